Source: an optimization exercise on an open RTL-to-GDS flow (aim: a short achievable clock period and few clock cycles per item). Production flows keep margins and buffers that such runs may drop.
Function was checked by simulation only, so behaviour that the tests miss may differ from the original.
The runs stand in the order in which they began. Some may have run side by side, so a run need not build on the results above it, and the first need not be the original design.
The series may have gaps, and a smaller design here may also do less where the tests do not look.
Power is estimated from default activity; no workload was simulated.

===== flow/run.sh =====
#!/bin/bash
# synth_recipe.tcl (not shown) runs the flow's synth.tcl, then flattens the netlist and writes it again
# the make line also repeats each setting of config.mk as NAME=value (left out here)
make -C /OpenROAD-flow-scripts/flow DESIGN_CONFIG=/design/flow/config.mk WORK_HOME=/design/flow/orfs CLKGATE_MAP_FILE= SYNTH_SCRIPT=/design/flow/synth_recipe.tcl finish

===== flow/config.mk =====
export PLATFORM = sky130hd
export DESIGN_NAME = dcache
export DESIGN_NICKNAME = dcache
export VERILOG_FILES = /design/flow/design.v
export SDC_FILE = /design/flow/constraint.sdc
export NUM_CORES = 4
export LEC_CHECK = 0
export CAP_MARGIN = 20
export CORE_MARGIN = 2
export CORE_UTILIZATION = 40
export PLACE_DENSITY = 0.6
export SETUP_SLACK_MARGIN = 0.4
export SLEW_MARGIN = 20

===== flow/constraint.sdc =====
create_clock -name core_clock -period 10.0 [get_ports {CLK}]
set_input_delay 2.0000 -clock core_clock [delete_from_list [all_inputs] [get_ports {CLK}]]
set_output_delay 2.0000 -clock core_clock [all_outputs]
set_load 0.01 [all_outputs]

===== flow/design.v =====
package dcache_pkg;
  typedef logic [32-1:0] word_t;
  typedef struct packed {
    logic                     valid;
    logic                     dirty;
    logic [(32 - 3 - 3)-1:0] tag;
    word_t [2-1:0] data;
  } dcache_frame_t;
  typedef enum logic [3:0] {
    IDLE,
    INV_REQ,
    EVICT_WB1,
    EVICT_WB2,
    FILL1,
    FILL2,
    FILL_DONE,
    SNOOP_WB1,
    SNOOP_WB2,
    SNOOP_TRANS
  } dcache_state_t;
endpackage
`timescale 1ns/1ps
module dcache_frame_array (
  input  logic                       CLK,
  input  logic                       nRST,
  input  logic [3-1:0]   idx,
  input  logic [3-1:0]   snoop_idx,
  input  logic [(32 - 3 - 3)-1:0]   tag,
  input  logic [(32 - 3 - 3)-1:0]   snoop_tag,
  input  logic                       wen,
  input  logic                       wword,
  input  dcache_pkg::word_t          wdat,
  input  logic                       set_valid,
  input  logic                       clear_valid,
  input  logic                       set_dirty,
  input  logic                       clear_dirty,
  input  logic                       write_tag,
  output logic                       hit,
  output logic                       snoop_hit,
  output dcache_pkg::dcache_frame_t  frame,
  output dcache_pkg::dcache_frame_t  snoop_frame
);
  localparam int N_SETS = 2**3;
  logic [N_SETS-1:0]         valid;
  logic [N_SETS-1:0]         dirty;
  logic [(32 - 3 - 3)-1:0]  tags [N_SETS];
  logic [2-1:0][32-1:0] data_mem [N_SETS];
  always_ff @(posedge CLK, negedge nRST)
  begin
    if (!nRST)
    begin
      valid <= '0;
      dirty <= '0;
    end
    else
    begin
      if (set_valid)
        valid[idx] <= 1'b1;
      else if (clear_valid)
        valid[idx] <= 1'b0;
      if (set_dirty)
        dirty[idx] <= 1'b1;
      else if (clear_dirty)
        dirty[idx] <= 1'b0;
    end
  end
  always_ff @(posedge CLK)
  begin
    if (write_tag)
      tags[idx] <= tag;
    if (wen)
      data_mem[idx][wword] <= wdat;
  end
  always_comb
  begin
    frame.valid = valid[idx];
    frame.dirty = dirty[idx];
    frame.tag   = tags[idx];
    frame.data  = data_mem[idx];
  end
  always_comb
  begin
    snoop_frame.valid = valid[snoop_idx];
    snoop_frame.dirty = dirty[snoop_idx];
    snoop_frame.tag   = tags[snoop_idx];
    snoop_frame.data  = data_mem[snoop_idx];
  end
  assign hit       = frame.valid && (frame.tag == tag);
  assign snoop_hit = snoop_frame.valid && (snoop_frame.tag == snoop_tag);
endmodule
`timescale 1ns/1ps
module dcache_ctrl (
  input  logic                       CLK,
  input  logic                       nRST,
  input  logic                       dmem_ren, dmem_wen,
  input  dcache_pkg::word_t          dmem_addr, dmem_store,
  output logic                       dhit,
  output dcache_pkg::word_t          dmem_load,
  input  logic                       dwait,
  input  dcache_pkg::word_t          dload,
  output logic                       dren, dwen,
  output dcache_pkg::word_t          daddr, dstore,
  input  logic                       cc_grant,
  output logic                       cc_inv_req,
  output dcache_pkg::word_t          cc_addr,
  input  logic                       snoop_req, snoop_excl,
  input  dcache_pkg::word_t          snoop_addr,
  output logic                       snoop_ack,
  output logic [3-1:0]   idx, snoop_idx,
  output logic [(32 - 3 - 3)-1:0]   tag, snoop_tag,
  output logic                       wword,
  output dcache_pkg::word_t          wdat,
  output logic                       way0_wen, way1_wen,
  output logic                       way0_set_valid, way1_set_valid,
  output logic                       way0_clear_valid, way1_clear_valid,
  output logic                       way0_set_dirty, way1_set_dirty,
  output logic                       way0_clear_dirty, way1_clear_dirty,
  output logic                       way0_write_tag, way1_write_tag,
  input  logic                       way0_hit, way1_hit,
  input  logic                       way0_snoop_hit, way1_snoop_hit,
  input  dcache_pkg::dcache_frame_t  way0_frame, way1_frame,
  input  dcache_pkg::dcache_frame_t  way0_snoop_frame, way1_snoop_frame
);
  localparam int N_SETS = 2**3;
  dcache_pkg::dcache_state_t state;
  dcache_pkg::dcache_state_t nxt_state;
  logic [N_SETS-1:0] lru;
  logic lru_upd;
  logic victim_q, pick;
  logic hit_way, dem_any;
  logic snoop_way, snoop_any;
  logic [3-1:0] dm_idx;
  logic dm_word;
  dcache_pkg::dcache_frame_t hit_fr;
  dcache_pkg::dcache_frame_t pick_fr;
  dcache_pkg::dcache_frame_t vic_fr;
  dcache_pkg::dcache_frame_t snoop_fr;
  dcache_pkg::dcache_state_t miss_state;
  logic [1:0] wen_v, set_valid_v, clear_valid_v;
  logic [1:0] set_dirty_v, clear_dirty_v, write_tag_v;
  assign dm_idx    = dmem_addr[3+2:3];
  assign dm_word   = dmem_addr[2];
  assign tag       = dmem_addr[32-1:3+3];
  assign snoop_idx = snoop_addr[3+2:3];
  assign snoop_tag = snoop_addr[32-1:3+3];
  assign idx = (state == dcache_pkg::SNOOP_WB1 || state == dcache_pkg::SNOOP_WB2 ||
               state == dcache_pkg::SNOOP_TRANS) ? snoop_idx : dm_idx;
  assign dem_any   = way0_hit | way1_hit;
  assign hit_way   = way1_hit;
  assign hit_fr    = hit_way ? way1_frame : way0_frame;
  assign snoop_any = way0_snoop_hit | way1_snoop_hit;
  assign snoop_way = way1_snoop_hit;
  assign snoop_fr  = snoop_way ? way1_snoop_frame : way0_snoop_frame;
  always_comb
  begin
    if (!way0_frame.valid)
      pick = 1'b0;
    else if (!way1_frame.valid)
      pick = 1'b1;
    else
      pick = lru[dm_idx];
  end
  assign pick_fr    = pick ? way1_frame : way0_frame;
  assign vic_fr     = victim_q ? way1_frame : way0_frame;
  assign miss_state = pick_fr.dirty ? dcache_pkg::EVICT_WB1 : dcache_pkg::FILL1;
  assign dmem_load = hit_fr.data[dm_word];
  assign cc_addr   = {dmem_addr[32-1:3], 3'b000};
  assign way0_wen         = wen_v[0];
  assign way1_wen         = wen_v[1];
  assign way0_set_valid   = set_valid_v[0];
  assign way1_set_valid   = set_valid_v[1];
  assign way0_clear_valid = clear_valid_v[0];
  assign way1_clear_valid = clear_valid_v[1];
  assign way0_set_dirty   = set_dirty_v[0];
  assign way1_set_dirty   = set_dirty_v[1];
  assign way0_clear_dirty = clear_dirty_v[0];
  assign way1_clear_dirty = clear_dirty_v[1];
  assign way0_write_tag   = write_tag_v[0];
  assign way1_write_tag   = write_tag_v[1];
  always_ff @(posedge CLK, negedge nRST)
  begin
    if (!nRST)
    begin
      state    <= dcache_pkg::IDLE;
      lru      <= '0;
      victim_q <= 1'b0;
    end
    else
    begin
      state <= nxt_state;
      if (lru_upd)
        lru[dm_idx] <= ~hit_way;
      if (state == dcache_pkg::IDLE || state == dcache_pkg::INV_REQ)
        victim_q <= pick;
    end
  end
  always_comb
  begin
    nxt_state     = state;
    dhit          = 1'b0;
    dren          = 1'b0;
    dwen          = 1'b0;
    daddr         = '0;
    dstore        = '0;
    cc_inv_req    = 1'b0;
    snoop_ack     = 1'b0;
    lru_upd       = 1'b0;
    wword         = 1'b0;
    wdat          = '0;
    wen_v         = '0;
    set_valid_v   = '0;
    clear_valid_v = '0;
    set_dirty_v   = '0;
    clear_dirty_v = '0;
    write_tag_v   = '0;
    case (state)
      dcache_pkg::IDLE:
      begin
        if (snoop_req)
        begin
          if (snoop_any && snoop_fr.dirty)
            nxt_state = dcache_pkg::SNOOP_WB1;
          else
            nxt_state = dcache_pkg::SNOOP_TRANS;
        end
        else if (dmem_ren)
        begin
          if (dem_any)
          begin
            dhit    = 1'b1;
            lru_upd = 1'b1;
          end
          else
            nxt_state = miss_state;
        end
        else if (dmem_wen)
        begin
          if (dem_any && hit_fr.dirty)
          begin
            dhit           = 1'b1;
            lru_upd        = 1'b1;
            wen_v[hit_way] = 1'b1;
            wword          = dm_word;
            wdat           = dmem_store;
          end
          else
            nxt_state = dcache_pkg::INV_REQ;
        end
      end
      dcache_pkg::INV_REQ:
      begin
        cc_inv_req = 1'b1;
        if (cc_grant)
          nxt_state = dem_any ? dcache_pkg::FILL_DONE : miss_state;
      end
      dcache_pkg::EVICT_WB1, dcache_pkg::EVICT_WB2:
      begin
        dwen   = 1'b1;
        daddr  = {vic_fr.tag, dm_idx, (state == dcache_pkg::EVICT_WB2), 2'b00};
        dstore = vic_fr.data[state == dcache_pkg::EVICT_WB2];
        if (!dwait)
          nxt_state = (state == dcache_pkg::EVICT_WB1) ? dcache_pkg::EVICT_WB2 : dcache_pkg::FILL1;
      end
      dcache_pkg::FILL1:
      begin
        dren  = 1'b1;
        daddr = {tag, dm_idx, 1'b0, 2'b00};
        if (!dwait)
        begin
          wen_v[victim_q]         = 1'b1;
          wdat                    = dload;
          write_tag_v[victim_q]   = 1'b1;
          clear_valid_v[victim_q] = 1'b1;
          clear_dirty_v[victim_q] = 1'b1;
          nxt_state               = dcache_pkg::FILL2;
        end
      end
      dcache_pkg::FILL2:
      begin
        dren  = 1'b1;
        daddr = {tag, dm_idx, 1'b1, 2'b00};
        if (!dwait)
        begin
          wen_v[victim_q]       = 1'b1;
          wword                 = 1'b1;
          wdat                  = dload;
          set_valid_v[victim_q] = 1'b1;
          nxt_state             = dcache_pkg::FILL_DONE;
        end
      end
      dcache_pkg::FILL_DONE:
      begin
        dhit    = 1'b1;
        lru_upd = 1'b1;
        if (dmem_wen)
        begin
          wen_v[hit_way]       = 1'b1;
          wword                = dm_word;
          wdat                 = dmem_store;
          set_dirty_v[hit_way] = 1'b1;
        end
        nxt_state = dcache_pkg::IDLE;
      end
      dcache_pkg::SNOOP_WB1, dcache_pkg::SNOOP_WB2:
      begin
        dwen   = 1'b1;
        daddr  = {snoop_addr[32-1:3], (state == dcache_pkg::SNOOP_WB2), 2'b00};
        dstore = snoop_fr.data[state == dcache_pkg::SNOOP_WB2];
        if (!dwait)
          nxt_state = (state == dcache_pkg::SNOOP_WB1) ? dcache_pkg::SNOOP_WB2 : dcache_pkg::SNOOP_TRANS;
      end
      dcache_pkg::SNOOP_TRANS:
      begin
        snoop_ack = 1'b1;
        if (snoop_any)
        begin
          clear_dirty_v[snoop_way] = 1'b1;
          if (snoop_excl)
            clear_valid_v[snoop_way] = 1'b1;
        end
        nxt_state = dcache_pkg::IDLE;
      end
      default:
        nxt_state = dcache_pkg::IDLE;
    endcase
  end
endmodule
`timescale 1ns/1ps
module dcache (
  input  logic               CLK,
  input  logic               nRST,
  input  logic               dmem_ren,
  input  logic               dmem_wen,
  input  dcache_pkg::word_t  dmem_addr,
  input  dcache_pkg::word_t  dmem_store,
  output logic               dhit,
  output dcache_pkg::word_t  dmem_load,
  input  logic               dwait,
  input  dcache_pkg::word_t  dload,
  output logic               dren,
  output logic               dwen,
  output dcache_pkg::word_t  daddr,
  output dcache_pkg::word_t  dstore,
  input  logic               cc_grant,
  output logic               cc_inv_req,
  output dcache_pkg::word_t  cc_addr,
  input  logic               snoop_req,
  input  logic               snoop_excl,
  input  dcache_pkg::word_t  snoop_addr,
  output logic               snoop_ack
);
  logic [3-1:0] idx, snoop_idx;
  logic [(32 - 3 - 3)-1:0] tag, snoop_tag;
  logic wword;
  dcache_pkg::word_t wdat;
  logic way0_wen, way1_wen;
  logic way0_set_valid, way1_set_valid;
  logic way0_clear_valid, way1_clear_valid;
  logic way0_set_dirty, way1_set_dirty;
  logic way0_clear_dirty, way1_clear_dirty;
  logic way0_write_tag, way1_write_tag;
  logic way0_hit, way1_hit;
  logic way0_snoop_hit, way1_snoop_hit;
  dcache_pkg::dcache_frame_t way0_frame, way1_frame;
  dcache_pkg::dcache_frame_t way0_snoop_frame, way1_snoop_frame;
  dcache_ctrl u_ctrl (.*);
  dcache_frame_array u_way0 (
    .CLK         (CLK),
    .nRST        (nRST),
    .idx         (idx),
    .snoop_idx   (snoop_idx),
    .tag         (tag),
    .snoop_tag   (snoop_tag),
    .wen         (way0_wen),
    .wword       (wword),
    .wdat        (wdat),
    .set_valid   (way0_set_valid),
    .clear_valid (way0_clear_valid),
    .set_dirty   (way0_set_dirty),
    .clear_dirty (way0_clear_dirty),
    .write_tag   (way0_write_tag),
    .hit         (way0_hit),
    .snoop_hit   (way0_snoop_hit),
    .frame       (way0_frame),
    .snoop_frame (way0_snoop_frame)
  );
  dcache_frame_array u_way1 (
    .CLK         (CLK),
    .nRST        (nRST),
    .idx         (idx),
    .snoop_idx   (snoop_idx),
    .tag         (tag),
    .snoop_tag   (snoop_tag),
    .wen         (way1_wen),
    .wword       (wword),
    .wdat        (wdat),
    .set_valid   (way1_set_valid),
    .clear_valid (way1_clear_valid),
    .set_dirty   (way1_set_dirty),
    .clear_dirty (way1_clear_dirty),
    .write_tag   (way1_write_tag),
    .hit         (way1_hit),
    .snoop_hit   (way1_snoop_hit),
    .frame       (way1_frame),
    .snoop_frame (way1_snoop_frame)
  );
endmodule

==> flow_results.org, run 1 <==
** Outcome
- Status :: finished clean

** Global routing
- Global routing finished with a remaining overflow of 0.
- The number of global-route vias before repair was 47800.
- Maximum number of pins on one net before global-route repair :: 116
- First-pass GRT wire length :: 356 mm
- The number of antenna violations at the first check in global routing was 9.
- Overall fraction of global-route tracks in use :: 27.7%

** Place
- Prior to clock tree synthesis, the placed netlist has a worst setup slack of 265 ps.
- The count of buffers added on input and output ports is 258.
- The number of placed instances, taps included, is 7040.
- Routability-driven placement finished with a final weighted congestion of 0.937.
- Detailed placement finished with a half-perimeter wire length of 155 mm.

** CTS
- Clock tree from TritonCTS :: built
- TritonCTS sink count :: 1485
- The H-tree was split into 4 levels.
- At the later pin of the worst-skew pair, clock insertion delay measures 830 ps.
- No sink is reached through more buffers than the 3 on the longest clock path.
- After clock tree synthesis, the flow added hold-fix buffers numbering 0.
- Number of clock buffers inserted by TritonCTS :: 158
- After clock tree synthesis, the clock-pin slew on the worst setup and hold paths is 60 ps.
- Clock root buffer master :: sky130_fd_sc_hd__clkbuf_16

** Setup path
- Path type of the worst setup path :: primary input to output pin
- The worst setup path is launched from a primary input.
- STA puts the critical path data arrival time at 7520 ps.
- Largest fanout on the critical path :: 58
- Element type at the critical path end :: output pin
- Critical path required time :: 8000 ps

** Timing
- At the pin with the least slew margin, the transition time is 1110 ps.
- Worst-case headroom to the max-slew limit :: 25.2%
- The total count of max-transition violations in the final report came to 0.
- Static timing analysis puts the maximum clock frequency at 105 MHz.
- Final worst setup slack :: 479 ps
- Maximum clock skew at final layout :: 47.4 ps
- After layout, the minimum clock period comes to 9520 ps.
- Adding up every negative setup slack in the final design gives 0 ps.
- Setup violations remaining at the end of the flow were counted as 0.
- Final number of hold-violating endpoints :: 0
- Setup repair after global routing could not meet its margin everywhere.
- Period utilization :: 95.2%

** Synth
- Counting flops and latches in the post-synthesis netlist gives 1485.
- The synthesized netlist devotes 10.9% of its cell area to compound gates.
- The portion of synthesized area spent on multiplexers is 15.7%.
- Counting flops with a built-in enable in the synthesized netlist gives 1440.
- Dividing the synthesized area by the synthesized cell count gives 15.3 um2.
- Top FF cell, synth :: sky130_fd_sc_hd__edfxtp_1
- Summing the areas of all fa, ha and maj instances in the mapped netlist gives 0.142% of the synthesized area.
- Largest family of logic cells by synthesized area :: multiplexers
- The biggest area contributor in the post-synthesis netlist is sky130_fd_sc_hd__edfxtp_1.
- Cell types occupying the most area after synthesis :: sky130_fd_sc_hd__edfxtp_1 61%, sky130_fd_sc_hd__mux4_2 14%, sky130_fd_sc_hd__o22ai_1 4.8%
- Synth top area share :: 61.3%
- Post-synthesis instance area :: 70600 um2
- Fraction of registers with async set or reset after synthesis :: 3.03%
- Number of distinct standard cells referenced by the synthesized netlist :: 94
- The synthesized netlist devotes 1.17% of its cell area to XOR and XNOR gates.
- Proportion of synthesized chip area in sequential cells :: 62.9%
- Post-synthesis simple-gate area fraction :: 6.36%
- Count of mapped cells out of synthesis :: 4618
- Number of warning messages in the yosys log :: 2

** Final layout
- Fill cells in the final layout number 15000.
- For this run, the post-layout net count is 5007.
- Area taken by multi-input logic gates :: 24700 um2
- The count of cells in the finished layout, fillers not included, comes to 7332.
- Combined flip-flop and latch cell area :: 44400 um2
- Cells fill 46.8% of the core in the end.
- Relative to the synthesized area, the layout overhead comes to 16.5%.
- Fraction of final layout cells sized beyond drive strength 1 :: 20.8%

** Routing
- After detailed routing, the number of vias per cell comes to 6.84.
- DRT iter0 DRCs :: 8180
- Total detailed-routing wirelength :: 255 mm
- The final route contains 50100 vias.
- Number of antenna-violating nets in the routed design :: 0
- After detailed routing, the average wire length per cell comes to 34.8 um.
- Pre-Repair DR Iteration Count :: 5
- In the routed design, unresolved DRC markers number 0.

** Floorplan
- The floorplan has 154 rows.
- The die covers 180000 um2.
- For this configuration, the core starts out at a cell density of 40.2%.
- Die Width :: 424 um
- From bottom edge to top edge, the die measures 424 um.
- During I/O placement, the number of pins put on the boundary was 269.
- Area inside the core boundary :: 176000 um2

** Pwr
- Proportion of total power due to net switching :: 37.3%
- Seq pwr share :: 35.2%
- NetSw :: 7.77 mW
- IR analysis of the VDD net gives a maximum drop of 214 uV.
- Part of the total power dissipated in the clock network :: 28.1%
- Internal power comes to 13.1 mW.
- Pwr per Cell Area :: 254 nW/um2
- The share of total power dissipated in combinational logic is 36.7%.
- The analysis attributes to cell leakage a power of 24.9 nW.

** Worst hold path
- In this run the worst hold path is classified as flip-flop to flip-flop.

** Flow run
- Maximum Capacitance Violations :: 0
timing repair:
item,in CTS,in global routing
pin swaps,1,3
setup buffers,0,1
resized for setup,3,12
cloned,1,0
endpoints found under the setup margin,20,34
per-layer routing:
metal | up-vias | GRT usage [%] | wire length [um]
met1 | 25600 | 36.8 | 92400
li1 | 19800 | - | -
met5 | - | 0 | 0
met3 | 648 | 6.08 | 31900
met2 | 3985 | 43.5 | 118000
met4 | 0 | 12.7 | 13300
path summary, 6_finish.rpt:
check | start | to | slack (ps) | cells past startpoint
max | dmem_addr[3] | dmem_load[30] | 480 | 18
min | u_ctrl.lru[7] | u_ctrl.lru[7] | 500 | 1
max reg2reg | u_ctrl.state[2] | u_way1.data_mem[3][19] | 2340 | 18
min reg2reg | u_ctrl.lru[7] | u_ctrl.lru[7] | 500 | 1
max in group asynchronous | nRST | u_ctrl.victim_q | 8330 | 1
min in group asynchronous | nRST | async pin | 1200 | 1
placed cells by master, fill, tap and decap left out, types with 110 or more instances in the layout:
cell type                         count
sky130_fd_sc_hd__a21oi_1            120
sky130_fd_sc_hd__buf_4              201
sky130_fd_sc_hd__clkbuf_16          160
sky130_fd_sc_hd__clkdlybuf4s50_1    253
sky130_fd_sc_hd__edfxtp_1          1440
sky130_fd_sc_hd__mux2i_1            113
sky130_fd_sc_hd__mux4_2             433
sky130_fd_sc_hd__nand2_1            166
sky130_fd_sc_hd__nor2_1             227
sky130_fd_sc_hd__o21ai_0            110
sky130_fd_sc_hd__o22ai_1            543
registers in the layout, summed over array words and instances, names as in the netlist, named ones only:
signal	count
u_ctrl.lru	8
u_ctrl.victim_q	1
u_way0.data_mem	512
u_way1.tags	208
u_way0.tags	208
u_ctrl.state	4
u_way1.data_mem	512
through the flow:
| stage | power (mW) | hold WS [ps] | area, um2 |
|---|---|---|---|
| detailed placement | 14.9 | 478 | 77000 |
| finish | 20.8 | 500 | 82200 |
| CTS | 20.7 | 495 | 82100 |
| floorplan | 11.5 | 451 | 70600 |
| global placement | 14.8 | 482 | 77000 |
| global route | 21.4 | 517 | 82200 |
worst max-delay path, stage by stage:
cell and delay (ps):
sky130_fd_sc_hd__clkdlybuf4s50_1 640, sky130_fd_sc_hd__inv_1 200, sky130_fd_sc_hd__and3_4 230, sky130_fd_sc_hd__nor2_8 160, sky130_fd_sc_hd__buf_6 370, sky130_fd_sc_hd__buf_4 290
sky130_fd_sc_hd__nand2_1 330, sky130_fd_sc_hd__o221ai_1 320, sky130_fd_sc_hd__a2bb2oi_1 160, sky130_fd_sc_hd__xnor2_1 280, sky130_fd_sc_hd__nand4_1 200, sky130_fd_sc_hd__nor4_4 480
sky130_fd_sc_hd__buf_12 200, sky130_fd_sc_hd__bufbuf_16 460, sky130_fd_sc_hd__nor2_1 100, sky130_fd_sc_hd__a211oi_1 230, sky130_fd_sc_hd__a21oi_1 120, sky130_fd_sc_hd__clkdlybuf4s50_1 630
layout make-up:
cell class	instances	share of cell area, %
Antenna cell	2	0.00609
Clock buffer	194	5.02
Clock inverter	93	1.17
Inverter	17	0.0822
Multi-Input combinational cell	2697	30.1
Sequential cell	1485	54.0
Tap cell	2340	3.56
Timing Repair Buffer	504	6.14
cell families after synthesis:
| logic type | count (synthesis) |
|---|---|
| compound gates | 1150 |
| fa+ha+maj | 8 |
| simple gates | 877 |
| xor+xnor | 94 |
| other cells | 1 |
| flops | 1485 |
| mux | 563 |
| buf+inv | 440 |
synthesized netlist by cell type, types with 23 or more instances:
library cell and n:
sky130_fd_sc_hd__a2111oi_0 25, sky130_fd_sc_hd__a211oi_1 59, sky130_fd_sc_hd__a21oi_1 122, sky130_fd_sc_hd__a221o_1 32, sky130_fd_sc_hd__a22oi_1 76, sky130_fd_sc_hd__and3_1 56, sky130_fd_sc_hd__buf_1 43, sky130_fd_sc_hd__buf_2 62
sky130_fd_sc_hd__buf_4 58, sky130_fd_sc_hd__clkbuf_1 250, sky130_fd_sc_hd__dfrtp_1 45, sky130_fd_sc_hd__edfxtp_1 1440, sky130_fd_sc_hd__mux2i_1 113, sky130_fd_sc_hd__mux4_2 433, sky130_fd_sc_hd__nand2_1 176, sky130_fd_sc_hd__nand3_1 64
sky130_fd_sc_hd__nand4_1 33, sky130_fd_sc_hd__nor2_1 252, sky130_fd_sc_hd__nor3_1 59, sky130_fd_sc_hd__nor4_1 88, sky130_fd_sc_hd__o21ai_0 111, sky130_fd_sc_hd__o221ai_1 23, sky130_fd_sc_hd__o22ai_1 543, sky130_fd_sc_hd__or4_1 62
sky130_fd_sc_hd__xnor2_1 53, sky130_fd_sc_hd__xor2_1 41
power by group through the flow:
| stage | Sequential [mW] | Combinational, mW | Clock, mW |
|---|---|---|---|
| after floorplan | 7.36 | 4.14 | 0 |
| after global placement | 7.46 | 7.39 | 0 |
| after detailed placement | 7.46 | 7.41 | 0 |
| after CTS | 7.33 | 7.45 | 5.88 |
| after global routing | 7.36 | 7.95 | 6.13 |
| final | 7.34 | 7.65 | 5.85 |
Testbench counts, summed over its fixed seeds: cycles 354,199, requests 64,000.
==> run 2, diff against run 1 <==
==> flow/design.v (replaced) <==
package dcache_pkg;
  typedef logic [32-1:0] word_t;
  typedef struct packed {
    logic                     valid;
    logic                     dirty;
    logic [(32 - 3 - 3)-1:0] tag;
    word_t [2-1:0] data;
  } dcache_frame_t;
  typedef enum logic [3:0] {
    IDLE,
    INV_REQ,
    EVICT_WB1,
    EVICT_WB2,
    FILL1,
    FILL2,
    FILL_DONE,
    SNOOP_WB1,
    SNOOP_WB2,
    SNOOP_TRANS
  } dcache_state_t;
endpackage
`timescale 1ns/1ps
module dcache (
  input  logic               CLK,
  input  logic               nRST,
  input  logic               dmem_ren,
  input  logic               dmem_wen,
  input  dcache_pkg::word_t  dmem_addr,
  input  dcache_pkg::word_t  dmem_store,
  output logic               dhit,
  output dcache_pkg::word_t  dmem_load,
  input  logic               dwait,
  input  dcache_pkg::word_t  dload,
  output logic               dren,
  output logic               dwen,
  output dcache_pkg::word_t  daddr,
  output dcache_pkg::word_t  dstore,
  input  logic               cc_grant,
  output logic               cc_inv_req,
  output dcache_pkg::word_t  cc_addr,
  input  logic               snoop_req,
  input  logic               snoop_excl,
  input  dcache_pkg::word_t  snoop_addr,
  output logic               snoop_ack
);
  localparam int IW = 3;
  localparam int TW = (32 - 3 - 3);
  localparam int NS = 2**IW;
  localparam int NE = 2*NS;      
  logic [NE-1:0]             valid_r, dirty_r;
  logic [NE-1:0][TW-1:0]     tag_r;
  logic [NE-1:0][1:0][31:0]  data_r;
  logic [NS-1:0]             lru_r;     
  logic        busy;        
  logic        miss_q;      
  logic [2:0]  step;        
  logic        wb_q;        
  logic        way_q;       
  logic        own_q;       
  logic [31:0] fb0, fb1;    
  logic        sbusy;       
  logic [1:0]  sstep;       
  logic [IW-1:0] a_idx, s_idx;
  logic [TW-1:0] a_tag, s_tag;
  logic          a_word;
  assign a_idx  = dmem_addr[IW+2:3];
  assign a_tag  = dmem_addr[31:IW+3];
  assign a_word = dmem_addr[2];
  assign s_idx  = snoop_addr[IW+2:3];
  assign s_tag  = snoop_addr[31:IW+3];
  logic [NS-1:0] a_dec, s_dec;
  logic [1:0]    a_hw, a_dw, s_hw, s_dw;
  always_comb
  begin
    a_hw = '0;
    a_dw = '0;
    s_hw = '0;
    s_dw = '0;
    for (int s = 0; s < NS; s++)
    begin
      a_dec[s] = (a_idx == s[IW-1:0]);
      s_dec[s] = (s_idx == s[IW-1:0]);
      for (int w = 0; w < 2; w++)
      begin
        if (a_dec[s] && valid_r[2*s+w] && tag_r[2*s+w] == a_tag)
        begin
          a_hw[w] = 1'b1;
          a_dw[w] = dirty_r[2*s+w];
        end
        if (s_dec[s] && valid_r[2*s+w] && tag_r[2*s+w] == s_tag)
        begin
          s_hw[w] = 1'b1;
          s_dw[w] = dirty_r[2*s+w];
        end
      end
    end
  end
  logic a_hit, a_hway, a_hdirty;
  logic s_hit, s_hway, s_hdirty;
  assign a_hit    = |a_hw;
  assign a_hway   = a_hw[1];
  assign a_hdirty = |a_dw;
  assign s_hit    = |s_hw;
  assign s_hway   = s_hw[1];
  assign s_hdirty = |s_dw;
  logic [1:0][31:0] a_l0, a_l1, s_l0, s_l1;
  logic [TW-1:0]    a_t0, a_t1;
  logic             a_v0, a_v1, a_d0, a_d1;
  assign a_l0 = data_r[{a_idx, 1'b0}];
  assign a_l1 = data_r[{a_idx, 1'b1}];
  assign a_t0 = tag_r[{a_idx, 1'b0}];
  assign a_t1 = tag_r[{a_idx, 1'b1}];
  assign a_v0 = valid_r[{a_idx, 1'b0}];
  assign a_v1 = valid_r[{a_idx, 1'b1}];
  assign a_d0 = dirty_r[{a_idx, 1'b0}];
  assign a_d1 = dirty_r[{a_idx, 1'b1}];
  assign s_l0 = data_r[{s_idx, 1'b0}];
  assign s_l1 = data_r[{s_idx, 1'b1}];
  logic pick;
  always_comb
  begin
    if (!a_v0)
      pick = 1'b0;
    else if (!a_v1)
      pick = 1'b1;
    else
      pick = lru_r[a_idx];
  end
  logic pick_wb;
  assign pick_wb = pick ? (a_v1 && a_d1) : (a_v0 && a_d0);
  logic idle, a_req, s_go, c_go;
  assign idle  = !busy && !sbusy;
  assign a_req = dmem_ren || dmem_wen;
  assign s_go  = idle && snoop_req;                
  assign c_go  = idle && !snoop_req && a_req;      
  logic x_rd, x_wr, x_last, x_done;
  assign x_rd   = busy && miss_q && (step == 3'd0 || step == 3'd1);
  assign x_wr   = busy && miss_q && (step == 3'd2 || step == 3'd3);
  assign x_last = !dwait && ((step == 3'd1 && !wb_q) || step == 3'd3);
  assign x_done = !miss_q || step == 3'd4 || x_last;
  logic c_first_done, c_busy_done, c_done;
  assign c_first_done = c_go && a_hit && (dmem_ren || a_hdirty || cc_grant);
  assign c_busy_done  = busy && x_done && (own_q || cc_grant);
  assign c_done       = c_first_done || c_busy_done;
  logic c_way;
  assign c_way = busy ? way_q : a_hway;
  logic [TW-1:0]    v_tag;
  logic [1:0][31:0] v_line;
  assign v_tag  = way_q ? a_t1 : a_t0;
  assign v_line = way_q ? a_l1 : a_l0;
  logic [31:0] f_w0, f_w1;
  assign f_w0 = fb0;
  assign f_w1 = (step == 3'd1) ? dload : fb1;
  logic s_wr;
  assign s_wr = (s_go && s_hit && s_hdirty) || (sbusy && sstep != 2'd2);
  logic s_ack;
  logic [1:0][31:0] s_line;
  assign s_line = s_hway ? s_l1 : s_l0;
  assign s_ack = sbusy && (sstep == 2'd2 || (sstep == 2'd1 && !dwait));
  logic [1:0][31:0] h_line;
  assign h_line = a_hway ? a_l1 : a_l0;
  assign dhit       = c_done;
  assign dmem_load  = busy ? (a_word ? f_w1 : f_w0) : h_line[a_word];
  assign cc_addr    = {dmem_addr[31:3], 3'b000};
  assign cc_inv_req = (c_go && dmem_wen && !(a_hit && a_hdirty)) || (busy && !own_q);
  assign dren       = (c_go && !a_hit) || x_rd;
  assign dwen       = s_wr || x_wr;
  assign snoop_ack  = s_ack;
  always_comb
  begin
    if (s_wr)
    begin
      daddr  = {snoop_addr[31:3], (sbusy && sstep == 2'd1), 2'b00};
      dstore = s_line[sbusy && sstep == 2'd1];
    end
    else if (x_wr)
    begin
      daddr  = {v_tag, a_idx, step[0], 2'b00};
      dstore = v_line[step[0]];
    end
    else
    begin
      daddr  = {dmem_addr[31:3], busy && step == 3'd1, 2'b00};
      dstore = v_line[step[0]];
    end
  end
  always_ff @(posedge CLK, negedge nRST)
  begin
    if (!nRST)
    begin
      busy  <= 1'b0;
      sbusy <= 1'b0;
    end
    else
    begin
      if (c_go && !c_first_done)
        busy <= 1'b1;
      else if (c_busy_done)
        busy <= 1'b0;
      if (s_go)
        sbusy <= 1'b1;
      else if (s_ack)
        sbusy <= 1'b0;
    end
  end
  always_ff @(posedge CLK)
  begin
    if (c_go)
    begin
      miss_q <= !a_hit;
      wb_q   <= pick_wb;
      way_q  <= a_hit ? a_hway : pick;
      own_q  <= dmem_ren || cc_grant;
      step   <= dwait ? 3'd0 : 3'd1;
    end
    else if (busy)
    begin
      if (cc_grant)
        own_q <= 1'b1;
      if (!dwait && miss_q && step != 3'd4)
        step <= x_last ? 3'd4 : step + 3'd1;
    end
    if ((c_go && !dwait) || (x_rd && step == 3'd0 && !dwait))
      fb0 <= dload;
    if (x_rd && step == 3'd1 && !dwait)
      fb1 <= dload;
    if (s_go)
      sstep <= (s_hit && s_hdirty) ? (dwait ? 2'd0 : 2'd1) : 2'd2;
    else if (sbusy && sstep == 2'd0 && !dwait)
      sstep <= 2'd1;
  end
  logic c_fill;
  assign c_fill = c_busy_done && miss_q;
  always_ff @(posedge CLK)
  begin
    for (int e = 0; e < NE; e++)
    begin
      if (c_done && e[IW:1] == a_idx && e[0] == c_way)
      begin
        if (c_fill)
          tag_r[e] <= a_tag;
        for (int k = 0; k < 2; k++)
        begin
          if (dmem_wen && a_word == k[0])
            data_r[e][k] <= dmem_store;
          else if (c_fill)
            data_r[e][k] <= (k == 0) ? f_w0 : f_w1;
        end
      end
    end
  end
  always_ff @(posedge CLK, negedge nRST)
  begin
    if (!nRST)
    begin
      valid_r <= '0;
      dirty_r <= '0;
      lru_r   <= '0;
    end
    else
    begin
      for (int e = 0; e < NE; e++)
      begin
        if (c_done && e[IW:1] == a_idx && e[0] == c_way)
        begin
          if (c_fill)
            valid_r[e] <= 1'b1;
          if (dmem_wen)
            dirty_r[e] <= 1'b1;
          else if (c_fill)
            dirty_r[e] <= 1'b0;
        end
        if (s_ack && s_hit && e[IW:1] == s_idx && e[0] == s_hway)
        begin
          dirty_r[e] <= 1'b0;
          if (snoop_excl)
            valid_r[e] <= 1'b0;
        end
      end
      if (c_done)
        lru_r[a_idx] <= ~c_way;
    end
  end
endmodule
==> run 2 against run 1 <==
Net effect: combinational power fell by about 50%; routed wire length up 39%; cell area is 18% higher.
==> flow_results.org, run 2 <==
** Final layout
- Fraction of final layout cells sized beyond drive strength 1 :: 27.0% (+6.2 points)
- The top cell types in the final layout, fill and taps aside, are 1513 x sky130_fd_sc_hd__edfxtp_1, 781 x sky130_fd_sc_hd__mux4_2, 520 x sky130_fd_sc_hd__xnor2_1, 325 x sky130_fd_sc_hd__xor2_1, 246 x sky130_fd_sc_hd__nand4_1.
- Utilization after layout :: 46.3% (-0.53 points)
- The register with the most flip-flops in the final layout is data_r.
- Final Net Count :: 5593 (+12%)
- Biggest regs :: data_r x1024, tag_r x416
- Leaving out fill and tap cells, the most frequent cell in the layout is sky130_fd_sc_hd__edfxtp_1.
- The register with the most flip-flops in the layout has 1024 of them.
- The area growth from synthesis to layout is 15.1%.

** Synth
- The share of cell area taken by muxes after synthesis is 24.8% (+9.1 points).
- The area of the mapped netlist was 84100 um2 (+19%).
- Proportion of synthesized chip area in sequential cells :: 55.3% (-7.6 points)
- The post-synthesis share of cell area spent on full adders, half adders and majority gates is 0.179% (+0.037 points).
- The average size of a mapped cell was 16.3 um2 (+6.8%).
- In the synthesized netlist the dominant register cell turns out to be sky130_fd_sc_hd__edfxtp_1.
- FF+latch count, synth :: 1555 (+4.7%)
- The number of enable-type register cells in the synthesized netlist was 1513 (+5.1%).
- Count of mapped cells out of synthesis :: 5155 (+12%)
- Synthesized-area fraction occupied by xor and xnor cells :: 8.80% (+7.6 points)
- Dominant cell by count in the synthesized netlist :: sky130_fd_sc_hd__edfxtp_1
- The number of warning messages in the yosys log was 1 (-1).
- Largest family of logic cells by synthesized area :: multiplexers
- The largest total area in the synthesized netlist belongs to sky130_fd_sc_hd__edfxtp_1.
- The simple-gate area share of the yosys netlist is 6.81% (+0.45 points).
- Number of distinct standard cells referenced by the synthesized netlist :: 79 (-16%)
- Cell types occupying the most area after synthesis :: sky130_fd_sc_hd__edfxtp_1 54%, sky130_fd_sc_hd__mux4_2 21%, sky130_fd_sc_hd__xnor2_1 5.4%
- Synth top area share :: 54.0% (-7.3 points)
- Cell types with the highest counts after synthesis :: 1513 x sky130_fd_sc_hd__edfxtp_1, 781 x sky130_fd_sc_hd__mux4_2, 520 x sky130_fd_sc_hd__xnor2_1
- Fraction of the mapped netlist area in compound gates :: 1.87% (-9.0 points)
- Fraction of registers with async set or reset after synthesis :: 2.70% (-0.33 points)

** Routing
- The count of TritonRoute iterations in the first routing pass was 8 (+3).
- Number of antenna-violating nets in the routed design :: 0 (unchanged)
- Via-per-instance ratio :: 6.71 (-1.9%)
- Post-detailed-route wirelength per cell :: 42.3 um (+22%)
- Total detailed-routing wirelength :: 356 mm (+39%)
- DRT iter0 DRCs :: 8119 (-0.75%)
- Total via count after detailed routing :: 56400 (+13%)
- Residual DRC :: 0 (unchanged)

** Timing
- Maximum clock skew at final layout :: 43.1 ps (-4.32 ps)
- Number of max-slew violations in the final report :: 0 (unchanged)
- Period utilization :: 93.9% (-1.3 points)
- The headroom to the max-slew limit was 19.8% (-5.4 points).
- Fmax :: 107 MHz (+1.4%)
- The worst-case hold slack came to 486 ps (-13.8 ps).
- The count of endpoints failing setup in the final report came to 0 (unchanged).
- The clock period minus worst slack was 9390 ps (-133 ps).
- Worst Max-Slew Pin Slew :: 1200 ps (+92.2 ps)
- Setup repair after global routing left no endpoint under its margin.
- Final number of hold-violating endpoints :: 0 (unchanged)
- The total negative slack came to 0 ps (unchanged).
- The setup slack of the critical path after layout came to 612 ps (+133 ps).

** Setup path
- Setup slack of the most critical reg-to-reg path :: 4410 ps (+2070 ps)
- The cell that appears most often on the critical path is sky130_fd_sc_hd__clkdlybuf4s50_1.
- Critical path cell sequence :: clkdlybuf4s50_1 -> xnor2_1 -> nand4_1 -> nor4b_1 -> nand3_1 -> o21ai_0 -> o2bb2ai_1 -> o211ai_1 -> a22oi_2 -> buf_12 -> mux2i_1 -> buf_4 -> clkdlybuf4s50_1
- Slowest stage cell on the critical path :: sky130_fd_sc_hd__clkdlybuf4s50_1
- Reg-to-Reg Start :: tag_r[265]
- Crit path launch :: snoop_addr[16]
- The total buffers and inverters traversed by the critical path is 4 (-3).
- The critical path data required time is 8000 ps (about the same).
- In this design, the largest share of critical-path delay is due to buffers and inverters.
- R2R Path End :: data_r[761]
- Stage delay of the slowest cell on the critical path :: 1020 ps (+380 ps)
- R2r worst-path depth :: 12 (-6)
- Kind of start point of the critical path :: primary input
- The setup path with the least slack is of type primary input to output pin.
- STA classifies the critical path endpoint as an output pin.
- Data arrival time of the critical path :: 7390 ps (-130 ps)
- The highest net fanout along the worst path came to 27 (-53%).

** Place
- Worst Setup Slack post-DPL :: 771 ps (+506 ps)
- The number of buffers added on ports came to 258 (unchanged).
- The placer's final routability congestion estimate was 1.07 (+14%).
- The post-DP HPWL is 235 mm (+52%).

** Flow run
- The number of maximum-capacitance violations came to 0 (unchanged).

** Pwr
- The peak supply drop came to 238 uV (+11%).
- The cell area power density was 189 nW/um2 (-25%).
- The post-route total power came to 18.3 mW (-12%).
- The cell leakage power came to 30.2 nW (+21%).

** Outcome
- The flow ran to the end and the layout has no timing, DRC or antenna violations.

** CTS
- Maximum clock path buffer count :: 3 (unchanged)
- The number of clock buffers inserted by TritonCTS was 176 (+11%).
- The total clock sinks is 1555 (+4.7%).
- The H-tree depth is 4 (unchanged).
- TritonCTS built the clock tree.
- The number of cells upsized or downsized after cts is 0 (-3).
- The tree is rooted in a sky130_fd_sc_hd__clkbuf_16.
- Clock latency reported for the late side of the worst-skew pair :: 880 ps (+50 ps)
- Hold-fix buffer count after cts :: 0 (unchanged)
- The CTS clock-pin slew for the worst setup and hold paths was 60 ps (about the same).
- Number of post-CTS setup repair buffers :: 0 (unchanged)

** Worst hold path
- In this run the worst hold path is classified as flip-flop to flip-flop.
- Critical hold path startpoint :: lru_r[7]
- For hold timing, the worst endpoint is lru_r[7].
- The worst hold path cell count is 1 (unchanged).

** Floorplan
- The floorplan row count was 168 (+9.1%).
- Area inside the core boundary :: 209000 um2 (+19%)
- The height of the chip was 463 um (+9.1%).
- Area enclosed by the die boundary :: 214000 um2 (+19%)
- The die width came to 463 um (+9.1%).
- The number of primary I/O pins is 269 (unchanged).
- Starting Density :: 40.2% (about the same)

** Global routing
- Maximum number of pins on one net before global-route repair :: 138 (+19%)
- Total grt overflow :: 0 (unchanged)
- Initial antenna violation count :: 53 (+44)
- The first-pass GRT wire length came to 479 mm (+35%).
- The overall track demand over capacity in global routing is 32.8% (+5.1 points).
- Via count of the first global-routing pass :: 55400 (+16%)
[run 2: worst reg2reg max path: cells and delay by family (launching register included)]
family | cells | cell delay [ps]
AND/OR/NAND/NOR | 7 | 2620
buffers and inverters | 3 | 1290
AO/OA/AOI/OAI | 1 | 590
flip-flops | 1 | 490
XOR/XNOR | 1 | 200
[run 2: final cells by class]
class	instances	area [um2]
antenna	14	35.0
clock buffer	212	4560
clock inverter	113	1220
fill	18000	113000
inverter	19	80.1
multi-input combinational	3179	36100
sequential	1555	46500
tap	2805	3510
timing repair buffer	514	4850
[run 2: cell families after synthesis]
logic type / Yosys count
flops: 1555
buf+inv: 425
compound gates: 229
xor+xnor: 845
mux: 1095
other cells: 1
simple gates: 993
fa+ha+maj: 12
[run 2: power by group]
group	switching, mW	leakage, nW	internal [mW]
Sequential	0.335	14.1	7.53
Clock	2.86	2.81	3.74
Combinational	2.33	13.3	1.51
Total	5.52	30.2	12.8
[run 2: metal layers]
layer  share of wire, %  GRT usage [%]  vias to the layer above
met5              0.054              0                        -
met4                6.0           16.9                       28
met3                 11           8.61                      852
met2                 45           49.4                     3779
met1                 39           43.8                    30000
li1                   -              -                    21800
[run 2: worst max path at each step]
stage,cells after the start,end
finish,13,dstore[31]
global route,13,dstore[31]
CTS,13,dstore[31]
detailed placement,13,dstore[31]
global placement,13,dstore[31]
floorplan,17,data_r[160]
[run 2: through the flow]
step                      cell area, um2  instances
final                              96800       8411
after floorplan                    84100       5159
after global routing               96800       8402
after global placement             90900       8070
after CTS                          96700       8395
after detailed placement           90900       8070
Testbench counts for the RTL of run 2, summed over its fixed seeds: cycles 236,087, requests 64,000.
==> run 3, diff against run 2 <==
==> flow/design.v (replaced) <==
package dcache_pkg;
  typedef logic [32-1:0] word_t;
  typedef struct packed {
    logic                     valid;
    logic                     dirty;
    logic [(32 - 3 - 3)-1:0] tag;
    word_t [2-1:0] data;
  } dcache_frame_t;
  typedef enum logic [3:0] {
    IDLE,
    INV_REQ,
    EVICT_WB1,
    EVICT_WB2,
    FILL1,
    FILL2,
    FILL_DONE,
    SNOOP_WB1,
    SNOOP_WB2,
    SNOOP_TRANS
  } dcache_state_t;
endpackage
`timescale 1ns/1ps
module dcache (
  input  logic               CLK,
  input  logic               nRST,
  input  logic               dmem_ren,
  input  logic               dmem_wen,
  input  dcache_pkg::word_t  dmem_addr,
  input  dcache_pkg::word_t  dmem_store,
  output logic               dhit,
  output dcache_pkg::word_t  dmem_load,
  input  logic               dwait,
  input  dcache_pkg::word_t  dload,
  output logic               dren,
  output logic               dwen,
  output dcache_pkg::word_t  daddr,
  output dcache_pkg::word_t  dstore,
  input  logic               cc_grant,
  output logic               cc_inv_req,
  output dcache_pkg::word_t  cc_addr,
  input  logic               snoop_req,
  input  logic               snoop_excl,
  input  dcache_pkg::word_t  snoop_addr,
  output logic               snoop_ack
);
  localparam int IW = 3;
  localparam int TW = (32 - 3 - 3);
  localparam int NS = 2**IW;
  localparam int NE = 2*NS;      
  typedef enum logic [2:0] {
    S_IDLE,      
    S_CPU,       
    S_SNP,       
    S_CFIN,      
    S_SFIN       
  } state_t;
  logic [NE-1:0]             valid_r, dirty_r;
  logic [NE-1:0][TW-1:0]     tag_r;
  logic [NE-1:0][1:0][31:0]  data_r;
  logic [NS-1:0]             lru_r;     
  logic        wen_q, sexcl_q;
  logic [31:0] addr_q, store_q;
  state_t      state;
  logic        miss_q;      
  logic        way_q;       
  logic        xd_q;        
  logic [1:0]  step;        
  logic        wb_q;        
  logic [IW-1:0] wb_idx;    
  logic        wb_way;
  logic        s_hit_q, s_way_q;
  logic [31:0] fb0, fb1;    
  logic        dhit_q, dren_q, dwen_q, inv_q, sack_q;
  logic [31:0] load_q, daddr_q, dstore_q;
  assign dhit       = dhit_q;
  assign dmem_load  = load_q;
  assign dren       = dren_q;
  assign dwen       = dwen_q;
  assign daddr      = daddr_q;
  assign dstore     = dstore_q;
  assign cc_inv_req = inv_q;
  assign cc_addr    = {addr_q[31:3], 3'b000};
  assign snoop_ack  = sack_q;
  logic          look, look_s, look_c;
  logic [31:0]   l_addr;
  logic [IW-1:0] l_idx, a_idx;
  logic [TW-1:0] l_tag;
  assign look   = (state == S_IDLE) && (snoop_req || dmem_ren || dmem_wen);
  assign look_s = (state == S_IDLE) && snoop_req;
  assign look_c = (state == S_IDLE) && !snoop_req && (dmem_ren || dmem_wen);
  assign l_addr = snoop_req ? snoop_addr : dmem_addr;
  assign l_idx  = l_addr[IW+2:3];
  assign l_tag  = l_addr[31:IW+3];
  assign a_idx  = addr_q[IW+2:3];
  logic [1:0] hw, dw;
  always_comb
  begin
    hw = '0;
    dw = '0;
    for (int s = 0; s < NS; s++)
      for (int w = 0; w < 2; w++)
        if (l_idx == s[IW-1:0] && valid_r[2*s+w] && tag_r[2*s+w] == l_tag)
        begin
          hw[w] = 1'b1;
          dw[w] = dirty_r[2*s+w];
        end
  end
  logic l_hit, l_way, l_dirty;
  assign l_hit   = |hw;
  assign l_way   = hw[1];
  assign l_dirty = |dw;
  logic [1:0][31:0] l_line0, l_line1, l_line;
  logic             l_v0, l_v1, l_d0, l_d1;
  assign l_line0 = data_r[{l_idx, 1'b0}];
  assign l_line1 = data_r[{l_idx, 1'b1}];
  assign l_line  = l_way ? l_line1 : l_line0;
  assign l_v0    = valid_r[{l_idx, 1'b0}];
  assign l_v1    = valid_r[{l_idx, 1'b1}];
  assign l_d0    = dirty_r[{l_idx, 1'b0}];
  assign l_d1    = dirty_r[{l_idx, 1'b1}];
  logic pick, pick_wb;
  always_comb
  begin
    if (!l_v0)
      pick = 1'b0;
    else if (!l_v1)
      pick = 1'b1;
    else
      pick = lru_r[l_idx];
  end
  assign pick_wb = pick ? (l_v1 && l_d1) : (l_v0 && l_d0);
  logic c_hit_done, c_miss, c_upg, s_wb;
  assign c_hit_done = look_c && l_hit && (!dmem_wen || l_dirty);
  assign c_miss     = look_c && !l_hit;
  assign c_upg      = look_c && l_hit && dmem_wen && !l_dirty;
  assign s_wb       = look_s && l_hit && l_dirty;
  logic xfer, x_ok, x_last;
  assign xfer   = dren_q || dwen_q;
  assign x_ok   = xfer && !dwait;                     
  assign x_last = step[0] && (step[1] || !wb_q);
  logic [TW-1:0]    wb_tag;
  logic [1:0][31:0] wb_line;
  assign wb_tag  = tag_r[{wb_idx, wb_way}];
  assign wb_line = data_r[{wb_idx, wb_way}];
  logic c_end, s_end;
  assign c_end = (state == S_CPU) && (xd_q || (x_ok && x_last)) && (!inv_q || cc_grant);
  assign s_end = (state == S_SNP) && x_ok && x_last;
  always_ff @(posedge CLK)
  begin
    wen_q   <= dmem_wen;
    addr_q  <= dmem_addr;
    store_q <= dmem_store;
    sexcl_q <= snoop_excl;
  end
  always_ff @(posedge CLK, negedge nRST)
  begin
    if (!nRST)
    begin
      state  <= S_IDLE;
      dhit_q <= 1'b0;
      dren_q <= 1'b0;
      dwen_q <= 1'b0;
      inv_q  <= 1'b0;
      sack_q <= 1'b0;
    end
    else
    begin
      case (state)
        S_IDLE:
        begin
          if (look_s)
          begin
            state  <= s_wb ? S_SNP : S_SFIN;
            dwen_q <= s_wb;
            sack_q <= !s_wb;
          end
          else if (look_c)
          begin
            state  <= c_hit_done ? S_CFIN : S_CPU;
            dhit_q <= c_hit_done;
            dren_q <= c_miss;
            inv_q  <= c_miss ? dmem_wen : c_upg;
          end
        end
        S_CPU:
        begin
          if (cc_grant)
            inv_q <= 1'b0;
          if (x_ok)
          begin
            if (x_last)
            begin
              dren_q <= 1'b0;
              dwen_q <= 1'b0;
            end
            else if (step == 2'd1)
            begin
              dren_q <= 1'b0;
              dwen_q <= 1'b1;
            end
          end
          if (c_end)
          begin
            state  <= S_CFIN;
            dhit_q <= 1'b1;
          end
        end
        S_SNP:
        begin
          if (s_end)
          begin
            state  <= S_SFIN;
            dwen_q <= 1'b0;
            sack_q <= 1'b1;
          end
        end
        S_CFIN:
        begin
          state  <= S_IDLE;
          dhit_q <= 1'b0;
        end
        S_SFIN:
        begin
          state  <= S_IDLE;
          sack_q <= 1'b0;
        end
        default:
          state <= S_IDLE;
      endcase
    end
  end
  always_ff @(posedge CLK)
  begin
    if (look)
    begin
      miss_q  <= !l_hit;
      way_q   <= l_hit ? l_way : pick;
      xd_q    <= l_hit;
      step    <= snoop_req ? 2'd2 : 2'd0;
      wb_q    <= snoop_req ? 1'b1 : pick_wb;
      wb_idx  <= l_idx;
      wb_way  <= snoop_req ? l_way : pick;
      s_hit_q <= l_hit;
      s_way_q <= l_way;
      daddr_q <= {l_addr[31:3], 3'b000};
      dstore_q <= l_line[0];
    end
    else if (x_ok)
    begin
      if (x_last)
        xd_q <= 1'b1;
      else
        step <= step + 2'd1;
      case (step)
        2'd0: daddr_q[2] <= 1'b1;
        2'd1:
        begin
          daddr_q  <= {wb_tag, wb_idx, 3'b000};
          dstore_q <= wb_line[0];
        end
        2'd2:
        begin
          daddr_q[2] <= 1'b1;
          dstore_q   <= wb_line[1];
        end
        default: ;
      endcase
    end
    if (dren_q && step == 2'd0)
      fb0 <= dload;
    if (dren_q && step == 2'd1)
      fb1 <= dload;
    if (look)
      load_q <= l_line[l_addr[2]];
    else if (state == S_CPU && miss_q)
      load_q <= addr_q[2] ? ((dren_q && step == 2'd1) ? dload : fb1) : fb0;
  end
  logic cfin, sfin;
  assign cfin = (state == S_CFIN);
  assign sfin = (state == S_SFIN);
  always_ff @(posedge CLK)
  begin
    for (int e = 0; e < NE; e++)
    begin
      if (cfin && e[IW:1] == a_idx && e[0] == way_q)
      begin
        if (miss_q)
          tag_r[e] <= addr_q[31:IW+3];
        for (int k = 0; k < 2; k++)
        begin
          if (wen_q && addr_q[2] == k[0])
            data_r[e][k] <= store_q;
          else if (miss_q)
            data_r[e][k] <= (k == 0) ? fb0 : fb1;
        end
      end
    end
  end
  always_ff @(posedge CLK, negedge nRST)
  begin
    if (!nRST)
    begin
      valid_r <= '0;
      dirty_r <= '0;
      lru_r   <= '0;
    end
    else
    begin
      for (int e = 0; e < NE; e++)
      begin
        if (cfin && e[IW:1] == a_idx && e[0] == way_q)
        begin
          if (miss_q)
            valid_r[e] <= 1'b1;
          if (wen_q)
            dirty_r[e] <= 1'b1;
          else if (miss_q)
            dirty_r[e] <= 1'b0;
        end
        if (sfin && s_hit_q && e[IW:1] == wb_idx && e[0] == s_way_q)
        begin
          dirty_r[e] <= 1'b0;
          if (sexcl_q)
            valid_r[e] <= 1'b0;
        end
      end
      if (cfin)
        lru_r[a_idx] <= ~way_q;
    end
  end
endmodule
--- a/flow/config.mk
+++ b/flow/config.mk
@@ -7,7 +7,8 @@
 export LEC_CHECK = 0
+export ABC_CLOCK_PERIOD_IN_PS = 2500
 export CAP_MARGIN = 20
 export CORE_MARGIN = 2
-export CORE_UTILIZATION = 40
-export PLACE_DENSITY = 0.6
-export SETUP_SLACK_MARGIN = 0.4
+export CORE_UTILIZATION = 45
+export PLACE_DENSITY = 0.65
+export SETUP_SLACK_MARGIN = 5
 export SLEW_MARGIN = 20
==> run 3 against run 2 <==
Net effect: still clean; routed wire length down 15%; clock power up 3.6%; critical path depth up 1; cell area up 0.14%; sequential cell count up 167; non-clock buffer count up 80; area after synthesis down 2.9%; first-iteration DRC count up 6.6%; largest cell class unchanged; highest routed layer unchanged.
==> flow_results.org, run 3 <==
** Timing
- The clock period minus worst slack was 5110 ps (-4280 ps).
- Setup repair after global routing could not meet its margin everywhere.
- The total negative slack is 0 ps (unchanged).
- The headroom to the max-slew limit was 22.6% (+2.8 points).
- Worst Max-Slew Pin Slew :: 1160 ps (-42.5 ps)
- The total count of max-transition violations in the final report is 0 (unchanged).
- The count of endpoints failing setup in the final report came to 0 (unchanged).
- The setup clock skew after layout came to 73.0 ps (+29.9 ps).
- The post-route fraction of the period consumed by the critical path was 51.1% (-43 points).
- The total count of hold-check failures in the final report is 0 (unchanged).
- The maximum clock frequency came to 196 MHz (+84%).

** Final layout
- In the layout the commonest cells are 1577 x sky130_fd_sc_hd__edfxtp_1, 798 x sky130_fd_sc_hd__nand2_1, 427 x sky130_fd_sc_hd__mux4_2, 333 x sky130_fd_sc_hd__xnor2_1, 292 x sky130_fd_sc_hd__mux2i_1.
- Relative to the synthesized area, the layout overhead comes to 18.7%.
- The footprint of the flip-flops and latches was 50500 um2 (+8.6%).
- In the final layout, the registers with the most flip-flops are data_r x1024, tag_r x416.
- Largest reg by FF count :: data_r
- Area taken by multi-input logic gates :: 31100 um2 (-14%)
- The flip-flop count of the largest register, all copies and words added was 1024 (unchanged).
- The fill cell total of the finished layout was 14500 (-20%).
- Layout Cells excl Fill :: 8448 (+0.44%)
- Fraction of final layout cells sized beyond drive strength 1 :: 23.6% (-3.5 points)
- Most frequent standard cell in the layout excluding fill and tap cells :: sky130_fd_sc_hd__edfxtp_1
- The number of nets at the end of the flow came to 6054 (+8.2%).

** Floorplan
- Die Width :: 430 um (-7.0%)
- Starting Density :: 45.2% (+5.1 points)
- Die Y-Extent :: 430 um (-7.0%)
- Num rows :: 156 (-7.1%)
- The floorplan core area is 181000 um2 (-14%).
- I/O Pins :: 269 (unchanged)
- The full die area came to 185000 um2 (-14%).

** Flow run
- Maximum Capacitance Violations :: 0 (unchanged)

** Setup path
- Following the worst setup path forward leads to its endpoint at dwen_q.
- Kind of start point of the critical path :: primary input
- For this design, the slowest cell found on the critical path is sky130_fd_sc_hd__a222oi_1.
- The cell that appears most often on the critical path is sky130_fd_sc_hd__nor4_4.
- Reg-to-Reg Start :: state[0]
- Critical path cell sequence :: clkdlybuf4s50_1 -> mux2i_4 -> buf_12 -> buf_4 -> xnor2_1 -> nor4_4 -> nand4_1 -> nor4_4 -> a222oi_1 -> o41ai_2 -> a2bb2oi_1 -> a31oi_2 -> nor2_1 -> o31a_1
- Element type at the critical path end :: flip-flop
- Sum of buffers and inverters on the critical path :: 3 (-1)
- R2r worst-path depth :: 6 (-6)
- Critical path's top delay family :: compound AO/OA/AOI/OAI gates
- The highest net fanout along the worst path was 8 (-70%).
- Critical path required time :: 10700 ps (+2700 ps)
- The logic depth of the worst path, buffers included was 14 (+1).
- In this run the critical register-to-register path is captured at load_q[22].
- Stage delay of the slowest cell on the critical path :: 560 ps (-460 ps)
- The critical path data arrival time came to 5810 ps (-1580 ps).
- The most critical setup path has its startpoint at dmem_addr[6].
- By startpoint and endpoint, the worst setup path is classified as primary input to flip-flop.
- Setup slack of the most critical reg-to-reg path :: 5740 ps (+1330 ps)

** CTS
- TritonCTS built the clock tree.
- Clock root buffer master :: sky130_fd_sc_hd__clkbuf_16
- Clock transition at the registers of the reported paths :: 60 ps (about the same)
- Maximum clock path buffer count :: 3 (unchanged)
- The insertion delay of the later-clocked pin in the worst-skew pair came to 890 ps (about the same).
- H-tree lvl count :: 4 (unchanged)
- The number of hold-repair buffers added at the cts stage was 0 (unchanged).
- The total clock sinks is 1722 (+11%).
- Number of clock buffers inserted by TritonCTS :: 182 (+3.4%)

** Outcome
- Status :: finished clean

** Synth
- Count of mapped cells out of synthesis :: 5532 (+7.3%)
- Ranked by instance count, the synthesized netlist is headed by 1577 x sky130_fd_sc_hd__edfxtp_1, 802 x sky130_fd_sc_hd__nand2_1, 427 x sky130_fd_sc_hd__mux4_2.
- Synth top area share :: 58.0% (+4.0 points)
- The async set-reset flop share out of synthesis came to 2.79% (+0.086 points).
- The post-synthesis cell type count was 72 (-8.9%).
- FF+latch count, synth :: 1722 (+11%)
- sky130_fd_sc_hd__edfxtp_1 is the most common cell in the netlist.
- The number of enable-type register cells in the synthesized netlist was 1577 (+4.2%).
- The area of the mapped netlist was 81700 um2 (-2.9%).
- The average size of a mapped cell was 14.8 um2 (-9.5%).
- The sequential fraction of the synthesis area is 61.8% (+6.5 points).
- For this run, the leading register cell type out of synthesis is sky130_fd_sc_hd__edfxtp_1.
- Cell types occupying the most area after synthesis :: sky130_fd_sc_hd__edfxtp_1 58%, sky130_fd_sc_hd__mux4_2 12%, sky130_fd_sc_hd__xnor2_1 4.2%
- Number of warning messages in the yosys log :: 1 (unchanged)
- Cell type contributing the most total cell area after synthesis :: sky130_fd_sc_hd__edfxtp_1

** Place
- The post-DP HPWL came to 185 mm (-21%).
- The placer's final routability congestion estimate was 0.953 (-11%).
- Placed insts :: 7900 (-2.1%)
- The number of buffers added on ports is 259 (+0.39%).

** Global routing
- The first-pass GRT wire length is 413 mm (-14%).
- Global-route track usage on met2 :: 48.2% (-1.2 points)
- The number of antenna violations at the first check in global routing came to 17 (-68%).
- Global route hottest layer :: met2
- Total grt overflow :: 0 (unchanged)
- Maximum number of pins on one net before global-route repair :: 187 (+36%)
- Met3 Track Usage GR :: 7.08% (-1.5 points)
- The number of global-route vias before repair came to 53900 (-2.8%).
- The global routing met1 resource utilization came to 42.9% (-0.86 points).
- The overall track demand over capacity in global routing is 31.7% (-1.0 points).

** Routing
- The ratio of routed vias to standard cells came to 6.66 (-0.71%).
- The via count came to 56300 (-0.27%).
- Pre-Repair DR Iteration Count :: 8 (unchanged)
- DRT iter0 DRCs :: 8658 (+6.6%)
- The post-detailed-route wirelength per cell was 35.9 um (-15%).
- Number of antenna-violating nets in the routed design :: 0 (unchanged)
- Total detailed-routing wirelength :: 303 mm (-15%)
- Residual DRC :: 0 (unchanged)

** Pwr
- Worst IR Drop VDD :: 157 uV (-34%)
- The cell area power density is 236 nW/um2 (+25%).
- The post-route total power is 22.9 mW (+25%).
- Static power due to leakage :: 33.5 nW (+11%)

** Worst hold path
- The worst hold path cell count is 2 (+1).
- The path class of the tightest hold or removal check is flip-flop to flip-flop.
-- run 3: cells by family after synthesis --
group	Yosys count	synth area share [%]
AOI/OAI and AO/OA	575	5.14
xor gates and xnor gates	428	4.59
adders and majority gates	10	0.153
buffers and inverters	445	2.45
DFF	1722	61.8
muxes	843	17.4
other	1	0.00459
and+or+nand+nor	1508	8.49
-- run 3: per-stage QoR --
stage          instance area [um2]  setup slack [ps]  hold WS (ps)  utilization [%]
2_1_floorplan                81900              5030           442                -
3_3_place_gp                 87100              1990           467             48.2
3_5_place_dp                 87100              1920           474             48.3
4_1_cts                      94900              4930           485             52.5
5_1_grt                      97000              4930           511             53.7
6_report                     97000              4890           479             53.7
-- run 3: worst reg2reg max path, delay by kind of cell, from the launching register on --
kind,cells,cell delay [ps]
flip-flops,1,550
buffers and inverters,2,1270
AND/OR/NAND/NOR,3,1850
AO/OA/AOI/OAI,1,410
-- run 3: worst min-delay path by stage --
stage               startpoint         end  slack (ps)
finish              daddr_q[2]  daddr_q[2]         480
global route            fb1[2]      fb1[2]         510
CTS                 daddr_q[2]  daddr_q[2]         490
detailed placement  daddr_q[2]  daddr_q[2]         470
global placement      lru_r[0]    lru_r[0]         470
floorplan             lru_r[5]    lru_r[5]         440
-- run 3: cell type report --
class | instances | area share, %
flip-flops and latches | 1722 | 52.1
multi-input cells | 3373 | 32.1
repair buffers | 594 | 6.42
clock buffers | 247 | 5.17
well taps | 2370 | 3.06
clock inverters | 94 | 0.993
inverters | 35 | 0.159
diodes | 13 | 0.0335
-- run 3: what timing repair did --
item	CTS	global route
gates cloned	6	12
hold endpoints to repair	0	0
resized for setup	152	197
setup endpoints to repair	77	69
pin swaps	14	54
setup buffers	93	80
-- run 3: power breakdown --
group          total, mW  internal (mW)  switching, mW
sequential          9.31           8.88          0.432
clock               6.83           3.81           3.02
combinational       6.74           2.70           4.04
total               22.9           15.4           7.49
-- run 3: metal layers --
metal / vias to the layer above / wire length [um]
met4: 10 / 19200
met3: 846 / 35800
met2: 4050 / 136000
met1: 28900 / 112000
li1: 22500 / -
met5: - / 73
Testbench counts for the RTL of run 3, summed over its fixed seeds: cycles 345,349, requests 64,000.
==> run 4, diff against run 3 <==
==> flow/flow/run.sh (new file) <==
#!/bin/bash
# The standard layout (standard synthesis included), with timing repair aimed well below the
# clock period: the repair margin is raised so that paths far shorter than the period are
# still improved. The SDC, the period and every other step are the standard flow's own.
set -euo pipefail
bash standard.sh SETUP_SLACK_MARGIN=6.5 finish > make_finish.log 2>&1
==> flow/standard.sh (new file) <==
#!/bin/bash
# synth_recipe.tcl (not shown) runs the flow's synth.tcl, then flattens the netlist and writes it again
# the make line also repeats each setting of config.mk as NAME=value (left out here)
make -C /OpenROAD-flow-scripts/flow DESIGN_CONFIG=/design/flow/config.mk WORK_HOME=/design/flow/orfs CLKGATE_MAP_FILE= SYNTH_SCRIPT=/design/flow/synth_recipe.tcl "${@:-finish}"
--- a/flow/config.mk
+++ b/flow/config.mk
@@ -12,3 +12,2 @@
 export PLACE_DENSITY = 0.65
-export SETUP_SLACK_MARGIN = 5
 export SLEW_MARGIN = 20
removed: flow/run.sh
==> run 4 against run 3 <==
Net effect: still clean on timing, DRC and antenna; die area is the same; power increased by 1.5%; routed wire length rose by 4.5%; global-route usage up 1.7 points; hold slack gained 8.1 ps; via count up 2.6%; sequential cell count unchanged; synthesized cell count unchanged; critical path type unchanged; largest cell class unchanged; highest routed layer unchanged.
==> flow_results.org, run 4 <==
** Outcome
- Status :: finished clean

** Final layout
- Most frequent standard cell in the layout excluding fill and tap cells :: sky130_fd_sc_hd__edfxtp_1
- The number of nets at the end of the flow came to 6188 (+2.2%).
- The top cell types in the final layout, fill and taps aside, are 1577 x sky130_fd_sc_hd__edfxtp_1, 794 x sky130_fd_sc_hd__nand2_1, 427 x sky130_fd_sc_hd__mux4_2, 304 x sky130_fd_sc_hd__xnor2_1, 268 x sky130_fd_sc_hd__buf_4.
- Number of flip-flops under the largest register name :: 1024 (unchanged)
- The fill cell total of the finished layout is 13800 (-4.2%).
- Fraction of final layout cells sized beyond drive strength 1 :: 30.8% (+7.2 points)
- In the final layout, the registers with the most flip-flops are data_r x1024, tag_r x416.
- Area taken by multi-input logic gates :: 32700 um2 (+5.1%)
- From synthesis to final layout, the design area changed by 22.9%.
- The area of all placed cells without fillers was 100000 um2 (+3.6%).
- Utilization after layout :: 55.6% (+1.9 points)
- More flip-flops sit in one register than any other, and that register is data_r.
- Combined flip-flop and latch cell area :: 50600 um2 (+0.19%)
- The non-filler instance count after layout came to 8582 (+1.6%).

** CTS
- Number of clock buffers inserted by TritonCTS :: 179 (-1.6%)
- The maximum clock insertion buffer count came to 3 (unchanged).
- Clock transition at the registers of the reported paths :: 60 ps (about the same)
- TritonCTS built the clock tree.
- Hold-fix buffer count after cts :: 0 (unchanged)
- TritonCTS sink count :: 1722 (unchanged)
- Clock latency reported for the late side of the worst-skew pair :: 870 ps (-20 ps)
- The H-tree depth came to 4 (unchanged).
- Clock root buffer master :: sky130_fd_sc_hd__clkbuf_16

** Place
- The placer's final routability congestion estimate was 0.962 (+0.93%).
- Instance area after placement :: 87300 um2 (+0.23%)
- The number of buffers added on ports was 259 (unchanged).
- Worst Setup Slack post-DPL :: 1490 ps (-432 ps)
- Dpl hpwl :: 183 mm (-1.0%)
- Placed insts :: 7901 (+0.013%)

** Routing
- The post-detailed-route wirelength per cell is 36.9 um (+2.9%).
- The initial detailed-routing violation count is 8746 (+1.0%).
- The count of TritonRoute iterations in the first routing pass was 6 (-2).
- Residual DRC :: 0 (unchanged)
- The via count came to 57800 (+2.6%).
- The total detailed-routing wirelength was 317 mm (+4.5%).
- The final antenna-violating net count came to 0 (unchanged).
- Via-per-instance ratio :: 6.73 (+1.0%)

** Pwr
- The cell area power density came to 231 nW/um2 (-2.0%).
- Worst IR Drop VDD :: 214 uV (+36%)
- Static power due to leakage :: 35.0 nW (+4.7%)
- Total Power Consumption :: 23.2 mW (+1.5%)

** Synth
- The number of warning messages in the yosys log is 1 (unchanged).
- Fraction of the mapped netlist area in compound gates :: 5.14% (unchanged)
- Number of flops mapped to enable cells by yosys :: 1577 (unchanged)
- The simple-gate area share of the yosys netlist came to 8.49% (unchanged).
- Count of mapped cells out of synthesis :: 5532 (unchanged)
- Cell types with the highest counts after synthesis :: 1577 x sky130_fd_sc_hd__edfxtp_1, 802 x sky130_fd_sc_hd__nand2_1, 427 x sky130_fd_sc_hd__mux4_2
- Among all cell types in the netlist, the one instantiated most often is sky130_fd_sc_hd__edfxtp_1.
- The post-synthesis share of cell area spent on full adders, half adders and majority gates was 0.153% (unchanged).
- Fraction of registers with async set or reset after synthesis :: 2.79% (unchanged)
- The area of the mapped netlist came to 81700 um2 (unchanged).
- Mux share of post-synthesis cell area :: 17.4% (unchanged)
- The sequential fraction of the synthesis area came to 61.8% (unchanged).
- The area share of xor/xnor cells in the synthesized design was 4.59% (unchanged).
- The post-synthesis cell type count is 72 (unchanged).
- Top FF cell, synth :: sky130_fd_sc_hd__edfxtp_1
- The share of the synthesized area in the top cell type came to 58.0% (unchanged).
- The flop and latch count out of synthesis is 1722 (unchanged).
- Cell type contributing the most total cell area after synthesis :: sky130_fd_sc_hd__edfxtp_1
- After synthesis, the largest family of logic cells by area is multiplexers.
- Synth Area per Inst :: 14.8 um2 (unchanged)
- Cell types occupying the most area after synthesis :: sky130_fd_sc_hd__edfxtp_1 58%, sky130_fd_sc_hd__mux4_2 12%, sky130_fd_sc_hd__xnor2_1 4.2%

** Global routing
- Maximum number of pins on one net before global-route repair :: 121 (-35%)
- The overall track demand over capacity in global routing is 33.5% (+1.7 points).
- Via count of the first global-routing pass :: 55500 (+3.1%)
- Initial antenna violation count :: 32 (+15)
- The remaining global-route overflow is 0 (unchanged).
- The first-pass GRT wire length came to 432 mm (+4.6%).

** Timing
- The post-route fraction of the period consumed by the critical path was 49.9% (-1.2 points).
- The clock period minus worst slack came to 4990 ps (-117 ps).
- The setup slack of the critical path after layout is 5010 ps (+117 ps).
- Setup violations, final :: 0 (unchanged)
- The headroom to the max-slew limit was 15.5% (-7.2 points).
- Maximum clock skew at final layout :: 34.6 ps (-38.3 ps)
- Unrepaired setup endpoints after global routing :: true
- Number of max-slew violations in the final report :: 0 (unchanged)
- The worst-case hold slack came to 487 ps (+8.08 ps).
- Final number of hold-violating endpoints :: 0 (unchanged)
- Setup tns final :: 0 ps (unchanged)
- Fmax :: 200 MHz (+2.3%)
- The worst-margin pin slew came to 1230 ps (+72.3 ps).

** Floorplan
- Area enclosed by the die boundary :: 185000 um2 (unchanged)
- Die Y-Extent :: 430 um (unchanged)
- Area inside the core boundary :: 181000 um2 (unchanged)
- The effective utilization at floorplan is 45.2% (unchanged).
- The floorplan row count is 156 (unchanged).
- Die Width :: 430 um (unchanged)
- The number of primary I/O pins was 269 (unchanged).

** Setup path
- Element type at the critical path end :: flip-flop
- The critical path data arrival time was 5710 ps (-100 ps).
- The critical path data required time is 10720 ps (+20 ps).
- STA classifies the critical path startpoint as a primary input.
- The highest net fanout along the worst path is 9 (+1).
- The critical path is of the primary input to flip-flop type.

** Flow run
- Maximum Capacitance Violations :: 0 (unchanged)

** Worst hold path
- Type of the worst min-delay path :: flip-flop to flip-flop
-- run 4: cell types whose count changed in the layout (fill, tap and decap cells not counted), moves of 27 or more --
cell,before,now
sky130_fd_sc_hd__clkdlybuf4s50_1,222,74
sky130_fd_sc_hd__buf_2,1,63
sky130_fd_sc_hd__buf_6,20,74
sky130_fd_sc_hd__dlygate4sd2_1,12,45
sky130_fd_sc_hd__mux2i_1,292,262
sky130_fd_sc_hd__buf_12,43,72
sky130_fd_sc_hd__xnor2_1,333,304
sky130_fd_sc_hd__clkdlybuf4s15_2,1,28
sky130_fd_sc_hd__dfxtp_1,96,69
-- run 4: logic make-up (layout without fill, tap and decap cells) --
group,after synthesis,after routing
and+or+nand+nor,1508,1519
buffers and inverters,445,1093
AOI/OAI and AO/OA,575,576
adders and majority gates,10,10
xor gates and xnor gates,428,428
other,1,21
DFF,1722,1722
muxes,843,843
-- run 4: worst max-delay path, stage by stage --
cell	delay, ps
sky130_fd_sc_hd__buf_16	130
sky130_fd_sc_hd__buf_12	110
sky130_fd_sc_hd__mux2i_4	230
sky130_fd_sc_hd__buf_12	190
sky130_fd_sc_hd__xnor2_1	200
sky130_fd_sc_hd__nor4_2	290
sky130_fd_sc_hd__nand3_1	170
sky130_fd_sc_hd__nor3_4	480
sky130_fd_sc_hd__nor4_4	60
sky130_fd_sc_hd__buf_6	170
sky130_fd_sc_hd__and2_4	210
sky130_fd_sc_hd__buf_12	160
sky130_fd_sc_hd__buf_8	140
sky130_fd_sc_hd__buf_12	140
sky130_fd_sc_hd__mux2i_1	110
sky130_fd_sc_hd__o22ai_1	210
sky130_fd_sc_hd__nor2_2	90
sky130_fd_sc_hd__a221oi_2	320
sky130_fd_sc_hd__buf_4	230
-- run 4: where the power goes --
part	internal, mW	switching, mW	total (mW)
sequential	8.88	0.477	9.36
clock	3.95	2.98	6.93
combinational	2.72	4.21	6.93
total	15.5	7.67	23.2
-- run 4: layer usage --
| metal | part of all wire, % | track usage [%] |
|---|---|---|
| met1 | 36 | 44.5 |
| met2 | 44 | 49.1 |
| met3 | 12 | 8.35 |
| met4 | 7.7 | 21.4 |
| met5 | 0.049 | 0 |
-- run 4: path summary, 6_finish.rpt --
| kind | start | end | slack [ps] | cells past startpoint |
|---|---|---|---|---|
| max in group asynchronous | nRST | inv_q | 8190 | 2 |
| max reg2reg | state[0] | load_q[29] | 6180 | 7 |
| min reg2reg | lru_r[4] | lru_r[4] | 490 | 1 |
| min | lru_r[4] | lru_r[4] | 490 | 1 |
| min in group asynchronous | nRST | valid_r[14] | 1270 | 2 |
| max | snoop_req | dstore_q[2] | 5010 | 19 |
-- run 4: cell type report --
cell class                 count  share of cell area [%]
antenna                       16                  0.0399
clock buffer                 225                    4.83
clock inverter               110                    1.20
inverter                      35                   0.154
multi-input combinational   3381                    32.6
sequential                  1722                    50.4
tap                         2370                    2.95
timing repair buffer         723                    7.87
-- run 4: timing repair --
action                                  4_1_cts  5_1_grt
cloned                                       37        8
setup buffers                               209       73
endpoints found under the setup margin      845      246
pin swaps                                   126      117
resized for setup                          1033      243
==> run 5, diff against run 4 <==
--- a/flow/design.v
+++ b/flow/design.v
@@ -83,7 +83,5 @@
   assign snoop_ack  = sack_q;
-  logic          look, look_s, look_c;
+  logic          look_s, look_c;
   logic [31:0]   l_addr;
-  logic [IW-1:0] l_idx, a_idx;
-  logic [TW-1:0] l_tag;
-  assign look   = (state == S_IDLE) && (snoop_req || dmem_ren || dmem_wen);
+  logic [IW-1:0] c_idx, s_idx, a_idx;
   assign look_s = (state == S_IDLE) && snoop_req;
@@ -91,31 +89,44 @@
   assign l_addr = snoop_req ? snoop_addr : dmem_addr;
-  assign l_idx  = l_addr[IW+2:3];
-  assign l_tag  = l_addr[31:IW+3];
+  assign c_idx  = dmem_addr[IW+2:3];
+  assign s_idx  = snoop_addr[IW+2:3];
   assign a_idx  = addr_q[IW+2:3];
-  logic [1:0] hw, dw;
+  logic [1:0] c_hw, c_dw, s_hw, s_dw;
   always_comb
   begin
-    hw = '0;
-    dw = '0;
+    c_hw = '0;
+    c_dw = '0;
+    s_hw = '0;
+    s_dw = '0;
     for (int s = 0; s < NS; s++)
       for (int w = 0; w < 2; w++)
-        if (l_idx == s[IW-1:0] && valid_r[2*s+w] && tag_r[2*s+w] == l_tag)
+      begin
+        if (c_idx == s[IW-1:0] && valid_r[2*s+w] && tag_r[2*s+w] == dmem_addr[31:IW+3])
         begin
-          hw[w] = 1'b1;
-          dw[w] = dirty_r[2*s+w];
+          c_hw[w] = 1'b1;
+          c_dw[w] = dirty_r[2*s+w];
         end
+        if (s_idx == s[IW-1:0] && valid_r[2*s+w] && tag_r[2*s+w] == snoop_addr[31:IW+3])
+        begin
+          s_hw[w] = 1'b1;
+          s_dw[w] = dirty_r[2*s+w];
+        end
+      end
   end
-  logic l_hit, l_way, l_dirty;
-  assign l_hit   = |hw;
-  assign l_way   = hw[1];
-  assign l_dirty = |dw;
-  logic [1:0][31:0] l_line0, l_line1, l_line;
-  logic             l_v0, l_v1, l_d0, l_d1;
-  assign l_line0 = data_r[{l_idx, 1'b0}];
-  assign l_line1 = data_r[{l_idx, 1'b1}];
-  assign l_line  = l_way ? l_line1 : l_line0;
-  assign l_v0    = valid_r[{l_idx, 1'b0}];
-  assign l_v1    = valid_r[{l_idx, 1'b1}];
-  assign l_d0    = dirty_r[{l_idx, 1'b0}];
-  assign l_d1    = dirty_r[{l_idx, 1'b1}];
+  logic c_hit, c_way, c_dirty, s_hit, s_way, s_dirty;
+  assign c_hit   = |c_hw;
+  assign c_way   = c_hw[1];
+  assign c_dirty = |c_dw;
+  assign s_hit   = |s_hw;
+  assign s_way   = s_hw[1];
+  assign s_dirty = |s_dw;
+  logic [31:0] c_w0, c_w1, c_word, s_w0;
+  assign c_w0   = data_r[{c_idx, 1'b0}][dmem_addr[2]];
+  assign c_w1   = data_r[{c_idx, 1'b1}][dmem_addr[2]];
+  assign c_word = c_way ? c_w1 : c_w0;
+  assign s_w0   = s_way ? data_r[{s_idx, 1'b1}][0] : data_r[{s_idx, 1'b0}][0];
+  logic c_v0, c_v1, c_d0, c_d1;
+  assign c_v0 = valid_r[{c_idx, 1'b0}];
+  assign c_v1 = valid_r[{c_idx, 1'b1}];
+  assign c_d0 = dirty_r[{c_idx, 1'b0}];
+  assign c_d1 = dirty_r[{c_idx, 1'b1}];
   logic pick, pick_wb;
@@ -123,15 +134,15 @@
   begin
-    if (!l_v0)
+    if (!c_v0)
       pick = 1'b0;
-    else if (!l_v1)
+    else if (!c_v1)
       pick = 1'b1;
     else
-      pick = lru_r[l_idx];
+      pick = lru_r[c_idx];
   end
-  assign pick_wb = pick ? (l_v1 && l_d1) : (l_v0 && l_d0);
+  assign pick_wb = pick ? (c_v1 && c_d1) : (c_v0 && c_d0);
   logic c_hit_done, c_miss, c_upg, s_wb;
-  assign c_hit_done = look_c && l_hit && (!dmem_wen || l_dirty);
-  assign c_miss     = look_c && !l_hit;
-  assign c_upg      = look_c && l_hit && dmem_wen && !l_dirty;
-  assign s_wb       = look_s && l_hit && l_dirty;
+  assign c_hit_done = look_c && c_hit && (!dmem_wen || c_dirty);
+  assign c_miss     = look_c && !c_hit;
+  assign c_upg      = look_c && c_hit && dmem_wen && !c_dirty;
+  assign s_wb       = look_s && s_hit && s_dirty;
   logic xfer, x_ok, x_last;
@@ -233,15 +244,15 @@
   begin
-    if (look)
+    if (state == S_IDLE)
     begin
-      miss_q  <= !l_hit;
-      way_q   <= l_hit ? l_way : pick;
-      xd_q    <= l_hit;
-      step    <= snoop_req ? 2'd2 : 2'd0;
-      wb_q    <= snoop_req ? 1'b1 : pick_wb;
-      wb_idx  <= l_idx;
-      wb_way  <= snoop_req ? l_way : pick;
-      s_hit_q <= l_hit;
-      s_way_q <= l_way;
-      daddr_q <= {l_addr[31:3], 3'b000};
-      dstore_q <= l_line[0];
+      miss_q   <= !c_hit;
+      way_q    <= c_hit ? c_way : pick;
+      xd_q     <= c_hit;
+      step     <= snoop_req ? 2'd2 : 2'd0;
+      wb_q     <= snoop_req ? 1'b1 : pick_wb;
+      wb_idx   <= snoop_req ? s_idx : c_idx;
+      wb_way   <= snoop_req ? s_way : pick;
+      s_hit_q  <= s_hit;
+      s_way_q  <= s_way;
+      daddr_q  <= {l_addr[31:3], 3'b000};
+      dstore_q <= s_w0;
     end
@@ -272,6 +283,6 @@
       fb1 <= dload;
-    if (look)
-      load_q <= l_line[l_addr[2]];
-    else if (state == S_CPU && miss_q)
+    if (state == S_CPU)
       load_q <= addr_q[2] ? ((dren_q && step == 2'd1) ? dload : fb1) : fb0;
+    else
+      load_q <= c_word;
   end
==> flow/run.sh (new file) <==
#!/bin/bash
# synth_recipe.tcl (not shown) runs the flow's synth.tcl, then flattens the netlist and writes it again
# the make line also repeats each setting of config.mk as NAME=value (left out here)
make -C /OpenROAD-flow-scripts/flow DESIGN_CONFIG=/design/flow/config.mk WORK_HOME=/design/flow/orfs CLKGATE_MAP_FILE= SYNTH_SCRIPT=/design/flow/synth_recipe.tcl finish
--- a/flow/config.mk
+++ b/flow/config.mk
@@ -12,2 +12,3 @@
 export PLACE_DENSITY = 0.65
+export SETUP_SLACK_MARGIN = 5
 export SLEW_MARGIN = 20
removed: flow/flow/run.sh
removed: flow/standard.sh
==> run 5 against run 4 <==
Net effect: still clean on timing, DRC and antenna; hold slack better by 0.90 ps; final cell count decreased by 5.1%; cell area fell by 0.22%; area after synthesis grew 8.0%; first-iteration DRC count rose by 1.2%; non-clock buffer count decreased by 306; synthesized cell count down 6.6%; critical path depth fell by 7; sequential share of layout area fell by 0.30 points; power shrank 1.9%; via count decreased by 2.4%; critical path type unchanged; largest power group unchanged.
==> flow_results.org, run 5 <==
** Outcome
- The run finished with no timing, DRC or antenna violations.

** Place
- Dpl hpwl :: 197 mm (+7.9%)
- The placer's final routability congestion estimate came to 1.02 (+6.4%).
- The setup slack after placement is 3300 ps (+1810 ps).
- Port buffer count :: 258 (-0.39%)

** Pwr
- Pwr per Cell Area :: 227 nW/um2 (-1.7%)
- The peak supply drop came to 269 uV (+26%).
- The cell leakage power came to 31.4 nW (-10%).

** CTS
- TritonCTS sink count :: 1722 (unchanged)
- Clock transition at the registers of the reported paths :: 60 ps (about the same)
- The number of clock buffers inserted by TritonCTS was 183 (+2.2%).
- The number of hold-repair buffers added at the cts stage came to 0 (unchanged).
- Clock root buffer master :: sky130_fd_sc_hd__clkbuf_16
- Clock latency reported for the late side of the worst-skew pair :: 880 ps (about the same)
- The H-tree depth is 4 (unchanged).
- Clock tree from TritonCTS :: built
- Maximum clock path buffer count :: 3 (unchanged)

** Floorplan
- I/O Pins :: 269 (unchanged)
- The die width came to 447 um (+3.9%).
- The full die area was 200000 um2 (+7.9%).
- The floorplan core area was 195000 um2 (+7.9%).
- The effective utilization at floorplan was 45.3% (about the same).
- The height of the chip came to 447 um (+3.9%).
- Num rows :: 162 (+3.8%)

** Final layout
- Final Net Count :: 5495 (-11%)
- Most frequent standard cell in the layout excluding fill and tap cells :: sky130_fd_sc_hd__edfxtp_1
- In the final layout, the registers with the most flip-flops are data_r x1024, tag_r x416.
- Fillers :: 15700 (+13%)
- More flip-flops sit in one register than any other, and that register is data_r.
- In the layout the commonest cells are 1545 x sky130_fd_sc_hd__edfxtp_1, 883 x sky130_fd_sc_hd__mux4_2, 656 x sky130_fd_sc_hd__xnor2_1, 234 x sky130_fd_sc_hd__clkdlybuf4s50_1, 203 x sky130_fd_sc_hd__mux2i_1.
- Fraction of final layout cells sized beyond drive strength 1 :: 27.6% (-3.2 points)
- The flip-flop count of the largest register, all copies and words added is 1024 (unchanged).
- Area grow syn2layout :: 13.6%
- Utilization after layout :: 51.4% (-4.2 points)

** Worst hold path
- The startpoint identified for the worst hold timing path is lru_r[4].
- Type of the worst min-delay path :: flip-flop to flip-flop
- The worst hold path cell count is 1 (unchanged).

** Synth
- Proportion of synthesized chip area in sequential cells :: 56.9% (-4.9 points)
- Number of distinct standard cells referenced by the synthesized netlist :: 65 (-9.7%)
- After synthesis, the cell types taking the most area are sky130_fd_sc_hd__edfxtp_1 53%, sky130_fd_sc_hd__mux4_2 23%, sky130_fd_sc_hd__xnor2_1 6.5%.
- Cell types with the highest counts after synthesis :: 1545 x sky130_fd_sc_hd__edfxtp_1, 883 x sky130_fd_sc_hd__mux4_2, 656 x sky130_fd_sc_hd__xnor2_1
- Number of warning messages in the yosys log :: 1 (unchanged)
- The largest total area in the synthesized netlist belongs to sky130_fd_sc_hd__edfxtp_1.
- Post-synthesis instance area :: 88200 um2 (+8.0%)
- The async set-reset flop share out of synthesis came to 2.79% (unchanged).
- Among all flip-flop cells after synthesis, the most frequent one is sky130_fd_sc_hd__edfxtp_1.
- The number of instances in the synthesized netlist is 5168 (-6.6%).
- The share of the synthesized area in the top cell type came to 52.6% (-5.4 points).
- FF+latch count, synth :: 1722 (unchanged)
- Dominant cell by count in the synthesized netlist :: sky130_fd_sc_hd__edfxtp_1
- Synth Area per Inst :: 17.1 um2 (+16%)
- The number of enable-type register cells in the synthesized netlist came to 1545 (-2.0%).

** Setup path
- Kind of start point of the critical path :: primary input
- The worst setup path is captured at a flip-flop.
- Crit path capture :: load_q[26]
- The critical path is of the primary input to flip-flop type.
- The register-to-register path setup slack is 5340 ps (-840 ps).
- The worst register-to-register path begins at wen_q.
- The critical path data arrival time came to 5780 ps (+70 ps).
- R2R Path End :: data_r[325]
- The critical path data required time came to 10690 ps (-30 ps).
- The path depth of the worst reg2reg path came to 6 (-1).
- The highest net fanout along the worst path came to 48 (+39).
- Crit path launch :: dmem_addr[28]

** Global routing
- Initial antenna violation count :: 12 (-63%)
- Via count of the first global-routing pass :: 55100 (-0.83%)
- The maximum number of pins on one net before global-route repair was 144 (+19%).
- The remaining global-route overflow came to 0 (unchanged).
- First-pass GRT wire length :: 450 mm (+4.1%)
- The overall track demand over capacity in global routing is 32.9% (-0.57 points).

** Timing
- Setup repair after global routing could not meet its margin everywhere.
- Number of max-slew violations in the final report :: 0 (unchanged)
- The headroom to the max-slew limit is 15.7% (+0.20 points).
- Worst Max-Slew Pin Slew :: 1260 ps (+29.3 ps)
- Period utilization :: 50.9% (+0.98 points)
- The setup slack of the critical path after layout came to 4910 ps (-97.9 ps).
- The clock period minus worst slack came to 5090 ps (+97.9 ps).
- Maximum clock skew at final layout :: 82.5 ps (+47.8 ps)
- Setup tns final :: 0 ps (unchanged)
- The count of endpoints failing setup in the final report came to 0 (unchanged).
- Fmax :: 196 MHz (-1.9%)
- The total count of hold-check failures in the final report is 0 (unchanged).

** Routing
- Via-per-instance ratio :: 6.93 (+2.9%)
- Residual DRC :: 0 (unchanged)
- Total detailed-routing wirelength :: 330 mm (+4.2%)
- The post-detailed-route wirelength per cell is 40.5 um (+9.8%).
- The via count is 56400 (-2.4%).
- DRT iter0 DRCs :: 8851 (+1.2%)
- Number of antenna-violating nets in the routed design :: 0 (unchanged)
- Pre-Repair DR Iteration Count :: 7 (+1)

** Flow run
- Maximum Capacitance Violations :: 0 (unchanged)
run 5: per-stage QoR:
stage	power, mW	instance area (um2)	std cells	hold WS, ps
2_1_floorplan	13.2	88200	5172	444
3_3_place_gp	15.7	93700	7783	467
3_5_place_dp	15.8	93700	7784	467
4_1_cts	22.7	100000	8133	484
5_1_grt	23.4	100000	8137	512
6_report	22.8	100000	8141	488
run 5: worst max-delay path, stage by stage:
cell	delay (ps)
sky130_fd_sc_hd__clkdlybuf4s15_1	660
sky130_fd_sc_hd__buf_4	490
sky130_fd_sc_hd__xnor2_1	170
sky130_fd_sc_hd__nand4_1	180
sky130_fd_sc_hd__nor4_1	550
sky130_fd_sc_hd__a22oi_1	210
sky130_fd_sc_hd__nand4_4	330
sky130_fd_sc_hd__buf_16	490
sky130_fd_sc_hd__mux2i_1	260
sky130_fd_sc_hd__nand2_1	100
sky130_fd_sc_hd__nand3_1	140
sky130_fd_sc_hd__a22oi_1	120
run 5: final cells by class:
type | instances | area, um2 | area share, %
clock inverters | 108 | 1230 | 1.22
repair buffers | 417 | 3950 | 3.94
diodes | 5 | 12.5 | 0.0125
well taps | 2624 | 3280 | 3.28
clock buffers | 240 | 5070 | 5.06
inverters | 32 | 126 | 0.126
flip-flops and latches | 1722 | 50200 | 50.1
multi-input cells | 2993 | 36400 | 36.3
run 5: cell families after synthesis:
logic type	Yosys count	synth area share [%]
AOI/OAI and AO/OA	269	2.02
xor gates and xnor gates	832	8.27
adders and majority gates	10	0.142
buffers and inverters	457	2.40
DFF	1722	56.9
muxes	1189	26.2
other	1	0.00425
and+or+nand+nor	688	4.12
run 5: worst min path at each step:
stage | to | slack, ps
after detailed placement | lru_r[4] | 470
final | lru_r[4] | 490
after floorplan | lru_r[5] | 440
after CTS | lru_r[4] | 480
after global placement | lru_r[5] | 470
after global routing | fb1[19] | 510
run 5: routing by layer:
metal	part of all wire, %	up-vias	global-route usage [%]
li1	-	21300	-
met1	36	29500	44.4
met2	44	4657	48.7
met3	13	894	9.01
met4	6.3	4	17.4
met5	0.0052	-	0
run 5: what timing repair did:
action	CTS	global route
endpoints found under the setup margin	72	64
gates cloned	1	1
pin swaps	0	1
resized for setup	29	15
setup buffers	0	2
run 5: power by group:
| part | internal [mW] | switching (mW) |
|---|---|---|
| clock network | 4.01 | 3.05 |
| logic | 2.74 | 3.67 |
| registers | 8.84 | 0.470 |
Testbench counts for the RTL of run 5, summed over its fixed seeds: cycles 345,349, requests 64,000.
==> run 6, diff against run 5 <==
--- a/flow/design.v
+++ b/flow/design.v
@@ -22,2 +22,35 @@
 `timescale 1ns/1ps
+module dcache_line_match (
+  input  logic [(32 - 3 - 3)-1:0] tag_in,
+  input  logic [(32 - 3 - 3)-1:0] tag_line,
+  input  logic                     sel,
+  output logic                     match
+);
+  assign match = sel && (tag_in == tag_line);
+endmodule
+module dcache_way_hit #(parameter int NS = 8) (
+  input  logic [NS-1:0] match,
+  input  logic [NS-1:0] dirty,
+  output logic          hit,
+  output logic          hdirty
+);
+  assign hit    = |match;
+  assign hdirty = |(match & dirty);
+endmodule
+module dcache_word_sel #(parameter int N = 16, parameter int SW = 4) (
+  input  logic [N-1:0][32-1:0] words,
+  input  logic [SW-1:0]                    sel,
+  output logic [32-1:0]        word
+);
+  assign word = words[sel];
+endmodule
+module dcache_way_sel (
+  input  logic                       way,
+  input  logic [32-1:0]  w0,
+  input  logic [32-1:0]  w1,
+  output logic [32-1:0]  word
+);
+  assign word = way ? w1 : w0;
+endmodule
+`timescale 1ns/1ps
 module dcache (
@@ -52,2 +85,3 @@
     S_CPU,       
+    S_SPRE,      
     S_SNP,       
@@ -92,23 +126,38 @@
   assign a_idx  = addr_q[IW+2:3];
-  logic [1:0] c_hw, c_dw, s_hw, s_dw;
+  logic [NS-1:0] c_dec, s_dec;
+  logic [NE-1:0] c_m, s_m;
   always_comb
-  begin
-    c_hw = '0;
-    c_dw = '0;
-    s_hw = '0;
-    s_dw = '0;
     for (int s = 0; s < NS; s++)
-      for (int w = 0; w < 2; w++)
-      begin
-        if (c_idx == s[IW-1:0] && valid_r[2*s+w] && tag_r[2*s+w] == dmem_addr[31:IW+3])
-        begin
-          c_hw[w] = 1'b1;
-          c_dw[w] = dirty_r[2*s+w];
-        end
-        if (s_idx == s[IW-1:0] && valid_r[2*s+w] && tag_r[2*s+w] == snoop_addr[31:IW+3])
-        begin
-          s_hw[w] = 1'b1;
-          s_dw[w] = dirty_r[2*s+w];
-        end
-      end
+    begin
+      c_dec[s] = (c_idx == s[IW-1:0]);
+      s_dec[s] = (s_idx == s[IW-1:0]);
+    end
+  for (genvar e = 0; e < NE; e++)
+  begin : g_line
+    dcache_line_match u_cm (
+      .tag_in   (dmem_addr[31:IW+3]),
+      .tag_line (tag_r[e]),
+      .sel      (c_dec[e/2] && valid_r[e]),
+      .match    (c_m[e])
+    );
+    dcache_line_match u_sm (
+      .tag_in   (snoop_addr[31:IW+3]),
+      .tag_line (tag_r[e]),
+      .sel      (s_dec[e/2] && valid_r[e]),
+      .match    (s_m[e])
+    );
+  end
+  logic [1:0] c_hw, c_dw, s_hw, s_dw;
+  for (genvar w = 0; w < 2; w++)
+  begin : g_way
+    logic [NS-1:0] cm_w, sm_w, d_w;
+    logic [NS-1:0][31:0] words_w0, words_w1;
+    for (genvar t = 0; t < NS; t++)
+    begin : g_set
+      assign cm_w[t] = c_m[2*t+w];
+      assign sm_w[t] = s_m[2*t+w];
+      assign d_w[t]  = dirty_r[2*t+w];
+    end
+    dcache_way_hit #(.NS(NS)) u_ch (.match(cm_w), .dirty(d_w), .hit(c_hw[w]), .hdirty(c_dw[w]));
+    dcache_way_hit #(.NS(NS)) u_sh (.match(sm_w), .dirty(d_w), .hit(s_hw[w]), .hdirty(s_dw[w]));
   end
@@ -121,7 +170,14 @@
   assign s_dirty = |s_dw;
-  logic [31:0] c_w0, c_w1, c_word, s_w0;
-  assign c_w0   = data_r[{c_idx, 1'b0}][dmem_addr[2]];
-  assign c_w1   = data_r[{c_idx, 1'b1}][dmem_addr[2]];
-  assign c_word = c_way ? c_w1 : c_w0;
-  assign s_w0   = s_way ? data_r[{s_idx, 1'b1}][0] : data_r[{s_idx, 1'b0}][0];
+  logic [2*NS-1:0][31:0] c_words0, c_words1;
+  always_comb
+    for (int t = 0; t < NS; t++)
+      for (int k = 0; k < 2; k++)
+      begin
+        c_words0[2*t+k] = data_r[2*t][k];
+        c_words1[2*t+k] = data_r[2*t+1][k];
+      end
+  logic [31:0] c_w0, c_w1, c_word;
+  dcache_word_sel #(.N(2*NS), .SW(IW+1)) u_cw0 (.words(c_words0), .sel({c_idx, dmem_addr[2]}), .word(c_w0));
+  dcache_word_sel #(.N(2*NS), .SW(IW+1)) u_cw1 (.words(c_words1), .sel({c_idx, dmem_addr[2]}), .word(c_w1));
+  dcache_way_sel u_cws (.way(c_way), .w0(c_w0), .w1(c_w1), .word(c_word));
   logic c_v0, c_v1, c_d0, c_d1;
@@ -183,4 +239,3 @@
           begin
-            state  <= s_wb ? S_SNP : S_SFIN;
-            dwen_q <= s_wb;
+            state  <= s_wb ? S_SPRE : S_SFIN;
             sack_q <= !s_wb;
@@ -218,2 +273,7 @@
         end
+        S_SPRE:
+        begin
+          state  <= S_SNP;
+          dwen_q <= 1'b1;
+        end
         S_SNP:
@@ -256,4 +316,5 @@
       daddr_q  <= {l_addr[31:3], 3'b000};
-      dstore_q <= s_w0;
     end
+    else if (state == S_SPRE)
+      dstore_q <= wb_line[0];
     else if (x_ok)
==> flow/flow/run.sh (new file) <==
#!/bin/bash
# The standard layout (the standard synthesis script and ORFS steps), with two changes to
# how it is made:
#  - timing repair aims well below the clock period (a larger setup margin), so that paths far
#    shorter than the period are still improved;
#  - the slow 4-input NOR-type cells (and 3-input ORs) are added to the cells synthesis and
#    repair may not use, next to the platform's own don't-use list.
# The SDC, the clock period and everything measured are the standard flow's own.
set -euo pipefail
PLATFORM_DONT_USE="sky130_fd_sc_hd__probe_p_8 sky130_fd_sc_hd__probec_p_8 sky130_fd_sc_hd__lpflow_bleeder_1 sky130_fd_sc_hd__lpflow_clkbufkapwr_1 sky130_fd_sc_hd__lpflow_clkbufkapwr_16 sky130_fd_sc_hd__lpflow_clkbufkapwr_2 sky130_fd_sc_hd__lpflow_clkbufkapwr_4 sky130_fd_sc_hd__lpflow_clkbufkapwr_8 sky130_fd_sc_hd__lpflow_clkinvkapwr_1 sky130_fd_sc_hd__lpflow_clkinvkapwr_16 sky130_fd_sc_hd__lpflow_clkinvkapwr_2 sky130_fd_sc_hd__lpflow_clkinvkapwr_4 sky130_fd_sc_hd__lpflow_clkinvkapwr_8 sky130_fd_sc_hd__lpflow_decapkapwr_12 sky130_fd_sc_hd__lpflow_decapkapwr_3 sky130_fd_sc_hd__lpflow_decapkapwr_4 sky130_fd_sc_hd__lpflow_decapkapwr_6 sky130_fd_sc_hd__lpflow_decapkapwr_8 sky130_fd_sc_hd__lpflow_inputiso0n_1 sky130_fd_sc_hd__lpflow_inputiso0p_1 sky130_fd_sc_hd__lpflow_inputiso1n_1 sky130_fd_sc_hd__lpflow_inputiso1p_1 sky130_fd_sc_hd__lpflow_inputisolatch_1 sky130_fd_sc_hd__lpflow_isobufsrc_1 sky130_fd_sc_hd__lpflow_isobufsrc_16 sky130_fd_sc_hd__lpflow_isobufsrc_2 sky130_fd_sc_hd__lpflow_isobufsrc_4 sky130_fd_sc_hd__lpflow_isobufsrc_8 sky130_fd_sc_hd__lpflow_isobufsrckapwr_16 sky130_fd_sc_hd__lpflow_lsbuf_lh_hl_isowell_tap_1 sky130_fd_sc_hd__lpflow_lsbuf_lh_hl_isowell_tap_2 sky130_fd_sc_hd__lpflow_lsbuf_lh_hl_isowell_tap_4 sky130_fd_sc_hd__lpflow_lsbuf_lh_isowell_4 sky130_fd_sc_hd__lpflow_lsbuf_lh_isowell_tap_1 sky130_fd_sc_hd__lpflow_lsbuf_lh_isowell_tap_2 sky130_fd_sc_hd__lpflow_lsbuf_lh_isowell_tap_4"
SLOW_CELLS="sky130_fd_sc_hd__or4_1 sky130_fd_sc_hd__or4_2 sky130_fd_sc_hd__or4_4 sky130_fd_sc_hd__or4b_1 sky130_fd_sc_hd__or4b_2 sky130_fd_sc_hd__or4b_4 sky130_fd_sc_hd__or4bb_1 sky130_fd_sc_hd__or4bb_2 sky130_fd_sc_hd__or4bb_4 sky130_fd_sc_hd__nor4_1 sky130_fd_sc_hd__nor4_2 sky130_fd_sc_hd__nor4_4 sky130_fd_sc_hd__nor4b_1 sky130_fd_sc_hd__nor4b_2 sky130_fd_sc_hd__nor4b_4 sky130_fd_sc_hd__nor4bb_1 sky130_fd_sc_hd__nor4bb_2 sky130_fd_sc_hd__nor4bb_4 sky130_fd_sc_hd__a2111oi_0 sky130_fd_sc_hd__a2111oi_1 sky130_fd_sc_hd__a2111oi_2 sky130_fd_sc_hd__a2111oi_4 sky130_fd_sc_hd__a2111o_1 sky130_fd_sc_hd__a2111o_2 sky130_fd_sc_hd__a2111o_4 sky130_fd_sc_hd__or3_1 sky130_fd_sc_hd__or3_2 sky130_fd_sc_hd__or3_4 sky130_fd_sc_hd__or3b_1 sky130_fd_sc_hd__or3b_2 sky130_fd_sc_hd__or3b_4 "
bash standard.sh SETUP_SLACK_MARGIN=6.5 "DONT_USE_CELLS=$PLATFORM_DONT_USE $SLOW_CELLS" finish > make_finish.log 2>&1
==> flow/standard.sh (new file) <==
#!/bin/bash
# synth_recipe.tcl (not shown) runs the flow's synth.tcl, then flattens the netlist and writes it again
# the make line also repeats each setting of config.mk as NAME=value (left out here)
make -C /OpenROAD-flow-scripts/flow DESIGN_CONFIG=/design/flow/config.mk WORK_HOME=/design/flow/orfs CLKGATE_MAP_FILE= SYNTH_SCRIPT=/design/flow/synth_recipe.tcl "${@:-finish}"
--- a/flow/config.mk
+++ b/flow/config.mk
@@ -12,3 +12,3 @@
 export PLACE_DENSITY = 0.65
-export SETUP_SLACK_MARGIN = 5
 export SLEW_MARGIN = 20
+export SYNTH_HIERARCHICAL = 1
removed: flow/run.sh
==> run 6 against run 5 <==
Net effect: critical path type unchanged; routed wire length shrank 14%; still clean; largest cell class unchanged; critical endpoint unchanged; largest power group unchanged; non-clock buffer count grew 233; cell area grew 0.45%.
==> flow_results.org, run 6 <==
** Outcome
- Status :: finished clean

** Setup path
- Element type at the critical path end :: flip-flop
- Reg-to-Reg Start :: wen_q
- Crit path top cell by count :: sky130_fd_sc_hd__buf_12
- R2R Path End :: data_r[850]
- Data arrival time of the critical path :: 4520 ps (-1260 ps)
- The total buffers and inverters traversed by the critical path is 5 (+2).
- Crit path launch :: dmem_addr[23]
- Critical path cell sequence :: buf_8 -> buf_12 -> xnor2_2 -> nand4_1 -> nor2_2 -> and3_4 -> nor2_1 -> nand4_1 -> buf_12 -> buf_12 -> buf_16 -> mux2_4 -> nand2_2 -> o21ai_1
- Critical path required time :: 10680 ps (about the same)
- Stage delay of the slowest cell on the critical path :: 350 ps (-310 ps)
- Kind of start point of the critical path :: primary input
- R2r worst-path depth :: 5 (-1)
- Slowest stage cell on the critical path :: sky130_fd_sc_hd__nand4_1
- Path type of the worst setup path :: primary input to flip-flop
- Largest fanout on the critical path :: 7 (-85%)
- Critical path's top delay family :: simple AND/OR/NAND/NOR gates
- Setup slack of the most critical reg-to-reg path :: 6540 ps (+1200 ps)

** CTS
- Clock latency reported for the late side of the worst-skew pair :: 870 ps (about the same)
- Clock tree synthesis selected as its root buffer the cell sky130_fd_sc_hd__clkbuf_16.
- Clock tree from TritonCTS :: built
- Number of clock buffers inserted by TritonCTS :: 180 (-1.6%)
- The H-tree depth was 4 (unchanged).
- Hold-fix buffer count after cts :: 0 (unchanged)
- The total clock sinks is 1722 (unchanged).
- The maximum clock insertion buffer count was 3 (unchanged).
- The CTS clock-pin slew for the worst setup and hold paths came to 60 ps (about the same).

** Routing
- The ratio of routed vias to standard cells came to 6.46 (-6.8%).
- The final routed DRC violation total came to 0 (unchanged).
- The total detailed-routing wirelength is 285 mm (-14%).
- Total via count after detailed routing :: 52200 (-7.5%)
- Pre-Repair DR Iteration Count :: 6 (-1)
- Number of antenna-violating nets in the routed design :: 0 (unchanged)
- Post-detailed-route wirelength per cell :: 35.3 um (-13%)
- DRT iter0 DRCs :: 6738 (-24%)

** Final layout
- Fraction of final layout cells sized beyond drive strength 1 :: 36.2% (+8.6 points)
- Number of flip-flops under the largest register name :: 1024 (unchanged)
- Leaving out fill and tap cells, the most frequent cells in the layout are 1545 x sky130_fd_sc_hd__edfxtp_1, 781 x sky130_fd_sc_hd__xnor2_1, 690 x sky130_fd_sc_hd__mux4_2, 274 x sky130_fd_sc_hd__buf_4, 201 x sky130_fd_sc_hd__nand4_1.
- In the final layout, the registers with the most flip-flops are data_r x1024, tag_r x416.
- Final Net Count :: 5577 (+1.5%)
- Most frequent standard cell in the layout excluding fill and tap cells :: sky130_fd_sc_hd__edfxtp_1
- The share of the core filled with cells came to 54.3% (+2.9 points).
- Largest reg by FF count :: data_r
- From synthesis to final layout, the design area changed by 20.2%.
- Layout Cells excl Fill :: 8076 (-0.80%)

** Timing
- The maximum clock frequency was 260 MHz (+32%).
- The post-route fraction of the period consumed by the critical path was 38.5% (-12 points).
- Worst Max-Slew Pin Slew :: 1160 ps (-101 ps)
- Unrepaired setup endpoints after global routing :: true
- Number of max-slew violations in the final report :: 0 (unchanged)
- The total count of hold-check failures in the final report came to 0 (unchanged).
- Setup tns final :: 0 ps (unchanged)
- The count of endpoints failing setup in the final report is 0 (unchanged).
- Maximum clock skew at final layout :: 67.3 ps (-15.2 ps)
- Worst-case headroom to the max-slew limit :: 22.6% (+6.9 points)
- The clock period minus worst slack is 3850 ps (-1240 ps).

** Synth
- The flop and latch count out of synthesis came to 1722 (unchanged).
- Synth Area per Inst :: 17.2 um2 (+0.51%)
- The post-synthesis cell type count was 51 (-22%).
- The sequential fraction of the synthesis area came to 59.9% (+3.0 points).
- Cell types occupying the most area after synthesis :: sky130_fd_sc_hd__edfxtp_1 55%, sky130_fd_sc_hd__mux4_2 19%, sky130_fd_sc_hd__xnor2_1 8.7%
- Yosys instantiated no cell more often than sky130_fd_sc_hd__edfxtp_1.
- The share of the synthesized area in the top cell type came to 55.4% (+2.8 points).
- Count of mapped cells out of synthesis :: 4881 (-5.6%)
- The area of the mapped netlist came to 83700 um2 (-5.1%).
- The synthesized design spends more area on one cell type than any other, namely sky130_fd_sc_hd__edfxtp_1.
- Number of warning messages in the yosys log :: 7 (+6)
- Ranked by instance count, the synthesized netlist is headed by 1545 x sky130_fd_sc_hd__edfxtp_1, 832 x sky130_fd_sc_hd__xnor2_1, 690 x sky130_fd_sc_hd__mux4_2.
- In the synthesized netlist the dominant register cell turns out to be sky130_fd_sc_hd__edfxtp_1.
- The async set-reset flop share out of synthesis is 2.79% (unchanged).
- Number of flops mapped to enable cells by yosys :: 1545 (unchanged)

** Floorplan
- Die Width :: 435 um (-2.5%)
- Area inside the core boundary :: 185000 um2 (-4.9%)
- Area enclosed by the die boundary :: 190000 um2 (-5.0%)
- Die Y-Extent :: 435 um (-2.5%)
- The effective utilization at floorplan is 45.2% (-0.080 points).
- The floorplan row count is 158 (-2.5%).
- I/O Pins :: 269 (unchanged)

** Pwr
- The post-route total power was 22.8 mW (+0.23%).
- Worst IR Drop VDD :: 172 uV (-36%)
- The cell area power density came to 227 nW/um2 (-0.22%).
- Static power due to leakage :: 33.0 nW (+4.9%)

** Global routing
- The number of antenna violations at the first check in global routing came to 22 (+10).
- The remaining global-route overflow is 0 (unchanged).
- Maximum number of pins on one net before global-route repair :: 145 (+0.69%)
- The overall track demand over capacity in global routing was 29.8% (-3.1 points).
- The first-pass GRT wire length is 401 mm (-11%).
- The number of global-route vias before repair was 52800 (-4.1%).

** Place
- Placed insts :: 7467 (-4.1%)
- Port buffer count :: 258 (unchanged)
- Routability Congestion :: 0.920 (-10%)
- Dpl hpwl :: 160 mm (-19%)

** Worst hold path
- Destination of the worst hold path :: tag_r[340]
- The tightest min-delay check is of the flip-flop to flip-flop type.
- The worst hold path cell count came to 0 (-1).
- The worst hold path begins at addr_q[8].

** Flow run
- Maximum Capacitance Violations :: 0 (unchanged)
[run 6: kinds of logic (layout without fill, tap and decap cells)]
logic type,count (synthesis),count (layout),synth area share [%]
flip-flops,1722,1722,59.9
XOR/XNOR,832,832,8.70
other,1,12,0.00448
AO/OA/AOI/OAI,322,322,2.61
AND/OR/NAND/NOR,706,706,4.29
adder cells (fa/ha/maj),11,11,0.164
multiplexers,970,970,22.4
buffers and inverters,317,1021,1.93
[run 6: how the worst max path moves through the flow]
stage / slack, ps / to / depth (start not counted)
after detailed placement: 3380 / load_q[13] / 12
after floorplan: 6130 / load_q[1] / 14
after global placement: 3410 / load_q[13] / 12
after global routing: 6210 / load_q[26] / 14
final: 6150 / load_q[26] / 14
after CTS: 6320 / daddr[17] / 1
[run 6: cell type report]
cell class,count,area [um2]
timing repair buffer,650,7350
tap,2480,3100
sequential,1722,50300
multi-input combinational,2846,33500
inverter,30,113
clock buffer,233,4880
fill,14300,84600
antenna,7,17.5
clock inverter,108,1330
[run 6: modules after synthesis (local to each module, per instance), a selection]
module | cells | area [um2] | copies in the design
dcache | 3079 | 66300 | 1
dcache_way_sel | 36 | 544 | 1
dcache_line_match | 37 | 289 | 32
[run 6: metal layers]
| layer | GRT usage, % | vias to the layer above | part of all wire, % |
|---|---|---|---|
| met2 | 47.1 | 3513 | 47 |
| met4 | 15.3 | 20 | 5.9 |
| li1 | - | 20800 | - |
| met1 | 38.7 | 27100 | 37 |
| met5 | 0 | - | 0.042 |
| met3 | 6.65 | 701 | 10 |
[run 6: metrics by stage]
stage / cell area (um2) / worst slack, ps / hold slack, ps
floorplan: 83900 / 6130 / 443
global placement: 89400 / 3410 / 458
detailed placement: 89400 / 3380 / 469
CTS: 100000 / 6320 / 470
global route: 101000 / 6210 / 482
finish: 101000 / 6150 / 472
[run 6: timing repair]
| action | 4_1_cts | 5_1_grt |
|---|---|---|
| gates cloned | 48 | 2 |
| setup endpoints to repair | 739 | 121 |
| gates resized for setup | 1041 | 87 |
| setup buffers | 200 | 11 |
| pin swaps | 117 | 43 |
[run 6: power by group]
group | total (mW) | internal [mW] | switching [mW]
clock network | 7.07 | 4.08 | 3.00
registers | 9.40 | 8.96 | 0.438
logic | 6.35 | 2.88 | 3.47
[run 6: worst reg2reg max path: cells and delay by family, from the launching register on]
kind                   cells  cell delay [ps]
buffers and inverters      2             1270
and+or+nand+nor            3             1160
DFF                        1              640
Testbench counts for the RTL of run 6, summed over its fixed seeds: cycles 345,737, requests 64,000.
==> run 7, diff against run 6 <==
==> flow/design.v (replaced) <==
package dcache_pkg;
  typedef logic [32-1:0] word_t;
  typedef struct packed {
    logic                     valid;
    logic                     dirty;
    logic [(32 - 3 - 3)-1:0] tag;
    word_t [2-1:0] data;
  } dcache_frame_t;
  typedef enum logic [3:0] {
    IDLE,
    INV_REQ,
    EVICT_WB1,
    EVICT_WB2,
    FILL1,
    FILL2,
    FILL_DONE,
    SNOOP_WB1,
    SNOOP_WB2,
    SNOOP_TRANS
  } dcache_state_t;
endpackage
`timescale 1ns/1ps
module dcache_tag_eq (
  input  logic [(32 - 3 - 3)-1:0] tag_in,
  input  logic [(32 - 3 - 3)-1:0] tag_line,
  output logic                     eq
);
  assign eq = (tag_in == tag_line);
endmodule
module dcache_hit_any #(parameter int N = 16) (
  input  logic [N-1:0] eq,
  input  logic [N-1:0] qual,
  output logic         hit
);
  assign hit = |(eq & qual);
endmodule
module dcache_hit_word #(parameter int N = 16) (
  input  logic [N-1:0]                     eq,
  input  logic [N-1:0]                     sel,
  input  logic [N-1:0][32-1:0] words,
  output logic [32-1:0]        word
);
  always_comb
  begin
    word = '0;
    for (int i = 0; i < N; i++)
      word = word | (words[i] & {32{eq[i] && sel[i]}});
  end
endmodule
`timescale 1ns/1ps
module dcache (
  input  logic               CLK,
  input  logic               nRST,
  input  logic               dmem_ren,
  input  logic               dmem_wen,
  input  dcache_pkg::word_t  dmem_addr,
  input  dcache_pkg::word_t  dmem_store,
  output logic               dhit,
  output dcache_pkg::word_t  dmem_load,
  input  logic               dwait,
  input  dcache_pkg::word_t  dload,
  output logic               dren,
  output logic               dwen,
  output dcache_pkg::word_t  daddr,
  output dcache_pkg::word_t  dstore,
  input  logic               cc_grant,
  output logic               cc_inv_req,
  output dcache_pkg::word_t  cc_addr,
  input  logic               snoop_req,
  input  logic               snoop_excl,
  input  dcache_pkg::word_t  snoop_addr,
  output logic               snoop_ack
);
  localparam int IW = 3;
  localparam int TW = (32 - 3 - 3);
  localparam int NS = 2**IW;
  localparam int NE = 2*NS;      
  logic [NE-1:0]             valid_r, dirty_r;
  logic [NE-1:0][TW-1:0]     tag_r;
  logic [NE-1:0][1:0][31:0]  data_r;
  logic [NS-1:0]             lru_r;     
  logic        wen_q, sexcl_q;
  logic [31:0] addr_q, store_q;
  logic        c_busy;      
  logic        s_pre;       
  logic        s_busy;      
  logic        miss_q;      
  logic        way_q;       
  logic        xd_q;        
  logic [1:0]  step;        
  logic        wb_q;        
  logic [IW-1:0] wb_idx;    
  logic        wb_way;
  logic        s_hit_q, s_way_q;
  logic [31:0] fb0, fb1;    
  logic        dhit_q, dren_q, dwen_q, inv_q, sack_q;
  logic [31:0] load_q, daddr_q, dstore_q;
  assign dhit       = dhit_q;
  assign dmem_load  = load_q;
  assign dren       = dren_q;
  assign dwen       = dwen_q;
  assign daddr      = daddr_q;
  assign dstore     = dstore_q;
  assign cc_inv_req = inv_q;
  assign cc_addr    = {addr_q[31:3], 3'b000};
  assign snoop_ack  = sack_q;
  logic idle;
  assign idle = !(c_busy || s_pre || s_busy || dhit_q || sack_q);
  logic [IW-1:0] c_idx, s_idx, a_idx;
  assign c_idx = dmem_addr[IW+2:3];
  assign s_idx = snoop_addr[IW+2:3];
  assign a_idx = addr_q[IW+2:3];
  logic [NE-1:0] c_eq, s_eq;
  for (genvar e = 0; e < NE; e++)
  begin : g_line
    dcache_tag_eq u_ceq (.tag_in(dmem_addr[31:IW+3]),  .tag_line(tag_r[e]), .eq(c_eq[e]));
    dcache_tag_eq u_seq (.tag_in(snoop_addr[31:IW+3]), .tag_line(tag_r[e]), .eq(s_eq[e]));
  end
  logic [NE-1:0] c_sel, s_sel, c_q_dirty, c_q_w1, c_q_done, s_q_dirty, s_q_w1;
  always_comb
    for (int e = 0; e < NE; e++)
    begin
      c_sel[e]     = valid_r[e] && (c_idx == e[IW:1]);
      s_sel[e]     = valid_r[e] && (s_idx == e[IW:1]);
      c_q_dirty[e] = c_sel[e] && dirty_r[e];
      c_q_w1[e]    = c_sel[e] && e[0];
      c_q_done[e]  = c_sel[e] && (!dmem_wen || dirty_r[e]);
      s_q_dirty[e] = s_sel[e] && dirty_r[e];
      s_q_w1[e]    = s_sel[e] && e[0];
    end
  logic c_hit, c_way, c_dirty, c_hd, s_hit, s_way, s_wb;
  dcache_hit_any #(.N(NE)) u_chit  (.eq(c_eq), .qual(c_sel),     .hit(c_hit));
  dcache_hit_any #(.N(NE)) u_cway  (.eq(c_eq), .qual(c_q_w1),    .hit(c_way));
  dcache_hit_any #(.N(NE)) u_cdirt (.eq(c_eq), .qual(c_q_dirty), .hit(c_dirty));
  dcache_hit_any #(.N(NE)) u_cdone (.eq(c_eq), .qual(c_q_done),  .hit(c_hd));
  dcache_hit_any #(.N(NE)) u_shit  (.eq(s_eq), .qual(s_sel),     .hit(s_hit));
  dcache_hit_any #(.N(NE)) u_sway  (.eq(s_eq), .qual(s_q_w1),    .hit(s_way));
  dcache_hit_any #(.N(NE)) u_swb   (.eq(s_eq), .qual(s_q_dirty), .hit(s_wb));
  logic [NE-1:0][31:0] c_lw;
  logic [31:0]         c_word;
  always_comb
    for (int e = 0; e < NE; e++)
      c_lw[e] = data_r[e][dmem_addr[2]];
  dcache_hit_word #(.N(NE)) u_cword (.eq(c_eq), .sel(c_sel), .words(c_lw), .word(c_word));
  logic c_v0, c_v1, c_d0, c_d1;
  assign c_v0 = valid_r[{c_idx, 1'b0}];
  assign c_v1 = valid_r[{c_idx, 1'b1}];
  assign c_d0 = dirty_r[{c_idx, 1'b0}];
  assign c_d1 = dirty_r[{c_idx, 1'b1}];
  logic pick, pick_wb;
  always_comb
  begin
    if (!c_v0)
      pick = 1'b0;
    else if (!c_v1)
      pick = 1'b1;
    else
      pick = lru_r[c_idx];
  end
  assign pick_wb = pick ? (c_v1 && c_d1) : (c_v0 && c_d0);
  logic look_s, look_c;
  assign look_s = idle && snoop_req;
  assign look_c = idle && !snoop_req && (dmem_ren || dmem_wen);
  logic x_ok, x_last;
  assign x_ok   = (dren_q || dwen_q) && !dwait;       
  assign x_last = step[0] && (step[1] || !wb_q);
  logic [TW-1:0]    wb_tag;
  logic [1:0][31:0] wb_line;
  assign wb_tag  = tag_r[{wb_idx, wb_way}];
  assign wb_line = data_r[{wb_idx, wb_way}];
  logic c_end, s_end;
  assign c_end = c_busy && (xd_q || (x_ok && x_last)) && (!inv_q || cc_grant);
  assign s_end = s_busy && x_ok && x_last;
  always_ff @(posedge CLK)
  begin
    wen_q   <= dmem_wen;
    addr_q  <= dmem_addr;
    store_q <= dmem_store;
    sexcl_q <= snoop_excl;
  end
  always_ff @(posedge CLK, negedge nRST)
  begin
    if (!nRST)
    begin
      c_busy <= 1'b0;
      s_pre  <= 1'b0;
      s_busy <= 1'b0;
      dhit_q <= 1'b0;
      sack_q <= 1'b0;
      dren_q <= 1'b0;
      dwen_q <= 1'b0;
      inv_q  <= 1'b0;
    end
    else
    begin
      dhit_q <= (look_c && c_hd) || c_end;
      c_busy <= (look_c && !c_hd) || (c_busy && !c_end);
      sack_q <= (look_s && !s_wb) || s_end;
      s_pre  <= look_s && s_wb;
      s_busy <= s_pre || (s_busy && !s_end);
      dren_q <= (look_c && !c_hit) || (dren_q && !(x_ok && step[0]));
      dwen_q <= s_pre || (dren_q && x_ok && step[0] && wb_q) || (dwen_q && !(x_ok && step[0]));
      inv_q  <= (look_c && dmem_wen && !(c_hit && c_dirty)) || (inv_q && !cc_grant);
    end
  end
  always_ff @(posedge CLK)
  begin
    if (idle)
    begin
      miss_q  <= !c_hit;
      way_q   <= c_hit ? c_way : pick;
      xd_q    <= c_hit;
      step    <= snoop_req ? 2'd2 : 2'd0;
      wb_q    <= snoop_req ? 1'b1 : pick_wb;
      wb_idx  <= snoop_req ? s_idx : c_idx;
      wb_way  <= snoop_req ? s_way : pick;
      s_hit_q <= s_hit;
      s_way_q <= s_way;
      daddr_q <= snoop_req ? {snoop_addr[31:3], 3'b000} : {dmem_addr[31:3], 3'b000};
    end
    else if (s_pre)
      dstore_q <= wb_line[0];
    else if (x_ok)
    begin
      if (x_last)
        xd_q <= 1'b1;
      else
        step <= step + 2'd1;
      case (step)
        2'd0: daddr_q[2] <= 1'b1;
        2'd1:
        begin
          daddr_q  <= {wb_tag, wb_idx, 3'b000};
          dstore_q <= wb_line[0];
        end
        2'd2:
        begin
          daddr_q[2] <= 1'b1;
          dstore_q   <= wb_line[1];
        end
        default: ;
      endcase
    end
    if (dren_q && step == 2'd0)
      fb0 <= dload;
    if (dren_q && step == 2'd1)
      fb1 <= dload;
    if (c_busy)
      load_q <= addr_q[2] ? ((dren_q && step == 2'd1) ? dload : fb1) : fb0;
    else
      load_q <= c_word;
  end
  always_ff @(posedge CLK)
  begin
    for (int e = 0; e < NE; e++)
    begin
      if (dhit_q && e[IW:1] == a_idx && e[0] == way_q)
      begin
        if (miss_q)
          tag_r[e] <= addr_q[31:IW+3];
        for (int k = 0; k < 2; k++)
        begin
          if (wen_q && addr_q[2] == k[0])
            data_r[e][k] <= store_q;
          else if (miss_q)
            data_r[e][k] <= (k == 0) ? fb0 : fb1;
        end
      end
    end
  end
  always_ff @(posedge CLK, negedge nRST)
  begin
    if (!nRST)
    begin
      valid_r <= '0;
      dirty_r <= '0;
      lru_r   <= '0;
    end
    else
    begin
      for (int e = 0; e < NE; e++)
      begin
        if (dhit_q && e[IW:1] == a_idx && e[0] == way_q)
        begin
          if (miss_q)
            valid_r[e] <= 1'b1;
          if (wen_q)
            dirty_r[e] <= 1'b1;
          else if (miss_q)
            dirty_r[e] <= 1'b0;
        end
        if (sack_q && s_hit_q && e[IW:1] == wb_idx && e[0] == s_way_q)
        begin
          dirty_r[e] <= 1'b0;
          if (sexcl_q)
            valid_r[e] <= 1'b0;
        end
      end
      if (dhit_q)
        lru_r[a_idx] <= ~way_q;
    end
  end
endmodule
==> run 7 against run 6 <==
Net effect: still clean on timing, DRC and antenna; utilization increased by 1.6 points; synthesized cell count grew 18%; highest routed layer unchanged; global-route usage increased by 5.9 points; final cell count grew 14%; fmax fell by 0.33%; non-clock buffer count rose by 213; critical endpoint is now load_q[22]; power up 4.1%; sequential share of layout area shrank 3.8 points; cell area is 8.1% higher; sequential cell count did not move.
==> flow_results.org, run 7 <==
** Setup path
- The peak per-stage delay on the critical path came to 390 ps (+40 ps).
- Kind of start point of the critical path :: primary input
- Walking the worst path, the cells encountered are buf_12 -> buf_12 -> buf_8 -> xnor2_2 -> nand4_1 -> nor3_4 -> and3_4 -> buf_12 -> buf_16 -> buf_12 -> nand3_2 -> and4_1 -> nand4_1 -> nand2_2 -> o21ai_2.
- Data arrival time of the critical path :: 4630 ps (+110 ps)
- The highest net fanout along the worst path is 7 (unchanged).
- Sum of buffers and inverters on the critical path :: 6 (+1)
- The critical path data required time is 10770 ps (+90 ps).
- Grouping stages by cell kind, the critical path spends the most delay in simple AND/OR/NAND/NOR gates.
- Crit path top cell by count :: sky130_fd_sc_hd__buf_12
- The worst setup path is captured at a flip-flop.
- The setup path with the least slack is of type primary input to flip-flop.
- Slowest stage cell on the critical path :: sky130_fd_sc_hd__and3_4

** Timing
- The total negative slack came to 0 ps (unchanged).
- Worst Max-Slew Pin Slew :: 1220 ps (+62.7 ps)
- Fmax :: 259 MHz (-0.33%)
- Setup violations, final :: 0 (unchanged)
- Worst-case headroom to the max-slew limit :: 18.4% (-4.2 points)
- Period utilization :: 38.6% (+0.13 points)
- Setup repair after global routing could not meet its margin everywhere.
- The clock period minus worst slack is 3860 ps (+12.6 ps).
- The total count of max-transition violations in the final report was 0 (unchanged).
- Hold Slack :: 489 ps (+17.0 ps)
- Maximum clock skew at final layout :: 66.1 ps (-1.14 ps)
- Final number of hold-violating endpoints :: 0 (unchanged)

** Pwr
- The clock network fraction of total power was 30.0% (-1.0 points).
- Total Power Consumption :: 23.8 mW (+4.1%)
- The cell internal power dissipation was 16.0 mW (+0.47%).
- Seq pwr share :: 39.3% (-1.9 points)
- Proportion of total power due to net switching :: 32.7% (+2.5 points)
- The switching power summed over all nets came to 7.78 mW (+13%).
- Combinational group share of total power :: 30.7% (+2.9 points)
- Pwr per Cell Area :: 218 nW/um2 (-3.7%)
- Static power due to leakage :: 36.0 nW (+9.2%)
- The peak supply drop is 285 uV (+66%).

** CTS
- The number of clock buffers inserted by TritonCTS is 185 (+2.8%).
- The number of hold-repair buffers added at the cts stage came to 0 (unchanged).
- Clock transition at the registers of the reported paths :: 60 ps (about the same)
- TritonCTS built the clock tree.
- H-tree lvl count :: 4 (unchanged)
- TritonCTS sink count :: 1722 (unchanged)
- The insertion delay of the later-clocked pin in the worst-skew pair was 870 ps (about the same).
- Maximum clock path buffer count :: 3 (unchanged)
- The cell sitting at the root of the clock tree is a sky130_fd_sc_hd__clkbuf_16.

** Routing
- Number of antenna-violating nets in the routed design :: 0 (unchanged)
- The initial detailed-routing violation count was 10300 (+53%).
- Pre-Repair DR Iteration Count :: 6 (unchanged)
- Total detailed-routing wirelength :: 361 mm (+27%)
- The via count is 63000 (+21%).
- Via-per-instance ratio :: 6.85 (+6.0%)
- Post-detailed-route wirelength per cell :: 39.3 um (+11%)
- The final routed DRC violation total is 0 (unchanged).

** Global routing
- Maximum number of pins on one net before global-route repair :: 119 (-18%)
- The met2 demand-to-capacity share in global routing came to 52.1% (+5.0 points).
- Total grt overflow :: 0 (unchanged)
- The number of antenna violations at the first check in global routing came to 43 (+95%).
- The number of global-route vias before repair was 61200 (+16%).
- Met3 Track Usage GR :: 13.3% (+6.6 points)
- Overall fraction of global-route tracks in use :: 35.6% (+5.9 points)
- In this run the most used layer during global routing was met2.
- The global routing met1 resource utilization is 44.0% (+5.3 points).
- First-pass GRT wire length :: 488 mm (+22%)

** Synth
- Adder-cell share of the synthesized area :: 0.143% (-0.022 points)
- Post-synthesis instance area :: 87700 um2 (+4.8%)
- FF+latch count, synth :: 1722 (unchanged)
- The post-synthesis cell type count was 56 (+9.8%).
- Among all flip-flop cells after synthesis, the most frequent one is sky130_fd_sc_hd__edfxtp_1.
- The number of instances in the synthesized netlist came to 5748 (+18%).
- The sequential fraction of the synthesis area came to 57.2% (-2.7 points).
- Cell type contributing the most total cell area after synthesis :: sky130_fd_sc_hd__edfxtp_1
- The share of cell area taken by muxes after synthesis came to 20.1% (-2.2 points).
- The area share of xor/xnor cells in the synthesized design was 8.58% (-0.12 points).
- Fraction of registers with async set or reset after synthesis :: 2.79% (unchanged)
- Post-synthesis simple-gate area fraction :: 8.13% (+3.8 points)
- The number of enable-type register cells in the synthesized netlist is 1546 (+0.065%).
- The average size of a mapped cell came to 15.3 um2 (-11%).
- Cell types with the highest counts after synthesis :: 1546 x sky130_fd_sc_hd__edfxtp_1, 768 x sky130_fd_sc_hd__xnor2_1, 613 x sky130_fd_sc_hd__mux2_2
- Cell types occupying the most area after synthesis :: sky130_fd_sc_hd__edfxtp_1 53%, sky130_fd_sc_hd__mux4_2 9.4%, sky130_fd_sc_hd__mux2_2 7.9%
- sky130_fd_sc_hd__edfxtp_1 is the most common cell in the netlist.
- By area, the combinational part of the netlist is dominated by multiplexers.
- The complex-gate fraction of the synthesized area was 2.93% (+0.31 points).
- The share of the synthesized area in the top cell type is 52.9% (-2.5 points).
- Number of warning messages in the yosys log :: 8 (+1)

** Worst hold path
- Type of the worst min-delay path :: flip-flop to flip-flop

** Floorplan
- The floorplan row count is 162 (+2.5%).
- Die Width :: 446 um (+2.3%)
- The floorplan core area came to 194000 um2 (+4.9%).
- Area enclosed by the die boundary :: 199000 um2 (+4.7%)
- I/O Pins :: 269 (unchanged)
- Die Y-Extent :: 446 um (+2.3%)
- Starting Density :: 45.1% (-0.068 points)

** Place
- Dpl hpwl :: 181 mm (+13%)
- Routability Congestion :: 0.917 (-0.32%)
- The total placed cells including tap cells is 8344 (+12%).
- Port buffer count :: 258 (unchanged)

** Final layout
- Biggest regs :: data_r x1024, tag_r x416
- In the layout the commonest cells are 1546 x sky130_fd_sc_hd__edfxtp_1, 687 x sky130_fd_sc_hd__xnor2_1, 611 x sky130_fd_sc_hd__mux2_2, 460 x sky130_fd_sc_hd__nand3_1, 366 x sky130_fd_sc_hd__mux4_2.
- The number of nets at the end of the flow came to 6621 (+19%).
- The proportion of layout cells with a drive suffix above 1 is 37.1% (+0.87 points).
- Leaving out fill and tap cells, the most frequent cell in the layout is sky130_fd_sc_hd__edfxtp_1.
- Number of flip-flops under the largest register name :: 1024 (unchanged)
- Layout Cells excl Fill :: 9199 (+14%)
- The register with the most flip-flops in the final layout is data_r.
- Compared with the post-synthesis result, the final layout area differs by 24.0%.

** Outcome
- The run finished with no timing, DRC or antenna violations.

** Flow run
- The number of maximum-capacitance violations came to 0 (unchanged).
==> run 7: cell families (layout without fill, tap and decap cells) <==
logic type | count (synthesis) | after routing
fa+ha+maj | 10 | 10
mux | 1225 | 1225
other cells | 1 | 42
simple gates | 1271 | 1284
compound gates | 300 | 300
buf+inv | 387 | 1242
flops | 1722 | 1722
xor+xnor | 832 | 832
==> run 7: worst paths after layout <==
check                              start     endpoint  slack (ps)  depth (start not counted)
max in group asynchronous           nRST  dirty_r[14]        8240                          2
setup / recovery           dmem_addr[15]   load_q[22]        6140                         15
setup reg to reg                  dhit_q  data_r[290]        6480                          5
hold reg to reg                 lru_r[7]     lru_r[7]         490                          2
hold / removal                  lru_r[7]     lru_r[7]         490                          2
min in group asynchronous           nRST   valid_r[9]        1250                          2
==> run 7: worst register-to-register path, stage by stage, from the launching register on <==
cell and delay, ps:
sky130_fd_sc_hd__dfrtp_2 430, sky130_fd_sc_hd__buf_4 240, sky130_fd_sc_hd__nor3b_1 610, sky130_fd_sc_hd__nand2_1 410, sky130_fd_sc_hd__nor2_4 680, sky130_fd_sc_hd__buf_4 690
==> run 7: power by group through the flow <==
stage / clock network (mW) / logic, mW / registers (mW)
3_5_place_dp: 0 / 6.73 / 9.46
5_1_grt: 7.41 / 7.51 / 9.37
3_3_place_gp: 0 / 6.66 / 9.44
6_report: 7.12 / 7.30 / 9.35
4_1_cts: 7.12 / 7.12 / 9.32
2_1_floorplan: 0 / 4.58 / 9.33
==> run 7: area by class of cell <==
cell class | instances | area [um2]
Sequential cell | 1722 | 50300
Clock buffer | 256 | 5150
Timing Repair Buffer | 863 | 11500
Tap cell | 2542 | 3180
Clock inverter | 92 | 1080
Fill cell | 14900 | 85600
Antenna cell | 21 | 52.6
Multi-Input combinational cell | 3672 | 37400
Inverter | 31 | 119
==> run 7: timing repair <==
item,in CTS,in global routing
setup endpoints to repair,182,113
resized for setup,1263,156
gates cloned,97,2
pin swaps,207,144
setup buffers,354,32
==> run 7: Yosys stat by module, one instance, submodules excluded, excerpt <==
module         cells  area [um2]  times used
dcache_tag_eq     36         293          32
dcache          3765       73100           1
==> run 7: routing by layer <==
metal | share of wire [%] | wire (um)
met1 | 34 | 123000
met2 | 43 | 155000
met3 | 15 | 53300
met4 | 8.4 | 30200
met5 | 0.12 | 424
==> run 7: stage by stage <==
| stage | setup WS (ps) | util, % | instance area [um2] |
|---|---|---|---|
| global route | 6200 | 56.0 | 109000 |
| finish | 6140 | 56.0 | 109000 |
| floorplan | 6250 | - | 88000 |
| global placement | 3730 | 47.7 | 92700 |
| detailed placement | 3660 | 47.7 | 92700 |
| CTS | 6290 | 55.5 | 108000 |
Testbench counts for the RTL of run 7, summed over its fixed seeds: cycles 345,737, requests 64,000.
==> run 8, diff against run 7 <==
--- a/flow/design.v
+++ b/flow/design.v
@@ -29,2 +29,9 @@
 endmodule
+module dcache_tag_eq_word (
+  input  logic [(32 - 3 - 3)-1:0] tag_in,
+  input  logic [(32 - 3 - 3)-1:0] tag_line,
+  output logic                     eq
+);
+  assign eq = (tag_in == tag_line);
+endmodule
 module dcache_hit_any #(parameter int N = 16) (
@@ -112,3 +119,3 @@
   assign a_idx = addr_q[IW+2:3];
-  logic [NE-1:0] c_eq, s_eq;
+  logic [NE-1:0] c_eq, c_eqw, s_eq;
   for (genvar e = 0; e < NE; e++)
@@ -116,2 +123,3 @@
     dcache_tag_eq u_ceq (.tag_in(dmem_addr[31:IW+3]),  .tag_line(tag_r[e]), .eq(c_eq[e]));
+    dcache_tag_eq_word u_ceqw (.tag_in(dmem_addr[31:IW+3]), .tag_line(tag_r[e]), .eq(c_eqw[e]));
     dcache_tag_eq u_seq (.tag_in(snoop_addr[31:IW+3]), .tag_line(tag_r[e]), .eq(s_eq[e]));
@@ -143,3 +151,3 @@
       c_lw[e] = data_r[e][dmem_addr[2]];
-  dcache_hit_word #(.N(NE)) u_cword (.eq(c_eq), .sel(c_sel), .words(c_lw), .word(c_word));
+  dcache_hit_word #(.N(NE)) u_cword (.eq(c_eqw), .sel(c_sel), .words(c_lw), .word(c_word));
   logic c_v0, c_v1, c_d0, c_d1;
==> flow/flow/run.sh (replaced) <==
#!/bin/bash
# The standard layout (the standard synthesis script and ORFS steps), with two changes to
# how it is made:
#  - timing repair aims well below the clock period (a larger setup margin), so that paths far
#    shorter than the period are still improved;
#  - the slow NOR-type cells (4- and 3-input NORs and ORs) are added to the cells synthesis and
#    repair may not use, next to the platform's own don't-use list.
# The SDC, the clock period and everything measured are the standard flow's own.
set -euo pipefail
PLATFORM_DONT_USE="sky130_fd_sc_hd__probe_p_8 sky130_fd_sc_hd__probec_p_8 sky130_fd_sc_hd__lpflow_bleeder_1 sky130_fd_sc_hd__lpflow_clkbufkapwr_1 sky130_fd_sc_hd__lpflow_clkbufkapwr_16 sky130_fd_sc_hd__lpflow_clkbufkapwr_2 sky130_fd_sc_hd__lpflow_clkbufkapwr_4 sky130_fd_sc_hd__lpflow_clkbufkapwr_8 sky130_fd_sc_hd__lpflow_clkinvkapwr_1 sky130_fd_sc_hd__lpflow_clkinvkapwr_16 sky130_fd_sc_hd__lpflow_clkinvkapwr_2 sky130_fd_sc_hd__lpflow_clkinvkapwr_4 sky130_fd_sc_hd__lpflow_clkinvkapwr_8 sky130_fd_sc_hd__lpflow_decapkapwr_12 sky130_fd_sc_hd__lpflow_decapkapwr_3 sky130_fd_sc_hd__lpflow_decapkapwr_4 sky130_fd_sc_hd__lpflow_decapkapwr_6 sky130_fd_sc_hd__lpflow_decapkapwr_8 sky130_fd_sc_hd__lpflow_inputiso0n_1 sky130_fd_sc_hd__lpflow_inputiso0p_1 sky130_fd_sc_hd__lpflow_inputiso1n_1 sky130_fd_sc_hd__lpflow_inputiso1p_1 sky130_fd_sc_hd__lpflow_inputisolatch_1 sky130_fd_sc_hd__lpflow_isobufsrc_1 sky130_fd_sc_hd__lpflow_isobufsrc_16 sky130_fd_sc_hd__lpflow_isobufsrc_2 sky130_fd_sc_hd__lpflow_isobufsrc_4 sky130_fd_sc_hd__lpflow_isobufsrc_8 sky130_fd_sc_hd__lpflow_isobufsrckapwr_16 sky130_fd_sc_hd__lpflow_lsbuf_lh_hl_isowell_tap_1 sky130_fd_sc_hd__lpflow_lsbuf_lh_hl_isowell_tap_2 sky130_fd_sc_hd__lpflow_lsbuf_lh_hl_isowell_tap_4 sky130_fd_sc_hd__lpflow_lsbuf_lh_isowell_4 sky130_fd_sc_hd__lpflow_lsbuf_lh_isowell_tap_1 sky130_fd_sc_hd__lpflow_lsbuf_lh_isowell_tap_2 sky130_fd_sc_hd__lpflow_lsbuf_lh_isowell_tap_4"
SLOW_CELLS="sky130_fd_sc_hd__or4_1 sky130_fd_sc_hd__or4_2 sky130_fd_sc_hd__or4_4 sky130_fd_sc_hd__or4b_1 sky130_fd_sc_hd__or4b_2 sky130_fd_sc_hd__or4b_4 sky130_fd_sc_hd__or4bb_1 sky130_fd_sc_hd__or4bb_2 sky130_fd_sc_hd__or4bb_4 sky130_fd_sc_hd__nor4_1 sky130_fd_sc_hd__nor4_2 sky130_fd_sc_hd__nor4_4 sky130_fd_sc_hd__nor4b_1 sky130_fd_sc_hd__nor4b_2 sky130_fd_sc_hd__nor4b_4 sky130_fd_sc_hd__nor4bb_1 sky130_fd_sc_hd__nor4bb_2 sky130_fd_sc_hd__nor4bb_4 sky130_fd_sc_hd__a2111oi_0 sky130_fd_sc_hd__a2111oi_1 sky130_fd_sc_hd__a2111oi_2 sky130_fd_sc_hd__a2111oi_4 sky130_fd_sc_hd__a2111o_1 sky130_fd_sc_hd__a2111o_2 sky130_fd_sc_hd__a2111o_4 sky130_fd_sc_hd__or3_1 sky130_fd_sc_hd__or3_2 sky130_fd_sc_hd__or3_4 sky130_fd_sc_hd__or3b_1 sky130_fd_sc_hd__or3b_2 sky130_fd_sc_hd__or3b_4 sky130_fd_sc_hd__nor3_1 sky130_fd_sc_hd__nor3_2 sky130_fd_sc_hd__nor3_4 sky130_fd_sc_hd__nor3b_1 sky130_fd_sc_hd__nor3b_2 sky130_fd_sc_hd__nor3b_4"
bash standard.sh SETUP_SLACK_MARGIN=6.5 "DONT_USE_CELLS=$PLATFORM_DONT_USE $SLOW_CELLS" finish > make_finish.log 2>&1
==> run 8 against run 7 <==
Net effect: utilization down 0.78 points; setup slack better by 110 ps; critical endpoint is now way_q; final cell count is 8.2% higher; largest power group unchanged; critical path type unchanged; clock power about the same; count of clock-buffer cells in the layout down 8; fmax up 2.9%.
==> flow_results.org, run 8 <==
** Synth
- Number of flops mapped to enable cells by yosys :: 1546 (unchanged)
- The sequential fraction of the synthesis area was 54.4% (-2.8 points).
- Top FF cell, synth :: sky130_fd_sc_hd__edfxtp_1
- The share of the synthesized area in the top cell type came to 50.3% (-2.6 points).
- Synth Area per Inst :: 14.5 um2 (-5.1%)
- By area the synthesized netlist is led by sky130_fd_sc_hd__edfxtp_1 50%, sky130_fd_sc_hd__xnor2_1 12%, sky130_fd_sc_hd__mux4_2 8.9%.
- After synthesis, the most frequently instantiated cells are 1546 x sky130_fd_sc_hd__edfxtp_1, 1248 x sky130_fd_sc_hd__xnor2_1, 613 x sky130_fd_sc_hd__mux2_2.
- Number of distinct standard cells referenced by the synthesized netlist :: 55 (-1.8%)
- sky130_fd_sc_hd__edfxtp_1 is the most common cell in the netlist.
- Cell type contributing the most total cell area after synthesis :: sky130_fd_sc_hd__edfxtp_1
- Number of warning messages in the yosys log :: 8 (unchanged)
- The area of the mapped netlist came to 92300 um2 (+5.2%).
- The flop and latch count out of synthesis is 1722 (unchanged).
- The number of instances in the synthesized netlist is 6375 (+11%).
- The async set-reset flop share out of synthesis is 2.79% (unchanged).

** Floorplan
- Area inside the core boundary :: 204000 um2 (+5.1%)
- The height of the chip came to 457 um (+2.6%).
- The full die area is 209000 um2 (+5.2%).
- I/O Pins :: 269 (unchanged)
- The effective utilization at floorplan came to 45.2% (about the same).
- The floorplan row count is 166 (+2.5%).
- The die width came to 457 um (+2.6%).

** Timing
- Setup repair after global routing could not meet its margin everywhere.
- The total negative slack is 0 ps (unchanged).
- Worst-case headroom to the max-slew limit :: 18.9% (+0.50 points)
- Period minus WS final :: 3750 ps (-108 ps)
- The setup clock skew after layout was 66.6 ps (+0.470 ps).
- The total count of hold-check failures in the final report was 0 (unchanged).
- The post-route fraction of the period consumed by the critical path came to 37.5% (-1.1 points).
- The worst-case hold slack is 478 ps (-11.4 ps).
- The maximum clock frequency is 267 MHz (+2.9%).
- Worst Max-Slew Pin Slew :: 1220 ps (-7.47 ps)
- The total count of max-transition violations in the final report is 0 (unchanged).
- Setup violations, final :: 0 (unchanged)

** Final layout
- Most frequent standard cell in the layout excluding fill and tap cells :: sky130_fd_sc_hd__edfxtp_1
- The proportion of layout cells with a drive suffix above 1 is 33.4% (-3.6 points).
- Largest reg by FF count :: data_r
- Final Net Count :: 7223 (+9.1%)
- Final instance area :: 113000 um2 (+3.7%)
- Number of flip-flops under the largest register name :: 1024 (unchanged)
- Area grow syn2layout :: 22.2%
- Highest-count cells in the layout ignoring fill and taps :: 1546 x sky130_fd_sc_hd__edfxtp_1, 1203 x sky130_fd_sc_hd__xnor2_1, 611 x sky130_fd_sc_hd__mux2_2, 449 x sky130_fd_sc_hd__nand3_1, 365 x sky130_fd_sc_hd__mux4_2
- Biggest regs :: data_r x1024, tag_r x416
- The share of the core filled with cells is 55.2% (-0.78 points).

** Worst hold path
- In this run the most critical hold path is launched from lru_r[4].
- The tightest min-delay check is of the flip-flop to flip-flop type.

** Pwr
- Proportion of total power due to net switching :: 33.3% (+0.62 points)
- Internal cell power :: 16.0 mW (-0.15%)
- Pwr per Cell Area :: 212 nW/um2 (-2.8%)
- The share of power burned in registers came to 39.2% (about the same).
- Static power due to leakage :: 36.5 nW (+1.5%)
- The combinational power share came to 31.2% (+0.5 points).
- Part of the total power dissipated in the clock network :: 29.7% (-0.3 points)
- The peak supply drop came to 384 uV (+35%).
- NetSw :: 7.99 mW (+2.7%)

** Global routing
- The number of global-route vias before repair is 65100 (+6.3%).
- Overall fraction of global-route tracks in use :: 35.2% (-0.42 points)
- The maximum number of pins on one net before global-route repair came to 117 (-1.7%).
- First-pass GRT wire length :: 513 mm (+5.1%)
- Total grt overflow :: 0 (unchanged)
- Initial antenna violation count :: 39 (-9.3%)

** CTS
- TritonCTS built the clock tree.
- The insertion delay of the later-clocked pin in the worst-skew pair was 880 ps (about the same).
- Hold-fix buffer count after cts :: 0 (unchanged)
- Number of clock buffers inserted by TritonCTS :: 187 (+1.1%)
- H-tree lvl count :: 4 (unchanged)
- Clock root buffer master :: sky130_fd_sc_hd__clkbuf_16
- TritonCTS sink count :: 1722 (unchanged)
- Clock transition at the registers of the reported paths :: 60 ps (about the same)
- Maximum clock path buffer count :: 3 (unchanged)

** Routing
- The count of TritonRoute iterations in the first routing pass was 9 (+3).
- The initial detailed-routing violation count came to 11000 (+6.9%).
- The post-detailed-route wirelength per cell came to 39.0 um (-0.77%).
- Total detailed-routing wirelength :: 388 mm (+7.3%)
- The via count was 67900 (+7.8%).
- Via-per-instance ratio :: 6.82 (-0.33%)
- Number of antenna-violating nets in the routed design :: 0 (unchanged)
- Residual DRC :: 0 (unchanged)

** Place
- The placer's final routability congestion estimate is 0.916 (about the same).
- Dpl hpwl :: 193 mm (+7.1%)
- Port buffer count :: 258 (unchanged)
- Instance area after placement :: 97400 um2 (+5.1%)

** Setup path
- The critical path data required time was 10590 ps (-180 ps).
- Tracing the worst setup path back leads to its startpoint at dmem_addr[10].
- The startpoint identified for the worst register-to-register timing path is wb_idx[1].
- The highest net fanout along the worst path came to 5 (-2).
- Path type of the worst setup path :: primary input to flip-flop
- Element type at the critical path end :: flip-flop
- The critical path data arrival time is 4340 ps (-290 ps).
- Kind of start point of the critical path :: primary input

** Flow run
- Maximum Capacitance Violations :: 0 (unchanged)

** Outcome
- Status :: finished clean
## run 8: repair_timing
action                     4_1_cts  5_1_grt
pin swaps                       94      206
setup endpoints to repair      238      125
setup buffers                  287       55
gates cloned                    81       25
gates resized for setup        994      330
hold endpoints to repair         0        0
## run 8: final timing paths
kind	endpoint	slack (ps)	cells after the start
max in group asynchronous	sack_q	8220	2
max	way_q	6250	11
min	lru_r[4]	480	1
min in group asynchronous	dwen_q	1270	2
min reg2reg	lru_r[4]	480	1
max reg2reg	dstore_q[2]	6480	6
## run 8: stage by stage
stage | cells | worst slack, ps | total power [mW]
6_report | 9949 | 6250 | 24.0
3_5_place_dp | 9128 | 4320 | 16.4
2_1_floorplan | 6395 | 6250 | 14.0
5_1_grt | 9934 | 6230 | 24.4
4_1_cts | 9846 | 6310 | 23.6
3_3_place_gp | 9128 | 4370 | 16.3
## run 8: layer usage
layer  track usage, %  vias up  routed length, um
li1                 -    26300                  -
met1             44.4    34100             133000
met2             50.8     5931             163000
met3             13.1     1554              59400
met4             22.8       40              31700
met5                0        -                479
## run 8: area by class of cell
type / count / area [um2]
Antenna cell: 23 / 57.6
Inverter: 36 / 138
Timing Repair Buffer: 836 / 11100
Clock inverter: 102 / 1100
Sequential cell: 1722 / 50300
Multi-Input combinational cell: 4294 / 41600
Tap cell: 2688 / 3360
Clock buffer: 248 / 5110
Fill cell: 16000 / 91600
## run 8: power by group through the flow
stage	logic (mW)	registers [mW]	clock network, mW
after global routing	7.65	9.41	7.38
after CTS	7.16	9.35	7.10
after detailed placement	6.91	9.48	0
after global placement	6.81	9.46	0
final	7.47	9.39	7.11
after floorplan	4.66	9.34	0
## run 8: cell families (layout without fill, tap and decap cells)
| family | after synthesis | count (layout) | share of synthesized area [%] |
|---|---|---|---|
| buf+inv | 388 | 1222 | 2.69 |
| compound gates | 302 | 302 | 2.80 |
| other cells | 1 | 44 | 0.00406 |
| flops | 1722 | 1722 | 54.4 |
| xor+xnor | 1248 | 1248 | 11.8 |
| mux | 1225 | 1225 | 19.1 |
| simple gates | 1479 | 1488 | 9.03 |
| fa+ha+maj | 10 | 10 | 0.136 |
## run 8: modules after synthesis, one instance, submodules excluded, excerpt
module              copies in the design  cells inside  area [um2]  flops+latches
dcache                                 1          3768       73100           1722
dcache_tag_eq                         32            37         292              0
dcache_tag_eq_word                    16            37         292              0
## run 8: critical path, cell delays in order
cell	delay, ps
sky130_fd_sc_hd__buf_16	130
sky130_fd_sc_hd__buf_12	150
sky130_fd_sc_hd__xnor2_1	160
sky130_fd_sc_hd__nand4_1	290
sky130_fd_sc_hd__nor2_1	460
sky130_fd_sc_hd__and4_2	460
sky130_fd_sc_hd__a221oi_4	100
sky130_fd_sc_hd__nand4_1	80
sky130_fd_sc_hd__buf_4	150
sky130_fd_sc_hd__inv_2	50
sky130_fd_sc_hd__mux2_4	290
Testbench counts for the RTL of run 8, summed over its fixed seeds: cycles 345,737, requests 64,000.
==> run 9, diff against run 8 <==
--- a/flow/design.v
+++ b/flow/design.v
@@ -45,4 +45,4 @@
   input  logic [N-1:0]                     eq,
-  input  logic [N-1:0]                     sel,
   input  logic [N-1:0][32-1:0] words,
+  input  logic [32-1:0]        extra,
   output logic [32-1:0]        word
@@ -51,5 +51,5 @@
   begin
-    word = '0;
+    word = extra;
     for (int i = 0; i < N; i++)
-      word = word | (words[i] & {32{eq[i] && sel[i]}});
+      word = word | (words[i] & {32{eq[i]}});
   end
@@ -94,3 +94,4 @@
   logic        miss_q;      
-  logic        way_q;       
+  logic        c_way_q;     
+  logic        pick_q;      
   logic        xd_q;        
@@ -99,6 +100,6 @@
   logic [IW-1:0] wb_idx;    
-  logic        wb_way;
   logic        s_hit_q, s_way_q;
   logic [31:0] fb0, fb1;    
-  logic        dhit_q, dren_q, dwen_q, inv_q, sack_q;
+  logic        dhit_q, dren_q, dwen_q, sack_q;
+  logic        inv_a, inv_b;  
   logic [31:0] load_q, daddr_q, dstore_q;
@@ -110,3 +111,3 @@
   assign dstore     = dstore_q;
-  assign cc_inv_req = inv_q;
+  assign cc_inv_req = inv_a || inv_b;
   assign cc_addr    = {addr_q[31:3], 3'b000};
@@ -150,4 +151,7 @@
     for (int e = 0; e < NE; e++)
-      c_lw[e] = data_r[e][dmem_addr[2]];
-  dcache_hit_word #(.N(NE)) u_cword (.eq(c_eqw), .sel(c_sel), .words(c_lw), .word(c_word));
+      c_lw[e] = c_sel[e] ? data_r[e][dmem_addr[2]] : '0;
+  logic [31:0] c_fill;
+  assign c_fill = c_busy ? (addr_q[2] ? ((dren_q && step == 2'd1) ? dload : fb1) : fb0) : '0;
+  dcache_hit_word #(.N(NE)) u_cword (.eq(c_eqw), .words(c_lw), .extra(c_fill),
+                                     .word(c_word));
   logic c_v0, c_v1, c_d0, c_d1;
@@ -176,6 +180,11 @@
   logic [1:0][31:0] wb_line;
+  logic way_q, wb_way;
+  assign way_q   = miss_q ? pick_q : c_way_q;
+  assign wb_way  = (s_pre || s_busy) ? s_way_q : pick_q;
   assign wb_tag  = tag_r[{wb_idx, wb_way}];
   assign wb_line = data_r[{wb_idx, wb_way}];
+  logic [1:0] step_n;
+  assign step_n = (x_ok && !x_last) ? step + 2'd1 : step;
   logic c_end, s_end;
-  assign c_end = c_busy && (xd_q || (x_ok && x_last)) && (!inv_q || cc_grant);
+  assign c_end = c_busy && (xd_q || (x_ok && x_last)) && (!(inv_a || inv_b) || cc_grant);
   assign s_end = s_busy && x_ok && x_last;
@@ -199,3 +208,4 @@
       dwen_q <= 1'b0;
-      inv_q  <= 1'b0;
+      inv_a  <= 1'b0;
+      inv_b  <= 1'b0;
     end
@@ -210,3 +220,4 @@
       dwen_q <= s_pre || (dren_q && x_ok && step[0] && wb_q) || (dwen_q && !(x_ok && step[0]));
-      inv_q  <= (look_c && dmem_wen && !(c_hit && c_dirty)) || (inv_q && !cc_grant);
+      inv_a  <= look_c && dmem_wen && !c_dirty;
+      inv_b  <= (inv_a || inv_b) && !cc_grant;
     end
@@ -218,3 +229,4 @@
       miss_q  <= !c_hit;
-      way_q   <= c_hit ? c_way : pick;
+      c_way_q <= c_way;
+      pick_q  <= pick;
       xd_q    <= c_hit;
@@ -223,9 +235,5 @@
       wb_idx  <= snoop_req ? s_idx : c_idx;
-      wb_way  <= snoop_req ? s_way : pick;
       s_hit_q <= s_hit;
       s_way_q <= s_way;
-      daddr_q <= snoop_req ? {snoop_addr[31:3], 3'b000} : {dmem_addr[31:3], 3'b000};
     end
-    else if (s_pre)
-      dstore_q <= wb_line[0];
     else if (x_ok)
@@ -236,17 +244,10 @@
         step <= step + 2'd1;
-      case (step)
-        2'd0: daddr_q[2] <= 1'b1;
-        2'd1:
-        begin
-          daddr_q  <= {wb_tag, wb_idx, 3'b000};
-          dstore_q <= wb_line[0];
-        end
-        2'd2:
-        begin
-          daddr_q[2] <= 1'b1;
-          dstore_q   <= wb_line[1];
-        end
-        default: ;
-      endcase
     end
+    if (idle)
+      daddr_q <= snoop_req ? {snoop_addr[31:3], 3'b000} : {dmem_addr[31:3], 3'b000};
+    else if (step_n[1])
+      daddr_q <= {wb_tag, wb_idx, step_n[0], 2'b00};
+    else
+      daddr_q <= {addr_q[31:3], step_n[0], 2'b00};
+    dstore_q <= wb_line[step_n[0]];
     if (dren_q && step == 2'd0)
@@ -255,6 +256,3 @@
       fb1 <= dload;
-    if (c_busy)
-      load_q <= addr_q[2] ? ((dren_q && step == 2'd1) ? dload : fb1) : fb0;
-    else
-      load_q <= c_word;
+    load_q <= c_word;
   end
--- a/flow/flow/run.sh
+++ b/flow/flow/run.sh
@@ -11,2 +11,2 @@
 SLOW_CELLS="sky130_fd_sc_hd__or4_1 sky130_fd_sc_hd__or4_2 sky130_fd_sc_hd__or4_4 sky130_fd_sc_hd__or4b_1 sky130_fd_sc_hd__or4b_2 sky130_fd_sc_hd__or4b_4 sky130_fd_sc_hd__or4bb_1 sky130_fd_sc_hd__or4bb_2 sky130_fd_sc_hd__or4bb_4 sky130_fd_sc_hd__nor4_1 sky130_fd_sc_hd__nor4_2 sky130_fd_sc_hd__nor4_4 sky130_fd_sc_hd__nor4b_1 sky130_fd_sc_hd__nor4b_2 sky130_fd_sc_hd__nor4b_4 sky130_fd_sc_hd__nor4bb_1 sky130_fd_sc_hd__nor4bb_2 sky130_fd_sc_hd__nor4bb_4 sky130_fd_sc_hd__a2111oi_0 sky130_fd_sc_hd__a2111oi_1 sky130_fd_sc_hd__a2111oi_2 sky130_fd_sc_hd__a2111oi_4 sky130_fd_sc_hd__a2111o_1 sky130_fd_sc_hd__a2111o_2 sky130_fd_sc_hd__a2111o_4 sky130_fd_sc_hd__or3_1 sky130_fd_sc_hd__or3_2 sky130_fd_sc_hd__or3_4 sky130_fd_sc_hd__or3b_1 sky130_fd_sc_hd__or3b_2 sky130_fd_sc_hd__or3b_4 sky130_fd_sc_hd__nor3_1 sky130_fd_sc_hd__nor3_2 sky130_fd_sc_hd__nor3_4 sky130_fd_sc_hd__nor3b_1 sky130_fd_sc_hd__nor3b_2 sky130_fd_sc_hd__nor3b_4"
-bash standard.sh SETUP_SLACK_MARGIN=6.5 "DONT_USE_CELLS=$PLATFORM_DONT_USE $SLOW_CELLS" finish > make_finish.log 2>&1
+bash standard.sh SETUP_SLACK_MARGIN=7.0 "DONT_USE_CELLS=$PLATFORM_DONT_USE $SLOW_CELLS" finish > make_finish.log 2>&1
==> run 9 against run 8 <==
Net effect: critical path depth decreased by 8; hold slack improved by 15 ps; die area decreased by 1.1%; register-to-register slack improved by 270 ps; sequential share of layout area decreased by 0.82 points; utilization increased by 1.2 points; sequential power decreased by 0.5%; largest cell class unchanged; highest routed layer unchanged.
==> flow_results.org, run 9 <==
** Outcome
- Status :: finished clean

** Setup path
- R2r worst-path depth :: 7 (+1)
- The critical path data required time was 8000 ps (-2590 ps).
- Reg-to-Reg Start :: step[0]
- The critical path data arrival time came to 1570 ps (-2770 ps).
- Element type at the critical path end :: output pin
- R2R Path End :: load_q[27]
- The critical path is of the flip-flop to output pin type.
- Largest fanout on the critical path :: 2 (-3)
- Kind of start point of the critical path :: flip-flop
- Setup slack of the most critical reg-to-reg path :: 6750 ps (+270 ps)

** CTS
- H-tree lvl count :: 4 (unchanged)
- The tree is rooted in a sky130_fd_sc_hd__clkbuf_16.
- The number of clock buffers inserted by TritonCTS was 184 (-1.6%).
- The maximum clock insertion buffer count came to 3 (unchanged).
- The CTS clock-pin slew for the worst setup and hold paths is 60 ps (about the same).
- TritonCTS sink count :: 1723 (+0.058%)
- The insertion delay of the later-clocked pin in the worst-skew pair is 890 ps (about the same).
- Clock tree from TritonCTS :: built

** Place
- Port buffer count :: 258 (unchanged)
- Dpl hpwl :: 195 mm (+0.81%)
- Routability Congestion :: 0.934 (+1.9%)

** Timing
- Period minus WS final :: 3570 ps (-179 ps)
- Setup repair after global routing could not meet its margin everywhere.
- The post-route fraction of the period consumed by the critical path is 35.7% (-1.8 points).
- The total count of hold-check failures in the final report was 0 (unchanged).
- The total count of max-transition violations in the final report came to 0 (unchanged).
- Setup tns final :: 0 ps (unchanged)
- The headroom to the max-slew limit came to 19.0% (+0.087 points).
- Hold Slack :: 493 ps (+14.7 ps)
- The count of endpoints failing setup in the final report came to 0 (unchanged).
- Worst Max-Slew Pin Slew :: 1220 ps (-1.30 ps)
- The maximum clock frequency came to 280 MHz (+5.0%).
- Maximum clock skew at final layout :: 66.9 ps (+0.304 ps)

** Synth
- The average size of a mapped cell was 13.9 um2 (-4.2%).
- Synth top area share :: 48.8% (-1.5 points)
- Number of warning messages in the yosys log :: 8 (unchanged)
- The async set-reset flop share out of synthesis was 2.84% (+0.056 points).
- The sequential fraction of the synthesis area came to 54.3% (about the same).
- The area of the mapped netlist is 91300 um2 (-1.1%).
- Cell types occupying the most area after synthesis :: sky130_fd_sc_hd__edfxtp_1 49%, sky130_fd_sc_hd__xnor2_1 12%, sky130_fd_sc_hd__mux4_2 9.1%
- The number of enable-type register cells in the synthesized netlist was 1484 (-4.0%).
- In the synthesized netlist the dominant register cell turns out to be sky130_fd_sc_hd__edfxtp_1.
- Cell types with the highest counts after synthesis :: 1484 x sky130_fd_sc_hd__edfxtp_1, 1248 x sky130_fd_sc_hd__xnor2_1, 813 x sky130_fd_sc_hd__nor2_1
- Count of mapped cells out of synthesis :: 6578 (+3.2%)
- The most common cell in the synthesized netlist is sky130_fd_sc_hd__edfxtp_1.
- The post-synthesis cell type count came to 48 (-13%).
- Cell type contributing the most total cell area after synthesis :: sky130_fd_sc_hd__edfxtp_1
- FF+latch count, synth :: 1723 (+0.058%)

** Floorplan
- Die Y-Extent :: 454 um (-0.56%)
- I/O Pins :: 269 (unchanged)
- Num rows :: 165 (-0.60%)
- Die Width :: 454 um (-0.56%)
- Starting Density :: 45.2% (about the same)
- Area enclosed by the die boundary :: 206000 um2 (-1.1%)
- The floorplan core area was 202000 um2 (-1.2%).

** Final layout
- Final Net Count :: 7421 (+2.7%)
- The area growth from synthesis to layout is 24.6%.
- The largest registers in the layout are data_r x1024, tag_r x416.
- Most frequent standard cell in the layout excluding fill and tap cells :: sky130_fd_sc_hd__edfxtp_1
- The proportion of layout cells with a drive suffix above 1 was 28.9% (-4.6 points).
- Number of flip-flops under the largest register name :: 1024 (unchanged)
- Ranked by flip-flop count, first place goes to data_r.
- Leaving out fill and tap cells, the most frequent cells in the layout are 1484 x sky130_fd_sc_hd__edfxtp_1, 1210 x sky130_fd_sc_hd__xnor2_1, 690 x sky130_fd_sc_hd__mux2i_1, 650 x sky130_fd_sc_hd__nor2_1, 370 x sky130_fd_sc_hd__mux4_2.

** Routing
- Number of antenna-violating nets in the routed design :: 0 (unchanged)
- The final routed DRC violation total came to 0 (unchanged).
- The post-detailed-route wirelength per cell came to 39.1 um (+0.33%).
- DRT iter0 DRCs :: 11900 (+7.9%)
- Pre-Repair DR Iteration Count :: 9 (unchanged)
- Total via count after detailed routing :: 69400 (+2.3%)
- Total detailed-routing wirelength :: 396 mm (+2.2%)
- The ratio of routed vias to standard cells was 6.85 (+0.36%).

** Worst hold path
- Number of cells on the worst hold path :: 1 (unchanged)
- The worst hold path begins at fb1[20].
- Type of the worst min-delay path :: flip-flop to flip-flop
- The path with the worst hold slack has its endpoint at fb1[20].

** Global routing
- Total grt overflow :: 0 (unchanged)
- The number of global-route vias before repair was 65900 (+1.3%).
- Maximum number of pins on one net before global-route repair :: 131 (+12%)
- First-pass GRT wire length :: 530 mm (+3.3%)
- Initial antenna violation count :: 35 (-10%)
- The overall track demand over capacity in global routing came to 37.2% (+2.0 points).

** Pwr
- The peak supply drop came to 207 uV (-46%).
- The cell leakage power is 38.9 nW (+6.4%).
- The cell area power density is 216 nW/um2 (+1.8%).

** Flow run
- The number of maximum-capacitance violations is 0 (unchanged).
run 9: routing by layer:
layer | vias to the layer above | track usage, % | wire length (um)
li1 | 26700 | - | -
met1 | 34800 | 47.5 | 138000
met2 | 6393 | 51.7 | 162000
met3 | 1599 | 15.3 | 64000
met4 | 14 | 24.2 | 32400
met5 | - | 0.117 | 130
run 9: repair_timing:
action | CTS | global route
endpoints found under the hold margin | 0 | 0
gates cloned | 107 | 12
setup buffers | 245 | 76
hold buffers | 0 | 0
pin swaps | 236 | 95
setup endpoints to repair | 973 | 386
resized for setup | 1690 | 142
run 9: layout make-up:
class / count / area, um2
Tap cell: 2672 / 3340
Antenna cell: 29 / 72.6
Sequential cell: 1723 / 49800
Fill cell: 15600 / 88100
Clock buffer: 258 / 5440
Timing Repair Buffer: 847 / 11900
Multi-Input combinational cell: 4475 / 42000
Clock inverter: 89 / 985
Inverter: 45 / 171
run 9: critical path: stages (launching register included):
cell and delay, ps:
sky130_fd_sc_hd__dfrtp_1 370, sky130_fd_sc_hd__nor2_2 150, sky130_fd_sc_hd__inv_2 70, sky130_fd_sc_hd__buf_6 120
run 9: cells by family after synthesis:
logic type,share of synthesized area (%)
muxes,18.8
DFF,54.3
and+or+nand+nor,7.66
other,0.00411
adders and majority gates,0.123
buffers and inverters,2.31
AOI/OAI and AO/OA,4.84
xor gates and xnor gates,12.0
run 9: modules after synthesis (local to each module, per instance), excerpt:
module / cells / times used
dcache: 4371 / 1
dcache_tag_eq: 37 / 32
dcache_tag_eq_word: 37 / 16
run 9: how the worst max path moves through the flow:
stage | endpoint | slack, ps | cells after the start | from
2_1_floorplan | xd_q | 6340 | 11 | dmem_addr[3]
3_3_place_gp | xd_q | 4440 | 12 | dmem_addr[4]
3_5_place_dp | xd_q | 4390 | 12 | dmem_addr[4]
4_1_cts | cc_inv_req | 6390 | 3 | inv_a
5_1_grt | cc_inv_req | 6380 | 3 | inv_a
6_report | cc_inv_req | 6430 | 3 | inv_a
run 9: per-stage QoR:
| step | power, mW | setup slack [ps] | cell area [um2] | util, % | std cells |
|---|---|---|---|---|---|
| after floorplan | 13.6 | 6340 | 92300 | - | 6598 |
| after global placement | 15.9 | 4440 | 97100 | 48.1 | 9321 |
| after detailed placement | 16.0 | 4390 | 97100 | 48.1 | 9322 |
| after CTS | 24.1 | 6390 | 112000 | 55.5 | 10000 |
| after global routing | 25.1 | 6380 | 114000 | 56.3 | 10100 |
| final | 24.6 | 6430 | 114000 | 56.4 | 10100 |
run 9: power by group:
group          internal (mW)  switching, mW
clock network           4.17           3.11
logic                   3.34           4.66
registers               8.84          0.502
Testbench counts for the RTL of run 9, summed over its fixed seeds: cycles 345,737, requests 64,000.
==> run 10, diff against run 9 <==
--- a/flow/design.v
+++ b/flow/design.v
@@ -185,4 +185,2 @@
   assign wb_line = data_r[{wb_idx, wb_way}];
-  logic [1:0] step_n;
-  assign step_n = (x_ok && !x_last) ? step + 2'd1 : step;
   logic c_end, s_end;
@@ -237,3 +235,6 @@
       s_way_q <= s_way;
+      daddr_q <= snoop_req ? {snoop_addr[31:3], 3'b000} : {dmem_addr[31:3], 3'b000};
     end
+    else if (s_pre)
+      dstore_q <= wb_line[0];
     else if (x_ok)
@@ -244,10 +245,17 @@
         step <= step + 2'd1;
+      case (step)
+        2'd0: daddr_q[2] <= 1'b1;
+        2'd1:
+        begin
+          daddr_q  <= {wb_tag, wb_idx, 3'b000};
+          dstore_q <= wb_line[0];
+        end
+        2'd2:
+        begin
+          daddr_q[2] <= 1'b1;
+          dstore_q   <= wb_line[1];
+        end
+        default: ;
+      endcase
     end
-    if (idle)
-      daddr_q <= snoop_req ? {snoop_addr[31:3], 3'b000} : {dmem_addr[31:3], 3'b000};
-    else if (step_n[1])
-      daddr_q <= {wb_tag, wb_idx, step_n[0], 2'b00};
-    else
-      daddr_q <= {addr_q[31:3], step_n[0], 2'b00};
-    dstore_q <= wb_line[step_n[0]];
     if (dren_q && step == 2'd0)
==> run 10 against run 9 <==
Net effect: sequential power grew 0.9%; sequential cell count is the same; first-iteration DRC count grew 18%; setup slack lost 270 ps; synthesized cell count grew 6.5%; power grew 4.9%; via count grew 8.7%; sequential share of layout area shrank 0.41 points; clock power grew 3.7%; critical path type unchanged; largest cell class unchanged; highest routed layer unchanged.
==> flow_results.org, run 10 <==
** Place
- The number of buffers added on ports is 258 (unchanged).
- The placer's final routability congestion estimate is 0.964 (+3.2%).
- Dpl hpwl :: 204 mm (+4.5%)
- Instance area after placement :: 97600 um2 (+0.47%)
- Worst Setup Slack post-DPL :: 4160 ps (-237 ps)

** Pwr
- Pwr per Cell Area :: 222 nW/um2 (+2.7%)
- Worst IR Drop VDD :: 218 uV (+5.0%)
- Static power due to leakage :: 40.1 nW (+3.1%)

** Routing
- The ratio of routed vias to standard cells came to 7.08 (+3.4%).
- The total detailed-routing wirelength came to 434 mm (+9.6%).
- Pre-Repair DR Iteration Count :: 10 (+1)
- The initial detailed-routing violation count was 14100 (+18%).
- The final routed DRC violation total came to 0 (unchanged).
- Total via count after detailed routing :: 75500 (+8.7%)
- Post-detailed-route wirelength per cell :: 40.8 um (+4.3%)
- Number of antenna-violating nets in the routed design :: 0 (unchanged)

** Final layout
- Area grow syn2layout :: 26.4%
- The area of all placed cells without fillers came to 116000 um2 (+2.1%).
- Final Net Count :: 7936 (+6.9%)
- Biggest regs :: data_r x1024, tag_r x416
- Fraction of final layout cells sized beyond drive strength 1 :: 26.2% (-2.7 points)
- Utilization after layout :: 57.4% (+1.0 points)
- The top cell types in the final layout, fill and taps aside, are 1546 x sky130_fd_sc_hd__edfxtp_1, 1191 x sky130_fd_sc_hd__xnor2_1, 734 x sky130_fd_sc_hd__mux2i_1, 665 x sky130_fd_sc_hd__nor2_1, 315 x sky130_fd_sc_hd__nand2_1.
- The register with the most flip-flops in the final layout is data_r.
- Most frequent standard cell in the layout excluding fill and tap cells :: sky130_fd_sc_hd__edfxtp_1
- Number of flip-flops under the largest register name :: 1024 (unchanged)

** Worst hold path
- Type of the worst min-delay path :: flip-flop to flip-flop

** Synth
- Cell types occupying the most area after synthesis :: sky130_fd_sc_hd__edfxtp_1 51%, sky130_fd_sc_hd__xnor2_1 12%, sky130_fd_sc_hd__mux2i_1 8.0%
- The share of the synthesized area in the top cell type came to 50.5% (+1.7 points).
- The flop and latch count out of synthesis came to 1723 (unchanged).
- Post-synthesis simple-gate area fraction :: 8.93% (+1.3 points)
- Cell types with the highest counts after synthesis :: 1546 x sky130_fd_sc_hd__edfxtp_1, 1248 x sky130_fd_sc_hd__xnor2_1, 823 x sky130_fd_sc_hd__nor2_1
- After synthesis, the largest family of logic cells by area is multiplexers.
- The number of enable-type register cells in the synthesized netlist was 1546 (+4.2%).
- The number of instances in the synthesized netlist was 7008 (+6.5%).
- The largest total area in the synthesized netlist belongs to sky130_fd_sc_hd__edfxtp_1.
- Top FF cell, synth :: sky130_fd_sc_hd__edfxtp_1
- Fraction of the mapped netlist area in compound gates :: 6.31% (+1.5 points)
- Number of warning messages in the yosys log :: 8 (unchanged)
- Mux share of post-synthesis cell area :: 15.6% (-3.1 points)
- The area of the mapped netlist is 91900 um2 (+0.68%).
- The async set-reset flop share out of synthesis is 2.84% (unchanged).
- Dominant cell by count in the synthesized netlist :: sky130_fd_sc_hd__edfxtp_1
- The average size of a mapped cell was 13.1 um2 (-5.5%).
- Adder-cell share of the synthesized area :: 0.136% (+0.013 points)
- The sequential fraction of the synthesis area is 54.6% (+0.31 points).
- Synthesized-area fraction occupied by xor and xnor cells :: 11.9% (-0.081 points)
- The post-synthesis cell type count came to 54 (+13%).

** Timing
- Worst Max-Slew Pin Slew :: 1160 ps (-52.7 ps)
- Unrepaired setup endpoints after global routing :: true
- The total negative slack is 0 ps (unchanged).
- Final worst setup slack :: 6160 ps (-268 ps)
- Period utilization :: 38.4% (+2.7 points)
- The total count of max-transition violations in the final report came to 0 (unchanged).
- The count of endpoints failing setup in the final report came to 0 (unchanged).
- Maximum clock skew at final layout :: 77.0 ps (+10.1 ps)
- The maximum clock frequency is 260 MHz (-7.0%).
- The total count of hold-check failures in the final report came to 0 (unchanged).
- The headroom to the max-slew limit was 22.5% (+3.5 points).
- Period minus WS final :: 3840 ps (+268 ps)

** Floorplan
- Starting Density :: 45.4% (+0.17 points)
- Area enclosed by the die boundary :: 208000 um2 (+0.68%)
- I/O Pins :: 269 (unchanged)
- The floorplan row count was 165 (unchanged).
- The height of the chip is 456 um (+0.34%).
- Area inside the core boundary :: 203000 um2 (+0.31%)
- Die Width :: 456 um (+0.34%)

** Setup path
- Element type at the critical path end :: output pin
- Kind of start point of the critical path :: flip-flop
- Data arrival time of the critical path :: 1840 ps (+270 ps)
- Sum of buffers and inverters on the critical path :: 1 (-1)
- Critical path required time :: 8000 ps (about the same)
- Stage delay of the slowest cell on the critical path :: 700 ps (+330 ps)
- In this design, the largest share of critical-path delay is due to flip-flops.
- The critical path in this run is classified as flip-flop to output pin.
- For this design, the slowest cell found on the critical path is sky130_fd_sc_hd__edfxtp_1.
- Largest fanout on the critical path :: 1 (-1)
- The signal on the critical path passes through buf_2.

** Global routing
- The maximum number of pins on one net before global-route repair came to 73 (-44%).
- The first-pass GRT wire length came to 575 mm (+8.4%).
- Total grt overflow :: 0 (unchanged)
- Via count of the first global-routing pass :: 69900 (+6.0%)
- Initial antenna violation count :: 35 (unchanged)
- Overall fraction of global-route tracks in use :: 40.0% (+2.8 points)

** CTS
- Clock tree from TritonCTS :: built
- The number of clock buffers inserted by TritonCTS was 189 (+2.7%).
- The total clock sinks is 1723 (unchanged).
- The H-tree depth is 4 (unchanged).
- Clock latency reported for the late side of the worst-skew pair :: 920 ps (+30 ps)
- Hold-fix buffer count after cts :: 0 (unchanged)
- Clock root buffer master :: sky130_fd_sc_hd__clkbuf_16
- Maximum clock path buffer count :: 3 (unchanged)
- The CTS clock-pin slew for the worst setup and hold paths came to 60 ps (about the same).

** Flow run
- The number of maximum-capacitance violations is 0 (unchanged).

** Outcome
- The run finished with no timing, DRC or antenna violations.
## run 10: per-module statistics from Yosys (local to each module, per instance), a selection
module / cell area [um2] / flip-flops and latches / times used / cells
dcache: 74300 / 1723 / 1 / 4801
dcache_tag_eq: 292 / 0 / 32 / 37
dcache_tag_eq_word: 292 / 0 / 16 / 37
## run 10: path summary, 6_finish.rpt
| path | cells past startpoint | slack (ps) | start | to |
|---|---|---|---|---|
| worst max-delay path | 1 | 6160 | daddr_q[2] | daddr[2] |
| worst min-delay path | 2 | 480 | lru_r[2] | lru_r[2] |
| worst max register to register | 8 | 6610 | step[0] | load_q[19] |
| worst min register to register | 2 | 480 | lru_r[2] | lru_r[2] |
| max in group asynchronous | 2 | 8170 | nRST | dhit_q |
| min in group asynchronous | 2 | 1250 | nRST | dirty_r[0] |
## run 10: what timing repair did
| action | 4_1_cts | 5_1_grt |
|---|---|---|
| cloned | 120 | 15 |
| setup buffers | 354 | 64 |
| endpoints found under the setup margin | 1974 | 962 |
| resized for setup | 1676 | 158 |
| pin swaps | 260 | 79 |
## run 10: final cells by class
class / instances / area [um2]
inverter: 47 / 198
tap: 2672 / 3340
sequential: 1723 / 50400
antenna: 32 / 80.1
clock inverter: 104 / 1400
fill: 15500 / 86300
multi-input combinational: 4877 / 42100
timing repair buffer: 952 / 13400
clock buffer: 253 / 5250
## run 10: metal layers
metal  track usage (%)  up-vias  share of wire, %
met3              17.9     2403                18
li1                  -    28300                 -
met2              55.3     8021                40
met1              48.8    36700                32
met4              30.0       28                10
met5              1.24        -              0.14
## run 10: stage by stage
| step | power (mW) | hold WS (ps) | cells |
|---|---|---|---|
| floorplan | 13.7 | 443 | 7028 |
| global route | 26.1 | 510 | 10600 |
| finish | 25.8 | 484 | 10700 |
| detailed placement | 16.4 | 474 | 9718 |
| CTS | 24.6 | 487 | 10500 |
| global placement | 16.3 | 463 | 9717 |
## run 10: cell families after synthesis
logic type                 Yosys count
and+or+nand+nor                   1742
DFF                               1723
xor gates and xnor gates          1248
buffers and inverters              441
muxes                             1099
other                                1
adders and majority gates           10
AOI/OAI and AO/OA                  744
## run 10: report_power, final
part | switching [mW] | leakage (nW) | total, mW | internal, mW
Combinational | 5.53 | 21.2 | 8.86 | 3.33
Clock | 3.16 | 3.21 | 7.55 | 4.38
Sequential | 0.500 | 15.7 | 9.42 | 8.92
Total | 9.19 | 40.1 | 25.8 | 16.6
Testbench counts for the RTL of run 10, summed over its fixed seeds: cycles 345,737, requests 64,000.

==> static timing again, ports no longer ideal <==
The results above use ideal ports. As a check the final layouts listed here were re-extracted and re-timed, cells and wires unchanged.
Step 1: set_driving_cell puts a clkbuf_16 on CLK and a buf_2 on each other input, an assumption about the parent block.
Step 2, shift: input delay + t, output delay - t, t = (earliest + latest rising clock arrival at the registers) / 2. This alone moves slack from input paths to output paths.
Three values: ideal ports, drivers, drivers and shift; two values: the first two.
| run | t (ns) | slack for setup (ns) | worst setup path after step 2 | worst register clock-pin slew, ns |
|---|---|---|---|---|
| run 1 | 0.897 | 0.479 / 0.367 / 0.367 | input to output | 0.07 / 0.07 |
| run 2 | 0.939 | 0.612 / 0.590 / 0.590 | input to output | 0.07 / 0.07 |
| run 3 | 0.950 | 4.890 / 4.701 / 3.751 | input to register | 0.07 / 0.07 |
| run 4 | 0.938 | 5.007 / 4.700 / 3.762 | input to register | 0.07 / 0.07 |
| run 5 | 0.935 | 4.909 / 4.973 / 4.037 | input to register | 0.07 / 0.07 |
| run 6 | 0.924 | 6.154 / 6.156 / 5.232 | input to register | 0.07 / 0.07 |
| run 7 | 0.933 | 6.141 / 6.153 / 5.220 | input to register | 0.07 / 0.07 |
| run 8 | 0.949 | 6.249 / 6.228 / 5.337 | input to register | 0.07 / 0.07 |
| run 9 | 0.945 | 6.428 / 6.339 / 5.544 | input to register | 0.07 / 0.07 |
| run 10 | 0.974 | 6.160 / 6.066 / 5.507 | input to register | 0.08 / 0.08 |
After both steps setup and hold are still met in every run listed. For run 4, which loses most, drivers alone change the setup slack by -0.307 ns; drivers and shift together by -1.245 ns.
